This design comes from an exercise in tuning for small area, a short achievable clock period and few clock cycles per item on the open sky130 flow, not from production work.
RTL that was checked went through simulation tests only; none was proved equivalent to the original.
The runs stand in the order in which they began. Some may have run side by side, so a run need not build on the results above it, and the first need not be the original design.
The series may have gaps, and a smaller design here may also do less where the tests do not look.
Function not checked in runs 7 and 8: the RTL went through the layout flow alone.
Power figures rest on the tool's default switching activity, not on a simulated workload.

$ cat config.mk
export PLATFORM = sky130hd
export DESIGN_NAME = vision_approach_steering
export DESIGN_NICKNAME = vision_approach_steering
export VERILOG_FILES = /design/flow/design.v
export SDC_FILE = /design/flow/constraint.sdc
export NUM_CORES = 4
export LEC_CHECK = 0
export CAP_MARGIN = 20
export CORE_MARGIN = 2
export CORE_UTILIZATION = 40
export SLEW_MARGIN = 20
$ cat design.v
package vas_pkg;
   typedef enum logic [1:0] {
      MODE_ILLUM = 2'd0,
      MODE_SEEK  = 2'd1,
      MODE_GRAB  = 2'd2,
      MODE_DONE  = 2'd3
   } mode_type;
   localparam logic [1:0] LIGHT_NONE = 2'd0;
   localparam logic [1:0] LIGHT_ON   = 2'd1;
   localparam logic [1:0] LIGHT_OFF  = 2'd2;
   localparam int unsigned CSR_IDX_W = 3;
   localparam logic [CSR_IDX_W-1:0] CSR_SPEED_GAIN      = 3'd0;
   localparam logic [CSR_IDX_W-1:0] CSR_TURN_GAIN       = 3'd1;
   localparam logic [CSR_IDX_W-1:0] CSR_CLOSE_THRESHOLD = 3'd2;
   localparam logic [CSR_IDX_W-1:0] CSR_SEARCH_FLOOR    = 3'd3;
   localparam logic [CSR_IDX_W-1:0] CSR_SEARCH_DECAY    = 3'd4;
   localparam logic [14:0] RST_SPEED_GAIN      = 15'd9830;
   localparam logic [15:0] RST_TURN_GAIN       = 16'hd99a;
   localparam logic [14:0] RST_CLOSE_THRESHOLD = 15'd328;
   localparam logic [14:0] RST_SEARCH_FLOOR    = 15'd4915;
   localparam logic [14:0] RST_SEARCH_DECAY    = 15'd14746;
   localparam logic [15:0] DIR_INIT  = 16'd4915;
   localparam logic [14:0] NEAR_ZERO = 15'd328;
   localparam logic [14:0] Q_ONE     = 15'd16384;
   localparam logic [15:0] S16_MAX   = 16'd32767;
   localparam logic [15:0] S16_MIN_MAG = 16'd32768;
   localparam int unsigned IDX_STEP = 163840;
   localparam int unsigned IDX_MUL  = 49;
   localparam int unsigned IDX_TH1 = (1 * IDX_STEP + IDX_MUL - 1) / IDX_MUL;
   localparam int unsigned IDX_TH2 = (2 * IDX_STEP + IDX_MUL - 1) / IDX_MUL;
   localparam int unsigned IDX_TH3 = (3 * IDX_STEP + IDX_MUL - 1) / IDX_MUL;
   localparam int unsigned IDX_TH4 = (4 * IDX_STEP + IDX_MUL - 1) / IDX_MUL;
   function automatic logic [14:0] speed_tab(input logic [2:0] row, input logic [2:0] col);
      logic [14:0] v;
      case ({row, col})
         6'o00: v = 15'd3277;  6'o01: v = 15'd6554;  6'o02: v = 15'd13107;
         6'o03: v = 15'd16384; 6'o04: v = 15'd16384;
         6'o10: v = 15'd0;     6'o11: v = 15'd3277;  6'o12: v = 15'd8192;
         6'o13: v = 15'd11469; 6'o14: v = 15'd11469;
         6'o20: v = 15'd0;     6'o21: v = 15'd3277;  6'o22: v = 15'd3277;
         6'o23: v = 15'd6554;  6'o24: v = 15'd8192;
         6'o30: v = 15'd0;     6'o31: v = 15'd3277;  6'o32: v = 15'd3277;
         6'o33: v = 15'd4915;  6'o34: v = 15'd6554;
         6'o40: v = 15'd0;     6'o41: v = 15'd3277;  6'o42: v = 15'd3277;
         6'o43: v = 15'd3277;  6'o44: v = 15'd4915;
         default: v = 15'd0;
      endcase
      speed_tab = v;
   endfunction
   function automatic logic [14:0] rot_tab(input logic [2:0] row);
      logic [14:0] v;
      case (row)
         3'd0: v = 15'd1638;
         3'd1: v = 15'd3277;
         3'd2: v = 15'd3277;
         3'd3: v = 15'd4915;
         3'd4: v = 15'd6554;
         default: v = 15'd0;
      endcase
      rot_tab = v;
   endfunction
   typedef struct packed {
      logic        cmd;
      logic        target_found;
      logic [14:0] distance;
      logic [15:0] direction;
      logic        arm_up;
      logic        claw_open;
   } req_type;
   typedef struct packed {
      logic        drive_valid;
      logic [14:0] drive_speed;
      logic [15:0] drive_turn;
      logic [1:0]  light_cmd;
      logic        lower_arm;
      logic        open_gripper;
      logic        dark_image;
      logic [1:0]  mode_now;
      logic        finished;
   } rsp_type;
   typedef struct packed {
      logic load;
      logic mul1;
      logic rnd;
      logic mul2;
      logic commit;
   } ctrl_cmd_type;
   function automatic logic [2:0] tab_index(input logic [15:0] mag);
      logic [2:0] idx;
      if (32'(mag) >= IDX_TH4) begin
         idx = 3'd4;
      end else if (32'(mag) >= IDX_TH3) begin
         idx = 3'd3;
      end else if (32'(mag) >= IDX_TH2) begin
         idx = 3'd2;
      end else if (32'(mag) >= IDX_TH1) begin
         idx = 3'd1;
      end else begin
         idx = 3'd0;
      end
      tab_index = idx;
   endfunction
   function automatic logic [18:0] q_round(input logic [31:0] prod);
      logic [32:0] sum;
      sum = 33'(prod) + 33'd8192;
      q_round = sum[32:14];
   endfunction
   function automatic logic [15:0] abs16(input logic [15:0] v);
      abs16 = v[15] ? 16'(16'd0 - v) : v;
   endfunction
endpackage
import vas_pkg::*;
module vas_ctrl (
   input  logic                  clock,
   input  logic                  reset,
   input  logic                  req_valid,
   output logic                  req_stall,
   output logic                  rsp_valid,
   input  logic                  rsp_stall,
   output vas_pkg::ctrl_cmd_type cmd
);
   typedef enum logic [4:0] {
      S_IDLE = 5'b00001,
      S_MUL1 = 5'b00010,
      S_RND  = 5'b00100,
      S_MUL2 = 5'b01000,
      S_OUT  = 5'b10000
   } ctrl_state_type;
   ctrl_state_type state_ff, state_in;
   logic           rsp_valid_ff, rsp_valid_in;
   logic           slot_free;
   assign slot_free = !rsp_valid_ff || !rsp_stall;
   always_comb begin
      state_in = state_ff;
      cmd      = '0;
      unique case (state_ff)
         S_IDLE: begin
            if (req_valid) begin
               cmd.load = 1'b1;
               state_in = S_MUL1;
            end
         end
         S_MUL1: begin
            cmd.mul1 = 1'b1;
            state_in = S_RND;
         end
         S_RND: begin
            cmd.rnd  = 1'b1;
            state_in = S_MUL2;
         end
         S_MUL2: begin
            cmd.mul2 = 1'b1;
            state_in = S_OUT;
         end
         S_OUT: begin
            if (slot_free) begin
               cmd.commit = 1'b1;
               state_in   = S_IDLE;
            end
         end
         default: state_in = S_IDLE;
      endcase
   end
   assign rsp_valid_in = cmd.commit || (rsp_valid_ff && rsp_stall);
   always_ff @(posedge clock) begin
      if (reset) begin
         state_ff     <= S_IDLE;
         rsp_valid_ff <= 1'b0;
      end else begin
         state_ff     <= state_in;
         rsp_valid_ff <= rsp_valid_in;
      end
   end
   assign req_stall = (state_ff != S_IDLE);
   assign rsp_valid = rsp_valid_ff;
endmodule
import vas_pkg::*;
module vas_dp (
   input  logic                            clock,
   input  logic                            reset,
   input  vas_pkg::ctrl_cmd_type           cmd,
   input  vas_pkg::req_type                req_data,
   input  logic                            csr_we,
   input  logic [vas_pkg::CSR_IDX_W-1:0]   csr_index,
   input  logic [15:0]                     csr_wdata,
   output vas_pkg::rsp_type                rsp_data
);
   logic [14:0] speed_gain_ff;
   logic [15:0] turn_gain_ff;
   logic [14:0] close_threshold_ff;
   logic [14:0] search_floor_ff;
   logic [14:0] search_decay_ff;
   vas_pkg::mode_type    mode_ff, mode_in;
   logic [15:0] last_dir_ff, last_dir_in;
   vas_pkg::req_type     in_ff;
   logic [31:0] prod_ff, prod_in;
   logic [14:0] spd_ff;
   logic [15:0] t_ff, t_in;
   logic        neg_ff;
   vas_pkg::rsp_type     rsp_ff, rsp_in;
   logic        dir_neg, ld_neg, decay_on;
   logic [15:0] dir_mag, ld_mag, dec_mag, dec_t, floor_t, rot_t;
   logic [2:0]  dir_idx, dist_idx;
   logic [14:0] spd_entry, rot_mag, trn_mag;
   logic [15:0] mul_a, mul_b;
   logic [18:0] r_val;
   logic        reached;
   always_ff @(posedge clock) begin
      if (reset) begin
         speed_gain_ff      <= RST_SPEED_GAIN;
         turn_gain_ff       <= RST_TURN_GAIN;
         close_threshold_ff <= RST_CLOSE_THRESHOLD;
         search_floor_ff    <= RST_SEARCH_FLOOR;
         search_decay_ff    <= RST_SEARCH_DECAY;
      end else if (csr_we) begin
         unique case (csr_index)
            CSR_SPEED_GAIN:      speed_gain_ff      <= csr_wdata[14:0];
            CSR_TURN_GAIN:       turn_gain_ff       <= csr_wdata;
            CSR_CLOSE_THRESHOLD: close_threshold_ff <= csr_wdata[14:0];
            CSR_SEARCH_FLOOR:    search_floor_ff    <= csr_wdata[14:0];
            CSR_SEARCH_DECAY:    search_decay_ff    <= csr_wdata[14:0];
            default: ;
         endcase
      end
   end
   assign dir_neg   = in_ff.direction[15];
   assign dir_mag   = vas_pkg::abs16(in_ff.direction);
   assign dir_idx   = vas_pkg::tab_index(dir_mag);
   assign dist_idx  = vas_pkg::tab_index({1'b0, in_ff.distance});
   assign spd_entry = (in_ff.distance < NEAR_ZERO) ? 15'd0 : vas_pkg::speed_tab(dir_idx, dist_idx);
   assign rot_mag   = vas_pkg::rot_tab(dir_idx);
   assign rot_t     = dir_neg ? 16'(16'd0 - {1'b0, rot_mag}) : {1'b0, rot_mag};
   assign ld_neg    = last_dir_ff[15];
   assign ld_mag    = vas_pkg::abs16(last_dir_ff);
   assign decay_on  = ld_mag >= {1'b0, search_floor_ff};
   assign floor_t   = ld_neg ? 16'(16'd0 - {1'b0, search_floor_ff}) : {1'b0, search_floor_ff};
   assign reached   = in_ff.distance <= close_threshold_ff;
   assign r_val = vas_pkg::q_round(prod_ff);
   always_comb begin
      if (ld_neg) begin
         dec_mag = (r_val > 19'(S16_MIN_MAG)) ? S16_MIN_MAG : r_val[15:0];
         dec_t   = 16'(16'd0 - dec_mag);
      end else begin
         dec_mag = (r_val > 19'(S16_MAX)) ? S16_MAX : r_val[15:0];
         dec_t   = dec_mag;
      end
   end
   always_comb begin
      if (cmd.mul1) begin
         mul_a = in_ff.target_found ? {1'b0, speed_gain_ff} : ld_mag;
         mul_b = in_ff.target_found ? {1'b0, spd_entry} : {1'b0, search_decay_ff};
      end else begin
         mul_a = vas_pkg::abs16(turn_gain_ff);
         mul_b = vas_pkg::abs16(t_ff);
      end
      prod_in = mul_a * mul_b;
   end
   always_comb begin
      if (in_ff.target_found) begin
         t_in = rot_t;
      end else if (decay_on) begin
         t_in = dec_t;
      end else begin
         t_in = floor_t;
      end
   end
   always_ff @(posedge clock) begin
      if (cmd.load) begin
         in_ff <= req_data;
      end
      if (cmd.mul1 || cmd.mul2) begin
         prod_ff <= prod_in;
      end
      if (cmd.rnd) begin
         spd_ff <= (r_val > 19'(Q_ONE)) ? Q_ONE : r_val[14:0];
         t_ff   <= t_in;
      end
      if (cmd.mul2) begin
         neg_ff <= turn_gain_ff[15] ^ t_ff[15];
      end
   end
   assign trn_mag = (r_val > 19'(Q_ONE)) ? Q_ONE : r_val[14:0];
   always_comb begin
      rsp_in      = '0;
      mode_in     = mode_ff;
      last_dir_in = last_dir_ff;
      if (!in_ff.cmd) begin
         rsp_in.dark_image = 1'b1;
         mode_in           = MODE_ILLUM;
         last_dir_in       = DIR_INIT;
      end else begin
         unique case (mode_ff)
            MODE_ILLUM: begin
               rsp_in.light_cmd    = LIGHT_ON;
               rsp_in.lower_arm    = in_ff.arm_up;
               rsp_in.open_gripper = !in_ff.claw_open;
               mode_in             = MODE_SEEK;
               last_dir_in         = DIR_INIT;
            end
            MODE_SEEK: begin
               rsp_in.drive_valid = 1'b1;
               if (in_ff.target_found) begin
                  last_dir_in = in_ff.direction;
                  if (reached) begin
                     mode_in = MODE_GRAB;
                  end else begin
                     rsp_in.drive_speed = spd_ff;
                     rsp_in.drive_turn  = neg_ff ? 16'(16'd0 - {1'b0, trn_mag})
                                                 : {1'b0, trn_mag};
                  end
               end else begin
                  if (decay_on) begin
                     last_dir_in = t_ff;
                  end
                  rsp_in.drive_turn = neg_ff ? 16'(16'd0 - {1'b0, trn_mag})
                                             : {1'b0, trn_mag};
               end
            end
            MODE_GRAB: begin
               rsp_in.light_cmd = LIGHT_OFF;
               mode_in          = MODE_DONE;
            end
            MODE_DONE: begin
               rsp_in.light_cmd = LIGHT_OFF;
            end
         endcase
      end
      rsp_in.mode_now = mode_in;
      rsp_in.finished = (mode_in == MODE_DONE);
   end
   always_ff @(posedge clock) begin
      if (reset) begin
         mode_ff     <= MODE_ILLUM;
         last_dir_ff <= DIR_INIT;
      end else if (cmd.commit) begin
         mode_ff     <= mode_in;
         last_dir_ff <= last_dir_in;
      end
   end
   always_ff @(posedge clock) begin
      if (cmd.commit) begin
         rsp_ff <= rsp_in;
      end
   end
   assign rsp_data = rsp_ff;
endmodule
import vas_pkg::*;
module vision_approach_steering (
   input  logic                          clock,
   input  logic                          reset,
   input  logic                          req_valid,
   output logic                          req_stall,
   input  logic [34:0]                   req_data,
   output logic                          rsp_valid,
   input  logic                          rsp_stall,
   output logic [39:0]                   rsp_data,
   input  logic                          csr_valid,
   output logic                          csr_ready,
   input  logic [2:0]                    csr_index,
   input  logic [15:0]                   csr_wdata
);
   vas_pkg::ctrl_cmd_type cmd;
   logic         csr_we;
   vas_pkg::req_type      req_s;
   vas_pkg::rsp_type      rsp_s;
   assign req_s    = vas_pkg::req_type'(req_data);
   assign rsp_data = rsp_s;
   assign csr_ready = 1'b1;
   assign csr_we    = csr_valid && csr_ready;
   vas_ctrl u_ctrl (
      .clock     (clock),
      .reset     (reset),
      .req_valid (req_valid),
      .req_stall (req_stall),
      .rsp_valid (rsp_valid),
      .rsp_stall (rsp_stall),
      .cmd       (cmd)
   );
   vas_dp u_dp (
      .clock     (clock),
      .reset     (reset),
      .cmd       (cmd),
      .req_data  (req_s),
      .csr_we    (csr_we),
      .csr_index (csr_index),
      .csr_wdata (csr_wdata),
      .rsp_data  (rsp_s)
   );
endmodule
$ cat constraint.sdc
create_clock -name core_clock -period 11.0 [get_ports {clock}]
set_input_delay 2.2000 -clock core_clock [delete_from_list [all_inputs] [get_ports {clock}]]
set_output_delay 2.2000 -clock core_clock [all_outputs]
set_load 0.01 [all_outputs]
$ cat run.sh
#!/bin/bash
# synth_recipe.tcl (not shown) runs the flow's synth.tcl, then flattens the netlist and writes it again
# the make line also repeats each setting of config.mk as NAME=value (left out here)
make -C /OpenROAD-flow-scripts/flow DESIGN_CONFIG=/design/flow/config.mk WORK_HOME=/design/flow/orfs CLKGATE_MAP_FILE= SYNTH_SCRIPT=/design/flow/synth_recipe.tcl finish
==> results of run 1 <==
==> flip-flops by register name, summed over array words and instances, names as in the netlist <==
name / flops
u_dp.rsp_ff: 40
u_dp.in_ff: 35
u_dp.prod_ff: 19
u_dp.last_dir_ff: 16
u_dp.t_ff: 16
u_dp.turn_gain_ff: 16
u_dp.close_threshold_ff: 15
u_dp.search_decay_ff: 15
u_dp.search_floor_ff: 15
u_dp.spd_ff: 15
u_dp.speed_gain_ff: 15
u_ctrl.state_ff: 5
u_dp.mode_ff: 2
u_ctrl.rsp_valid_ff: 1
u_dp.neg_ff: 1
==> kinds of logic (layout without fill, tap and decap cells) <==
kind of cell,count (synthesis),count (layout),synth area share (%)
adders and majority gates,341,341,26.4
AOI/OAI and AO/OA,425,425,13.2
muxes,40,40,2.01
xor gates and xnor gates,110,110,4.48
and+or+nand+nor,916,916,20.1
other,1,2,0.0173
DFF,226,226,26.7
buffers and inverters,400,473,7.15
==> metrics by stage <==
stage | instances | power, mW | setup WS, ns
3_3_place_gp | 3177 | 4.90 | 0.900
3_5_place_dp | 3177 | 4.97 | 0.795
2_1_floorplan | 2459 | 4.03 | 1.91
5_1_grt | 3228 | 6.58 | 0.0981
4_1_cts | 3227 | 6.01 | 0.757
6_report | 3229 | 6.01 | 0.706
==> synthesized netlist by cell type (40+ instances only) <==
| cell | number |
|---|---|
| a21oi_1 | 123 |
| and2_1 | 57 |
| clkbuf_1 | 89 |
| dfxtp_1 | 100 |
| edfxtp_1 | 126 |
| fa_1 | 193 |
| ha_1 | 148 |
| inv_1 | 288 |
| nand2_1 | 380 |
| nand3b_1 | 41 |
| nor2_1 | 193 |
| o21ai_0 | 72 |
| xnor2_1 | 69 |
| xor2_1 | 40 |
==> worst paths after layout <==
check                                       endpoint                                from  slack (ns)
setup reg to reg          u_dp.prod_ff[24]$_DFFE_PP_             u_dp.in_ff[2]$_DFFE_PP_        0.71
hold reg to reg   u_dp.speed_gain_ff[4]$_SDFFE_PP0P_  u_dp.speed_gain_ff[4]$_SDFFE_PP0P_        0.45
hold / removal    u_dp.speed_gain_ff[4]$_SDFFE_PP0P_  u_dp.speed_gain_ff[4]$_SDFFE_PP0P_        0.45
setup / recovery          u_dp.prod_ff[24]$_DFFE_PP_             u_dp.in_ff[2]$_DFFE_PP_        0.71
==> layer usage <==
layer  vias to the layer above  track usage (%)  part of all wire, %
met3                        74             4.08                  7.7
li1                       8363                -                    -
met5                         -                0                0.020
met4                         2             4.74                  2.0
met2                       574             37.3                   45
met1                      8663             32.8                   45
==> layout make-up <==
type	instances	area share, %
clock inverter	16	1.01
tap	696	3.57
antenna	1	0.0103
sequential	226	23.7
inverter	289	4.45
multi-input combinational	1833	58.9
clock buffer	34	3.09
timing repair buffer	134	5.21
==> power groups by stage <==
stage	clock network, mW	registers [mW]	logic (mW)
finish	1.00	1.16	3.86
global placement	0	1.17	3.73
floorplan	0	1.14	2.89
detailed placement	0	1.17	3.80
global route	1.05	1.16	4.37
CTS	1.02	1.16	3.84
==> layout by cell type, fill, tap and decap left out, types with 9 or more instances in the layout <==
| cell | netlist | final |
|---|---|---|
| clkbuf_16 | 0 | 29 |
| a21o_1 | 24 | 24 |
| o31ai_1 | 20 | 20 |
| or2_2 | 9 | 9 |
| or3_1 | 13 | 13 |
| nand3_1 | 37 | 37 |
| a211oi_1 | 17 | 17 |
| xor2_1 | 40 | 40 |
| nor4_1 | 16 | 16 |
| fa_1 | 193 | 193 |
| clkdlybuf4s50_1 | 0 | 99 |
| nand4_1 | 31 | 31 |
| mux2i_1 | 21 | 21 |
| buf_4 | 2 | 33 |
| mux2_2 | 18 | 18 |
| nor3_1 | 30 | 30 |
| inv_1 | 288 | 287 |
| edfxtp_1 | 126 | 126 |
| nand2b_1 | 32 | 32 |
| nand3b_1 | 41 | 41 |
| nor2_1 | 193 | 192 |
| o31a_1 | 10 | 10 |
| a211o_1 | 14 | 14 |
| and2_1 | 57 | 57 |
| a31oi_1 | 15 | 15 |
| o21ai_0 | 72 | 72 |
| o21a_1 | 28 | 28 |
| o21ai_1 | 9 | 9 |
| a21oi_1 | 123 | 122 |
| and3_1 | 11 | 11 |
| ha_1 | 148 | 148 |
| nand2_1 | 380 | 380 |
| or4_1 | 9 | 9 |
| xnor2_1 | 69 | 69 |
| nor2b_1 | 28 | 28 |
| dfxtp_1 | 100 | 100 |
==> worst max-delay path, delay by kind of cell, from the launching register on <==
kind / cells / cell delay [ns]
AOI/OAI and AO/OA: 14 / 3.32
DFF: 1 / 0.47
xor gates and xnor gates: 1 / 0.07
buffers and inverters: 5 / 0.37
adders and majority gates: 8 / 3.73
and+or+nand+nor: 6 / 2.06
==> run_results.csv, run 1 <==
group,metric,value,unit
status,outcome,"finished clean",
drt,wl_per_cell,20.0,µm
logic_synthesis,synth_cell_types,91,
die,die_h,237,µm
clock_tree,cts_buffers,27,
clock_tree,cts_resized,0,
power_and_ir_drop,vdd_ir_drop_max,275,µV
drt,postRouteAntennaNets,0,
die,rows,85,
placement,hpwl,50700,µm
timing,fin_crit_sh,93.6,%
logic_synthesis,synth_fp_nets,2859,
final_layout,areaGrowthSynthToFinish,12.6,%
logic_synthesis,ys_seq_area_share,26.7,%
global_route,grt_pass1_vias,17500,
critical_path,cp_slowest_cell,"o31a_1",
drt,wl,64400,µm
logic_synthesis,syn_avg_cell_area,8.81,µm²
power_and_ir_drop,p_seq_share,19.2,%
clock_tree,clkTransAtPathRegs,0.06,ns
die,start_util,40.3,%
drt,first_pass_iters,5,
logic_synthesis,synthFlopType,"edfxtp_1",
timing,min_period,10.29,ns
clock_tree,clock_latency,0.56,ns
min_path,hold_depth,2,
die,die_w,237,µm
global_route,grt_start_max_net_pins,101,
logic_synthesis,ys_ff_latch,226,
final_layout,drive_gt1_share,5.41,%
global_route,track_usage,23.2,%
logic_synthesis,yosysWarningCount,2,
final_layout,nets,2911,
drt,drc,0,
placement,finalWeightedCongestion,0.970,
critical_path,crit_arrival,10.60,ns
logic_synthesis,synth_top_area_share,17.8,%
die,core_area,53700,µm²
placement,placed_area,23300,µm²
drt,vias,17700,
critical_path,cp-end-kind,"register",
drt,viasPerCell,5.47,
die,die-area,56000,µm²
power_and_ir_drop,power_frac_comb,64.1,%
drt,drt-initial-drc-count,1502,
global_route,antenna_found_initial,1,
global_route,grt_first_pass_wirelength,102000,µm
timing,rsz0062_at_grt,"no",
clock_tree,cts_sinks,226,
final_layout,final_core_util,45.4,%
final_layout,multi_input_area,14400,µm²
clock_tree,post_cts_buffers,0,
logic_synthesis,syn_inst,2459,
logic_synthesis,async_flop_share,0,%
logic_synthesis,synth_area_leaders,"fa_1 (18%), edfxtp_1 (17%), dfxtp_1 (9.2%), ha_1 (8.5%), nand2_1 (6.6%)",
final_layout,seq_area,5790,µm²
timing,worstMarginPinSlew,1.11,ns
timing,finalHoldViolations,0,
timing,slew_violations,0,
power_and_ir_drop,power.internal,3.33,mW
placement,port-buffer-count,100,
timing,report.final.setup_viol,0,
clock_tree,clockBufferDepth,3,
power_and_ir_drop,swShare,44.7,%
critical_path,worst-r2r-cell-count,34,
clock_tree,htree_levels,1,
clock_tree,holdBufCountCts,0,
flow_run,drv_cap,0,
critical_path,worst_path_most_repeated_cell,"fa_1",
global_route,grt_overflow_total,0,
clock_tree,cts_tree,"done",
final_layout,final_area,24400,µm²
logic_synthesis,yosysTopAreaCell,"fa_1",
timing,hold_slack,0.453,ns
power_and_ir_drop,power_frac_clock,16.6,%
power_and_ir_drop,switchingPower,2.69,mW
timing,slew_headroom,26.0,%
critical_path,critical_path_class,"reg2reg",
critical_path,cp_data_required_time,11.31,ns
final_layout,fillers,5152,
timing,fin_skew,0.0130,ns
power_and_ir_drop,leakagePower,10.4,nW
power_and_ir_drop,p_per_area,247,nW/µm²
clock_tree,clockRootBuffer,"clkbuf_16",
logic_synthesis,synth_area,21700,µm²
critical_path,path_max_fanout,16,
logic_synthesis,synth-edff-count,126,
critical_path,critPathLaunchType,"register",
timing,fin_tns_setup,0,ns
critical_path,cpPeakStageDelay,0.67,ns
timing,fmax,97.1,MHz
min_path,hold_class,"reg2reg",
die,ios,102,
Testbench counts, summed over its fixed seeds: cycles 24,016, items 4,800.
--- run 2: outline of the changes from run 1 ---
design.v: 389 -> 1224 lines; modules unchanged: 0
  vas_ctrl: edited, 64 -> 41 lines
  vas_m1_tree: new, 377 lines, not shown
  vas_m2_tree: new, 438 lines, shown in part
  vision_approach_steering: edited, 42 -> 303 lines
  removed: vas_dp
  code outside the modules changed too, not shown
==> module vas_ctrl as of run 2 <==
module vas_ctrl (
   input  logic        clock,
   input  logic        reset,
   input  logic        in_valid,
   input  logic [39:0] in_data,
   output logic        adv,
   output logic        rsp_valid,
   input  logic        rsp_stall,
   output logic [39:0] rsp_data
);
   logic        o0_v, o1_v, take, inc;
   logic [39:0] o0, o1;
   assign adv  = !o1_v;
   assign take = o0_v && !rsp_stall;
   assign inc  = in_valid && adv;
   always_ff @(posedge clock) begin
      if (take || !o0_v) begin
         o0 <= o1_v ? o1 : in_data;
      end
      if (!o1_v) begin
         o1 <= in_data;
      end
   end
   always_ff @(posedge clock) begin
      if (reset) begin
         o0_v <= 1'b0;
         o1_v <= 1'b0;
      end else begin
         if (take || !o0_v) begin
            o0_v <= o1_v || inc;
         end
         if (o1_v) begin
            o1_v <= !take;
         end else begin
            o1_v <= inc && o0_v && !take;
         end
      end
   end
   assign rsp_valid = o0_v;
   assign rsp_data  = o0;
endmodule
==> module vas_m2_tree as of run 2, first 29 of 438 lines <==
module vas_m2_tree (
   input  logic [15:0] x,
   input  logic [8:0]  bneg,
   input  logic [8:0]  bone,
   input  logic [8:0]  btwo,
   input  logic        kn,
   output logic [31:0] s,
   output logic [31:0] c
);
   wire vas_m2_tree_p0_0 = (((bone[0] & x[0])) ^ bneg[0]);
   wire vas_m2_tree_p0_1 = (((bone[0] & x[1]) | (btwo[0] & x[0])) ^ bneg[0]);
   wire vas_m2_tree_p0_2 = (((bone[0] & x[2]) | (btwo[0] & x[1])) ^ bneg[0]);
   wire vas_m2_tree_p0_3 = (((bone[0] & x[3]) | (btwo[0] & x[2])) ^ bneg[0]);
   wire vas_m2_tree_p0_4 = (((bone[0] & x[4]) | (btwo[0] & x[3])) ^ bneg[0]);
   wire vas_m2_tree_p0_5 = (((bone[0] & x[5]) | (btwo[0] & x[4])) ^ bneg[0]);
   wire vas_m2_tree_p0_6 = (((bone[0] & x[6]) | (btwo[0] & x[5])) ^ bneg[0]);
   wire vas_m2_tree_p0_7 = (((bone[0] & x[7]) | (btwo[0] & x[6])) ^ bneg[0]);
   wire vas_m2_tree_p0_8 = (((bone[0] & x[8]) | (btwo[0] & x[7])) ^ bneg[0]);
   wire vas_m2_tree_p0_9 = (((bone[0] & x[9]) | (btwo[0] & x[8])) ^ bneg[0]);
   wire vas_m2_tree_p0_10 = (((bone[0] & x[10]) | (btwo[0] & x[9])) ^ bneg[0]);
   wire vas_m2_tree_p0_11 = (((bone[0] & x[11]) | (btwo[0] & x[10])) ^ bneg[0]);
   wire vas_m2_tree_p0_12 = (((bone[0] & x[12]) | (btwo[0] & x[11])) ^ bneg[0]);
   wire vas_m2_tree_p0_13 = (((bone[0] & x[13]) | (btwo[0] & x[12])) ^ bneg[0]);
   wire vas_m2_tree_p0_14 = (((bone[0] & x[14]) | (btwo[0] & x[13])) ^ bneg[0]);
   wire vas_m2_tree_p0_15 = (((bone[0] & x[15]) | (btwo[0] & x[14])) ^ bneg[0]);
   wire vas_m2_tree_p0_16 = (((btwo[0] & x[15])) ^ bneg[0]);
   wire vas_m2_tree_p1_0 = (((bone[1] & x[0])) ^ bneg[1]);
   wire vas_m2_tree_p1_1 = (((bone[1] & x[1]) | (btwo[1] & x[0])) ^ bneg[1]);
   wire vas_m2_tree_p1_2 = (((bone[1] & x[2]) | (btwo[1] & x[1])) ^ bneg[1]);
==> module vision_approach_steering as of run 2 <==
module vision_approach_steering (
   input  logic                          clock,
   input  logic                          reset,
   input  logic                          req_valid,
   output logic                          req_stall,
   input  logic [34:0]                   req_data,
   output logic                          rsp_valid,
   input  logic                          rsp_stall,
   output logic [39:0]                   rsp_data,
   input  logic                          csr_valid,
   output logic                          csr_ready,
   input  logic [2:0]                    csr_index,
   input  logic [15:0]                   csr_wdata
);
   logic [14:0] speed_gain_ff, close_threshold_ff, search_floor_ff, search_decay_ff;
   logic [15:0] turn_mag_ff;
   logic        turn_neg_ff;
   assign csr_ready = 1'b1;
   always_ff @(posedge clock) begin
      if (reset) begin
         speed_gain_ff      <= RST_SPEED_GAIN;
         turn_neg_ff        <= RST_TURN_GAIN[15];
         turn_mag_ff        <= 16'(16'd0 - RST_TURN_GAIN);
         close_threshold_ff <= RST_CLOSE_THRESHOLD;
         search_floor_ff    <= RST_SEARCH_FLOOR;
         search_decay_ff    <= RST_SEARCH_DECAY;
      end else if (csr_valid) begin
         case (csr_index)
            3'd0: speed_gain_ff <= csr_wdata[14:0];
            3'd1: begin
               turn_neg_ff <= csr_wdata[15];
               turn_mag_ff <= csr_wdata[15] ? 16'(16'd0 - csr_wdata) : csr_wdata;
            end
            3'd2: close_threshold_ff <= csr_wdata[14:0];
            3'd3: search_floor_ff    <= csr_wdata[14:0];
            3'd4: search_decay_ff    <= csr_wdata[14:0];
            default: ;
         endcase
      end
   end
   logic adv;           
   logic r0_v, hz_ff, b_v, c_v, d_v;
   logic acc, a_fire;
   assign req_stall = r0_v && (!adv || hz_ff);
   assign acc       = !req_stall;
   assign a_fire    = r0_v && adv && !hz_ff;
   logic        r0_cmd, r0_found, r0_arm, r0_claw, r0_near, r0_reached;
   logic [15:0] r0_dir;
   logic [3:0]  r0_dir_th, r0_dist_th;
   logic [14:0] in_dist;
   logic [15:0] in_dir;
   assign in_dist = req_data[32:18];
   assign in_dir  = req_data[17:2];
   function automatic logic dir_far(input logic [15:0] d, input logic [15:0] th);
      dir_far = d[15] ? (d <= 16'(16'd0 - th)) : (d >= th);
   endfunction
   always_ff @(posedge clock) begin
      if (acc) begin
         r0_cmd     <= req_data[34];
         r0_found   <= req_data[33];
         r0_arm     <= req_data[1];
         r0_claw    <= req_data[0];
         r0_dir     <= in_dir;
         r0_near    <= in_dist < NEAR_ZERO;
         r0_reached <= in_dist <= close_threshold_ff;
         r0_dist_th <= {in_dist >= 15'(IDX_TH4), in_dist >= 15'(IDX_TH3),
                        in_dist >= 15'(IDX_TH2), in_dist >= 15'(IDX_TH1)};
         r0_dir_th  <= {dir_far(in_dir, 16'd13375), dir_far(in_dir, 16'd10032),
                        dir_far(in_dir, 16'd6688),  dir_far(in_dir, 16'd3344)};
      end
   end
   always_ff @(posedge clock) begin
      if (reset) begin
         r0_v <= 1'b0;
      end else if (acc) begin
         r0_v <= req_valid;
      end
   end
   logic [1:0]  mode_ff, mode_in;
   logic [15:0] ldm_ff;         
   logic        ldn_ff;         
   logic        a_seek, a_decay_on, a_dodecay, a_spen, a_zero, a_ldw;
   logic [2:0]  a_dir_idx, a_dist_idx;
   logic [14:0] a_spd_entry, a_mul_y;
   logic [15:0] a_mul_x, a_dir_mag, a_ldm_in;
   logic        a_ldn_in;
   logic [7:0]  a_bneg, a_bone, a_btwo;
   logic [29:0] a_s, a_c;
   logic [1:0]  a_tsel, a_rot;
   logic [4:0]  a_misc;
   assign a_seek     = r0_cmd && (mode_ff == 2'd1);
   assign a_decay_on = ldm_ff >= {1'b0, search_floor_ff};
   assign a_dodecay  = a_seek && !r0_found && a_decay_on;
   assign a_spen     = a_seek && r0_found && !r0_reached;
   assign a_zero     = !(a_seek && (!r0_found || !r0_reached));
   assign a_dir_idx  = vas_pkg::th_index(r0_dir_th);
   assign a_dist_idx = vas_pkg::th_index(r0_dist_th);
   assign a_spd_entry = r0_near ? 15'd0 : vas_pkg::speed_tab(a_dir_idx, a_dist_idx);
   assign a_dir_mag  = r0_dir[15] ? 16'(16'd0 - r0_dir) : r0_dir;
   always_comb begin
      case (a_dir_idx)
         3'd0:    a_rot = 2'd0;
         3'd1:    a_rot = 2'd1;
         3'd2:    a_rot = 2'd1;
         3'd3:    a_rot = 2'd2;
         default: a_rot = 2'd3;
      endcase
   end
   assign a_tsel = a_zero ? 2'd0 : r0_found ? 2'd1 : a_decay_on ? 2'd2 : 2'd3;
   always_comb begin
      mode_in  = mode_ff;
      a_ldw    = 1'b0;
      a_ldm_in = DIR_INIT;
      a_ldn_in = 1'b0;
      if (!r0_cmd) begin
         mode_in = 2'd0;
         a_ldw   = 1'b1;
      end else begin
         case (mode_ff)
            2'd0: begin
               mode_in = 2'd1;
               a_ldw   = 1'b1;
            end
            2'd1: begin
               if (r0_found) begin
                  a_ldw    = 1'b1;
                  a_ldm_in = a_dir_mag;
                  a_ldn_in = r0_dir[15];
                  if (r0_reached) begin
                     mode_in = 2'd2;
                  end
               end
            end
            2'd2: mode_in = 2'd3;
            default: ;
         endcase
      end
   end
   assign a_misc = {mode_in, a_seek,
                    r0_cmd && (mode_ff == 2'd0) && r0_arm,
                    r0_cmd && (mode_ff == 2'd0) && !r0_claw};
   assign a_mul_x = r0_found ? {1'b0, speed_gain_ff} : ldm_ff;
   assign a_mul_y = r0_found ? a_spd_entry : search_decay_ff;
   logic [16:0] a_y_ext;
   assign a_y_ext = {1'b0, a_mul_y, 1'b0};
   for (genvar i = 0; i < 8; i++) begin : g_a_booth
      assign {a_bneg[i], a_bone[i], a_btwo[i]} = vas_pkg::booth_digit(a_y_ext[2*i+2 -: 3]);
   end
   vas_m1_tree u_m1 (
      .x    (a_mul_x),
      .bneg (a_bneg),
      .bone (a_bone),
      .btwo (a_btwo),
      .s    (a_s),
      .c    (a_c)
   );
   always_ff @(posedge clock) begin
      if (reset) begin
         hz_ff <= 1'b0;
      end else begin
         hz_ff <= (hz_ff && !adv) ||
                  (acc && req_valid && req_data[34] && !req_data[33] &&
                   (adv ? (a_fire && a_dodecay) : (b_v && b_dodecay)));
      end
   end
   logic [29:0] b_s, b_c;
   logic        b_dodecay, b_n0, b_tneg, b_spen;
   logic [1:0]  b_tsel, b_rot;
   logic [4:0]  b_misc;
   always_ff @(posedge clock) begin
      if (adv) begin
         b_s       <= a_s;
         b_c       <= a_c;
         b_dodecay <= a_dodecay;
         b_n0      <= ldn_ff;
         b_tneg    <= r0_found ? r0_dir[15] : ldn_ff;
         b_spen    <= a_spen;
         b_tsel    <= a_tsel;
         b_rot     <= a_rot;
         b_misc    <= a_misc;
      end
   end
   logic [29:0] b_sum;
   logic [15:0] b_r, b_dec, b_t;
   logic [14:0] b_spd;
   logic        b_ldw;
   assign b_sum = b_s + b_c;
   assign b_r   = b_sum[29:14];
   assign b_dec = b_n0 ? ((b_r[15] && (b_r[14:0] != 15'd0)) ? 16'd32768 : b_r)
                       : (b_r[15] ? 16'd32767 : b_r);
   assign b_spd = !b_spen ? 15'd0 :
                  (b_r[15] || (b_r[14] && (b_r[13:0] != 14'd0))) ? 15'd16384 : b_r[14:0];
   assign b_ldw = b_v && adv && b_dodecay;
   always_comb begin
      case (b_tsel)
         2'd0: b_t = 16'd0;
         2'd1: begin
            case (b_rot)
               2'd0: b_t = 16'd1638;
               2'd1: b_t = 16'd3277;
               2'd2: b_t = 16'd4915;
               default: b_t = 16'd6554;
            endcase
         end
         2'd2: b_t = b_dec;
         default: b_t = {1'b0, search_floor_ff};
      endcase
   end
   always_ff @(posedge clock) begin
      if (reset) begin
         mode_ff <= 2'd0;
         ldm_ff  <= DIR_INIT;
         ldn_ff  <= 1'b0;
      end else begin
         if (a_fire) begin
            mode_ff <= mode_in;
         end
         if (a_fire && a_ldw) begin
            ldm_ff <= a_ldm_in;
            ldn_ff <= a_ldn_in;
         end else if (b_ldw) begin
            ldm_ff <= b_dec;
            ldn_ff <= b_n0 && (b_r != 16'd0);
         end
      end
   end
   logic [15:0] c_t;
   logic        c_tneg;
   logic [14:0] c_spd;
   logic [4:0]  c_misc;
   always_ff @(posedge clock) begin
      if (adv) begin
         c_t    <= b_t;
         c_tneg <= turn_neg_ff ^ b_tneg;
         c_spd  <= b_spd;
         c_misc <= b_misc;
      end
   end
   logic [8:0]  c_bneg, c_bone, c_btwo;
   logic [31:0] c_s, c_c;
   logic [18:0] c_y_ext;
   assign c_y_ext = {2'b0, turn_mag_ff, 1'b0};
   for (genvar i = 0; i < 9; i++) begin : g_c_booth
      assign {c_bneg[i], c_bone[i], c_btwo[i]} = vas_pkg::booth_digit(c_y_ext[2*i+2 -: 3]);
   end
   vas_m2_tree u_m2 (
      .x    (c_t),
      .bneg (c_bneg),
      .bone (c_bone),
      .btwo (c_btwo),
      .kn   (!c_tneg),
      .s    (c_s),
      .c    (c_c)
   );
   logic [31:0] d_s, d_c;
   logic        d_tneg;
   logic [14:0] d_spd;
   logic [4:0]  d_misc;
   always_ff @(posedge clock) begin
      if (adv) begin
         d_s    <= c_s;
         d_c    <= c_c;
         d_tneg <= c_tneg;
         d_spd  <= c_spd;
         d_misc <= c_misc;
      end
   end
   logic [31:0] d_sum;
   logic [15:0] d_turn;
   logic        d_clamp;
   logic [1:0]  d_mode, d_light;
   logic [39:0] d_rsp;
   assign d_sum   = d_s + d_c;
   assign d_clamp = d_tneg ? (!d_sum[31] && (d_sum[30] || d_sum[29] || d_sum[28]))
                           : (d_sum[30] || d_sum[29] || (d_sum[28] && (d_sum[27:14] != 14'd0)));
   assign d_turn  = d_clamp ? (d_tneg ? 16'hc000 : 16'h4000)
                            : (d_tneg ? ~d_sum[29:14] : d_sum[29:14]);
   assign d_mode  = d_misc[4:3];
   assign d_light = (d_mode == 2'd3) ? 2'd2 : ((d_mode == 2'd1) && !d_misc[2]) ? 2'd1 : 2'd0;
   assign d_rsp   = {d_misc[2], d_spd, d_turn, d_light, d_misc[1], d_misc[0],
                     d_mode == 2'd0, d_mode, d_mode == 2'd3};
   always_ff @(posedge clock) begin
      if (reset) begin
         b_v <= 1'b0;
         c_v <= 1'b0;
         d_v <= 1'b0;
      end else if (adv) begin
         b_v <= a_fire;
         c_v <= b_v;
         d_v <= c_v;
      end
   end
   vas_ctrl u_out (
      .clock     (clock),
      .reset     (reset),
      .in_valid  (d_v),
      .in_data   (d_rsp),
      .adv       (adv),
      .rsp_valid (rsp_valid),
      .rsp_stall (rsp_stall),
      .rsp_data  (rsp_data)
   );
endmodule
--- a/config.mk
+++ b/config.mk
@@ -5,6 +5,7 @@
 export SDC_FILE = /design/flow/constraint.sdc
 export NUM_CORES = 4
 export LEC_CHECK = 0
+export ABC_CLOCK_PERIOD_IN_PS = 3500
 export CAP_MARGIN = 20
 export CORE_MARGIN = 2
 export CORE_UTILIZATION = 40
==> run_results.csv, run 2 <==
group,metric,value,unit
status,outcome,"finished clean",
power_and_ir_drop,switchingPower,3.65,mW
critical_path,cp_data_required_time,11.34,ns
timing,report.final.setup_viol,0,
final_layout,seq_area,10800,µm²
final_layout,areaGrowthSynthToFinish,11.3,%
timing,fin_crit_sh,66.6,%
critical_path,reg2reg_slack,3.68,ns
final_layout,fillers,7470,
placement,port-buffer-count,100,
logic_synthesis,syn_avg_cell_area,9.43,µm²
timing,slew_violations,0,
die,ios,102,
flow_run,drv_cap,0,
drt,postRouteAntennaNets,0,
global_route,track_usage,21.6,%
clock_tree,cts_buffers,48,
timing,finalHoldViolations,0,
clock_tree,clockBufferDepth,3,
logic_synthesis,ys_ff_latch,406,
logic_synthesis,synth_area_leaders,"edfxtp_1 (26%), fa_1 (13%), dfxtp_1 (9.2%), ha_1 (6.1%), xnor2_1 (5.1%)",
drt,wl_per_cell,20.1,µm
clock_tree,post_cts_buffers,0,
power_and_ir_drop,swShare,43.2,%
critical_path,crit_start,"r0_dist_th[3]$_DFFE_PN_",
critical_path,crit_arrival,7.66,ns
clock_tree,cts_sinks,406,
timing,fin_tns_setup,0,ns
power_and_ir_drop,p_seq_share,26.8,%
power_and_ir_drop,power_frac_comb,53.8,%
logic_synthesis,synth_fp_nets,3694,
placement,pre_cts_ws,3.76,ns
power_and_ir_drop,leakagePower,13.7,nW
logic_synthesis,synth_top_area_share,25.5,%
global_route,antenna_found_initial,2,
timing,setup_ws,3.68,ns
global_route,grt_start_max_net_pins,104,
drt,first_pass_iters,6,
global_route,grt_overflow_total,0,
drt,vias,24200,
clock_tree,cts_resized,0,
drt,viasPerCell,5.59,
die,core_area,77100,µm²
timing,fin_skew,0.0420,ns
final_layout,nets,3659,
logic_synthesis,yosysWarningCount,2,
global_route,grt_first_pass_wirelength,134000,µm
power_and_ir_drop,power_frac_clock,19.5,%
power_and_ir_drop,power.internal,4.79,mW
clock_tree,htree_levels,2,
clock_tree,holdBufCountCts,0,
drt,wl,86900,µm
logic_synthesis,synth_area,31000,µm²
die,start_util,40.2,%
clock_tree,clock_latency,0.61,ns
critical_path,cp_slowest_cell,"ha_1",
power_and_ir_drop,vdd_ir_drop_max,150,µV
min_path,min_from,"c_spd[0]$_SDFFCE_PP0N_",
die,die_w,282,µm
die,rows,102,
logic_synthesis,ys_seq_area_share,34.8,%
global_route,grt_pass1_vias,23200,
power_and_ir_drop,p_per_area,245,nW/µm²
timing,min_period,7.32,ns
logic_synthesis,synth_commonest_cells,"nand2_1 (383), inv_1 (294), edfxtp_1 (263)",
critical_path,path_max_fanout,18,
critical_path,rr_startpoint,"r0_dist_th[3]$_DFFE_PN_",
logic_synthesis,yosysTopAreaCell,"edfxtp_1",
logic_synthesis,synth.most_common_cell,"nand2_1",
placement,finalWeightedCongestion,0.904,
placement,hpwl,63500,µm
critical_path,cpPeakStageDelay,0.80,ns
drt,drc,0,
timing,worstMarginPinSlew,1.09,ns
logic_synthesis,synth_cell_types,87,
clock_tree,clkTransAtPathRegs,0.06,ns
critical_path,cp-end-kind,"register",
critical_path,critPathLaunchType,"register",
logic_synthesis,synthFlopType,"edfxtp_1",
timing,rsz0062_at_grt,"no",
clock_tree,cts_tree,"done",
min_path,hold_class,"reg2reg",
die,die-area,79600,µm²
final_layout,final_common_cell,"nand2_1",
final_layout,multi_input_area,18200,µm²
final_layout,mostFrequentLayoutCells,"nand2_1 (382), inv_1 (293), edfxtp_1 (263)",
drt,drt-initial-drc-count,2422,
logic_synthesis,syn_inst,3283,
critical_path,critical_path_class,"reg2reg",
final_layout,drive_gt1_share,6.17,%
timing,fmax,137,MHz
critical_path,worst_path_most_repeated_cell,"fa_1",
logic_synthesis,synth-edff-count,263,
final_layout,final_core_util,44.7,%
logic_synthesis,async_flop_share,0,%
critical_path,crit_chain,"inv_1 > o21ai_0 > ha_1 > nor2b_1 > nor3_1 > o41ai_1 > buf_4 > o21a_1 > ha_1 > nand2b_1 > clkinv_1 > nand2_1 > o21ai_0 > a221oi_1 > fa_1 > fa_1 > fa_1 > inv_1 > fa_1",
clock_tree,clockRootBuffer,"clkbuf_16",
die,die_h,282,µm
timing,slew_headroom,27.6,%
final_layout,reg_top3,"u_out.o0: 40 flops, u_out.o1: 40 flops, d_s: 32 flops",
timing,hold_slack,0.417,ns
## run 2: cell count changes in the layout (fill, tap and decap cells not counted), moves of 39 or more
cell | previous run | this run
a22oi_1 | 1 | 149
and2_1 | 57 | 18
dfxtp_1 | 100 | 142
edfxtp_1 | 126 | 263
o21ai_0 | 72 | 205
o22ai_1 | 5 | 59
xnor2_1 | 69 | 180
xor2_1 | 40 | 79
## run 2: cells by family after synthesis
| family | count (synthesis) | share of synthesized area (%) |
|---|---|---|
| mux | 56 | 1.95 |
| buf+inv | 542 | 6.60 |
| compound gates | 856 | 18.4 |
| simple gates | 811 | 11.9 |
| fa+ha+maj | 352 | 19.1 |
| other cells | 1 | 0.0121 |
| xor+xnor | 259 | 7.33 |
| flops | 406 | 34.8 |
## run 2: power groups by stage
stage	Clock [mW]	Sequential, mW	Combinational (mW)
final	1.64	2.26	4.54
after global routing	1.74	2.28	5.09
after CTS	1.68	2.26	4.54
after detailed placement	0	2.29	4.53
after global placement	0	2.29	4.44
after floorplan	0	2.23	3.17
## run 2: area by class of cell
class,instances,area share [%]
Tap cell,1040,3.78
Timing Repair Buffer,155,4.10
Multi-Input combinational cell,2335,52.8
Antenna cell,1,0.00726
Clock inverter,34,1.14
Sequential cell,406,31.2
Inverter,302,3.31
Clock buffer,56,3.66
## run 2: worst max-delay path, delay by kind of cell, from the launching register on
| kind | cells | cell delay (ns) |
|---|---|---|
| buf+inv | 4 | 0.99 |
| fa+ha+maj | 6 | 2.99 |
| simple gates | 4 | 0.73 |
| flops | 1 | 0.48 |
| compound gates | 5 | 1.83 |
## run 2: metrics by stage
| stage | std cells | total power, mW | instance area (µm²) |
|---|---|---|---|
| floorplan | 3283 | 5.40 | 31000 |
| global placement | 4238 | 6.73 | 32800 |
| detailed placement | 4238 | 6.82 | 32800 |
| CTS | 4328 | 8.48 | 34500 |
| global route | 4329 | 9.12 | 34500 |
| finish | 4329 | 8.44 | 34500 |
## run 2: path summary, 6_finish.rpt
kind | endpoint | depth (start not counted)
worst max-delay path | b_s[15]$_DFFE_PN_ | 19
worst min-delay path | d_spd[0]$_DFFE_PN_ | 0
worst max register to register | b_s[15]$_DFFE_PN_ | 19
worst min register to register | d_spd[0]$_DFFE_PN_ | 0
## run 2: per-layer routing
layer  vias to the layer above  share of wire [%]  global-route usage (%)  wire length (µm)
li1                      11400                  -                       -                 -
met1                     11700                 43                    28.8             37300
met2                       914                 46                    35.4             40100
met3                       199                7.1                    3.11              6130
met4                         2                3.9                    8.33              3410
met5                         -              0.015                       0                13
Testbench counts for the RTL of run 2, summed over its fixed seeds: cycles 4,986, items 4,800.
## Run 3: large edit since run 2, in outline
design.v: 1224 -> 1156 lines; modules unchanged: 1
  vas_m2_tree: edited, 438 -> 392 lines, shown in part
  vision_approach_steering: edited, 303 -> 298 lines
  removed: vas_ctrl
  code outside the modules changed too, not shown
==> module vas_m2_tree as of run 3, first 29 of 392 lines <==
module vas_m2_tree (
   input  logic [15:0] x,
   input  logic [7:0]  bneg,
   input  logic [7:0]  bone,
   input  logic [7:0]  btwo,
   input  logic        kn,
   output logic [31:0] s,
   output logic [31:0] c
);
   wire vas_m2_tree_p0_0 = (((bone[0] & x[0])) ^ bneg[0]);
   wire vas_m2_tree_p0_1 = (((bone[0] & x[1]) | (btwo[0] & x[0])) ^ bneg[0]);
   wire vas_m2_tree_p0_2 = (((bone[0] & x[2]) | (btwo[0] & x[1])) ^ bneg[0]);
   wire vas_m2_tree_p0_3 = (((bone[0] & x[3]) | (btwo[0] & x[2])) ^ bneg[0]);
   wire vas_m2_tree_p0_4 = (((bone[0] & x[4]) | (btwo[0] & x[3])) ^ bneg[0]);
   wire vas_m2_tree_p0_5 = (((bone[0] & x[5]) | (btwo[0] & x[4])) ^ bneg[0]);
   wire vas_m2_tree_p0_6 = (((bone[0] & x[6]) | (btwo[0] & x[5])) ^ bneg[0]);
   wire vas_m2_tree_p0_7 = (((bone[0] & x[7]) | (btwo[0] & x[6])) ^ bneg[0]);
   wire vas_m2_tree_p0_8 = (((bone[0] & x[8]) | (btwo[0] & x[7])) ^ bneg[0]);
   wire vas_m2_tree_p0_9 = (((bone[0] & x[9]) | (btwo[0] & x[8])) ^ bneg[0]);
   wire vas_m2_tree_p0_10 = (((bone[0] & x[10]) | (btwo[0] & x[9])) ^ bneg[0]);
   wire vas_m2_tree_p0_11 = (((bone[0] & x[11]) | (btwo[0] & x[10])) ^ bneg[0]);
   wire vas_m2_tree_p0_12 = (((bone[0] & x[12]) | (btwo[0] & x[11])) ^ bneg[0]);
   wire vas_m2_tree_p0_13 = (((bone[0] & x[13]) | (btwo[0] & x[12])) ^ bneg[0]);
   wire vas_m2_tree_p0_14 = (((bone[0] & x[14]) | (btwo[0] & x[13])) ^ bneg[0]);
   wire vas_m2_tree_p0_15 = (((bone[0] & x[15]) | (btwo[0] & x[14])) ^ bneg[0]);
   wire vas_m2_tree_p0_16 = (((btwo[0] & x[15])) ^ bneg[0]);
   wire vas_m2_tree_p1_0 = (((bone[1] & x[0])) ^ bneg[1]);
   wire vas_m2_tree_p1_1 = (((bone[1] & x[1]) | (btwo[1] & x[0])) ^ bneg[1]);
   wire vas_m2_tree_p1_2 = (((bone[1] & x[2]) | (btwo[1] & x[1])) ^ bneg[1]);
==> module vision_approach_steering as of run 3 <==
module vision_approach_steering (
   input  logic                          clock,
   input  logic                          reset,
   input  logic                          req_valid,
   output logic                          req_stall,
   input  logic [34:0]                   req_data,
   output logic                          rsp_valid,
   input  logic                          rsp_stall,
   output logic [39:0]                   rsp_data,
   input  logic                          csr_valid,
   output logic                          csr_ready,
   input  logic [2:0]                    csr_index,
   input  logic [15:0]                   csr_wdata
);
   logic [14:0] speed_gain_ff, close_threshold_ff, search_floor_ff;
   logic [6:0]  dc_neg_ff;
   logic [7:0]  dc_one_ff, dc_two_ff;
   logic [7:0]  tg_neg_ff, tg_one_ff, tg_two_ff;
   logic        turn_neg_ff;
   logic [23:0] csr_dc_b, csr_tg_b;
   assign csr_ready = 1'b1;
   assign csr_dc_b  = vas_pkg::booth16({1'b0, csr_wdata[14:0]});
   assign csr_tg_b  = vas_pkg::booth16(csr_wdata);
   always_ff @(posedge clock) begin
      if (reset) begin
         speed_gain_ff      <= RST_SPEED_GAIN;
         close_threshold_ff <= RST_CLOSE_THRESHOLD;
         search_floor_ff    <= RST_SEARCH_FLOOR;
         {dc_neg_ff, dc_one_ff, dc_two_ff} <= {RST_DC_BOOTH[22:16], RST_DC_BOOTH[15:0]};
         turn_neg_ff        <= RST_TURN_GAIN[15];
         {tg_neg_ff, tg_one_ff, tg_two_ff} <= RST_TG_BOOTH;
      end else if (csr_valid) begin
         case (csr_index)
            3'd0: speed_gain_ff <= csr_wdata[14:0];
            3'd1: begin
               turn_neg_ff <= csr_wdata[15];
               tg_neg_ff   <= csr_wdata[15] ? (~csr_tg_b[23:16] & (csr_tg_b[15:8] | csr_tg_b[7:0]))
                                            : csr_tg_b[23:16];
               tg_one_ff   <= csr_tg_b[15:8];
               tg_two_ff   <= csr_tg_b[7:0];
            end
            3'd2: close_threshold_ff <= csr_wdata[14:0];
            3'd3: search_floor_ff    <= csr_wdata[14:0];
            3'd4: {dc_neg_ff, dc_one_ff, dc_two_ff} <= {csr_dc_b[22:16], csr_dc_b[15:0]};
            default: ;
         endcase
      end
   end
   logic adv;           
   logic s_v, r0_v, b_v, c_v, d_v, o_v;
   logic hz, a_fire, r0_free, take;
   assign adv       = !o_v || !rsp_stall;
   assign a_fire    = r0_v && adv && !hz;
   assign r0_free   = !r0_v || a_fire;
   assign take      = req_valid && !s_v;
   assign req_stall = s_v;
   localparam int RW = 1 + 1 + 1 + 1 + 1 + 2 + 3 + 16;
   logic [14:0]   in_dist;
   logic [15:0]   in_dir;
   logic [3:0]    in_dir_th, in_dist_th;
   logic [2:0]    in_dir_idx, in_dist_idx, in_entry;
   logic [RW-1:0] in_rec, s_rec, r0_rec;
   function automatic logic dir_far(input logic [15:0] d, input logic [15:0] th);
      dir_far = d[15] ? (d <= 16'(16'd0 - th)) : (d >= th);
   endfunction
   assign in_dist     = req_data[32:18];
   assign in_dir      = req_data[17:2];
   assign in_dist_th  = {in_dist >= 15'(IDX_TH4), in_dist >= 15'(IDX_TH3),
                         in_dist >= 15'(IDX_TH2), in_dist >= 15'(IDX_TH1)};
   assign in_dir_th   = {dir_far(in_dir, 16'd13375), dir_far(in_dir, 16'd10032),
                         dir_far(in_dir, 16'd6688),  dir_far(in_dir, 16'd3344)};
   assign in_dir_idx  = vas_pkg::th_index(in_dir_th);
   assign in_dist_idx = vas_pkg::th_index(in_dist_th);
   assign in_entry    = (in_dist < NEAR_ZERO) ? 3'd0 : vas_pkg::speed_code(in_dir_idx, in_dist_idx);
   assign in_rec      = {req_data[34], req_data[33], req_data[1], req_data[0],
                         in_dist <= close_threshold_ff, vas_pkg::rot_code(in_dir_idx),
                         in_entry, in_dir};
   always_ff @(posedge clock) begin
      if (!s_v) begin
         s_rec <= in_rec;
      end
      if (r0_free) begin
         r0_rec <= s_v ? s_rec : in_rec;
      end
   end
   always_ff @(posedge clock) begin
      if (reset) begin
         s_v  <= 1'b0;
         r0_v <= 1'b0;
      end else begin
         if (r0_free) begin
            r0_v <= s_v || take;
            s_v  <= 1'b0;
         end else begin
            s_v  <= s_v || take;
         end
      end
   end
   logic        r0_cmd, r0_found, r0_arm, r0_claw, r0_reached;
   logic [1:0]  r0_rot;
   logic [2:0]  r0_entry;
   logic [15:0] r0_dir;
   assign {r0_cmd, r0_found, r0_arm, r0_claw, r0_reached, r0_rot, r0_entry, r0_dir} = r0_rec;
   logic [1:0]  mode_ff, mode_in;
   logic [15:0] ldm_ff;         
   logic        ldn_ff;         
   logic        a_seek, a_decay_on, a_dodecay, a_spen, a_zero, a_ldw;
   logic [15:0] a_mul_x, a_dir_mag, a_ldm_in;
   logic        a_ldn_in;
   logic [23:0] a_tab_b;
   logic [7:0]  a_bneg, a_bone, a_btwo;
   logic [29:0] a_s, a_c;
   logic [1:0]  a_tsel;
   logic [4:0]  a_misc;
   assign a_seek     = r0_cmd && (mode_ff == 2'd1);
   assign a_decay_on = ldm_ff >= {1'b0, search_floor_ff};
   assign a_dodecay  = a_seek && !r0_found && a_decay_on;
   assign a_spen     = a_seek && r0_found && !r0_reached;
   assign a_zero     = !(a_seek && (!r0_found || !r0_reached));
   assign a_dir_mag  = r0_dir[15] ? 16'(16'd0 - r0_dir) : r0_dir;
   assign a_tsel = a_zero ? 2'd0 : r0_found ? 2'd1 : a_decay_on ? 2'd2 : 2'd3;
   always_comb begin
      mode_in  = mode_ff;
      a_ldw    = 1'b0;
      a_ldm_in = DIR_INIT;
      a_ldn_in = 1'b0;
      if (!r0_cmd) begin
         mode_in = 2'd0;
         a_ldw   = 1'b1;
      end else begin
         case (mode_ff)
            2'd0: begin
               mode_in = 2'd1;
               a_ldw   = 1'b1;
            end
            2'd1: begin
               if (r0_found) begin
                  a_ldw    = 1'b1;
                  a_ldm_in = a_dir_mag;
                  a_ldn_in = r0_dir[15];
                  if (r0_reached) begin
                     mode_in = 2'd2;
                  end
               end
            end
            2'd2: mode_in = 2'd3;
            default: ;
         endcase
      end
   end
   assign a_misc = {mode_in, a_seek,
                    r0_cmd && (mode_ff == 2'd0) && r0_arm,
                    r0_cmd && (mode_ff == 2'd0) && !r0_claw};
   assign a_tab_b = vas_pkg::entry_booth(r0_entry);
   assign a_mul_x = r0_found ? {1'b0, speed_gain_ff} : ldm_ff;
   assign a_bneg  = r0_found ? a_tab_b[23:16] : {1'b0, dc_neg_ff};
   assign a_bone  = r0_found ? a_tab_b[15:8]  : dc_one_ff;
   assign a_btwo  = r0_found ? a_tab_b[7:0]   : dc_two_ff;
   vas_m1_tree u_m1 (
      .x    (a_mul_x),
      .bneg (a_bneg),
      .bone (a_bone),
      .btwo (a_btwo),
      .s    (a_s),
      .c    (a_c)
   );
   logic [29:0] b_s, b_c;
   logic        b_dodecay, b_n0, b_tneg, b_spen;
   logic [1:0]  b_tsel, b_rot;
   logic [4:0]  b_misc;
   always_ff @(posedge clock) begin
      if (adv) begin
         b_s       <= a_s;
         b_c       <= a_c;
         b_dodecay <= a_dodecay;
         b_n0      <= ldn_ff;
         b_tneg    <= r0_found ? r0_dir[15] : ldn_ff;
         b_spen    <= a_spen;
         b_tsel    <= a_tsel;
         b_rot     <= r0_rot;
         b_misc    <= a_misc;
      end
   end
   assign hz = r0_cmd && !r0_found && b_v && b_dodecay;
   logic [29:0] b_sum;
   logic [15:0] b_r, b_dec, b_t;
   logic [14:0] b_spd;
   logic        b_ldw;
   assign b_sum = b_s + b_c;
   assign b_r   = b_sum[29:14];
   assign b_dec = b_n0 ? ((b_r[15] && (b_r[14:0] != 15'd0)) ? 16'd32768 : b_r)
                       : (b_r[15] ? 16'd32767 : b_r);
   assign b_spd = !b_spen ? 15'd0 :
                  (b_r[15] || (b_r[14] && (b_r[13:0] != 14'd0))) ? 15'd16384 : b_r[14:0];
   assign b_ldw = b_v && adv && b_dodecay;
   always_comb begin
      case (b_tsel)
         2'd0: b_t = 16'd0;
         2'd1: begin
            case (b_rot)
               2'd0: b_t = 16'd1638;
               2'd1: b_t = 16'd3277;
               2'd2: b_t = 16'd4915;
               default: b_t = 16'd6554;
            endcase
         end
         2'd2: b_t = b_dec;
         default: b_t = {1'b0, search_floor_ff};
      endcase
   end
   always_ff @(posedge clock) begin
      if (reset) begin
         mode_ff <= 2'd0;
         ldm_ff  <= DIR_INIT;
         ldn_ff  <= 1'b0;
      end else begin
         if (a_fire) begin
            mode_ff <= mode_in;
         end
         if (a_fire && a_ldw) begin
            ldm_ff <= a_ldm_in;
            ldn_ff <= a_ldn_in;
         end else if (b_ldw) begin
            ldm_ff <= b_dec;
            ldn_ff <= b_n0 && (b_r != 16'd0);
         end
      end
   end
   logic [15:0] c_t;
   logic        c_tneg;
   logic [14:0] c_spd;
   logic [4:0]  c_misc;
   always_ff @(posedge clock) begin
      if (adv) begin
         c_t    <= b_t;
         c_tneg <= turn_neg_ff ^ b_tneg;
         c_spd  <= b_spd;
         c_misc <= b_misc;
      end
   end
   logic [31:0] c_s, c_c;
   vas_m2_tree u_m2 (
      .x    (c_t),
      .bneg (tg_neg_ff),
      .bone (tg_one_ff),
      .btwo (tg_two_ff),
      .kn   (!c_tneg),
      .s    (c_s),
      .c    (c_c)
   );
   logic [31:0] d_s, d_c;
   logic        d_tneg;
   logic [14:0] d_spd;
   logic [4:0]  d_misc;
   always_ff @(posedge clock) begin
      if (adv) begin
         d_s    <= c_s;
         d_c    <= c_c;
         d_tneg <= c_tneg;
         d_spd  <= c_spd;
         d_misc <= c_misc;
      end
   end
   logic [31:0] d_sum;
   logic [15:0] d_turn;
   logic        d_clamp;
   logic [1:0]  d_mode, d_light;
   logic [39:0] d_rsp, o_rsp;
   assign d_sum   = d_s + d_c;
   assign d_clamp = d_tneg ? (!d_sum[31] && (d_sum[30] || d_sum[29] || d_sum[28]))
                           : (d_sum[30] || d_sum[29] || (d_sum[28] && (d_sum[27:14] != 14'd0)));
   assign d_turn  = d_clamp ? (d_tneg ? 16'hc000 : 16'h4000)
                            : (d_tneg ? ~d_sum[29:14] : d_sum[29:14]);
   assign d_mode  = d_misc[4:3];
   assign d_light = (d_mode == 2'd3) ? 2'd2 : ((d_mode == 2'd1) && !d_misc[2]) ? 2'd1 : 2'd0;
   assign d_rsp   = {d_misc[2], d_spd, d_turn, d_light, d_misc[1], d_misc[0],
                     d_mode == 2'd0, d_mode, d_mode == 2'd3};
   always_ff @(posedge clock) begin
      if (adv) begin
         o_rsp <= d_rsp;
      end
   end
   always_ff @(posedge clock) begin
      if (reset) begin
         b_v <= 1'b0;
         c_v <= 1'b0;
         d_v <= 1'b0;
         o_v <= 1'b0;
      end else if (adv) begin
         b_v <= a_fire;
         c_v <= b_v;
         d_v <= c_v;
         o_v <= d_v;
      end
   end
   assign rsp_valid = o_v;
   assign rsp_data  = o_rsp;
endmodule
--- a/config.mk
+++ b/config.mk
@@ -8,5 +8,6 @@
 export ABC_CLOCK_PERIOD_IN_PS = 3500
 export CAP_MARGIN = 20
 export CORE_MARGIN = 2
-export CORE_UTILIZATION = 40
+export CORE_UTILIZATION = 60
+export SETUP_SLACK_MARGIN = 5
 export SLEW_MARGIN = 20
==> run_results.csv, run 3 <==
group,metric,value,unit
drt,viasPerCell,6.28,
logic_synthesis,synthFlopType,"edfxtp_1",
critical_path,path_max_fanout,7,
global_route,grt_pass1_vias,22200,
logic_synthesis,synth_fa_ha_area_share,18.8,%
critical_path,crit_start,"req_data[25]",
logic_synthesis,yosys.area_share.simple,10.4,%
final_layout,max_flop_register,"o_rsp",
drt,drc,0,
critical_path,worst-r2r-cell-count,7,
die,die-area,51000,µm²
logic_synthesis,ys_seq_area_share,36.7,%
status,outcome,"finished clean",
clock_tree,clockRootBuffer,"clkbuf_16",
logic_synthesis,yosysTopAreaCell,"edfxtp_1",
global_route,grt_overflow_total,0,
timing,min_period,5.52,ns
drt,vias,23200,
clock_tree,cts_resized,0,
flow_run,drv_cap,0,
global_route,grt_start_max_net_pins,103,
timing,report.final.setup_viol,0,
die,die_h,226,µm
critical_path,critical_path_class,"in2reg",
timing,rsz0062_at_grt,"no",
final_layout,largest_reg_flops,40,
placement,placed_area,31000,µm²
critical_path,cp-end-kind,"register",
logic_synthesis,synth.most_common_cell,"nand2_1",
clock_tree,htree_levels,2,
placement,pre_cts_ws,4.93,ns
placement,finalWeightedCongestion,0.973,
timing,finalHoldViolations,0,
critical_path,cp_data_required_time,11.47,ns
die,ios,102,
timing,fin_crit_sh,50.2,%
final_layout,drive_gt1_share,6.02,%
critical_path,crit_arrival,5.99,ns
clock_tree,clkTransAtPathRegs,0.06,ns
min_path,hold_depth,0,
placement,hpwl,63400,µm
die,die_w,226,µm
drt,postRouteAntennaNets,0,
global_route,grt_first_pass_wirelength,132000,µm
power_and_ir_drop,p_per_area,294,nW/µm²
min_path,min_from,"c_spd[11]$_SDFFCE_PP0N_",
timing,slew_violations,0,
critical_path,cp_slowest_cell,"or4_1",
critical_path,rr_startpoint,"tg_neg_ff[4]$_SDFFE_PP1P_",
die,start_util,60.5,%
global_route,antenna_found_initial,3,
logic_synthesis,synth_fp_nets,3378,
final_layout,mostFrequentLayoutCells,"nand2_1 (267), inv_1 (267), edfxtp_1 (259)",
timing,hold_slack,0.411,ns
clock_tree,cts_sinks,412,
final_layout,nets,3377,
drt,first_pass_iters,8,
timing,worstMarginPinSlew,1.12,ns
die,rows,81,
clock_tree,clock_latency,0.58,ns
clock_tree,clockBufferDepth,3,
logic_synthesis,muxShareOfSynthArea,2.55,%
clock_tree,cts_tree,"done",
logic_synthesis,synth_cell_types,89,
logic_synthesis,synth-edff-count,259,
clock_tree,post_cts_buffers,0,
power_and_ir_drop,vdd_ir_drop_max,153,µV
timing,setup_ws,5.48,ns
logic_synthesis,syn_avg_cell_area,9.88,µm²
logic_synthesis,synth_commonest_cells,"nand2_1 (268), inv_1 (267), edfxtp_1 (259)",
die,core_area,48700,µm²
timing,fin_skew,0.0151,ns
global_route,track_usage,34.2,%
final_layout,reg_top3,"o_rsp: 40 flops, d_s: 32 flops, d_c: 31 flops",
critical_path,cpPeakStageDelay,0.55,ns
clock_tree,cts_buffers,45,
placement,port-buffer-count,100,
logic_synthesis,synth_top_area_share,26.4,%
logic_synthesis,yosysWarningCount,1,
critical_path,crit_chain,"clkdlybuf4s50_1 > or4_1 > a21oi_1 > o221ai_1 > a221oi_1 > inv_1 > ha_1 > mux2i_1 > a32oi_1 > o21ai_1 > a21oi_1 > inv_1 > ha_1 > mux2_2",
final_layout,final_area,32500,µm²
drt,wl,86600,µm
logic_synthesis,synth_area_leaders,"edfxtp_1 (26%), fa_1 (13%), dfxtp_1 (10%), xnor2_1 (6.8%), ha_1 (6.1%)",
timing,slew_headroom,25.3,%
placement,dp_cells,3603,
final_layout,fin_cells,3689,
final_layout,areaGrowthSynthToFinish,10.0,%
logic_synthesis,synth_area,29500,µm²
critical_path,critPathLaunchType,"primary input",
logic_synthesis,ys_ff_latch,412,
timing,fmax,181,MHz
logic_synthesis,async_flop_share,0,%
logic_synthesis,synth_xor_xnor_area_share,8.93,%
drt,drt-initial-drc-count,2720,
logic_synthesis,synth_compound_area_share,16.4,%
final_layout,fillers,3872,
clock_tree,holdBufCountCts,0,
logic_synthesis,synth_comb_area_leader,"adder cells",
timing,fin_tns_setup,0,ns
power_and_ir_drop,leakagePower,12.8,nW
min_path,hold_class,"reg2reg",
logic_synthesis,syn_inst,2988,
drt,wl_per_cell,23.5,µm
run 3: cell count changes after synthesis, sizes merged, moves of 28 or more:
cell    previous run  this run
a221o             29         1
clkbuf           214       171
o21ai            220       120
o22ai             59        95
xnor2            180       231
nand2            383       268
run 3: routing by layer:
metal	vias up	GRT usage, %	wire [µm]
met4	4	12.5	3270
met1	11300	49.4	36700
li1	10500	-	-
met5	-	0	22
met2	1191	51.3	37900
met3	204	6.51	8770
run 3: through the flow:
step | total power, mW | utilization [%]
after floorplan | 5.98 | -
after global placement | 7.71 | 63.5
after detailed placement | 7.91 | 63.5
after CTS | 9.42 | 66.5
after global routing | 10.2 | 66.6
final | 9.53 | 66.6
run 3: where the power goes:
| group | switching (mW) | internal [mW] |
|---|---|---|
| Sequential | 0.215 | 2.25 |
| Clock | 0.626 | 0.869 |
| Combinational | 3.45 | 2.12 |
| Total | 4.29 | 5.24 |
run 3: kinds of logic after synthesis:
logic type	Yosys count
AO/OA/AOI/OAI	737
AND/OR/NAND/NOR	658
buffers and inverters	478
flip-flops	412
adder cells (fa/ha/maj)	331
XOR/XNOR	299
multiplexers	72
other	1
run 3: final timing paths:
| kind | slack [ns] | end |
|---|---|---|
| min | 0.41 | d_spd[11]$_DFFE_PN_ |
| max | 5.48 | a_tab_b[16]$_DFF_P_ |
| max reg2reg | 6.59 | d_s[17]$_DFFE_PN_ |
| min reg2reg | 0.41 | d_spd[11]$_DFFE_PN_ |
run 3: area by class of cell:
class	instances	area (µm²)	area share, %
diodes	3	7.51	0.0231
inverters	274	1030	3.17
well taps	664	831	2.56
clock inverters	22	213	0.655
clock buffers	60	1240	3.83
flip-flops and latches	412	10800	33.4
repair buffers	156	1430	4.41
multi-input cells	2098	16900	52.0
run 3: worst max-delay path, delay by kind of cell:
family                   cells  cell delay, ns
buffers and inverters        3            0.78
AND/OR/NAND/NOR              1            0.55
AO/OA/AOI/OAI                6            1.58
multiplexers                 2            0.34
adder cells (fa/ha/maj)      2            0.53
Testbench counts for the RTL of run 3, summed over its fixed seeds: cycles 4,986, items 4,800.
==> inputs of run 4 (changes only) <==
--- a/config.mk
+++ b/config.mk
@@ -5,7 +5,6 @@
 export SDC_FILE = /design/flow/constraint.sdc
 export NUM_CORES = 4
 export LEC_CHECK = 0
-export ABC_CLOCK_PERIOD_IN_PS = 3500
 export CAP_MARGIN = 20
 export CORE_MARGIN = 2
 export CORE_UTILIZATION = 60
==> run_results.csv, run 4 <==
group,metric,value,unit
status,outcome,"finished clean",
die,start_util,60.5,%
timing,setup_ws,5.48,ns
power_and_ir_drop,vdd_ir_drop_max,153,µV
clock_tree,clock_latency,0.58,ns
logic_synthesis,synth.most_common_cell,"nand2_1",
logic_synthesis,synthFlopType,"edfxtp_1",
final_layout,areaGrowthSynthToFinish,10.0,%
clock_tree,cts_buffers,45,
clock_tree,cts_sinks,412,
global_route,track_usage,34.2,%
global_route,antenna_found_initial,3,
flow_run,drv_cap,0,
timing,fin_skew,0.0151,ns
power_and_ir_drop,p_seq_share,25.9,%
timing,fin_tns_setup,0,ns
final_layout,drive_gt1_share,6.02,%
clock_tree,cts_tree,"done",
final_layout,multi_input_area,16900,µm²
drt,drt-initial-drc-count,2720,
timing,rsz0062_at_grt,"no",
critical_path,crit_arrival,5.99,ns
clock_tree,post_cts_buffers,0,
power_and_ir_drop,power.internal,5.24,mW
critical_path,cpPeakStageDelay,0.55,ns
timing,fin_crit_sh,50.2,%
power_and_ir_drop,swShare,45.0,%
final_layout,max_flop_register,"o_rsp",
timing,finalHoldViolations,0,
global_route,grt_pass1_vias,22200,
logic_synthesis,syn_avg_cell_area,9.88,µm²
clock_tree,clockRootBuffer,"clkbuf_16",
final_layout,largest_reg_flops,40,
timing,worstMarginPinSlew,1.12,ns
final_layout,mostFrequentLayoutCells,"nand2_1 (267), inv_1 (267), edfxtp_1 (259)",
final_layout,seq_area,10800,µm²
critical_path,cp_slowest_cell,"or4_1",
timing,fmax,181,MHz
critical_path,crit_chain,"clkdlybuf4s50_1 > or4_1 > a21oi_1 > o221ai_1 > a221oi_1 > inv_1 > ha_1 > mux2i_1 > a32oi_1 > o21ai_1 > a21oi_1 > inv_1 > ha_1 > mux2_2",
power_and_ir_drop,switchingPower,4.29,mW
power_and_ir_drop,total_power,9.53,mW
power_and_ir_drop,leakagePower,12.8,nW
logic_synthesis,synth_cell_types,89,
die,die_w,226,µm
clock_tree,cts_resized,0,
critical_path,critical_path_class,"in2reg",
placement,finalWeightedCongestion,0.973,
global_route,grt_first_pass_wirelength,132000,µm
logic_synthesis,synth_top_area_share,26.4,%
final_layout,final_core_util,66.6,%
drt,wl_per_cell,23.5,µm
global_route,grt_overflow_total,0,
logic_synthesis,synth_fp_nets,3378,
drt,viasPerCell,6.28,
critical_path,cp_data_required_time,11.47,ns
min_path,min_from,"c_spd[11]$_SDFFCE_PP0N_",
critical_path,path_max_fanout,7,
timing,report.final.setup_viol,0,
critical_path,crit_start,"req_data[25]",
timing,slew_violations,0,
logic_synthesis,synth_commonest_cells,"nand2_1 (268), inv_1 (267), edfxtp_1 (259)",
placement,port-buffer-count,100,
logic_synthesis,yosysWarningCount,1,
die,rows,81,
drt,first_pass_iters,8,
final_layout,reg_top3,"o_rsp: 40 flops, d_s: 32 flops, d_c: 31 flops",
logic_synthesis,syn_inst,2988,
timing,hold_slack,0.411,ns
power_and_ir_drop,power_frac_clock,15.7,%
placement,pre_cts_ws,4.93,ns
logic_synthesis,synth_area,29500,µm²
placement,hpwl,63400,µm
clock_tree,holdBufCountCts,0,
clock_tree,clockBufferDepth,3,
drt,postRouteAntennaNets,0,
logic_synthesis,synth-edff-count,259,
critical_path,cp-end-kind,"register",
die,die-area,51000,µm²
global_route,grt_start_max_net_pins,103,
power_and_ir_drop,power_frac_comb,58.5,%
logic_synthesis,synth_area_leaders,"edfxtp_1 (26%), fa_1 (13%), dfxtp_1 (10%), xnor2_1 (6.8%), ha_1 (6.1%)",
drt,drc,0,
final_layout,nets,3377,
final_layout,fillers,3872,
die,core_area,48700,µm²
timing,min_period,5.52,ns
clock_tree,htree_levels,2,
logic_synthesis,yosysTopAreaCell,"edfxtp_1",
logic_synthesis,ys_ff_latch,412,
drt,wl,86600,µm
logic_synthesis,async_flop_share,0,%
timing,slew_headroom,25.3,%
power_and_ir_drop,p_per_area,294,nW/µm²
die,die_h,226,µm
critical_path,critPathLaunchType,"primary input",
min_path,hold_class,"reg2reg",
critical_path,rr_startpoint,"tg_neg_ff[4]$_SDFFE_PP1P_",
drt,vias,23200,
die,ios,102,
clock_tree,clkTransAtPathRegs,0.06,ns
logic_synthesis,ys_seq_area_share,36.7,%
run 4: cell counts after synthesis:
Identical to the previous run, type by type.
run 4: metal layers:
layer	share of wire [%]	track usage (%)	routed length, µm	up-vias
li1	-	-	-	10500
met1	42	49.4	36700	11300
met2	44	51.3	37900	1191
met3	10	6.51	8770	204
met4	3.8	12.5	3270	4
met5	0.025	0	22	-
run 4: worst max-delay path: cells and delay by family:
family | cells | cell delay, ns
adder cells (fa/ha/maj) | 2 | 0.53
AND/OR/NAND/NOR | 1 | 0.55
buffers and inverters | 3 | 0.78
AO/OA/AOI/OAI | 6 | 1.58
multiplexers | 2 | 0.34
run 4: worst paths after layout:
path	end	slack, ns	cells past startpoint
setup / recovery	a_tab_b[16]$_DFF_P_	5.48	14
hold / removal	d_spd[11]$_DFFE_PN_	0.41	0
setup reg to reg	d_s[17]$_DFFE_PN_	6.59	7
hold reg to reg	d_spd[11]$_DFFE_PN_	0.41	0
run 4: power groups by stage:
stage / sequential (mW) / combinational, mW / clock (mW)
3_5_place_dp: 2.49 / 5.42 / 0
3_3_place_gp: 2.48 / 5.23 / 0
6_report: 2.47 / 5.57 / 1.49
2_1_floorplan: 2.37 / 3.61 / 0
4_1_cts: 2.46 / 5.45 / 1.51
5_1_grt: 2.49 / 6.14 / 1.58
run 4: kinds of logic after synthesis:
kind of cell	count (synthesis)	synth area share (%)
DFF	412	36.7
adders and majority gates	331	18.8
other	1	0.0127
xor gates and xnor gates	299	8.93
muxes	72	2.55
buffers and inverters	478	6.18
AOI/OAI and AO/OA	737	16.4
and+or+nand+nor	658	10.4
run 4: metrics by stage:
stage          area (µm²)  std cells
5_1_grt             32500       3686
2_1_floorplan       29500       2988
6_report            32500       3689
3_3_place_gp        31000       3603
3_5_place_dp        31000       3603
4_1_cts             32400       3685
run 4: cell type report:
class / count / area share [%]
Inverter: 274 / 3.17
Sequential cell: 412 / 33.4
Clock buffer: 60 / 3.83
Clock inverter: 22 / 0.655
Multi-Input combinational cell: 2098 / 52.0
Timing Repair Buffer: 156 / 4.41
Antenna cell: 3 / 0.0231
Tap cell: 664 / 2.56
==> inputs of run 5 (changes only) <==
==> flow/run.sh (new file) <==
#!/bin/bash
set -uo pipefail
bash standard.sh SETUP_SLACK_MARGIN=7.6 finish > standard.log 2>&1
status=$?
tail -n 40 standard.log
exit $status
==> standard.sh (new file) <==
#!/bin/bash
# synth_recipe.tcl (not shown) runs the flow's synth.tcl, then flattens the netlist and writes it again
# the make line also repeats each setting of config.mk as NAME=value (left out here)
make -C /OpenROAD-flow-scripts/flow DESIGN_CONFIG=/design/flow/config.mk WORK_HOME=/design/flow/orfs CLKGATE_MAP_FILE= SYNTH_SCRIPT=/design/flow/synth_recipe.tcl "${@:-finish}"
--- a/config.mk
+++ b/config.mk
@@ -7,6 +7,5 @@
 export LEC_CHECK = 0
 export CAP_MARGIN = 20
 export CORE_MARGIN = 2
-export CORE_UTILIZATION = 60
-export SETUP_SLACK_MARGIN = 5
+export CORE_UTILIZATION = 50
 export SLEW_MARGIN = 20
removed: run.sh
==> run_results.csv, run 5 <==
group,metric,value,unit
status,outcome,"finished clean",
final_layout,drive_gt1_share,23.6,%
timing,fmax,223,MHz
clock_tree,holdBufCountCts,0,
die,die-area,61000,µm²
die,die_w,247,µm
final_layout,areaGrowthSynthToFinish,24.2,%
logic_synthesis,synthFlopType,"edfxtp_1",
power_and_ir_drop,p_per_area,277,nW/µm²
critical_path,crit_chain,"buf_8 > or4_4 > a21oi_4 > buf_4 > o21a_1 > a211oi_2 > inv_1 > ha_4 > inv_2 > a2bb2oi_2 > o21ai_1 > o21ai_1 > mux2_4 > buf_4 > ha_1 > mux2_2",
logic_synthesis,synth_cell_types,89,
final_layout,mostFrequentLayoutCells,"edfxtp_1 (259), nand2_1 (255), inv_1 (232)",
critical_path,path_max_fanout,4,
min_path,hold_depth,0,
timing,min_period,4.48,ns
drt,postRouteAntennaNets,0,
min_path,hold_class,"reg2reg",
clock_tree,cts_tree,"done",
timing,worstMarginPinSlew,1.03,ns
logic_synthesis,synth_commonest_cells,"nand2_1 (268), inv_1 (267), edfxtp_1 (259)",
power_and_ir_drop,total_power,10.1,mW
critical_path,crit_arrival,4.97,ns
drt,first_pass_iters,6,
power_and_ir_drop,leakagePower,14.6,nW
logic_synthesis,ys_seq_area_share,36.7,%
critical_path,cpPeakStageDelay,0.53,ns
logic_synthesis,synth_area_leaders,"edfxtp_1 (26%), fa_1 (13%), dfxtp_1 (10%), xnor2_1 (6.8%), ha_1 (6.1%)",
drt,viasPerCell,6.03,
logic_synthesis,synth-edff-count,259,
die,core_area,58700,µm²
timing,report.final.setup_viol,0,
logic_synthesis,synth.most_common_cell,"nand2_1",
critical_path,path_buf_inv,5,
final_layout,max_flop_register,"o_rsp",
timing,fin_tns_setup,0,ns
clock_tree,clockRootBuffer,"clkbuf_16",
logic_synthesis,syn_inst,2988,
drt,wl_per_cell,22.9,µm
global_route,track_usage,29.5,%
critical_path,cpLargestDelayFamily,"compound AO/OA/AOI/OAI gates",
timing,finalHoldViolations,0,
global_route,grt_start_max_net_pins,164,
timing,rsz0062_at_grt,"yes",
die,die_h,247,µm
die,rows,89,
clock_tree,clock_latency,0.61,ns
global_route,grt_overflow_total,0,
critical_path,critPathLaunchType,"primary input",
logic_synthesis,ys_ff_latch,412,
final_layout,nets,3571,
clock_tree,cts_sinks,412,
final_layout,largest_reg_flops,40,
global_route,grt_first_pass_wirelength,139000,µm
logic_synthesis,yosysTopAreaCell,"edfxtp_1",
die,start_util,50.3,%
logic_synthesis,async_flop_share,0,%
critical_path,cp_data_required_time,11.49,ns
logic_synthesis,syn_avg_cell_area,9.88,µm²
clock_tree,clkTransAtPathRegs,0.06,ns
timing,fin_crit_sh,40.7,%
placement,finalWeightedCongestion,0.946,
placement,port-buffer-count,100,
drt,drt-initial-drc-count,2424,
critical_path,cp-end-kind,"register",
clock_tree,htree_levels,2,
logic_synthesis,synth_area,29500,µm²
clock_tree,cts_buffers,48,
critical_path,cp_slowest_cell,"or4_4",
timing,slew_violations,0,
critical_path,cp.depth,16,
global_route,antenna_found_initial,1,
placement,hpwl,62300,µm
final_layout,final_common_cell,"edfxtp_1",
die,ios,102,
global_route,grt_pass1_vias,23900,
timing,slew_headroom,31.3,%
logic_synthesis,yosysWarningCount,1,
timing,fin_skew,0.0248,ns
drt,wl,91500,µm
final_layout,reg_top3,"o_rsp: 40 flops, d_s: 32 flops, d_c: 31 flops",
critical_path,worst-r2r-cell-count,14,
clock_tree,clockBufferDepth,3,
critical_path,critical_path_class,"in2reg",
power_and_ir_drop,vdd_ir_drop_max,192,µV
logic_synthesis,synth_fp_nets,3378,
drt,vias,24100,
drt,drc,0,
logic_synthesis,synth_top_area_share,26.4,%
flow_run,drv_cap,0,
-- run 5: cell counts after synthesis --
Identical to the previous run, type by type.
-- run 5: cell type report --
| class | count | area, µm² |
|---|---|---|
| clock buffers | 63 | 1290 |
| repair buffers | 342 | 3330 |
| fillers | 4643 | 22000 |
| inverters | 274 | 1070 |
| clock inverters | 27 | 272 |
| flip-flops and latches | 412 | 10900 |
| multi-input cells | 2103 | 18800 |
| diodes | 1 | 2.50 |
| well taps | 773 | 967 |
-- run 5: what timing repair did --
| item | in CTS | in global routing |
|---|---|---|
| setup endpoints to repair | 474 | 350 |
| gates cloned | 8 | 2 |
| setup buffers | 176 | 41 |
| pin swaps | 105 | 67 |
| gates resized for setup | 507 | 189 |
-- run 5: path summary, 6_finish.rpt --
| kind | slack (ns) | start | end |
|---|---|---|---|
| worst max-delay path | 6.52 | req_data[24] | a_tab_b[6]$_DFF_P_ |
| worst min-delay path | 0.42 | d_spd[7]$_DFFE_PN_ | o_rsp[31]$_DFFE_PN_ |
| worst max register to register | 7.11 | r0_rec[24]$_DFFE_PN_ | b_s[15]$_DFFE_PN_ |
| worst min register to register | 0.42 | d_spd[7]$_DFFE_PN_ | o_rsp[31]$_DFFE_PN_ |
-- run 5: metal layers --
metal | GRT usage (%) | vias up | wire length, µm
met5 | 0 | - | 0
met3 | 6.05 | 313 | 6700
met2 | 47.4 | 1105 | 42300
met4 | 15.7 | 0 | 5400
li1 | - | 10900 | -
met1 | 37.6 | 11800 | 37100
-- run 5: logic make-up after synthesis --
| group | share of synthesized area, % |
|---|---|
| buffers and inverters | 6.18 |
| AO/OA/AOI/OAI | 16.4 |
| AND/OR/NAND/NOR | 10.4 |
| XOR/XNOR | 8.93 |
| adder cells (fa/ha/maj) | 18.8 |
| multiplexers | 2.55 |
| other | 0.0127 |
| flip-flops | 36.7 |
-- run 5: stage by stage --
stage | area (µm²) | util, % | cells | hold slack, ns | setup WS (ns)
finish | 36700 | 62.5 | 3995 | 0.416 | 6.52
global route | 36700 | 62.5 | 3994 | 0.422 | 6.45
CTS | 35700 | 60.9 | 3951 | 0.417 | 6.60
detailed placement | 31500 | 53.7 | 3677 | 0.405 | 5.46
global placement | 31500 | 53.7 | 3677 | 0.405 | 5.49
floorplan | 30600 | - | 2988 | 0.400 | 6.26
-- run 5: report_power, final --
| part | leakage [nW] | switching [mW] | internal [mW] | total [mW] |
|---|---|---|---|---|
| registers | 4.14 | 0.192 | 2.25 | 2.44 |
| clock network | 0.758 | 0.671 | 0.907 | 1.58 |
| logic | 9.72 | 3.57 | 2.55 | 6.12 |
| total | 14.6 | 4.44 | 5.71 | 10.1 |
==> inputs of run 6 (changes only) <==
==> flow/run.sh (replaced) <==
#!/bin/bash
set -uo pipefail
bash standard.sh SETUP_SLACK_MARGIN=7.0 finish > standard.log 2>&1
status=$?
tail -n 40 standard.log
exit $status
==> run_results.csv, run 6 <==
group,metric,value,unit
status,outcome,"finished clean",
logic_synthesis,syn_inst,2988,
logic_synthesis,synth_commonest_cells,"nand2_1 (268), inv_1 (267), edfxtp_1 (259)",
drt,drt-initial-drc-count,2521,
logic_synthesis,synth_cell_types,89,
drt,vias,23300,
drt,drc,0,
global_route,gr-usage-met2,45.8,%
final_layout,reg_top3,"o_rsp: 40 flops, d_s: 32 flops, d_c: 31 flops",
die,die_h,247,µm
final_layout,largest_reg_flops,40,
timing,rsz0062_at_grt,"yes",
clock_tree,clkTransAtPathRegs,0.06,ns
min_path,hold_class,"reg2reg",
placement,pre_cts_ws,5.31,ns
logic_synthesis,synth_area,29500,µm²
clock_tree,clockBufferDepth,3,
global_route,met3_usage,6.44,%
critical_path,r2r-end,"b_s[16]$_DFFE_PN_",
die,core_area,58700,µm²
min_path,hold_depth,0,
drt,first_pass_iters,6,
timing,fin_crit_sh,40.5,%
timing,worstMarginPinSlew,1.07,ns
clock_tree,clock_latency,0.59,ns
timing,min_period,4.46,ns
final_layout,max_flop_register,"o_rsp",
critical_path,worst-r2r-cell-count,13,
die,die_w,247,µm
final_layout,fillers,5010,
clock_tree,htree_levels,2,
critical_path,cp_data_required_time,11.48,ns
global_route,grt-busiest-layer,"met2",
final_layout,final_common_cell,"nand2_1",
drt,postRouteAntennaNets,0,
die,die-area,61000,µm²
power_and_ir_drop,leakagePower,13.4,nW
timing,setup_ws,6.54,ns
clock_tree,clockRootBuffer,"clkbuf_16",
logic_synthesis,ys_ff_latch,412,
timing,fin_tns_setup,0,ns
logic_synthesis,synth_area_leaders,"edfxtp_1 (26%), fa_1 (13%), dfxtp_1 (10%), xnor2_1 (6.8%), ha_1 (6.1%)",
global_route,antenna_found_initial,8,
critical_path,reg2reg_slack,7.06,ns
timing,finalHoldViolations,0,
global_route,grt.met1_usage,42.9,%
clock_tree,cts_tree,"done",
logic_synthesis,ys_seq_area_share,36.7,%
die,ios,102,
logic_synthesis,yosysTopAreaCell,"edfxtp_1",
logic_synthesis,yosysWarningCount,1,
logic_synthesis,syn_avg_cell_area,9.88,µm²
global_route,grt_pass1_vias,22500,
global_route,grt_overflow_total,0,
timing,slew_violations,0,
power_and_ir_drop,vdd_ir_drop_max,210,µV
timing,hold_slack,0.418,ns
min_path,min_to,"d_spd[8]$_DFFE_PN_",
global_route,grt_first_pass_wirelength,138000,µm
clock_tree,holdBufCountCts,0,
die,start_util,50.3,%
logic_synthesis,synth.most_common_cell,"nand2_1",
final_layout,nets,3444,
critical_path,critical_path_class,"in2reg",
timing,fin_skew,0.0243,ns
final_layout,mostFrequentLayoutCells,"nand2_1 (265), inv_1 (261), edfxtp_1 (259)",
flow_run,drv_cap,0,
clock_tree,cts_buffers,45,
global_route,grt_start_max_net_pins,99,
global_route,track_usage,30.0,%
timing,fmax,224,MHz
power_and_ir_drop,p_per_area,289,nW/µm²
logic_synthesis,async_flop_share,0,%
die,rows,89,
min_path,min_from,"c_spd[8]$_SDFFCE_PP0N_",
placement,port-buffer-count,100,
critical_path,rr_startpoint,"r0_rec[24]$_DFFE_PN_",
drt,viasPerCell,6.04,
logic_synthesis,synth-edff-count,259,
critical_path,critPathLaunchType,"primary input",
timing,slew_headroom,28.6,%
final_layout,drive_gt1_share,10.6,%
logic_synthesis,synth_top_area_share,26.4,%
placement,hpwl,66100,µm
final_layout,areaGrowthSynthToFinish,14.4,%
critical_path,crit_arrival,4.94,ns
drt,wl_per_cell,23.7,µm
clock_tree,cts_sinks,412,
power_and_ir_drop,total_power,9.74,mW
drt,wl,91400,µm
timing,report.final.setup_viol,0,
logic_synthesis,synth_fp_nets,3378,
critical_path,cp-end-kind,"register",
placement,finalWeightedCongestion,0.964,
logic_synthesis,synthFlopType,"edfxtp_1",
critical_path,path_max_fanout,3,
-- run 6: cell counts after synthesis --
Identical to the previous run, type by type.
-- run 6: cell families (layout without fill, tap and decap cells) --
group | after synthesis | count (layout) | share of synthesized area (%)
other | 1 | 2 | 0.0127
AND/OR/NAND/NOR | 658 | 659 | 10.4
multiplexers | 72 | 72 | 2.55
flip-flops | 412 | 412 | 36.7
adder cells (fa/ha/maj) | 331 | 331 | 18.8
buffers and inverters | 478 | 577 | 6.18
XOR/XNOR | 299 | 299 | 8.93
AO/OA/AOI/OAI | 737 | 737 | 16.4
-- run 6: area by class of cell --
class | instances | area (µm²) | area share, %
timing repair buffer | 222 | 2050 | 6.08
inverter | 274 | 1050 | 3.11
multi-input combinational | 2099 | 17300 | 51.3
antenna | 1 | 2.50 | 0.00741
clock buffer | 54 | 1200 | 3.56
clock inverter | 27 | 309 | 0.916
tap | 773 | 967 | 2.87
sequential | 412 | 10800 | 32.1
-- run 6: where the power goes --
group / internal (mW) / leakage (nW) / total [mW] / switching (mW)
registers: 2.25 / 4.14 / 2.45 / 0.198
logic: 2.22 / 8.52 / 5.75 / 3.53
clock network: 0.905 / 0.736 / 1.54 / 0.636
total: 5.38 / 13.4 / 9.74 / 4.36
-- run 6: worst max-delay path by stage --
stage	from	endpoint
2_1_floorplan	req_data[23]	a_tab_b[16]$_DFF_P_
3_3_place_gp	req_data[26]	a_tab_b[9]$_DFF_P_
3_5_place_dp	req_data[26]	a_tab_b[9]$_DFF_P_
4_1_cts	req_data[24]	a_tab_b[16]$_DFF_P_
5_1_grt	req_data[20]	a_tab_b[16]$_DFF_P_
6_report	req_data[24]	a_tab_b[16]$_DFF_P_
-- run 6: metal layers --
metal	wire length (µm)	share of wire, %	up-vias
met3	8280	9.1	178
li1	-	-	10600
met4	2500	2.7	10
met1	40200	44	11500
met2	40300	44	1034
met5	76	0.083	-
-- run 6: repair_timing --
| action | in CTS | in global routing |
|---|---|---|
| gates resized for setup | 90 | 58 |
| setup buffers | 42 | 17 |
| setup endpoints to repair | 212 | 124 |
| hold endpoints to repair | 0 | 0 |
| pin swaps | 23 | 13 |
| gates cloned | 2 | 0 |
-- run 6: worst max-delay path: stages --
cell      delay [ns]
buf_8           0.09
or4_4           0.54
a21oi_4         0.15
o221ai_2        0.13
a221oi_2        0.28
inv_1           0.12
ha_4            0.28
mux2i_2         0.07
a32oi_2         0.23
o21ai_4         0.10
a21oi_4         0.23
inv_4           0.09
ha_4            0.17
mux2_4          0.26
-- run 6: stage by stage --
step,area [µm²],std cells,util (%)
2_1_floorplan,29600,2988,-
3_3_place_gp,31300,3719,53.3
3_5_place_dp,31300,3719,53.3
4_1_cts,33400,3844,56.9
5_1_grt,33800,3861,57.5
6_report,33800,3862,57.5
==> inputs of run 7 (changes only) <==
--- a/design.v
+++ b/design.v
@@ -36,18 +36,35 @@
       rot_code = v;
    endfunction
    function automatic logic [23:0] entry_booth(input logic [2:0] code);
+      logic [7:0]  oh;
       logic [23:0] v;
-      case (code)
-         3'd0: v = {8'h00, 8'h00, 8'h00};   
-         3'd1: v = {8'h2a, 8'h7f, 8'h00};   
-         3'd2: v = {8'h15, 8'h7f, 8'h00};   
-         3'd3: v = {8'h2b, 8'h02, 8'h7d};   
-         3'd4: v = {8'h40, 8'h80, 8'h40};   
-         3'd5: v = {8'h6a, 8'hff, 8'h00};   
-         3'd6: v = {8'h55, 8'hff, 8'h00};   
-         3'd7: v = {8'h00, 8'h80, 8'h00};   
-         default: v = 24'd0;
-      endcase
+      for (int k = 0; k < 8; k++) begin
+         oh[k] = (code == 3'(k));
+      end
+      v[0] = |(oh & 8'h08);
+      v[1] = |(oh & 8'h00);
+      v[2] = |(oh & 8'h08);
+      v[3] = |(oh & 8'h08);
+      v[4] = |(oh & 8'h08);
+      v[5] = |(oh & 8'h08);
+      v[6] = |(oh & 8'h18);
+      v[7] = |(oh & 8'h00);
+      v[8] = |(oh & 8'h66);
+      v[9] = |(oh & 8'h6e);
+      v[10] = |(oh & 8'h66);
+      v[11] = |(oh & 8'h66);
+      v[12] = |(oh & 8'h66);
+      v[13] = |(oh & 8'h66);
+      v[14] = |(oh & 8'h66);
+      v[15] = |(oh & 8'hf0);
+      v[16] = |(oh & 8'h4c);
+      v[17] = |(oh & 8'h2a);
+      v[18] = |(oh & 8'h44);
+      v[19] = |(oh & 8'h2a);
+      v[20] = |(oh & 8'h44);
+      v[21] = |(oh & 8'h2a);
+      v[22] = |(oh & 8'h70);
+      v[23] = |(oh & 8'h00);
       entry_booth = v;
    endfunction
    function automatic logic [2:0] th_index(input logic [3:0] th);
@@ -969,7 +986,7 @@
    logic [7:0]  a_bneg, a_bone, a_btwo;
    logic [29:0] a_s, a_c;
    logic [1:0]  a_tsel;
-   logic [4:0]  a_misc;
+   logic [2:0]  a_misc;
    assign a_seek     = r0_cmd && (mode_ff == 2'd1);
    assign a_decay_on = ldm_ff >= {1'b0, search_floor_ff};
    assign a_dodecay  = a_seek && !r0_found && a_decay_on;
@@ -1006,9 +1023,9 @@
          endcase
       end
    end
-   assign a_misc = {mode_in, a_seek,
-                    r0_cmd && (mode_ff == 2'd0) && r0_arm,
-                    r0_cmd && (mode_ff == 2'd0) && !r0_claw};
+   assign a_misc = !r0_cmd          ? 3'd0 :
+                   (mode_ff == 2'd0) ? {1'b1, r0_arm, !r0_claw} :
+                   (mode_ff == 2'd1) ? ((r0_found && r0_reached) ? 3'd2 : 3'd1) : 3'd3;
    assign a_tab_b = vas_pkg::entry_booth(r0_entry);
    assign a_mul_x = r0_found ? {1'b0, speed_gain_ff} : ldm_ff;
    assign a_bneg  = r0_found ? a_tab_b[23:16] : {1'b0, dc_neg_ff};
@@ -1025,7 +1042,7 @@
    logic [29:0] b_s, b_c;
    logic        b_dodecay, b_n0, b_tneg, b_spen;
    logic [1:0]  b_tsel, b_rot;
-   logic [4:0]  b_misc;
+   logic [2:0]  b_misc;
    always_ff @(posedge clock) begin
       if (adv) begin
          b_s       <= a_s;
@@ -1087,7 +1104,7 @@
    logic [15:0] c_t;
    logic        c_tneg;
    logic [14:0] c_spd;
-   logic [4:0]  c_misc;
+   logic [2:0]  c_misc;
    always_ff @(posedge clock) begin
       if (adv) begin
          c_t    <= b_t;
@@ -1109,7 +1126,7 @@
    logic [31:0] d_s, d_c;
    logic        d_tneg;
    logic [14:0] d_spd;
-   logic [4:0]  d_misc;
+   logic [2:0]  d_misc;
    always_ff @(posedge clock) begin
       if (adv) begin
          d_s    <= c_s;
@@ -1129,10 +1146,11 @@
                            : (d_sum[30] || d_sum[29] || (d_sum[28] && (d_sum[27:14] != 14'd0)));
    assign d_turn  = d_clamp ? (d_tneg ? 16'hc000 : 16'h4000)
                             : (d_tneg ? ~d_sum[29:14] : d_sum[29:14]);
-   assign d_mode  = d_misc[4:3];
-   assign d_light = (d_mode == 2'd3) ? 2'd2 : ((d_mode == 2'd1) && !d_misc[2]) ? 2'd1 : 2'd0;
-   assign d_rsp   = {d_misc[2], d_spd, d_turn, d_light, d_misc[1], d_misc[0],
-                     d_mode == 2'd0, d_mode, d_mode == 2'd3};
+   assign d_mode  = d_misc[2] ? 2'd1 : d_misc[1:0];
+   assign d_light = d_misc[2] ? 2'd1 : (d_misc == 3'd3) ? 2'd2 : 2'd0;
+   assign d_rsp   = {!d_misc[2] && (d_misc[1] ^ d_misc[0]), d_spd, d_turn, d_light,
+                     d_misc[2] && d_misc[1], d_misc[2] && d_misc[0],
+                     d_misc == 3'd0, d_mode, d_misc == 3'd3};
    always_ff @(posedge clock) begin
       if (adv) begin
          o_rsp <= d_rsp;
==> run_results.csv, run 7 <==
group,metric,value,unit
timing,finalHoldViolations,0,
logic_synthesis,ys_seq_area_share,35.7,%
timing,slew_violations,0,
drt,viasPerCell,5.97,
clock_tree,cts_buffers,46,
power_and_ir_drop,vdd_ir_drop_max,229,µV
final_layout,final_area,33200,µm²
critical_path,cp_data_required_time,11.32,ns
critical_path,cp_slowest_cell,"fa_1",
drt,drt-initial-drc-count,1819,
drt,postRouteAntennaNets,0,
logic_synthesis,yosysWarningCount,1,
logic_synthesis,ys_ff_latch,397,
logic_synthesis,synth_area,29300,µm²
timing,slew_headroom,38.1,%
logic_synthesis,synth_compound_area_share,16.6,%
clock_tree,htree_levels,2,
global_route,antenna_found_initial,0,
global_route,track_usage,28.4,%
final_layout,final_common_cell,"nand2_1",
critical_path,path_max_fanout,5,
drt,wl_per_cell,22.7,µm
critical_path,crit_arrival,4.29,ns
timing,fmax,252,MHz
timing,rsz0062_at_grt,"yes",
logic_synthesis,synth_commonest_cells,"nand2_1 (283), inv_1 (263), edfxtp_1 (253)",
timing,worstMarginPinSlew,0.928,ns
final_layout,areaGrowthSynthToFinish,13.2,%
critical_path,cp-end-kind,"register",
placement,dp_cells,3649,
logic_synthesis,synth_cell_types,100,
placement,placed_area,30800,µm²
placement,port-buffer-count,100,
logic_synthesis,yosys.area_share.simple,11.2,%
drt,drc,0,
logic_synthesis,synth_top_area_share,25.9,%
logic_synthesis,synth_fa_ha_area_share,19.0,%
final_layout,reg_top3,"o_rsp: 40 flops, d_s: 32 flops, d_c: 31 flops",
timing,hold_slack,0.415,ns
logic_synthesis,synth_area_leaders,"edfxtp_1 (26%), fa_1 (13%), dfxtp_1 (9.8%), ha_1 (6.3%), xnor2_1 (6.2%)",
critical_path,rr_startpoint,"r0_rec[17]$_DFFE_PP_",
global_route,grt_start_max_net_pins,95,
die,core_area,57800,µm²
final_layout,fillers,4935,
flow_run,drv_cap,0,
final_layout,drive_gt1_share,10.6,%
critical_path,crit_start,"r0_rec[17]$_DFFE_PP_",
die,die-area,60600,µm²
clock_tree,holdBufCountCts,0,
clock_tree,clockRootBuffer,"clkbuf_16",
critical_path,cpPeakStageDelay,0.50,ns
final_layout,final_core_util,57.4,%
logic_synthesis,synth_fp_nets,3349,
logic_synthesis,synth.most_common_cell,"nand2_1",
final_layout,antenna_cells,0,
timing,report.final.setup_viol,0,
clock_tree,cts_tree,"done",
timing,setup_ws,7.02,ns
die,rows,88,
final_layout,max_flop_register,"o_rsp",
critical_path,crit_chain,"ha_2 > nor2b_4 > nand2_4 > o21ai_4 > buf_4 > a22oi_1 > xor2_1 > fa_1 > fa_1 > fa_1 > inv_1 > fa_1",
logic_synthesis,synth-edff-count,253,
logic_synthesis,async_flop_share,0,%
critical_path,critPathLaunchType,"register",
logic_synthesis,synth_xor_xnor_area_share,9.28,%
drt,wl,86100,µm
clock_tree,clockBufferDepth,3,
timing,fin_crit_sh,36.1,%
status,outcome,"finished clean",
drt,first_pass_iters,5,
die,die_h,246,µm
timing,fin_skew,0.0321,ns
placement,hpwl,62500,µm
power_and_ir_drop,total_power,9.17,mW
drt,vias,22600,
min_path,min_from,"c_spd[9]$_SDFFCE_PP0N_",
logic_synthesis,synth_comb_area_leader,"adder cells",
timing,min_period,3.98,ns
min_path,hold_class,"reg2reg",
placement,pre_cts_ws,5.96,ns
logic_synthesis,yosysTopAreaCell,"edfxtp_1",
die,die_w,246,µm
placement,finalWeightedCongestion,0.936,
critical_path,worst_path_most_repeated_cell,"fa_1",
logic_synthesis,syn_inst,2956,
final_layout,nets,3376,
final_layout,mostFrequentLayoutCells,"nand2_1 (278), inv_1 (258), edfxtp_1 (253)",
global_route,grt_overflow_total,0,
global_route,grt_pass1_vias,22800,
final_layout,fin_cells,3785,
die,ios,102,
clock_tree,clock_latency,0.60,ns
power_and_ir_drop,p_per_area,276,nW/µm²
clock_tree,cts_sinks,397,
logic_synthesis,syn_avg_cell_area,9.92,µm²
logic_synthesis,muxShareOfSynthArea,1.76,%
die,start_util,50.7,%
logic_synthesis,synthFlopType,"edfxtp_1",
power_and_ir_drop,leakagePower,13.0,nW
final_layout,largest_reg_flops,40,
critical_path,critical_path_class,"reg2reg",
clock_tree,clkTransAtPathRegs,0.06,ns
global_route,grt_first_pass_wirelength,133000,µm
timing,fin_tns_setup,0,ns
[run 7: cells by family (layout without fill, tap and decap cells)]
group / count (synthesis) / in the layout
other: 1 / 1
adder cells (fa/ha/maj): 334 / 334
flip-flops: 397 / 397
multiplexers: 47 / 47
AND/OR/NAND/NOR: 688 / 691
buffers and inverters: 476 / 537
XOR/XNOR: 308 / 308
AO/OA/AOI/OAI: 705 / 705
[run 7: cell type report]
type                            instances  area [µm²]  area share (%)
Clock inverter                         28         322           0.969
Timing Repair Buffer                  183        1760            5.29
Inverter                              269        1020            3.08
Tap cell                              765         957            2.88
Clock buffer                           57        1250            3.78
Multi-Input combinational cell       2086       17400            52.4
Sequential cell                       397       10500            31.6
[run 7: timing repair]
item,in CTS,in global routing
gates resized for setup,52,72
setup buffers,17,28
gates cloned,3,3
pin swaps,9,30
endpoints found under the setup margin,220,44
hold endpoints to repair,0,0
[run 7: path summary, 6_finish.rpt]
check | cells after the start | slack, ns | to
setup / recovery | 12 | 7.02 | b_s[22]$_DFFE_PN_
hold / removal | 0 | 0.42 | d_spd[9]$_DFFE_PN_
setup reg to reg | 12 | 7.02 | b_s[22]$_DFFE_PN_
hold reg to reg | 0 | 0.42 | d_spd[9]$_DFFE_PN_
[run 7: report_power, final]
part	switching, mW	internal [mW]
sequential	0.190	2.14
combinational	3.24	2.02
clock	0.645	0.934
total	4.08	5.09
[run 7: layer usage]
metal  share of wire, %  global-route usage (%)  vias to the layer above
met5                  0                       0                        -
met4                4.2                    12.6                        0
met3                6.2                    3.70                      179
met2                 48                    47.1                      892
met1                 42                    37.2                    11100
li1                   -                       -                    10400
[run 7: critical path: cells and delay by family, from the launching register on]
family | cells | cell delay (ns)
adder cells (fa/ha/maj) | 5 | 2.05
flip-flops | 1 | 0.49
AND/OR/NAND/NOR | 2 | 0.33
AO/OA/AOI/OAI | 2 | 0.31
XOR/XNOR | 1 | 0.26
buffers and inverters | 2 | 0.24
==> inputs of run 8 (changes only) <==
==> flow/run.sh (replaced) <==
#!/bin/bash
set -uo pipefail
bash standard.sh SETUP_SLACK_MARGIN=7.3 finish > standard.log 2>&1
status=$?
tail -n 40 standard.log
exit $status
==> run_results.csv, run 8 <==
group,metric,value,unit
status,outcome,"finished clean",
final_layout,largest_reg_flops,40,
timing,fin_skew,0.0254,ns
logic_synthesis,syn_inst,2956,
logic_synthesis,yosysTopAreaCell,"edfxtp_1",
clock_tree,cts_buffers,46,
logic_synthesis,synth_top_area_share,25.9,%
timing,finalHoldViolations,0,
clock_tree,htree_levels,2,
drt,viasPerCell,6.00,
critical_path,cp-end-kind,"register",
final_layout,nets,3438,
global_route,grt_first_pass_wirelength,137000,µm
final_layout,areaGrowthSynthToFinish,18.5,%
clock_tree,cts_tree,"done",
logic_synthesis,synth_cell_types,100,
die,die_w,246,µm
clock_tree,clockRootBuffer,"clkbuf_16",
logic_synthesis,synth_compound_area_share,16.6,%
timing,rsz0062_at_grt,"yes",
placement,hpwl,62700,µm
power_and_ir_drop,p_per_area,278,nW/µm²
critical_path,critical_path_class,"reg2reg",
global_route,grt_pass1_vias,23300,
timing,fmax,253,MHz
logic_synthesis,synth.most_common_cell,"nand2_1",
power_and_ir_drop,leakagePower,13.9,nW
critical_path,worst_path_most_repeated_cell,"fa_1",
global_route,antenna_found_initial,0,
critical_path,cpLargestDelayFamily,"adder cells",
critical_path,path_max_fanout,6,
timing,fin_tns_setup,0,ns
logic_synthesis,synth_comb_area_leader,"adder cells",
clock_tree,clock_latency,0.61,ns
clock_tree,cts_sinks,397,
critical_path,cp_slowest_cell,"fa_1",
critical_path,crit_chain,"ha_2 > nor2b_4 > buf_12 > nand2_8 > o21ai_2 > buf_6 > a22oi_1 > xor2_1 > fa_1 > fa_2 > fa_1 > inv_1 > fa_1",
die,die_h,246,µm
final_layout,final_common_cell,"nand2_1",
timing,min_period,3.95,ns
drt,postRouteAntennaNets,0,
logic_synthesis,synth_fp_nets,3349,
critical_path,path_buf_inv,3,
timing,setup_ws,7.05,ns
timing,slew_violations,0,
die,start_util,50.7,%
placement,placed_area,31000,µm²
final_layout,reg_top3,"o_rsp: 40 flops, d_s: 32 flops, d_c: 31 flops",
critical_path,cpPeakStageDelay,0.52,ns
drt,vias,23100,
logic_synthesis,yosysWarningCount,1,
logic_synthesis,synth_xor_xnor_area_share,9.28,%
logic_synthesis,synth_area_leaders,"edfxtp_1 (26%), fa_1 (13%), dfxtp_1 (9.8%), ha_1 (6.3%), xnor2_1 (6.2%)",
logic_synthesis,synth_area,29300,µm²
final_layout,final_area,34700,µm²
final_layout,max_flop_register,"o_rsp",
timing,worstMarginPinSlew,0.870,ns
logic_synthesis,synth_commonest_cells,"nand2_1 (283), inv_1 (263), edfxtp_1 (253)",
die,rows,88,
critical_path,crit_arrival,4.29,ns
critical_path,critPathLaunchType,"register",
drt,wl,89000,µm
drt,wl_per_cell,23.1,µm
logic_synthesis,synthFlopType,"edfxtp_1",
logic_synthesis,synth-edff-count,253,
critical_path,cp_data_required_time,11.34,ns
die,die-area,60600,µm²
flow_run,drv_cap,0,
logic_synthesis,synth_fa_ha_area_share,19.0,%
drt,drc,0,
clock_tree,clkTransAtPathRegs,0.06,ns
die,core_area,57800,µm²
drt,drt-initial-drc-count,1851,
logic_synthesis,syn_avg_cell_area,9.92,µm²
placement,port-buffer-count,100,
min_path,hold_class,"reg2reg",
die,ios,102,
timing,fin_crit_sh,35.9,%
logic_synthesis,yosys.area_share.simple,11.2,%
power_and_ir_drop,total_power,9.66,mW
final_layout,final_core_util,60.1,%
final_layout,mostFrequentLayoutCells,"nand2_1 (276), edfxtp_1 (253), inv_1 (247)",
logic_synthesis,async_flop_share,0,%
clock_tree,clockBufferDepth,3,
placement,pre_cts_ws,5.99,ns
global_route,grt_start_max_net_pins,114,
final_layout,drive_gt1_share,16.5,%
global_route,grt_overflow_total,0,
timing,report.final.setup_viol,0,
power_and_ir_drop,vdd_ir_drop_max,242,µV
timing,slew_headroom,41.9,%
logic_synthesis,muxShareOfSynthArea,1.76,%
placement,finalWeightedCongestion,0.923,
logic_synthesis,ys_ff_latch,397,
logic_synthesis,ys_seq_area_share,35.7,%
drt,first_pass_iters,7,
global_route,track_usage,29.5,%
## run 8: cell families (layout without fill, tap and decap cells)
kind of cell,Yosys count,after routing
adders and majority gates,334,334
DFF,397,397
AOI/OAI and AO/OA,705,706
and+or+nand+nor,688,691
buffers and inverters,476,599
muxes,47,47
xor gates and xnor gates,308,308
other,1,2
## run 8: final timing paths
kind	start	end	slack (ns)	depth (start not counted)
setup / recovery	r0_rec[17]$_DFFE_PP_	b_s[16]$_DFFE_PN_	7.05	13
setup reg to reg	r0_rec[17]$_DFFE_PP_	b_s[16]$_DFFE_PN_	7.05	13
hold / removal	d_spd[4]$_DFFE_PN_	o_rsp[28]$_DFFE_PN_	0.41	0
hold reg to reg	d_spd[4]$_DFFE_PN_	o_rsp[28]$_DFFE_PN_	0.41	0
## run 8: routing by layer
| metal | GRT usage [%] | vias to the layer above | routed length [µm] |
|---|---|---|---|
| met1 | 38.2 | 11400 | 36500 |
| met2 | 48.5 | 922 | 42200 |
| met5 | 0 | - | 0 |
| met3 | 4.28 | 212 | 5990 |
| li1 | - | 10600 | - |
| met4 | 14.2 | 0 | 4370 |
## run 8: final cells by class
type / instances / area, µm²
Multi-Input combinational cell: 2087 / 18100
Tap cell: 765 / 957
Antenna cell: 1 / 2.50
Clock buffer: 52 / 1180
Inverter: 269 / 1020
Sequential cell: 397 / 10500
Clock inverter: 34 / 440
Fill cell: 4927 / 23100
Timing Repair Buffer: 244 / 2550
## run 8: stage by stage
stage,hold WS [ns],std cells
global placement,0.402,3644
floorplan,0.400,2956
finish,0.414,3849
global route,0.424,3848
detailed placement,0.405,3644
CTS,0.415,3815
## run 8: what timing repair did
item / in CTS / in global routing
cloned: 9 / 0
resized for setup: 190 / 123
endpoints found under the hold margin: 0 / 0
setup endpoints to repair: 313 / 219
hold buffers: 0 / 0
setup buffers: 76 / 33
pin swaps: 72 / 70
## run 8: power breakdown
part           switching [mW]  internal [mW]  total, mW
clock network           0.651          0.976       1.63
registers               0.192           2.14       2.33
logic                    3.41           2.29       5.70
==> inputs of run 9 (changes only) <==
--- a/design.v
+++ b/design.v
@@ -4,7 +4,6 @@
    localparam logic [14:0] RST_CLOSE_THRESHOLD = 15'd328;
    localparam logic [14:0] RST_SEARCH_FLOOR    = 15'd4915;
    localparam logic [14:0] RST_SEARCH_DECAY    = 15'd14746;
-   localparam logic [23:0] RST_DC_BOOTH = {8'h2b, 8'h82, 8'h3d};
    localparam logic [23:0] RST_TG_BOOTH = {8'h54, 8'h82, 8'h7d};
    localparam logic [15:0] DIR_INIT  = 16'd4915;
    localparam logic [14:0] NEAR_ZERO = 15'd328;
@@ -887,21 +886,18 @@
    input  logic [2:0]                    csr_index,
    input  logic [15:0]                   csr_wdata
 );
-   logic [14:0] speed_gain_ff, close_threshold_ff, search_floor_ff;
-   logic [6:0]  dc_neg_ff;
-   logic [7:0]  dc_one_ff, dc_two_ff;
+   logic [14:0] speed_gain_ff, close_threshold_ff, search_floor_ff, search_decay_ff;
    logic [7:0]  tg_neg_ff, tg_one_ff, tg_two_ff;
    logic        turn_neg_ff;
-   logic [23:0] csr_dc_b, csr_tg_b;
+   logic [23:0] csr_tg_b, dc_b;
    assign csr_ready = 1'b1;
-   assign csr_dc_b  = vas_pkg::booth16({1'b0, csr_wdata[14:0]});
    assign csr_tg_b  = vas_pkg::booth16(csr_wdata);
    always_ff @(posedge clock) begin
       if (reset) begin
          speed_gain_ff      <= RST_SPEED_GAIN;
          close_threshold_ff <= RST_CLOSE_THRESHOLD;
          search_floor_ff    <= RST_SEARCH_FLOOR;
-         {dc_neg_ff, dc_one_ff, dc_two_ff} <= {RST_DC_BOOTH[22:16], RST_DC_BOOTH[15:0]};
+         search_decay_ff    <= RST_SEARCH_DECAY;
          turn_neg_ff        <= RST_TURN_GAIN[15];
          {tg_neg_ff, tg_one_ff, tg_two_ff} <= RST_TG_BOOTH;
       end else if (csr_valid) begin
@@ -916,7 +912,7 @@
             end
             3'd2: close_threshold_ff <= csr_wdata[14:0];
             3'd3: search_floor_ff    <= csr_wdata[14:0];
-            3'd4: {dc_neg_ff, dc_one_ff, dc_two_ff} <= {csr_dc_b[22:16], csr_dc_b[15:0]};
+            3'd4: search_decay_ff    <= csr_wdata[14:0];
             default: ;
          endcase
       end
@@ -979,7 +975,7 @@
    logic [1:0]  mode_ff, mode_in;
    logic [15:0] ldm_ff;         
    logic        ldn_ff;         
-   logic        a_seek, a_decay_on, a_dodecay, a_spen, a_zero, a_ldw;
+   logic        a_seek, a_decay_on, a_zero, a_ldw;
    logic [15:0] a_mul_x, a_dir_mag, a_ldm_in;
    logic        a_ldn_in;
    logic [23:0] a_tab_b;
@@ -989,8 +985,6 @@
    logic [2:0]  a_misc;
    assign a_seek     = r0_cmd && (mode_ff == 2'd1);
    assign a_decay_on = ldm_ff >= {1'b0, search_floor_ff};
-   assign a_dodecay  = a_seek && !r0_found && a_decay_on;
-   assign a_spen     = a_seek && r0_found && !r0_reached;
    assign a_zero     = !(a_seek && (!r0_found || !r0_reached));
    assign a_dir_mag  = r0_dir[15] ? 16'(16'd0 - r0_dir) : r0_dir;
    assign a_tsel = a_zero ? 2'd0 : r0_found ? 2'd1 : a_decay_on ? 2'd2 : 2'd3;
@@ -1028,9 +1022,10 @@
                    (mode_ff == 2'd1) ? ((r0_found && r0_reached) ? 3'd2 : 3'd1) : 3'd3;
    assign a_tab_b = vas_pkg::entry_booth(r0_entry);
    assign a_mul_x = r0_found ? {1'b0, speed_gain_ff} : ldm_ff;
-   assign a_bneg  = r0_found ? a_tab_b[23:16] : {1'b0, dc_neg_ff};
-   assign a_bone  = r0_found ? a_tab_b[15:8]  : dc_one_ff;
-   assign a_btwo  = r0_found ? a_tab_b[7:0]   : dc_two_ff;
+   assign dc_b    = vas_pkg::booth16({1'b0, search_decay_ff});
+   assign a_bneg  = r0_found ? a_tab_b[23:16] : dc_b[23:16];
+   assign a_bone  = r0_found ? a_tab_b[15:8]  : dc_b[15:8];
+   assign a_btwo  = r0_found ? a_tab_b[7:0]   : dc_b[7:0];
    vas_m1_tree u_m1 (
       .x    (a_mul_x),
       .bneg (a_bneg),
@@ -1040,22 +1035,21 @@
       .c    (a_c)
    );
    logic [29:0] b_s, b_c;
-   logic        b_dodecay, b_n0, b_tneg, b_spen;
+   logic        b_dodecay, b_tneg, b_spen;
    logic [1:0]  b_tsel, b_rot;
    logic [2:0]  b_misc;
    always_ff @(posedge clock) begin
       if (adv) begin
          b_s       <= a_s;
          b_c       <= a_c;
-         b_dodecay <= a_dodecay;
-         b_n0      <= ldn_ff;
          b_tneg    <= r0_found ? r0_dir[15] : ldn_ff;
-         b_spen    <= a_spen;
          b_tsel    <= a_tsel;
          b_rot     <= r0_rot;
          b_misc    <= a_misc;
       end
    end
+   assign b_dodecay = b_tsel == 2'd2;
+   assign b_spen    = b_tsel == 2'd1;
    assign hz = r0_cmd && !r0_found && b_v && b_dodecay;
    logic [29:0] b_sum;
    logic [15:0] b_r, b_dec, b_t;
@@ -1063,7 +1057,7 @@
    logic        b_ldw;
    assign b_sum = b_s + b_c;
    assign b_r   = b_sum[29:14];
-   assign b_dec = b_n0 ? ((b_r[15] && (b_r[14:0] != 15'd0)) ? 16'd32768 : b_r)
+   assign b_dec = b_tneg ? ((b_r[15] && (b_r[14:0] != 15'd0)) ? 16'd32768 : b_r)
                        : (b_r[15] ? 16'd32767 : b_r);
    assign b_spd = !b_spen ? 15'd0 :
                   (b_r[15] || (b_r[14] && (b_r[13:0] != 14'd0))) ? 15'd16384 : b_r[14:0];
@@ -1097,7 +1091,7 @@
             ldn_ff <= a_ldn_in;
          end else if (b_ldw) begin
             ldm_ff <= b_dec;
-            ldn_ff <= b_n0 && (b_r != 16'd0);
+            ldn_ff <= b_tneg && (b_r != 16'd0);
          end
       end
    end
==> flow/run.sh (replaced) <==
#!/bin/bash
set -uo pipefail
bash standard.sh SETUP_SLACK_MARGIN=7.0 finish > standard.log 2>&1
status=$?
tail -n 40 standard.log
exit $status
==> run_results.csv, run 9 <==
group,metric,value,unit
logic_synthesis,muxShareOfSynthArea,2.73,%
timing,report.final.setup_viol,0,
timing,finalHoldViolations,0,
placement,placed_area,30500,µm²
die,rows,88,
min_path,hold_class,"reg2reg",
clock_tree,htree_levels,2,
die,start_util,50.3,%
global_route,track_usage,26.9,%
final_layout,final_core_util,57.3,%
final_layout,areaGrowthSynthToFinish,13.9,%
critical_path,cp_slowest_cell,"clkdlybuf4s50_1",
final_layout,drive_gt1_share,11.3,%
logic_synthesis,yosysTopAreaCell,"edfxtp_1",
placement,finalWeightedCongestion,0.923,
timing,hold_slack,0.413,ns
flow_run,drv_cap,0,
critical_path,cpLargestDelayFamily,"compound AO/OA/AOI/OAI gates",
clock_tree,clock_latency,0.59,ns
global_route,grt_start_max_net_pins,85,
timing,fmax,249,MHz
global_route,grt_overflow_total,0,
final_layout,mostFrequentLayoutCells,"nand2_1 (282), inv_1 (260), edfxtp_1 (250)",
critical_path,path_buf_inv,1,
logic_synthesis,synth_top_area_share,26.0,%
drt,first_pass_iters,5,
global_route,antenna_found_initial,0,
final_layout,multi_input_area,17400,µm²
power_and_ir_drop,p_per_area,262,nW/µm²
logic_synthesis,yosys.area_share.simple,10.2,%
critical_path,critical_path_class,"in2reg",
global_route,grt_first_pass_wirelength,125000,µm
logic_synthesis,ys_ff_latch,386,
logic_synthesis,synth_xor_xnor_area_share,8.85,%
final_layout,antenna_cells,0,
critical_path,cp-end-kind,"register",
power_and_ir_drop,vdd_ir_drop_max,164,µV
timing,slew_violations,0,
critical_path,cpPeakStageDelay,0.57,ns
die,core_area,57500,µm²
power_and_ir_drop,power_frac_clock,16.2,%
timing,fin_skew,0.0312,ns
final_layout,reg_top3,"o_rsp: 40 flops, d_s: 32 flops, d_c: 31 flops",
clock_tree,holdBufCountCts,0,
logic_synthesis,syn_inst,2914,
logic_synthesis,synth_fp_nets,3315,
timing,rsz0062_at_grt,"yes",
drt,vias,22100,
critical_path,critPathLaunchType,"primary input",
timing,setup_ws,6.98,ns
logic_synthesis,synth_area,28900,µm²
final_layout,max_flop_register,"o_rsp",
critical_path,path_max_fanout,4,
logic_synthesis,synth_cell_types,92,
final_layout,seq_area,10200,µm²
logic_synthesis,async_flop_share,0,%
logic_synthesis,synth_comb_area_leader,"adder cells",
logic_synthesis,synthFlopType,"edfxtp_1",
power_and_ir_drop,switchingPower,3.78,mW
power_and_ir_drop,total_power,8.62,mW
die,die_h,245,µm
critical_path,cp_data_required_time,11.34,ns
placement,dp_cells,3617,
timing,slew_headroom,28.4,%
logic_synthesis,synth_compound_area_share,16.9,%
power_and_ir_drop,power.internal,4.85,mW
critical_path,crit_chain,"clkdlybuf4s50_1 > nor3_1 > a211oi_1 > o21ai_0 > a21o_1 > a211oi_2 > mux2i_1 > o21ai_1 > o31ai_1 > a32o_2",
timing,fin_crit_sh,36.5,%
critical_path,crit_arrival,4.36,ns
final_layout,nets,3364,
placement,port-buffer-count,100,
logic_synthesis,synth-edff-count,250,
global_route,grt_pass1_vias,21400,
logic_synthesis,yosysWarningCount,1,
clock_tree,clockBufferDepth,3,
die,die-area,59800,µm²
drt,wl_per_cell,21.6,µm
clock_tree,cts_buffers,43,
final_layout,fillers,5005,
die,ios,102,
drt,drc,0,
clock_tree,clkTransAtPathRegs,0.06,ns
final_layout,final_area,33000,µm²
clock_tree,clockRootBuffer,"clkbuf_16",
drt,drt-initial-drc-count,1671,
logic_synthesis,synth_commonest_cells,"nand2_1 (290), inv_1 (264), edfxtp_1 (250)",
clock_tree,cts_sinks,386,
drt,viasPerCell,5.87,
timing,min_period,4.02,ns
final_layout,largest_reg_flops,40,
status,outcome,"finished clean",
logic_synthesis,synth_fa_ha_area_share,19.6,%
placement,pre_cts_ws,5.41,ns
power_and_ir_drop,power_frac_comb,57.7,%
timing,worstMarginPinSlew,1.07,ns
timing,fin_tns_setup,0,ns
power_and_ir_drop,p_seq_share,26.1,%
final_layout,final_common_cell,"nand2_1",
drt,wl,81400,µm
clock_tree,cts_tree,"done",
power_and_ir_drop,leakagePower,13.1,nW
die,die_w,245,µm
drt,postRouteAntennaNets,0,
logic_synthesis,ys_seq_area_share,35.4,%
final_layout,fin_cells,3761,
logic_synthesis,synth_area_leaders,"edfxtp_1 (26%), fa_1 (13%), dfxtp_1 (9.4%), ha_1 (6.7%), xnor2_1 (6.1%)",
logic_synthesis,syn_avg_cell_area,9.93,µm²
power_and_ir_drop,swShare,43.8,%
logic_synthesis,synth.most_common_cell,"nand2_1",
placement,hpwl,58700,µm
## run 9: changes by cell type in the layout (fill, tap and decap cells not counted), sizes merged, moves of 19 or more
cell / previous run / this run
buf: 150 / 105
a22oi: 243 / 205
o22ai: 8 / 39
nor3: 52 / 26
clkdlybuf4s50: 53 / 76
mux2i: 11 / 34
nand3b: 27 / 7
nand3: 37 / 56
nor2: 149 / 130
## run 9: layer usage
metal	part of all wire [%]	track usage [%]
met3	6.8	4.28
met1	45	38.1
met4	2.7	7.86
met2	45	42.6
met5	0	0
## run 9: cells by family after synthesis
family                     Yosys count
AOI/OAI and AO/OA                  706
other                                1
and+or+nand+nor                    643
muxes                               74
adders and majority gates          342
buffers and inverters              472
DFF                                386
xor gates and xnor gates           290
## run 9: layout make-up
cell class | instances | share of cell area, %
Sequential cell | 386 | 31.0
Multi-Input combinational cell | 2060 | 52.9
Inverter | 270 | 3.12
Clock buffer | 55 | 3.49
Timing Repair Buffer | 202 | 5.88
Clock inverter | 23 | 0.691
Tap cell | 765 | 2.90
## run 9: repair_timing
| action | 4_1_cts | 5_1_grt |
|---|---|---|
| cloned | 2 | 3 |
| pin swaps | 18 | 27 |
| resized for setup | 86 | 78 |
| setup buffers | 15 | 46 |
| setup endpoints to repair | 220 | 126 |
## run 9: power by group through the flow
stage               Combinational, mW  Clock (mW)  Sequential [mW]
global placement                 4.72           0             2.28
finish                           4.97        1.40             2.25
global route                     5.56        1.49             2.28
CTS                              4.85        1.43             2.25
floorplan                        3.28           0             2.21
detailed placement               4.80           0             2.28
## run 9: worst register-to-register path: stages (launching register included)
cell and delay [ns]:
edfxtp_1 0.51, ha_2 0.26, nand2b_1 0.18, a21oi_1 0.25, buf_6 0.20, a22oi_2 0.09
xnor2_2 0.16, fa_1 0.55, inv_2 0.04, fa_2 0.39, fa_1 0.56, inv_2 0.04
fa_1 0.46
## run 9: path summary, 6_finish.rpt
| check | endpoint | startpoint | cells past startpoint | slack, ns |
|---|---|---|---|---|
| setup reg to reg | b_s[19]$_DFFE_PN_ | r0_rec[16]$_DFFE_PP_ | 12 | 7.01 |
| hold / removal | c_misc[2]$_DFFE_PN_ | b_misc[2]$_SDFFCE_PN0N_ | 0 | 0.41 |
| hold reg to reg | c_misc[2]$_DFFE_PN_ | b_misc[2]$_SDFFCE_PN0N_ | 0 | 0.41 |
| setup / recovery | r0_rec[16]$_DFFE_PP_ | req_data[3] | 10 | 6.98 |
Testbench counts for the RTL of run 9, summed over its fixed seeds: cycles 4,986, items 4,800.
==> inputs of run 10 (changes only) <==
--- a/config.mk
+++ b/config.mk
@@ -5,6 +5,7 @@
 export SDC_FILE = /design/flow/constraint.sdc
 export NUM_CORES = 4
 export LEC_CHECK = 0
+export ABC_AREA = 1
 export CAP_MARGIN = 20
 export CORE_MARGIN = 2
 export CORE_UTILIZATION = 50
==> run_results.csv, run 10 <==
group,metric,value,unit
status,outcome,"finished clean",
logic_synthesis,synth_area_leaders,"edfxtp_1 (26%), fa_1 (13%), dfxtp_1 (9.3%), xor2_1 (8.1%), nand2_1 (7.8%)",
drt,drt-initial-drc-count,2166,
timing,fmax,250,MHz
logic_synthesis,synth_top_area_share,25.5,%
logic_synthesis,synth-edff-count,250,
timing,fin_tns_setup,0,ns
timing,report.final.setup_viol,0,
final_layout,nets,4000,
final_layout,multi_input_area,17000,µm²
global_route,grt_overflow_total,0,
final_layout,fillers,5259,
die,start_util,50.8,%
critical_path,critPathLaunchType,"register",
timing,slew_violations,0,
clock_tree,clockRootBuffer,"clkbuf_16",
die,rows,88,
logic_synthesis,synth_fp_nets,3840,
critical_path,cp-end-kind,"register",
flow_run,drv_cap,0,
clock_tree,clkTransAtPathRegs,0.06,ns
drt,first_pass_iters,6,
power_and_ir_drop,leakagePower,15.9,nW
timing,min_period,4.00,ns
placement,port-buffer-count,100,
die,core_area,57900,µm²
logic_synthesis,synth.most_common_cell,"nand2_1",
die,die-area,60800,µm²
critical_path,cp_data_required_time,11.34,ns
global_route,grt_first_pass_wirelength,143000,µm
logic_synthesis,ys_ff_latch,386,
power_and_ir_drop,p_per_area,306,nW/µm²
global_route,grt_pass1_vias,24000,
logic_synthesis,yosysTopAreaCell,"edfxtp_1",
clock_tree,htree_levels,2,
drt,vias,24800,
drt,wl,93200,µm
placement,placed_area,31200,µm²
timing,slew_headroom,15.8,%
die,ios,102,
final_layout,reg_top3,"o_rsp: 40 flops, d_s: 32 flops, d_c: 31 flops",
final_layout,final_common_cell,"nand2_1",
logic_synthesis,async_flop_share,0,%
drt,wl_per_cell,21.2,µm
die,die_w,247,µm
logic_synthesis,ys_seq_area_share,34.8,%
critical_path,critical_path_class,"reg2reg",
timing,finalHoldViolations,0,
logic_synthesis,yosysWarningCount,1,
global_route,grt_start_max_net_pins,183,
clock_tree,cts_buffers,44,
logic_synthesis,syn_inst,3439,
clock_tree,cts_tree,"done",
final_layout,final_area,34200,µm²
final_layout,seq_area,10200,µm²
final_layout,final_core_util,59.1,%
global_route,antenna_found_initial,3,
logic_synthesis,syn_avg_cell_area,8.55,µm²
final_layout,largest_reg_flops,40,
drt,viasPerCell,5.64,
clock_tree,cts_sinks,386,
power_and_ir_drop,vdd_ir_drop_max,187,µV
placement,finalWeightedCongestion,0.931,
final_layout,drive_gt1_share,11.1,%
logic_synthesis,synth_area,29400,µm²
logic_synthesis,synth_cell_types,55,
critical_path,crit_arrival,4.34,ns
logic_synthesis,synthFlopType,"edfxtp_1",
timing,worstMarginPinSlew,1.26,ns
drt,postRouteAntennaNets,0,
final_layout,max_flop_register,"o_rsp",
clock_tree,clockBufferDepth,3,
min_path,hold_class,"reg2reg",
timing,setup_ws,7.00,ns
placement,pre_cts_ws,5.81,ns
global_route,track_usage,30.7,%
critical_path,path_max_fanout,7,
placement,dp_cells,4204,
timing,fin_skew,0.0273,ns
timing,hold_slack,0.419,ns
drt,drc,0,
power_and_ir_drop,total_power,10.5,mW
timing,fin_crit_sh,36.4,%
final_layout,mostFrequentLayoutCells,"nand2_1 (600), inv_1 (540), xor2_1 (265)",
final_layout,fin_cells,4400,
die,die_h,247,µm
placement,hpwl,68000,µm
logic_synthesis,synth_commonest_cells,"nand2_1 (609), inv_1 (560), xor2_1 (272)",
clock_tree,clock_latency,0.60,ns
final_layout,areaGrowthSynthToFinish,16.4,%
timing,rsz0062_at_grt,"yes",
[run 10: cell count changes after synthesis, sizes merged, moves of 24 or more]
cell    delta
nand2    +330
inv      +306
a22oi    -205
o22ai    +203
xor2     +185
xnor2    -182
nor2      +94
o21ai     +84
clkbuf    -59
nand3     +53
mux2      -40
mux2i     -34
a21o      -24
[run 10: logic make-up (layout without fill, tap and decap cells)]
group / count (synthesis) / after routing / synth area share, %
compound gates: 666 / 667 / 13.3
other cells: 1 / 2 / 0.0128
simple gates: 1034 / 1036 / 14.6
buf+inv: 717 / 909 / 9.31
fa+ha+maj: 342 / 342 / 19.3
xor+xnor: 293 / 293 / 8.75
flops: 386 / 386 / 34.8
[run 10: layer usage]
layer | track usage (%) | wire length [µm] | vias to the layer above
met4 | 8.95 | 2780 | 4
li1 | - | - | 11600
met5 | 0 | 32 | -
met3 | 6.86 | 8160 | 178
met1 | 43.7 | 41900 | 11900
met2 | 46.9 | 40300 | 1118
[run 10: worst max-delay path, stage by stage, from the launching register on]
cell	delay, ns
edfxtp_1	0.38
buf_6	0.15
buf_6	0.12
inv_6	0.06
ha_4	0.20
or2_4	0.29
buf_12	0.15
o21ai_4	0.13
o22ai_1	0.14
xor2_1	0.18
fa_1	0.59
inv_2	0.05
fa_2	0.35
fa_1	0.48
inv_1	0.05
fa_1	0.42
[run 10: path summary, 6_finish.rpt]
path / depth (start not counted) / endpoint / start / slack, ns
max: 15 / b_s[14]$_DFFE_PN_ / r0_rec[16]$_DFFE_PP_ / 7.00
min: 0 / d_spd[7]$_DFFE_PN_ / c_spd[7]$_SDFFCE_PP0N_ / 0.42
max reg2reg: 15 / b_s[14]$_DFFE_PN_ / r0_rec[16]$_DFFE_PP_ / 7.00
min reg2reg: 0 / d_spd[7]$_DFFE_PN_ / c_spd[7]$_SDFFCE_PP0N_ / 0.42
[run 10: final cells by class]
class	count	share of cell area [%]
antenna	1	0.00731
clock buffer	57	3.60
clock inverter	24	0.508
inverter	578	6.48
multi-input combinational	2339	49.8
sequential	386	29.9
tap	765	2.80
timing repair buffer	250	6.94
[run 10: timing repair]
action | CTS | global route
hold buffers | 0 | 0
setup buffers | 68 | 39
setup endpoints to repair | 77 | 39
gates resized for setup | 114 | 93
cloned | 6 | 1
pin swaps | 33 | 36
[run 10: power by group]
part           switching [mW]  internal (mW)
clock                   0.616          0.817
combinational            4.20           2.42
sequential              0.169           2.27
==> inputs of run 11 (changes only) <==
--- a/design.v
+++ b/design.v
@@ -4,7 +4,6 @@
    localparam logic [14:0] RST_CLOSE_THRESHOLD = 15'd328;
    localparam logic [14:0] RST_SEARCH_FLOOR    = 15'd4915;
    localparam logic [14:0] RST_SEARCH_DECAY    = 15'd14746;
-   localparam logic [23:0] RST_TG_BOOTH = {8'h54, 8'h82, 8'h7d};
    localparam logic [15:0] DIR_INIT  = 16'd4915;
    localparam logic [14:0] NEAR_ZERO = 15'd328;
    localparam int unsigned IDX_TH1 = 3344;
@@ -887,29 +886,22 @@
    input  logic [15:0]                   csr_wdata
 );
    logic [14:0] speed_gain_ff, close_threshold_ff, search_floor_ff, search_decay_ff;
-   logic [7:0]  tg_neg_ff, tg_one_ff, tg_two_ff;
-   logic        turn_neg_ff;
-   logic [23:0] csr_tg_b, dc_b;
+   logic [15:0] turn_gain_ff;
+   logic        turn_neg;
+   logic [23:0] tg_b, dc_b;
+   logic [7:0]  tg_neg;
    assign csr_ready = 1'b1;
-   assign csr_tg_b  = vas_pkg::booth16(csr_wdata);
    always_ff @(posedge clock) begin
       if (reset) begin
          speed_gain_ff      <= RST_SPEED_GAIN;
          close_threshold_ff <= RST_CLOSE_THRESHOLD;
          search_floor_ff    <= RST_SEARCH_FLOOR;
          search_decay_ff    <= RST_SEARCH_DECAY;
-         turn_neg_ff        <= RST_TURN_GAIN[15];
-         {tg_neg_ff, tg_one_ff, tg_two_ff} <= RST_TG_BOOTH;
+         turn_gain_ff       <= RST_TURN_GAIN;
       end else if (csr_valid) begin
          case (csr_index)
             3'd0: speed_gain_ff <= csr_wdata[14:0];
-            3'd1: begin
-               turn_neg_ff <= csr_wdata[15];
-               tg_neg_ff   <= csr_wdata[15] ? (~csr_tg_b[23:16] & (csr_tg_b[15:8] | csr_tg_b[7:0]))
-                                            : csr_tg_b[23:16];
-               tg_one_ff   <= csr_tg_b[15:8];
-               tg_two_ff   <= csr_tg_b[7:0];
-            end
+            3'd1: turn_gain_ff  <= csr_wdata;
             3'd2: close_threshold_ff <= csr_wdata[14:0];
             3'd3: search_floor_ff    <= csr_wdata[14:0];
             3'd4: search_decay_ff    <= csr_wdata[14:0];
@@ -1102,17 +1094,20 @@
    always_ff @(posedge clock) begin
       if (adv) begin
          c_t    <= b_t;
-         c_tneg <= turn_neg_ff ^ b_tneg;
+         c_tneg <= turn_neg ^ b_tneg;
          c_spd  <= b_spd;
          c_misc <= b_misc;
       end
    end
    logic [31:0] c_s, c_c;
+   assign turn_neg = turn_gain_ff[15];
+   assign tg_b   = vas_pkg::booth16(turn_gain_ff);
+   assign tg_neg = turn_neg ? (~tg_b[23:16] & (tg_b[15:8] | tg_b[7:0])) : tg_b[23:16];
    vas_m2_tree u_m2 (
       .x    (c_t),
-      .bneg (tg_neg_ff),
-      .bone (tg_one_ff),
-      .btwo (tg_two_ff),
+      .bneg (tg_neg),
+      .bone (tg_b[15:8]),
+      .btwo (tg_b[7:0]),
       .kn   (!c_tneg),
       .s    (c_s),
       .c    (c_c)
--- a/config.mk
+++ b/config.mk
@@ -5,7 +5,6 @@
 export SDC_FILE = /design/flow/constraint.sdc
 export NUM_CORES = 4
 export LEC_CHECK = 0
-export ABC_AREA = 1
 export CAP_MARGIN = 20
 export CORE_MARGIN = 2
 export CORE_UTILIZATION = 50
==> run_results.csv, run 11 <==
group,metric,value,unit
status,outcome,"finished clean",
logic_synthesis,synth.most_common_cell,"nand2_1",
critical_path,cp-end-kind,"register",
clock_tree,holdBufCountCts,0,
power_and_ir_drop,p_seq_share,25.2,%
die,die_h,243,µm
timing,fin_tns_setup,0,ns
die,die_w,243,µm
power_and_ir_drop,power_frac_clock,16.3,%
drt,wl_per_cell,21.7,µm
critical_path,critPathLaunchType,"register",
timing,worstMarginPinSlew,0.979,ns
final_layout,largest_reg_flops,40,
clock_tree,cts_buffers,43,
logic_synthesis,synth_commonest_cells,"nand2_1 (346), inv_1 (268), edfxtp_1 (250)",
critical_path,cp_data_required_time,11.33,ns
critical_path,crit_arrival,4.28,ns
final_layout,max_flop_register,"o_rsp",
logic_synthesis,synth_area,28600,µm²
global_route,track_usage,27.2,%
timing,finalHoldViolations,0,
drt,viasPerCell,5.92,
placement,port-buffer-count,100,
drt,drt-initial-drc-count,1584,
die,die-area,59000,µm²
drt,drc,0,
logic_synthesis,synthFlopType,"edfxtp_1",
final_layout,mostFrequentLayoutCells,"nand2_1 (338), inv_1 (263), edfxtp_1 (250)",
final_layout,fin_cells,3771,
min_path,min_from,"c_spd[13]$_SDFFCE_PP0N_",
critical_path,rr_startpoint,"turn_gain_ff[7]$_SDFFE_PP1P_",
logic_synthesis,syn_avg_cell_area,9.81,µm²
logic_synthesis,ys_ff_latch,377,
critical_path,path_max_fanout,19,
global_route,grt_first_pass_wirelength,126000,µm
logic_synthesis,synth_area_leaders,"edfxtp_1 (26%), fa_1 (13%), dfxtp_1 (8.9%), ha_1 (6.8%), xnor2_1 (5.6%)",
clock_tree,clockRootBuffer,"clkbuf_16",
final_layout,drive_gt1_share,12.2,%
power_and_ir_drop,swShare,44.0,%
critical_path,worst-r2r-cell-count,11,
min_path,hold_class,"reg2reg",
logic_synthesis,syn_inst,2910,
logic_synthesis,yosysWarningCount,1,
clock_tree,cts_tree,"done",
critical_path,r2r-end,"d_s[17]$_DFFE_PN_",
final_layout,antenna_cells,0,
logic_synthesis,synth_fp_nets,3311,
logic_synthesis,ys_seq_area_share,35.2,%
critical_path,cp_slowest_cell,"fa_1",
drt,postRouteAntennaNets,0,
clock_tree,cts_sinks,377,
flow_run,drv_cap,0,
timing,setup_ws,7.05,ns
final_layout,nets,3381,
final_layout,fillers,4942,
die,core_area,56400,µm²
final_layout,areaGrowthSynthToFinish,16.4,%
critical_path,path_buf_inv,3,
drt,first_pass_iters,6,
placement,dp_cells,3624,
power_and_ir_drop,power_frac_comb,58.5,%
drt,vias,22300,
logic_synthesis,async_flop_share,0,%
logic_synthesis,synth_top_area_share,26.3,%
critical_path,critical_path_class,"reg2reg",
drt,wl,81700,µm
logic_synthesis,synth_cell_types,87,
power_and_ir_drop,power.internal,5.09,mW
timing,report.final.setup_viol,0,
critical_path,reg2reg_slack,7.05,ns
power_and_ir_drop,leakagePower,13.3,nW
global_route,grt_start_max_net_pins,94,
min_path,hold_depth,0,
global_route,grt_pass1_vias,22200,
final_layout,final_area,33200,µm²
timing,fin_skew,0.0177,ns
clock_tree,clock_latency,0.59,ns
timing,fin_crit_sh,35.9,%
placement,pre_cts_ws,5.17,ns
die,ios,102,
logic_synthesis,synth-edff-count,250,
placement,placed_area,30200,µm²
critical_path,cpLargestDelayFamily,"adder cells",
timing,min_period,3.95,ns
power_and_ir_drop,switchingPower,4.00,mW
power_and_ir_drop,vdd_ir_drop_max,266,µV
die,rows,87,
logic_synthesis,yosysTopAreaCell,"edfxtp_1",
timing,fmax,253,MHz
power_and_ir_drop,p_per_area,274,nW/µm²
global_route,grt_overflow_total,0,
clock_tree,htree_levels,2,
critical_path,worst_path_most_repeated_cell,"fa_1",
die,start_util,50.6,%
timing,slew_headroom,34.8,%
timing,rsz0062_at_grt,"yes",
clock_tree,clkTransAtPathRegs,0.06,ns
final_layout,final_common_cell,"nand2_1",
timing,slew_violations,0,
global_route,antenna_found_initial,0,
final_layout,reg_top3,"o_rsp: 40 flops, d_s: 32 flops, d_c: 31 flops",
placement,finalWeightedCongestion,0.946,
critical_path,crit_chain,"ha_4 > o221ai_1 > o31ai_4 > buf_4 > xnor2_1 > fa_1 > fa_1 > inv_1 > fa_1 > inv_1 > fa_1",
placement,hpwl,59300,µm
critical_path,cpPeakStageDelay,0.51,ns
clock_tree,clockBufferDepth,3,
min_path,min_to,"d_spd[13]$_DFFE_PN_",
==> run 11: stage by stage <==
stage / power (mW) / hold WS (ns) / util (%)
after global routing: 9.85 / 0.426 / 58.9
after global placement: 7.29 / 0.400 / 53.6
after floorplan: 5.78 / 0.400 / -
final: 9.09 / 0.415 / 58.9
after detailed placement: 7.44 / 0.405 / 53.6
after CTS: 8.99 / 0.419 / 57.2
==> run 11: power by group through the flow <==
stage	clock (mW)	sequential [mW]	combinational, mW
global placement	0	2.31	4.98
CTS	1.52	2.30	5.18
global route	1.57	2.33	5.96
floorplan	0	2.25	3.52
detailed placement	0	2.32	5.12
finish	1.48	2.29	5.32
==> run 11: final cells by class <==
cell class	count	area, µm²	share of cell area [%]
multi-input cells	2080	17600	53.0
flip-flops and latches	377	10100	30.3
repair buffers	207	2130	6.40
clock buffers	57	1190	3.58
inverters	271	1030	3.10
well taps	756	946	2.85
clock inverters	23	275	0.828
==> run 11: kinds of logic (layout without fill, tap and decap cells) <==
kind of cell	after synthesis	in the layout	synth area share [%]
xor gates and xnor gates	283	283	8.71
muxes	67	67	2.53
AOI/OAI and AO/OA	691	691	16.3
adders and majority gates	342	342	19.9
and+or+nand+nor	695	696	11.3
buffers and inverters	454	558	6.07
DFF	377	377	35.2
other	1	1	0.0131
==> run 11: per-layer routing <==
layer	routed length (µm)	global-route usage [%]
met1	34300	35.1
met2	39400	46.6
met3	4890	3.27
met4	3100	10.7
met5	0	0
==> run 11: worst max-delay path by stage <==
| stage | startpoint | end | slack [ns] | cells past startpoint |
|---|---|---|---|---|
| after floorplan | rsp_stall | ldm_ff[10]$_SDFFE_PP0P_ | 4.02 | 11 |
| after global placement | rsp_stall | o_rsp[11]$_SDFFCE_PP0N_ | 5.24 | 6 |
| after detailed placement | rsp_stall | o_rsp[11]$_SDFFCE_PP0N_ | 5.17 | 6 |
| after CTS | turn_gain_ff[3]$_SDFFE_PP1P_ | d_s[17]$_DFFE_PN_ | 6.97 | 14 |
| after global routing | turn_gain_ff[5]$_SDFFE_PP0P_ | d_s[17]$_DFFE_PN_ | 6.94 | 14 |
| final | turn_gain_ff[7]$_SDFFE_PP1P_ | d_s[17]$_DFFE_PN_ | 7.05 | 11 |
==> run 11: what timing repair did <==
item                       in CTS  in global routing
setup endpoints to repair     259                128
setup buffers                  14                 46
resized for setup              96                122
cloned                          2                  5
pin swaps                       7                 15
==> run 11: worst reg2reg max path, cell delays in order (launching register included) <==
cell and delay, ns:
dfxtp_2 0.38, ha_4 0.44, o221ai_1 0.21, o31ai_4 0.09, buf_4 0.37, xnor2_1 0.18, fa_1 0.46, fa_1 0.51
inv_1 0.06, fa_1 0.52, inv_1 0.06, fa_1 0.43
Testbench counts for the RTL of run 11, summed over its fixed seeds: cycles 4,986, items 4,800.
==> inputs of run 12 (changes only) <==
--- a/config.mk
+++ b/config.mk
@@ -8,4 +8,7 @@
 export CAP_MARGIN = 20
 export CORE_MARGIN = 2
 export CORE_UTILIZATION = 50
+export CTS_BUF_LIST = sky130_fd_sc_hd__clkbuf_8
+export CTS_CLUSTER_DIAMETER = 40
+export CTS_CLUSTER_SIZE = 16
 export SLEW_MARGIN = 20
==> run_results.csv, run 12 <==
group,metric,value,unit
logic_synthesis,async_flop_share,0,%
die,die-area,59000,µm²
power_and_ir_drop,vdd_ir_drop_max,251,µV
clock_tree,cts_tree,"done",
timing,fin_skew,0.0504,ns
logic_synthesis,synth.most_common_cell,"nand2_1",
clock_tree,cts_sinks,377,
final_layout,nets,3405,
clock_tree,clock_latency,0.67,ns
logic_synthesis,yosysWarningCount,1,
critical_path,critical_path_class,"in2reg",
drt,met3_length,4880,µm
logic_synthesis,synth_area,28600,µm²
global_route,grt_first_pass_wirelength,126000,µm
timing,finalHoldViolations,0,
die,die_h,243,µm
critical_path,cp-end-kind,"register",
drt,first_pass_iters,6,
timing,min_period,3.94,ns
global_route,track_usage,27.2,%
drt,met2WireLength,39300,µm
clock_tree,htree_levels,3,
timing,fin_tns_setup,0,ns
logic_synthesis,synth-edff-count,250,
logic_synthesis,synth_top_area_share,26.3,%
clock_tree,clkTransAtPathRegs,0.08,ns
drt,wl_per_cell,21.4,µm
die,core_area,56400,µm²
drt,drt-met1-wl,34200,µm
drt,drt-initial-drc-count,1569,
timing,slew_violations,0,
final_layout,largest_reg_flops,40,
logic_synthesis,syn_inst,2910,
global_route,grt_overflow_total,0,
min_path,hold_depth,0,
timing,fin_crit_sh,35.9,%
placement,port-buffer-count,100,
clock_tree,clockRootBuffer,"clkbuf_8",
final_layout,max_flop_register,"o_rsp",
logic_synthesis,ys_ff_latch,377,
die,start_util,50.6,%
drt,wl,81600,µm
critical_path,path_max_fanout,5,
critical_path,worst-r2r-cell-count,12,
logic_synthesis,synth_cell_types,87,
drt,dr.max_layer_used,"met4",
drt,viasPerCell,5.87,
clock_tree,clockBufferDepth,3,
global_route,antenna_found_initial,2,
critical_path,cp_data_required_time,11.39,ns
timing,slew_headroom,34.7,%
timing,report.final.setup_viol,0,
global_route,grt_pass1_vias,22400,
placement,hpwl,59300,µm
min_path,hold_class,"reg2reg",
die,rows,87,
die,die_w,243,µm
clock_tree,cts_buffers,69,
flow_run,drv_cap,0,
final_layout,drive_gt1_share,13.0,%
placement,finalWeightedCongestion,0.946,
logic_synthesis,ys_seq_area_share,35.2,%
power_and_ir_drop,leakagePower,13.2,nW
logic_synthesis,synth_fp_nets,3311,
final_layout,reg_top3,"o_rsp: 40 flops, d_s: 32 flops, d_c: 31 flops",
timing,worstMarginPinSlew,0.980,ns
drt,drc,0,
final_layout,areaGrowthSynthToFinish,16.1,%
drt,vias,22400,
die,ios,102,
status,outcome,"finished clean",
power_and_ir_drop,p_per_area,272,nW/µm²
critical_path,critPathLaunchType,"primary input",
timing,fmax,254,MHz
logic_synthesis,synth_area_leaders,"edfxtp_1 (26%), fa_1 (13%), dfxtp_1 (8.9%), ha_1 (6.8%), xnor2_1 (5.6%)",
logic_synthesis,syn_avg_cell_area,9.81,µm²
global_route,grt_start_max_net_pins,94,
final_layout,final_common_cell,"nand2_1",
final_layout,mostFrequentLayoutCells,"nand2_1 (337), inv_1 (270), edfxtp_1 (250)",
timing,rsz0062_at_grt,"yes",
critical_path,crit_arrival,4.34,ns
logic_synthesis,synth_commonest_cells,"nand2_1 (346), inv_1 (268), edfxtp_1 (250)",
drt,postRouteAntennaNets,0,
logic_synthesis,yosysTopAreaCell,"edfxtp_1",
logic_synthesis,synthFlopType,"edfxtp_1",
final_layout,final_core_util,58.8,%
run 12: cell counts after synthesis:
No cell type changed its count.
run 12: metrics by stage:
step                      instances  worst slack [ns]  power (mW)  cell area (µm²)  hold slack (ns)
after global placement         3623              5.24        7.29            30200            0.400
after detailed placement       3624              5.17        7.44            30200            0.405
final                          3815              7.06        9.00            33100            0.414
after floorplan                2910              4.02        5.78            28600            0.400
after CTS                      3764              6.93        8.92            32200            0.401
after global routing           3815              6.92        9.79            33100            0.427
run 12: repair_timing:
action	CTS	global route
cloned	1	5
resized for setup	80	121
pin swaps	5	13
setup buffers	14	45
setup endpoints to repair	256	75
hold buffers	0	0
run 12: power breakdown:
| part | switching [mW] | internal [mW] |
|---|---|---|
| Sequential | 0.165 | 2.13 |
| Combinational | 3.21 | 2.09 |
| Clock | 0.661 | 0.745 |
| Total | 4.04 | 4.96 |
run 12: logic make-up after synthesis:
kind of cell / after synthesis / share of synthesized area, %
buffers and inverters: 454 / 6.07
DFF: 377 / 35.2
AOI/OAI and AO/OA: 691 / 16.3
xor gates and xnor gates: 283 / 8.71
adders and majority gates: 342 / 19.9
muxes: 67 / 2.53
other: 1 / 0.0131
and+or+nand+nor: 695 / 11.3
run 12: per-layer routing:
metal | vias to the layer above | track usage, %
met5 | - | 0
met4 | 0 | 11.8
met3 | 201 | 3.88
met2 | 797 | 46.0
met1 | 11000 | 34.8
li1 | 10400 | -
run 12: critical path: stages:
cell and delay (ns):
clkdlybuf4s50_1 0.51, or4_1 0.53, a21oi_1 0.15, o21ai_0 0.09
nor2_1 0.14, a21oi_2 0.08, o311ai_1 0.29, o211ai_1 0.13
a22o_1 0.21
run 12: area by class of cell:
| cell class | count | area (µm²) |
|---|---|---|
| Clock inverter | 52 | 473 |
| Clock buffer | 73 | 1000 |
| Multi-Input combinational cell | 2080 | 17500 |
| Fill cell | 5015 | 23200 |
| Timing Repair Buffer | 205 | 2100 |
| Inverter | 271 | 1040 |
| Tap cell | 756 | 946 |
| Antenna cell | 1 | 2.50 |
| Sequential cell | 377 | 10100 |
run 12: worst paths after layout:
path	startpoint	end	slack (ns)
max	req_data[9]	r0_rec[16]$_DFFE_PP_	7.06
max reg2reg	r0_rec[17]$_DFFE_PP_	b_s[17]$_DFFE_PN_	7.07
min	c_spd[1]$_SDFFCE_PP0N_	d_spd[1]$_DFFE_PN_	0.41
min reg2reg	c_spd[1]$_SDFFCE_PP0N_	d_spd[1]$_DFFE_PN_	0.41
==> inputs of run 13 (changes only) <==
--- a/config.mk
+++ b/config.mk
@@ -7,8 +7,5 @@
 export LEC_CHECK = 0
 export CAP_MARGIN = 20
 export CORE_MARGIN = 2
-export CORE_UTILIZATION = 50
-export CTS_BUF_LIST = sky130_fd_sc_hd__clkbuf_8
-export CTS_CLUSTER_DIAMETER = 40
-export CTS_CLUSTER_SIZE = 16
+export CORE_UTILIZATION = 65
 export SLEW_MARGIN = 20
==> run_results.csv, run 13 <==
group,metric,value,unit
status,outcome,"finished clean",
final_layout,drive_gt1_share,10.8,%
critical_path,r2r-end,"b_s[20]$_DFFE_PN_",
min_path,hold_depth,0,
logic_synthesis,ys_ff_latch,377,
timing,report.final.setup_viol,0,
drt,first_pass_iters,8,
logic_synthesis,ys_seq_area_share,35.2,%
logic_synthesis,synth_fa_ha_area_share,19.9,%
placement,hpwl,56100,µm
logic_synthesis,muxShareOfSynthArea,2.53,%
drt,viasPerCell,6.39,
die,core_area,43200,µm²
power_and_ir_drop,leakagePower,13.0,nW
clock_tree,clock_latency,0.60,ns
timing,fin_tns_setup,0,ns
global_route,grt_pass1_vias,22600,
drt,vias,22800,
timing,rsz0062_at_grt,"yes",
global_route,grt_first_pass_wirelength,122000,µm
critical_path,rr_startpoint,"r0_rec[17]$_DFFE_PP_",
final_layout,antenna_cells,0,
final_layout,areaGrowthSynthToFinish,13.9,%
global_route,grt_start_max_net_pins,94,
timing,fin_crit_sh,36.6,%
final_layout,max_flop_register,"o_rsp",
logic_synthesis,synth_top_area_share,26.3,%
final_layout,fin_cells,3567,
timing,fin_skew,0.0188,ns
critical_path,worst-r2r-cell-count,12,
power_and_ir_drop,total_power,8.91,mW
drt,postRouteAntennaNets,0,
logic_synthesis,async_flop_share,0,%
power_and_ir_drop,swShare,44.0,%
critical_path,critical_path_class,"reg2reg",
critical_path,path_max_fanout,10,
final_layout,seq_area,10100,µm²
final_layout,nets,3349,
logic_synthesis,synth-edff-count,250,
min_path,min_to,"d_spd[12]$_DFFE_PN_",
placement,finalWeightedCongestion,0.944,
timing,worstMarginPinSlew,1.03,ns
logic_synthesis,synth_fp_nets,3311,
timing,min_period,4.03,ns
logic_synthesis,synth_comb_area_leader,"adder cells",
logic_synthesis,yosys.area_share.simple,11.3,%
power_and_ir_drop,power_frac_clock,16.1,%
timing,slew_violations,0,
min_path,min_from,"c_spd[12]$_SDFFCE_PP0N_",
logic_synthesis,yosysWarningCount,1,
die,die_w,214,µm
logic_synthesis,synth_xor_xnor_area_share,8.71,%
flow_run,drv_cap,0,
final_layout,final_common_cell,"nand2_1",
clock_tree,cts_tree,"done",
drt,drc,0,
logic_synthesis,synth_area_leaders,"edfxtp_1 (26%), fa_1 (13%), dfxtp_1 (8.9%), ha_1 (6.8%), xnor2_1 (5.6%)",
timing,slew_headroom,30.5,%
drt,drt-initial-drc-count,2180,
final_layout,mostFrequentLayoutCells,"nand2_1 (338), inv_1 (261), edfxtp_1 (250)",
clock_tree,holdBufCountCts,0,
final_layout,largest_reg_flops,40,
placement,port-buffer-count,100,
timing,hold_slack,0.411,ns
placement,dp_cells,3449,
timing,fmax,248,MHz
logic_synthesis,synth_area,28600,µm²
timing,finalHoldViolations,0,
final_layout,multi_input_area,17500,µm²
critical_path,crit_arrival,4.36,ns
critical_path,reg2reg_slack,6.97,ns
logic_synthesis,syn_inst,2910,
power_and_ir_drop,vdd_ir_drop_max,190,µV
logic_synthesis,yosysTopAreaCell,"edfxtp_1",
global_route,track_usage,34.8,%
clock_tree,cts_sinks,377,
drt,wl,78700,µm
final_layout,reg_top3,"o_rsp: 40 flops, d_s: 32 flops, d_c: 31 flops",
power_and_ir_drop,p_per_area,274,nW/µm²
min_path,hold_class,"reg2reg",
die,rows,76,
logic_synthesis,synth.most_common_cell,"nand2_1",
final_layout,fillers,3050,
die,die_h,214,µm
die,die-area,45600,µm²
clock_tree,htree_levels,2,
power_and_ir_drop,power.internal,4.99,mW
clock_tree,cts_buffers,42,
die,ios,102,
clock_tree,clockRootBuffer,"clkbuf_16",
critical_path,cp-end-kind,"register",
logic_synthesis,synthFlopType,"edfxtp_1",
logic_synthesis,synth_commonest_cells,"nand2_1 (346), inv_1 (268), edfxtp_1 (250)",
logic_synthesis,syn_avg_cell_area,9.81,µm²
power_and_ir_drop,power_frac_comb,58.1,%
critical_path,cp_data_required_time,11.33,ns
critical_path,critPathLaunchType,"register",
logic_synthesis,synth_cell_types,87,
global_route,grt_overflow_total,0,
power_and_ir_drop,switchingPower,3.92,mW
logic_synthesis,synth_compound_area_share,16.3,%
power_and_ir_drop,p_seq_share,25.9,%
global_route,antenna_found_initial,0,
drt,wl_per_cell,22.1,µm
clock_tree,clockBufferDepth,3,
die,start_util,66.1,%
clock_tree,clkTransAtPathRegs,0.07,ns
[run 13: cell counts after synthesis]
No cell type changed its count.
[run 13: per-layer routing]
metal | up-vias | track usage (%) | share of wire (%)
li1 | 10300 | - | -
met3 | 301 | 6.05 | 8.5
met1 | 11000 | 43.6 | 38
met4 | 0 | 19.0 | 5.8
met5 | - | 0 | 0
met2 | 1211 | 57.8 | 47
[run 13: what timing repair did]
| action | 4_1_cts | 5_1_grt |
|---|---|---|
| setup buffers | 13 | 24 |
| pin swaps | 10 | 20 |
| cloned | 1 | 2 |
| gates resized for setup | 97 | 97 |
| endpoints found under the setup margin | 270 | 68 |
[run 13: cell families (layout without fill, tap and decap cells)]
group	Yosys count	after routing
simple gates	695	695
compound gates	691	691
buf+inv	454	526
flops	377	377
fa+ha+maj	342	342
xor+xnor	283	283
mux	67	67
other cells	1	1
[run 13: worst max-delay path: stages, from the launching register on]
cell and delay [ns]:
edfxtp_1 0.53, buf_4 0.21, ha_4 0.18, o311ai_2 0.31, o21ai_0 0.16, buf_4 0.25, inv_8 0.15, xnor2_1 0.15
fa_1 0.46, fa_1 0.42, fa_1 0.49, inv_1 0.05, fa_1 0.41
[run 13: power groups by stage]
stage	registers, mW	logic [mW]	clock network [mW]
2_1_floorplan	2.25	3.52	0
3_3_place_gp	2.31	4.78	0
3_5_place_dp	2.33	5.00	0
4_1_cts	2.30	5.06	1.45
5_1_grt	2.34	5.78	1.50
6_report	2.30	5.17	1.43
[run 13: final cells by class]
type,count,area share (%)
clock buffers,51,3.40
well taps,585,2.25
flip-flops and latches,377,31.0
clock inverters,27,0.989
repair buffers,177,5.50
multi-input cells,2079,53.7
inverters,271,3.19
[run 13: stage by stage]
step,setup slack (ns),util [%],cell area [µm²]
2_1_floorplan,4.02,-,28600
3_3_place_gp,5.32,69.4,30000
3_5_place_dp,5.20,69.5,30000
4_1_cts,7.00,74.0,32000
5_1_grt,6.89,75.3,32500
6_report,6.97,75.3,32500
[run 13: worst max path at each step]
stage                                  start                 endpoint  slack [ns]
5_1_grt                 r0_rec[17]$_DFFE_PP_        b_s[20]$_DFFE_PN_        6.89
3_5_place_dp                       rsp_stall        d_c[23]$_DFFE_PN_        5.20
2_1_floorplan                      rsp_stall  ldm_ff[10]$_SDFFE_PP0P_        4.02
3_3_place_gp                       rsp_stall   o_rsp[9]$_SDFFCE_PP0N_        5.32
4_1_cts        turn_gain_ff[15]$_SDFFE_PP1P_        d_s[16]$_DFFE_PN_        7.00
6_report                r0_rec[17]$_DFFE_PP_        b_s[20]$_DFFE_PN_        6.97
==> inputs of run 14 (changes only) <==
--- a/config.mk
+++ b/config.mk
@@ -5,7 +5,7 @@
 export SDC_FILE = /design/flow/constraint.sdc
 export NUM_CORES = 4
 export LEC_CHECK = 0
-export CAP_MARGIN = 20
+export CAP_MARGIN = 10
 export CORE_MARGIN = 2
 export CORE_UTILIZATION = 65
-export SLEW_MARGIN = 20
+export SLEW_MARGIN = 10
==> run_results.csv, run 14 <==
group,metric,value,unit
final_layout,final_common_cell,"nand2_1",
placement,hpwl,55900,µm
logic_synthesis,synth_commonest_cells,"nand2_1 (346), inv_1 (268), edfxtp_1 (250)",
timing,fin_skew,0.0225,ns
critical_path,rr_startpoint,"r0_rec[17]$_DFFE_PP_",
timing,fin_tns_setup,0,ns
placement,placed_area,30000,µm²
timing,slew_violations,0,
power_and_ir_drop,vdd_ir_drop_max,242,µV
logic_synthesis,syn_inst,2910,
timing,min_period,4.02,ns
global_route,grt_first_pass_wirelength,122000,µm
global_route,track_usage,34.7,%
power_and_ir_drop,power.internal,5.02,mW
critical_path,cp-end-kind,"register",
die,start_util,66.1,%
final_layout,max_flop_register,"o_rsp",
flow_run,drv_cap,0,
final_layout,final_area,32600,µm²
die,die_h,214,µm
final_layout,areaGrowthSynthToFinish,14.3,%
drt,vias,23000,
final_layout,drive_gt1_share,11.6,%
critical_path,path_max_fanout,8,
logic_synthesis,synth_area_leaders,"edfxtp_1 (26%), fa_1 (13%), dfxtp_1 (8.9%), ha_1 (6.8%), xnor2_1 (5.6%)",
power_and_ir_drop,leakagePower,13.0,nW
final_layout,antenna_cells,0,
logic_synthesis,synthFlopType,"edfxtp_1",
final_layout,mostFrequentLayoutCells,"nand2_1 (337), inv_1 (261), edfxtp_1 (250)",
die,core_area,43200,µm²
clock_tree,cts_buffers,41,
die,ios,102,
logic_synthesis,synth_cell_types,87,
min_path,min_to,"d_spd[6]$_DFFE_PN_",
final_layout,largest_reg_flops,40,
power_and_ir_drop,power_frac_clock,16.0,%
drt,wl_per_cell,22.1,µm
critical_path,critPathLaunchType,"register",
critical_path,worst-r2r-cell-count,12,
clock_tree,clockBufferDepth,3,
drt,drc,0,
placement,finalWeightedCongestion,0.944,
logic_synthesis,syn_avg_cell_area,9.81,µm²
logic_synthesis,synth_fp_nets,3311,
critical_path,crit_arrival,4.33,ns
logic_synthesis,ys_seq_area_share,35.2,%
logic_synthesis,synth_compound_area_share,16.3,%
critical_path,r2r-end,"b_s[21]$_DFFE_PN_",
logic_synthesis,yosys.area_share.simple,11.3,%
critical_path,cp_data_required_time,11.31,ns
logic_synthesis,muxShareOfSynthArea,2.53,%
clock_tree,htree_levels,2,
power_and_ir_drop,power_frac_comb,58.3,%
logic_synthesis,async_flop_share,0,%
final_layout,nets,3362,
die,rows,76,
global_route,grt_start_max_net_pins,94,
drt,viasPerCell,6.42,
clock_tree,clockRootBuffer,"clkbuf_16",
logic_synthesis,synth.most_common_cell,"nand2_1",
logic_synthesis,synth-edff-count,250,
logic_synthesis,synth_xor_xnor_area_share,8.71,%
clock_tree,holdBufCountCts,0,
global_route,grt_overflow_total,0,
timing,fin_crit_sh,36.6,%
placement,port-buffer-count,100,
logic_synthesis,ys_ff_latch,377,
power_and_ir_drop,swShare,43.9,%
critical_path,reg2reg_slack,6.98,ns
timing,finalHoldViolations,0,
clock_tree,cts_sinks,377,
min_path,min_from,"c_spd[6]$_SDFFCE_PP0N_",
status,outcome,"finished clean",
final_layout,final_core_util,75.6,%
drt,drt-initial-drc-count,2192,
logic_synthesis,yosysWarningCount,1,
timing,report.final.setup_viol,0,
power_and_ir_drop,switchingPower,3.93,mW
timing,fmax,249,MHz
drt,wl,79000,µm
clock_tree,clock_latency,0.59,ns
power_and_ir_drop,p_per_area,274,nW/µm²
timing,slew_headroom,38.2,%
final_layout,reg_top3,"o_rsp: 40 flops, d_s: 32 flops, d_c: 31 flops",
die,die-area,45600,µm²
drt,postRouteAntennaNets,0,
min_path,hold_depth,0,
power_and_ir_drop,p_seq_share,25.7,%
global_route,antenna_found_initial,0,
logic_synthesis,synth_fa_ha_area_share,19.9,%
logic_synthesis,yosysTopAreaCell,"edfxtp_1",
logic_synthesis,synth_comb_area_leader,"adder cells",
min_path,hold_class,"reg2reg",
logic_synthesis,synth_top_area_share,26.3,%
timing,worstMarginPinSlew,0.927,ns
clock_tree,clkTransAtPathRegs,0.06,ns
global_route,grt_pass1_vias,22500,
timing,rsz0062_at_grt,"yes",
die,die_w,214,µm
drt,first_pass_iters,6,
logic_synthesis,synth_area,28600,µm²
critical_path,critical_path_class,"reg2reg",
clock_tree,cts_tree,"done",
==> run 14: cell counts after synthesis <==
Identical to the previous run, type by type.
==> run 14: how the worst max path moves through the flow <==
stage                                    to                  from  slack, ns
CTS                       b_s[14]$_DFFE_PN_  r0_rec[16]$_DFFE_PP_       6.98
finish                    b_s[21]$_DFFE_PN_  r0_rec[17]$_DFFE_PP_       6.98
detailed placement  o_rsp[13]$_SDFFCE_PP0N_             rsp_stall       5.21
floorplan           ldm_ff[10]$_SDFFE_PP0P_             rsp_stall       4.02
global placement     o_rsp[9]$_SDFFCE_PP0N_             rsp_stall       5.32
global route              b_s[15]$_DFFE_PN_  r0_rec[17]$_DFFE_PP_       6.90
==> run 14: routing by layer <==
metal,share of wire [%],global-route usage (%),up-vias
met5,0,0,-
met4,5.8,19.2,0
met3,8.6,6.49,331
met2,47,57.3,1214
met1,38,43.3,11100
li1,-,-,10300
==> run 14: per-stage QoR <==
stage | hold WS (ns) | total power, mW | instances | setup slack [ns]
2_1_floorplan | 0.400 | 5.78 | 2910 | 4.02
3_3_place_gp | 0.402 | 7.10 | 3449 | 5.32
3_5_place_dp | 0.405 | 7.32 | 3449 | 5.21
4_1_cts | 0.414 | 8.82 | 3541 | 6.98
5_1_grt | 0.424 | 9.68 | 3579 | 6.90
6_report | 0.415 | 8.95 | 3579 | 6.98
==> run 14: logic make-up after synthesis <==
logic type,Yosys count
simple gates,695
compound gates,691
buf+inv,454
flops,377
fa+ha+maj,342
xor+xnor,283
mux,67
other cells,1
==> run 14: worst max-delay path, cell delays in order (launching register included) <==
cell,delay [ns]
edfxtp_1,0.53
inv_2,0.13
ha_2,0.32
nand2_4,0.17
o21ai_4,0.14
buf_6,0.18
a22oi_1,0.23
xnor2_1,0.13
fa_1,0.43
fa_1,0.46
fa_1,0.50
inv_1,0.05
fa_1,0.46
==> run 14: power by group through the flow <==
| stage | logic (mW) | registers [mW] | clock network, mW |
|---|---|---|---|
| after floorplan | 3.52 | 2.25 | 0 |
| after global placement | 4.78 | 2.31 | 0 |
| after detailed placement | 4.99 | 2.33 | 0 |
| after CTS | 5.07 | 2.30 | 1.45 |
| after global routing | 5.84 | 2.34 | 1.50 |
| final | 5.22 | 2.30 | 1.43 |
==> run 14: final cells by class <==
cell class | count | area (µm²)
clock buffer | 55 | 1150
clock inverter | 21 | 258
fill | 3086 | 10500
inverter | 271 | 1040
multi-input combinational | 2081 | 17500
sequential | 377 | 10100
tap | 585 | 732
timing repair buffer | 189 | 1890
==> run 14: timing repair <==
| action | 4_1_cts | 5_1_grt |
|---|---|---|
| endpoints found under the setup margin | 270 | 133 |
| setup buffers | 15 | 34 |
| gates resized for setup | 100 | 110 |
| pin swaps | 10 | 19 |
| cloned | 1 | 4 |
==> inputs of run 15 (changes only) <==
--- a/design.v
+++ b/design.v
@@ -106,8 +106,9 @@
    input  logic [7:0]  bneg,
    input  logic [7:0]  bone,
    input  logic [7:0]  btwo,
-   output logic [29:0] s,
-   output logic [29:0] c
+   output logic [29:6] s,
+   output logic [29:6] c,
+   output logic        ci
 );
    wire vas_m1_tree_p0_0 = (((bone[0] & x[0])) ^ bneg[0]);
    wire vas_m1_tree_p0_1 = (((bone[0] & x[1]) | (btwo[0] & x[0])) ^ bneg[0]);
@@ -475,8 +476,11 @@
    wire vas_m1_tree_c113 = (vas_m1_tree_p7_14 & vas_m1_tree_s86) | (vas_m1_tree_p7_14 & vas_m1_tree_c85) | (vas_m1_tree_s86 & vas_m1_tree_c85);
    wire vas_m1_tree_s114 = ~bneg[6] ^ vas_m1_tree_p7_15 ^ vas_m1_tree_c86;
    wire vas_m1_tree_c114 = (~bneg[6] & vas_m1_tree_p7_15) | (~bneg[6] & vas_m1_tree_c86) | (vas_m1_tree_p7_15 & vas_m1_tree_c86);
-   assign s = {vas_m1_tree_s114, vas_m1_tree_s113, vas_m1_tree_s112, vas_m1_tree_s111, vas_m1_tree_s110, vas_m1_tree_s109, vas_m1_tree_s108, vas_m1_tree_s107, vas_m1_tree_s106, vas_m1_tree_s105, vas_m1_tree_s104, vas_m1_tree_s103, vas_m1_tree_s102, vas_m1_tree_s101, vas_m1_tree_s100, vas_m1_tree_s99, vas_m1_tree_s98, vas_m1_tree_s97, vas_m1_tree_s96, vas_m1_tree_s95, vas_m1_tree_s94, vas_m1_tree_s93, vas_m1_tree_s92, vas_m1_tree_s91, vas_m1_tree_s90, vas_m1_tree_s89, vas_m1_tree_s88, vas_m1_tree_s87, vas_m1_tree_p0_1, bneg[0]};
-   assign c = {vas_m1_tree_c113, vas_m1_tree_c112, vas_m1_tree_c111, vas_m1_tree_c110, vas_m1_tree_c109, vas_m1_tree_c108, vas_m1_tree_c107, vas_m1_tree_c106, vas_m1_tree_c105, vas_m1_tree_c104, vas_m1_tree_c103, vas_m1_tree_c102, vas_m1_tree_c101, vas_m1_tree_c100, vas_m1_tree_c99, vas_m1_tree_c98, vas_m1_tree_c97, vas_m1_tree_c96, vas_m1_tree_c95, vas_m1_tree_c94, vas_m1_tree_c93, vas_m1_tree_c92, vas_m1_tree_c91, vas_m1_tree_c90, vas_m1_tree_c89, vas_m1_tree_c88, vas_m1_tree_c87, vas_m1_tree_p1_0, 1'b0, vas_m1_tree_p0_0};
+   logic [6:0] lo;
+   assign lo = {1'b0, vas_m1_tree_s90, vas_m1_tree_s89, vas_m1_tree_s88, vas_m1_tree_s87, vas_m1_tree_p0_1, bneg[0]} + {1'b0, vas_m1_tree_c89, vas_m1_tree_c88, vas_m1_tree_c87, vas_m1_tree_p1_0, 1'b0, vas_m1_tree_p0_0};
+   assign ci = lo[6];
+   assign s = {vas_m1_tree_s114, vas_m1_tree_s113, vas_m1_tree_s112, vas_m1_tree_s111, vas_m1_tree_s110, vas_m1_tree_s109, vas_m1_tree_s108, vas_m1_tree_s107, vas_m1_tree_s106, vas_m1_tree_s105, vas_m1_tree_s104, vas_m1_tree_s103, vas_m1_tree_s102, vas_m1_tree_s101, vas_m1_tree_s100, vas_m1_tree_s99, vas_m1_tree_s98, vas_m1_tree_s97, vas_m1_tree_s96, vas_m1_tree_s95, vas_m1_tree_s94, vas_m1_tree_s93, vas_m1_tree_s92, vas_m1_tree_s91};
+   assign c = {vas_m1_tree_c113, vas_m1_tree_c112, vas_m1_tree_c111, vas_m1_tree_c110, vas_m1_tree_c109, vas_m1_tree_c108, vas_m1_tree_c107, vas_m1_tree_c106, vas_m1_tree_c105, vas_m1_tree_c104, vas_m1_tree_c103, vas_m1_tree_c102, vas_m1_tree_c101, vas_m1_tree_c100, vas_m1_tree_c99, vas_m1_tree_c98, vas_m1_tree_c97, vas_m1_tree_c96, vas_m1_tree_c95, vas_m1_tree_c94, vas_m1_tree_c93, vas_m1_tree_c92, vas_m1_tree_c91, vas_m1_tree_c90};
 endmodule
 module vas_m2_tree (
    input  logic [15:0] x,
@@ -484,8 +488,9 @@
    input  logic [7:0]  bone,
    input  logic [7:0]  btwo,
    input  logic        kn,
-   output logic [31:0] s,
-   output logic [31:0] c
+   output logic [31:6] s,
+   output logic [31:6] c,
+   output logic        ci
 );
    wire vas_m2_tree_p0_0 = (((bone[0] & x[0])) ^ bneg[0]);
    wire vas_m2_tree_p0_1 = (((bone[0] & x[1]) | (btwo[0] & x[0])) ^ bneg[0]);
@@ -623,252 +628,253 @@
    wire vas_m2_tree_p7_14 = (((bone[7] & x[14]) | (btwo[7] & x[13])) ^ bneg[7]);
    wire vas_m2_tree_p7_15 = (((bone[7] & x[15]) | (btwo[7] & x[14])) ^ bneg[7]);
    wire vas_m2_tree_p7_16 = (((btwo[7] & x[15])) ^ bneg[7]);
-   wire vas_m2_tree_s0 = 1'b1 ^ bneg[7] ^ kn;
-   wire vas_m2_tree_c0 = (1'b1 & bneg[7]) | (1'b1 & kn) | (bneg[7] & kn);
-   wire vas_m2_tree_s1 = 1'b1 ^ vas_m2_tree_p0_15;
-   wire vas_m2_tree_c1 = 1'b1 & vas_m2_tree_p0_15;
-   wire vas_m2_tree_s2 = 1'b1 ^ vas_m2_tree_p0_16;
-   wire vas_m2_tree_c2 = 1'b1 & vas_m2_tree_p0_16;
-   wire vas_m2_tree_s3 = bneg[5] ^ vas_m2_tree_p0_10;
-   wire vas_m2_tree_c3 = bneg[5] & vas_m2_tree_p0_10;
-   wire vas_m2_tree_s4 = vas_m2_tree_p0_11 ^ vas_m2_tree_p1_9;
-   wire vas_m2_tree_c4 = vas_m2_tree_p0_11 & vas_m2_tree_p1_9;
-   wire vas_m2_tree_s5 = bneg[6] ^ vas_m2_tree_p0_12 ^ vas_m2_tree_p1_10;
-   wire vas_m2_tree_c5 = (bneg[6] & vas_m2_tree_p0_12) | (bneg[6] & vas_m2_tree_p1_10) | (vas_m2_tree_p0_12 & vas_m2_tree_p1_10);
-   wire vas_m2_tree_s6 = vas_m2_tree_p2_8 ^ vas_m2_tree_p3_6;
-   wire vas_m2_tree_c6 = vas_m2_tree_p2_8 & vas_m2_tree_p3_6;
-   wire vas_m2_tree_s7 = 1'b1 ^ vas_m2_tree_p0_13 ^ vas_m2_tree_p1_11;
-   wire vas_m2_tree_c7 = (1'b1 & vas_m2_tree_p0_13) | (1'b1 & vas_m2_tree_p1_11) | (vas_m2_tree_p0_13 & vas_m2_tree_p1_11);
-   wire vas_m2_tree_s8 = vas_m2_tree_p2_9 ^ vas_m2_tree_p3_7 ^ vas_m2_tree_p4_5;
-   wire vas_m2_tree_c8 = (vas_m2_tree_p2_9 & vas_m2_tree_p3_7) | (vas_m2_tree_p2_9 & vas_m2_tree_p4_5) | (vas_m2_tree_p3_7 & vas_m2_tree_p4_5);
-   wire vas_m2_tree_s9 = vas_m2_tree_p0_14 ^ vas_m2_tree_p1_12 ^ vas_m2_tree_p2_10;
-   wire vas_m2_tree_c9 = (vas_m2_tree_p0_14 & vas_m2_tree_p1_12) | (vas_m2_tree_p0_14 & vas_m2_tree_p2_10) | (vas_m2_tree_p1_12 & vas_m2_tree_p2_10);
-   wire vas_m2_tree_s10 = vas_m2_tree_p3_8 ^ vas_m2_tree_p4_6 ^ vas_m2_tree_p5_4;
-   wire vas_m2_tree_c10 = (vas_m2_tree_p3_8 & vas_m2_tree_p4_6) | (vas_m2_tree_p3_8 & vas_m2_tree_p5_4) | (vas_m2_tree_p4_6 & vas_m2_tree_p5_4);
-   wire vas_m2_tree_s11 = vas_m2_tree_p6_2 ^ vas_m2_tree_p7_0;
-   wire vas_m2_tree_c11 = vas_m2_tree_p6_2 & vas_m2_tree_p7_0;
-   wire vas_m2_tree_s12 = vas_m2_tree_p1_13 ^ vas_m2_tree_p2_11 ^ vas_m2_tree_p3_9;
-   wire vas_m2_tree_c12 = (vas_m2_tree_p1_13 & vas_m2_tree_p2_11) | (vas_m2_tree_p1_13 & vas_m2_tree_p3_9) | (vas_m2_tree_p2_11 & vas_m2_tree_p3_9);
-   wire vas_m2_tree_s13 = vas_m2_tree_p4_7 ^ vas_m2_tree_p5_5 ^ vas_m2_tree_p6_3;
-   wire vas_m2_tree_c13 = (vas_m2_tree_p4_7 & vas_m2_tree_p5_5) | (vas_m2_tree_p4_7 & vas_m2_tree_p6_3) | (vas_m2_tree_p5_5 & vas_m2_tree_p6_3);
-   wire vas_m2_tree_s14 = vas_m2_tree_p7_1 ^ vas_m2_tree_c0 ^ vas_m2_tree_s1;
-   wire vas_m2_tree_c14 = (vas_m2_tree_p7_1 & vas_m2_tree_c0) | (vas_m2_tree_p7_1 & vas_m2_tree_s1) | (vas_m2_tree_c0 & vas_m2_tree_s1);
-   wire vas_m2_tree_s15 = vas_m2_tree_p1_14 ^ vas_m2_tree_p2_12 ^ vas_m2_tree_p3_10;
-   wire vas_m2_tree_c15 = (vas_m2_tree_p1_14 & vas_m2_tree_p2_12) | (vas_m2_tree_p1_14 & vas_m2_tree_p3_10) | (vas_m2_tree_p2_12 & vas_m2_tree_p3_10);
-   wire vas_m2_tree_s16 = vas_m2_tree_p4_8 ^ vas_m2_tree_p5_6 ^ vas_m2_tree_p6_4;
-   wire vas_m2_tree_c16 = (vas_m2_tree_p4_8 & vas_m2_tree_p5_6) | (vas_m2_tree_p4_8 & vas_m2_tree_p6_4) | (vas_m2_tree_p5_6 & vas_m2_tree_p6_4);
-   wire vas_m2_tree_s17 = vas_m2_tree_p7_2 ^ vas_m2_tree_c1 ^ vas_m2_tree_s2;
-   wire vas_m2_tree_c17 = (vas_m2_tree_p7_2 & vas_m2_tree_c1) | (vas_m2_tree_p7_2 & vas_m2_tree_s2) | (vas_m2_tree_c1 & vas_m2_tree_s2);
-   wire vas_m2_tree_s18 = ~bneg[0] ^ vas_m2_tree_p1_15 ^ vas_m2_tree_p2_13;
-   wire vas_m2_tree_c18 = (~bneg[0] & vas_m2_tree_p1_15) | (~bneg[0] & vas_m2_tree_p2_13) | (vas_m2_tree_p1_15 & vas_m2_tree_p2_13);
-   wire vas_m2_tree_s19 = vas_m2_tree_p3_11 ^ vas_m2_tree_p4_9 ^ vas_m2_tree_p5_7;
-   wire vas_m2_tree_c19 = (vas_m2_tree_p3_11 & vas_m2_tree_p4_9) | (vas_m2_tree_p3_11 & vas_m2_tree_p5_7) | (vas_m2_tree_p4_9 & vas_m2_tree_p5_7);
-   wire vas_m2_tree_s20 = vas_m2_tree_p6_5 ^ vas_m2_tree_p7_3 ^ vas_m2_tree_c2;
-   wire vas_m2_tree_c20 = (vas_m2_tree_p6_5 & vas_m2_tree_p7_3) | (vas_m2_tree_p6_5 & vas_m2_tree_c2) | (vas_m2_tree_p7_3 & vas_m2_tree_c2);
-   wire vas_m2_tree_s21 = 1'b1 ^ vas_m2_tree_p1_16 ^ vas_m2_tree_p2_14;
-   wire vas_m2_tree_c21 = (1'b1 & vas_m2_tree_p1_16) | (1'b1 & vas_m2_tree_p2_14) | (vas_m2_tree_p1_16 & vas_m2_tree_p2_14);
-   wire vas_m2_tree_s22 = vas_m2_tree_p3_12 ^ vas_m2_tree_p4_10 ^ vas_m2_tree_p5_8;
-   wire vas_m2_tree_c22 = (vas_m2_tree_p3_12 & vas_m2_tree_p4_10) | (vas_m2_tree_p3_12 & vas_m2_tree_p5_8) | (vas_m2_tree_p4_10 & vas_m2_tree_p5_8);
-   wire vas_m2_tree_s23 = vas_m2_tree_p6_6 ^ vas_m2_tree_p7_4;
-   wire vas_m2_tree_c23 = vas_m2_tree_p6_6 & vas_m2_tree_p7_4;
-   wire vas_m2_tree_s24 = ~bneg[1] ^ vas_m2_tree_p2_15 ^ vas_m2_tree_p3_13;
-   wire vas_m2_tree_c24 = (~bneg[1] & vas_m2_tree_p2_15) | (~bneg[1] & vas_m2_tree_p3_13) | (vas_m2_tree_p2_15 & vas_m2_tree_p3_13);
-   wire vas_m2_tree_s25 = vas_m2_tree_p4_11 ^ vas_m2_tree_p5_9 ^ vas_m2_tree_p6_7;
-   wire vas_m2_tree_c25 = (vas_m2_tree_p4_11 & vas_m2_tree_p5_9) | (vas_m2_tree_p4_11 & vas_m2_tree_p6_7) | (vas_m2_tree_p5_9 & vas_m2_tree_p6_7);
-   wire vas_m2_tree_s26 = 1'b1 ^ vas_m2_tree_p2_16 ^ vas_m2_tree_p3_14;
-   wire vas_m2_tree_c26 = (1'b1 & vas_m2_tree_p2_16) | (1'b1 & vas_m2_tree_p3_14) | (vas_m2_tree_p2_16 & vas_m2_tree_p3_14);
-   wire vas_m2_tree_s27 = vas_m2_tree_p4_12 ^ vas_m2_tree_p5_10;
-   wire vas_m2_tree_c27 = vas_m2_tree_p4_12 & vas_m2_tree_p5_10;
-   wire vas_m2_tree_s28 = ~bneg[2] ^ vas_m2_tree_p3_15 ^ vas_m2_tree_p4_13;
-   wire vas_m2_tree_c28 = (~bneg[2] & vas_m2_tree_p3_15) | (~bneg[2] & vas_m2_tree_p4_13) | (vas_m2_tree_p3_15 & vas_m2_tree_p4_13);
-   wire vas_m2_tree_s29 = 1'b1 ^ vas_m2_tree_p3_16;
-   wire vas_m2_tree_c29 = 1'b1 & vas_m2_tree_p3_16;
-   wire vas_m2_tree_s30 = bneg[3] ^ vas_m2_tree_p0_6;
-   wire vas_m2_tree_c30 = bneg[3] & vas_m2_tree_p0_6;
-   wire vas_m2_tree_s31 = vas_m2_tree_p0_7 ^ vas_m2_tree_p1_5;
-   wire vas_m2_tree_c31 = vas_m2_tree_p0_7 & vas_m2_tree_p1_5;
-   wire vas_m2_tree_s32 = bneg[4] ^ vas_m2_tree_p0_8 ^ vas_m2_tree_p1_6;
-   wire vas_m2_tree_c32 = (bneg[4] & vas_m2_tree_p0_8) | (bneg[4] & vas_m2_tree_p1_6) | (vas_m2_tree_p0_8 & vas_m2_tree_p1_6);
-   wire vas_m2_tree_s33 = vas_m2_tree_p2_4 ^ vas_m2_tree_p3_2;
-   wire vas_m2_tree_c33 = vas_m2_tree_p2_4 & vas_m2_tree_p3_2;
-   wire vas_m2_tree_s34 = vas_m2_tree_p0_9 ^ vas_m2_tree_p1_7 ^ vas_m2_tree_p2_5;
-   wire vas_m2_tree_c34 = (vas_m2_tree_p0_9 & vas_m2_tree_p1_7) | (vas_m2_tree_p0_9 & vas_m2_tree_p2_5) | (vas_m2_tree_p1_7 & vas_m2_tree_p2_5);
-   wire vas_m2_tree_s35 = vas_m2_tree_p3_3 ^ vas_m2_tree_p4_1;
-   wire vas_m2_tree_c35 = vas_m2_tree_p3_3 & vas_m2_tree_p4_1;
-   wire vas_m2_tree_s36 = vas_m2_tree_p1_8 ^ vas_m2_tree_p2_6 ^ vas_m2_tree_p3_4;
-   wire vas_m2_tree_c36 = (vas_m2_tree_p1_8 & vas_m2_tree_p2_6) | (vas_m2_tree_p1_8 & vas_m2_tree_p3_4) | (vas_m2_tree_p2_6 & vas_m2_tree_p3_4);
-   wire vas_m2_tree_s37 = vas_m2_tree_p4_2 ^ vas_m2_tree_p5_0 ^ vas_m2_tree_s3;
-   wire vas_m2_tree_c37 = (vas_m2_tree_p4_2 & vas_m2_tree_p5_0) | (vas_m2_tree_p4_2 & vas_m2_tree_s3) | (vas_m2_tree_p5_0 & vas_m2_tree_s3);
-   wire vas_m2_tree_s38 = vas_m2_tree_p2_7 ^ vas_m2_tree_p3_5 ^ vas_m2_tree_p4_3;
-   wire vas_m2_tree_c38 = (vas_m2_tree_p2_7 & vas_m2_tree_p3_5) | (vas_m2_tree_p2_7 & vas_m2_tree_p4_3) | (vas_m2_tree_p3_5 & vas_m2_tree_p4_3);
-   wire vas_m2_tree_s39 = vas_m2_tree_p5_1 ^ vas_m2_tree_c3 ^ vas_m2_tree_s4;
-   wire vas_m2_tree_c39 = (vas_m2_tree_p5_1 & vas_m2_tree_c3) | (vas_m2_tree_p5_1 & vas_m2_tree_s4) | (vas_m2_tree_c3 & vas_m2_tree_s4);
-   wire vas_m2_tree_s40 = vas_m2_tree_p4_4 ^ vas_m2_tree_p5_2 ^ vas_m2_tree_p6_0;
-   wire vas_m2_tree_c40 = (vas_m2_tree_p4_4 & vas_m2_tree_p5_2) | (vas_m2_tree_p4_4 & vas_m2_tree_p6_0) | (vas_m2_tree_p5_2 & vas_m2_tree_p6_0);
-   wire vas_m2_tree_s41 = vas_m2_tree_c4 ^ vas_m2_tree_s6 ^ vas_m2_tree_s5;
-   wire vas_m2_tree_c41 = (vas_m2_tree_c4 & vas_m2_tree_s6) | (vas_m2_tree_c4 & vas_m2_tree_s5) | (vas_m2_tree_s6 & vas_m2_tree_s5);
-   wire vas_m2_tree_s42 = vas_m2_tree_p5_3 ^ vas_m2_tree_p6_1 ^ vas_m2_tree_c6;
-   wire vas_m2_tree_c42 = (vas_m2_tree_p5_3 & vas_m2_tree_p6_1) | (vas_m2_tree_p5_3 & vas_m2_tree_c6) | (vas_m2_tree_p6_1 & vas_m2_tree_c6);
-   wire vas_m2_tree_s43 = vas_m2_tree_c5 ^ vas_m2_tree_s7 ^ vas_m2_tree_s8;
-   wire vas_m2_tree_c43 = (vas_m2_tree_c5 & vas_m2_tree_s7) | (vas_m2_tree_c5 & vas_m2_tree_s8) | (vas_m2_tree_s7 & vas_m2_tree_s8);
-   wire vas_m2_tree_s44 = vas_m2_tree_s0 ^ vas_m2_tree_s11 ^ vas_m2_tree_c7;
-   wire vas_m2_tree_c44 = (vas_m2_tree_s0 & vas_m2_tree_s11) | (vas_m2_tree_s0 & vas_m2_tree_c7) | (vas_m2_tree_s11 & vas_m2_tree_c7);
-   wire vas_m2_tree_s45 = vas_m2_tree_c8 ^ vas_m2_tree_s10 ^ vas_m2_tree_s9;
-   wire vas_m2_tree_c45 = (vas_m2_tree_c8 & vas_m2_tree_s10) | (vas_m2_tree_c8 & vas_m2_tree_s9) | (vas_m2_tree_s10 & vas_m2_tree_s9);
-   wire vas_m2_tree_s46 = vas_m2_tree_c11 ^ vas_m2_tree_c10 ^ vas_m2_tree_c9;
-   wire vas_m2_tree_c46 = (vas_m2_tree_c11 & vas_m2_tree_c10) | (vas_m2_tree_c11 & vas_m2_tree_c9) | (vas_m2_tree_c10 & vas_m2_tree_c9);
-   wire vas_m2_tree_s47 = vas_m2_tree_s12 ^ vas_m2_tree_s13 ^ vas_m2_tree_s14;
-   wire vas_m2_tree_c47 = (vas_m2_tree_s12 & vas_m2_tree_s13) | (vas_m2_tree_s12 & vas_m2_tree_s14) | (vas_m2_tree_s13 & vas_m2_tree_s14);
-   wire vas_m2_tree_s48 = vas_m2_tree_c12 ^ vas_m2_tree_c13 ^ vas_m2_tree_s15;
-   wire vas_m2_tree_c48 = (vas_m2_tree_c12 & vas_m2_tree_c13) | (vas_m2_tree_c12 & vas_m2_tree_s15) | (vas_m2_tree_c13 & vas_m2_tree_s15);
-   wire vas_m2_tree_s49 = vas_m2_tree_s16 ^ vas_m2_tree_c14 ^ vas_m2_tree_s17;
-   wire vas_m2_tree_c49 = (vas_m2_tree_s16 & vas_m2_tree_c14) | (vas_m2_tree_s16 & vas_m2_tree_s17) | (vas_m2_tree_c14 & vas_m2_tree_s17);
-   wire vas_m2_tree_s50 = vas_m2_tree_c15 ^ vas_m2_tree_c16 ^ vas_m2_tree_s18;
-   wire vas_m2_tree_c50 = (vas_m2_tree_c15 & vas_m2_tree_c16) | (vas_m2_tree_c15 & vas_m2_tree_s18) | (vas_m2_tree_c16 & vas_m2_tree_s18);
-   wire vas_m2_tree_s51 = vas_m2_tree_s19 ^ vas_m2_tree_s20 ^ vas_m2_tree_c17;
-   wire vas_m2_tree_c51 = (vas_m2_tree_s19 & vas_m2_tree_s20) | (vas_m2_tree_s19 & vas_m2_tree_c17) | (vas_m2_tree_s20 & vas_m2_tree_c17);
-   wire vas_m2_tree_s52 = vas_m2_tree_s23 ^ vas_m2_tree_c18 ^ vas_m2_tree_c19;
-   wire vas_m2_tree_c52 = (vas_m2_tree_s23 & vas_m2_tree_c18) | (vas_m2_tree_s23 & vas_m2_tree_c19) | (vas_m2_tree_c18 & vas_m2_tree_c19);
-   wire vas_m2_tree_s53 = vas_m2_tree_s21 ^ vas_m2_tree_s22 ^ vas_m2_tree_c20;
-   wire vas_m2_tree_c53 = (vas_m2_tree_s21 & vas_m2_tree_s22) | (vas_m2_tree_s21 & vas_m2_tree_c20) | (vas_m2_tree_s22 & vas_m2_tree_c20);
-   wire vas_m2_tree_s54 = vas_m2_tree_p7_5 ^ vas_m2_tree_c23 ^ vas_m2_tree_c21;
-   wire vas_m2_tree_c54 = (vas_m2_tree_p7_5 & vas_m2_tree_c23) | (vas_m2_tree_p7_5 & vas_m2_tree_c21) | (vas_m2_tree_c23 & vas_m2_tree_c21);
-   wire vas_m2_tree_s55 = vas_m2_tree_c22 ^ vas_m2_tree_s24 ^ vas_m2_tree_s25;
-   wire vas_m2_tree_c55 = (vas_m2_tree_c22 & vas_m2_tree_s24) | (vas_m2_tree_c22 & vas_m2_tree_s25) | (vas_m2_tree_s24 & vas_m2_tree_s25);
-   wire vas_m2_tree_s56 = vas_m2_tree_p6_8 ^ vas_m2_tree_p7_6 ^ vas_m2_tree_s27;
-   wire vas_m2_tree_c56 = (vas_m2_tree_p6_8 & vas_m2_tree_p7_6) | (vas_m2_tree_p6_8 & vas_m2_tree_s27) | (vas_m2_tree_p7_6 & vas_m2_tree_s27);
-   wire vas_m2_tree_s57 = vas_m2_tree_c24 ^ vas_m2_tree_c25 ^ vas_m2_tree_s26;
-   wire vas_m2_tree_c57 = (vas_m2_tree_c24 & vas_m2_tree_c25) | (vas_m2_tree_c24 & vas_m2_tree_s26) | (vas_m2_tree_c25 & vas_m2_tree_s26);
-   wire vas_m2_tree_s58 = vas_m2_tree_p5_11 ^ vas_m2_tree_p6_9 ^ vas_m2_tree_p7_7;
-   wire vas_m2_tree_c58 = (vas_m2_tree_p5_11 & vas_m2_tree_p6_9) | (vas_m2_tree_p5_11 & vas_m2_tree_p7_7) | (vas_m2_tree_p6_9 & vas_m2_tree_p7_7);
-   wire vas_m2_tree_s59 = vas_m2_tree_c27 ^ vas_m2_tree_c26 ^ vas_m2_tree_s28;
-   wire vas_m2_tree_c59 = (vas_m2_tree_c27 & vas_m2_tree_c26) | (vas_m2_tree_c27 & vas_m2_tree_s28) | (vas_m2_tree_c26 & vas_m2_tree_s28);
-   wire vas_m2_tree_s60 = vas_m2_tree_p4_14 ^ vas_m2_tree_p5_12 ^ vas_m2_tree_p6_10;
-   wire vas_m2_tree_c60 = (vas_m2_tree_p4_14 & vas_m2_tree_p5_12) | (vas_m2_tree_p4_14 & vas_m2_tree_p6_10) | (vas_m2_tree_p5_12 & vas_m2_tree_p6_10);
-   wire vas_m2_tree_s61 = vas_m2_tree_p7_8 ^ vas_m2_tree_s29 ^ vas_m2_tree_c28;
-   wire vas_m2_tree_c61 = (vas_m2_tree_p7_8 & vas_m2_tree_s29) | (vas_m2_tree_p7_8 & vas_m2_tree_c28) | (vas_m2_tree_s29 & vas_m2_tree_c28);
-   wire vas_m2_tree_s62 = ~bneg[3] ^ vas_m2_tree_p4_15 ^ vas_m2_tree_p5_13;
-   wire vas_m2_tree_c62 = (~bneg[3] & vas_m2_tree_p4_15) | (~bneg[3] & vas_m2_tree_p5_13) | (vas_m2_tree_p4_15 & vas_m2_tree_p5_13);
-   wire vas_m2_tree_s63 = vas_m2_tree_p6_11 ^ vas_m2_tree_p7_9 ^ vas_m2_tree_c29;
-   wire vas_m2_tree_c63 = (vas_m2_tree_p6_11 & vas_m2_tree_p7_9) | (vas_m2_tree_p6_11 & vas_m2_tree_c29) | (vas_m2_tree_p7_9 & vas_m2_tree_c29);
-   wire vas_m2_tree_s64 = 1'b1 ^ vas_m2_tree_p4_16 ^ vas_m2_tree_p5_14;
-   wire vas_m2_tree_c64 = (1'b1 & vas_m2_tree_p4_16) | (1'b1 & vas_m2_tree_p5_14) | (vas_m2_tree_p4_16 & vas_m2_tree_p5_14);
-   wire vas_m2_tree_s65 = vas_m2_tree_p6_12 ^ vas_m2_tree_p7_10;
-   wire vas_m2_tree_c65 = vas_m2_tree_p6_12 & vas_m2_tree_p7_10;
-   wire vas_m2_tree_s66 = ~bneg[4] ^ vas_m2_tree_p5_15 ^ vas_m2_tree_p6_13;
-   wire vas_m2_tree_c66 = (~bneg[4] & vas_m2_tree_p5_15) | (~bneg[4] & vas_m2_tree_p6_13) | (vas_m2_tree_p5_15 & vas_m2_tree_p6_13);
-   wire vas_m2_tree_s67 = 1'b1 ^ vas_m2_tree_p5_16;
-   wire vas_m2_tree_c67 = 1'b1 & vas_m2_tree_p5_16;
-   wire vas_m2_tree_s68 = bneg[2] ^ vas_m2_tree_p0_4;
-   wire vas_m2_tree_c68 = bneg[2] & vas_m2_tree_p0_4;
-   wire vas_m2_tree_s69 = vas_m2_tree_p0_5 ^ vas_m2_tree_p1_3;
-   wire vas_m2_tree_c69 = vas_m2_tree_p0_5 & vas_m2_tree_p1_3;
-   wire vas_m2_tree_s70 = vas_m2_tree_p1_4 ^ vas_m2_tree_p2_2 ^ vas_m2_tree_p3_0;
-   wire vas_m2_tree_c70 = (vas_m2_tree_p1_4 & vas_m2_tree_p2_2) | (vas_m2_tree_p1_4 & vas_m2_tree_p3_0) | (vas_m2_tree_p2_2 & vas_m2_tree_p3_0);
-   wire vas_m2_tree_s71 = vas_m2_tree_p2_3 ^ vas_m2_tree_p3_1 ^ vas_m2_tree_c30;
-   wire vas_m2_tree_c71 = (vas_m2_tree_p2_3 & vas_m2_tree_p3_1) | (vas_m2_tree_p2_3 & vas_m2_tree_c30) | (vas_m2_tree_p3_1 & vas_m2_tree_c30);
-   wire vas_m2_tree_s72 = vas_m2_tree_p4_0 ^ vas_m2_tree_c31 ^ vas_m2_tree_s33;
-   wire vas_m2_tree_c72 = (vas_m2_tree_p4_0 & vas_m2_tree_c31) | (vas_m2_tree_p4_0 & vas_m2_tree_s33) | (vas_m2_tree_c31 & vas_m2_tree_s33);
-   wire vas_m2_tree_s73 = vas_m2_tree_c33 ^ vas_m2_tree_s35 ^ vas_m2_tree_c32;
-   wire vas_m2_tree_c73 = (vas_m2_tree_c33 & vas_m2_tree_s35) | (vas_m2_tree_c33 & vas_m2_tree_c32) | (vas_m2_tree_s35 & vas_m2_tree_c32);
-   wire vas_m2_tree_s74 = vas_m2_tree_c35 ^ vas_m2_tree_c34 ^ vas_m2_tree_s36;
-   wire vas_m2_tree_c74 = (vas_m2_tree_c35 & vas_m2_tree_c34) | (vas_m2_tree_c35 & vas_m2_tree_s36) | (vas_m2_tree_c34 & vas_m2_tree_s36);
-   wire vas_m2_tree_s75 = vas_m2_tree_c36 ^ vas_m2_tree_s38 ^ vas_m2_tree_c37;
-   wire vas_m2_tree_c75 = (vas_m2_tree_c36 & vas_m2_tree_s38) | (vas_m2_tree_c36 & vas_m2_tree_c37) | (vas_m2_tree_s38 & vas_m2_tree_c37);
-   wire vas_m2_tree_s76 = vas_m2_tree_c38 ^ vas_m2_tree_s40 ^ vas_m2_tree_c39;
-   wire vas_m2_tree_c76 = (vas_m2_tree_c38 & vas_m2_tree_s40) | (vas_m2_tree_c38 & vas_m2_tree_c39) | (vas_m2_tree_s40 & vas_m2_tree_c39);
-   wire vas_m2_tree_s77 = vas_m2_tree_c40 ^ vas_m2_tree_s42 ^ vas_m2_tree_c41;
-   wire vas_m2_tree_c77 = (vas_m2_tree_c40 & vas_m2_tree_s42) | (vas_m2_tree_c40 & vas_m2_tree_c41) | (vas_m2_tree_s42 & vas_m2_tree_c41);
-   wire vas_m2_tree_s78 = vas_m2_tree_c42 ^ vas_m2_tree_c43 ^ vas_m2_tree_s44;
-   wire vas_m2_tree_c78 = (vas_m2_tree_c42 & vas_m2_tree_c43) | (vas_m2_tree_c42 & vas_m2_tree_s44) | (vas_m2_tree_c43 & vas_m2_tree_s44);
-   wire vas_m2_tree_s79 = vas_m2_tree_c44 ^ vas_m2_tree_c45 ^ vas_m2_tree_s46;
-   wire vas_m2_tree_c79 = (vas_m2_tree_c44 & vas_m2_tree_c45) | (vas_m2_tree_c44 & vas_m2_tree_s46) | (vas_m2_tree_c45 & vas_m2_tree_s46);
-   wire vas_m2_tree_s80 = vas_m2_tree_c46 ^ vas_m2_tree_s48 ^ vas_m2_tree_c47;
-   wire vas_m2_tree_c80 = (vas_m2_tree_c46 & vas_m2_tree_s48) | (vas_m2_tree_c46 & vas_m2_tree_c47) | (vas_m2_tree_s48 & vas_m2_tree_c47);
-   wire vas_m2_tree_s81 = vas_m2_tree_c48 ^ vas_m2_tree_s50 ^ vas_m2_tree_c49;
-   wire vas_m2_tree_c81 = (vas_m2_tree_c48 & vas_m2_tree_s50) | (vas_m2_tree_c48 & vas_m2_tree_c49) | (vas_m2_tree_s50 & vas_m2_tree_c49);
-   wire vas_m2_tree_s82 = vas_m2_tree_c50 ^ vas_m2_tree_s52 ^ vas_m2_tree_c51;
-   wire vas_m2_tree_c82 = (vas_m2_tree_c50 & vas_m2_tree_s52) | (vas_m2_tree_c50 & vas_m2_tree_c51) | (vas_m2_tree_s52 & vas_m2_tree_c51);
-   wire vas_m2_tree_s83 = vas_m2_tree_c52 ^ vas_m2_tree_s54 ^ vas_m2_tree_c53;
-   wire vas_m2_tree_c83 = (vas_m2_tree_c52 & vas_m2_tree_s54) | (vas_m2_tree_c52 & vas_m2_tree_c53) | (vas_m2_tree_s54 & vas_m2_tree_c53);
-   wire vas_m2_tree_s84 = vas_m2_tree_c54 ^ vas_m2_tree_s56 ^ vas_m2_tree_c55;
-   wire vas_m2_tree_c84 = (vas_m2_tree_c54 & vas_m2_tree_s56) | (vas_m2_tree_c54 & vas_m2_tree_c55) | (vas_m2_tree_s56 & vas_m2_tree_c55);
-   wire vas_m2_tree_s85 = vas_m2_tree_s58 ^ vas_m2_tree_c56 ^ vas_m2_tree_c57;
-   wire vas_m2_tree_c85 = (vas_m2_tree_s58 & vas_m2_tree_c56) | (vas_m2_tree_s58 & vas_m2_tree_c57) | (vas_m2_tree_c56 & vas_m2_tree_c57);
-   wire vas_m2_tree_s86 = vas_m2_tree_c58 ^ vas_m2_tree_s60 ^ vas_m2_tree_c59;
-   wire vas_m2_tree_c86 = (vas_m2_tree_c58 & vas_m2_tree_s60) | (vas_m2_tree_c58 & vas_m2_tree_c59) | (vas_m2_tree_s60 & vas_m2_tree_c59);
-   wire vas_m2_tree_s87 = vas_m2_tree_c60 ^ vas_m2_tree_s62 ^ vas_m2_tree_s63;
-   wire vas_m2_tree_c87 = (vas_m2_tree_c60 & vas_m2_tree_s62) | (vas_m2_tree_c60 & vas_m2_tree_s63) | (vas_m2_tree_s62 & vas_m2_tree_s63);
-   wire vas_m2_tree_s88 = vas_m2_tree_s65 ^ vas_m2_tree_c62 ^ vas_m2_tree_s64;
-   wire vas_m2_tree_c88 = (vas_m2_tree_s65 & vas_m2_tree_c62) | (vas_m2_tree_s65 & vas_m2_tree_s64) | (vas_m2_tree_c62 & vas_m2_tree_s64);
-   wire vas_m2_tree_s89 = vas_m2_tree_p7_11 ^ vas_m2_tree_c65 ^ vas_m2_tree_c64;
-   wire vas_m2_tree_c89 = (vas_m2_tree_p7_11 & vas_m2_tree_c65) | (vas_m2_tree_p7_11 & vas_m2_tree_c64) | (vas_m2_tree_c65 & vas_m2_tree_c64);
-   wire vas_m2_tree_s90 = vas_m2_tree_p6_14 ^ vas_m2_tree_p7_12 ^ vas_m2_tree_s67;
-   wire vas_m2_tree_c90 = (vas_m2_tree_p6_14 & vas_m2_tree_p7_12) | (vas_m2_tree_p6_14 & vas_m2_tree_s67) | (vas_m2_tree_p7_12 & vas_m2_tree_s67);
-   wire vas_m2_tree_s91 = ~bneg[5] ^ vas_m2_tree_p6_15 ^ vas_m2_tree_p7_13;
-   wire vas_m2_tree_c91 = (~bneg[5] & vas_m2_tree_p6_15) | (~bneg[5] & vas_m2_tree_p7_13) | (vas_m2_tree_p6_15 & vas_m2_tree_p7_13);
-   wire vas_m2_tree_s92 = 1'b1 ^ vas_m2_tree_p6_16;
-   wire vas_m2_tree_c92 = 1'b1 & vas_m2_tree_p6_16;
-   wire vas_m2_tree_s93 = bneg[1] ^ vas_m2_tree_p0_2;
-   wire vas_m2_tree_c93 = bneg[1] & vas_m2_tree_p0_2;
-   wire vas_m2_tree_s94 = vas_m2_tree_p0_3 ^ vas_m2_tree_p1_1;
-   wire vas_m2_tree_c94 = vas_m2_tree_p0_3 & vas_m2_tree_p1_1;
-   wire vas_m2_tree_s95 = vas_m2_tree_p1_2 ^ vas_m2_tree_p2_0 ^ vas_m2_tree_s68;
-   wire vas_m2_tree_c95 = (vas_m2_tree_p1_2 & vas_m2_tree_p2_0) | (vas_m2_tree_p1_2 & vas_m2_tree_s68) | (vas_m2_tree_p2_0 & vas_m2_tree_s68);
-   wire vas_m2_tree_s96 = vas_m2_tree_p2_1 ^ vas_m2_tree_c68 ^ vas_m2_tree_s69;
-   wire vas_m2_tree_c96 = (vas_m2_tree_p2_1 & vas_m2_tree_c68) | (vas_m2_tree_p2_1 & vas_m2_tree_s69) | (vas_m2_tree_c68 & vas_m2_tree_s69);
-   wire vas_m2_tree_s97 = vas_m2_tree_c69 ^ vas_m2_tree_s30 ^ vas_m2_tree_s70;
-   wire vas_m2_tree_c97 = (vas_m2_tree_c69 & vas_m2_tree_s30) | (vas_m2_tree_c69 & vas_m2_tree_s70) | (vas_m2_tree_s30 & vas_m2_tree_s70);
-   wire vas_m2_tree_s98 = vas_m2_tree_s31 ^ vas_m2_tree_c70 ^ vas_m2_tree_s71;
-   wire vas_m2_tree_c98 = (vas_m2_tree_s31 & vas_m2_tree_c70) | (vas_m2_tree_s31 & vas_m2_tree_s71) | (vas_m2_tree_c70 & vas_m2_tree_s71);
-   wire vas_m2_tree_s99 = vas_m2_tree_s32 ^ vas_m2_tree_c71 ^ vas_m2_tree_s72;
-   wire vas_m2_tree_c99 = (vas_m2_tree_s32 & vas_m2_tree_c71) | (vas_m2_tree_s32 & vas_m2_tree_s72) | (vas_m2_tree_c71 & vas_m2_tree_s72);
-   wire vas_m2_tree_s100 = vas_m2_tree_s34 ^ vas_m2_tree_c72 ^ vas_m2_tree_s73;
-   wire vas_m2_tree_c100 = (vas_m2_tree_s34 & vas_m2_tree_c72) | (vas_m2_tree_s34 & vas_m2_tree_s73) | (vas_m2_tree_c72 & vas_m2_tree_s73);
-   wire vas_m2_tree_s101 = vas_m2_tree_c73 ^ vas_m2_tree_s37 ^ vas_m2_tree_s74;
-   wire vas_m2_tree_c101 = (vas_m2_tree_c73 & vas_m2_tree_s37) | (vas_m2_tree_c73 & vas_m2_tree_s74) | (vas_m2_tree_s37 & vas_m2_tree_s74);
-   wire vas_m2_tree_s102 = vas_m2_tree_s39 ^ vas_m2_tree_c74 ^ vas_m2_tree_s75;
-   wire vas_m2_tree_c102 = (vas_m2_tree_s39 & vas_m2_tree_c74) | (vas_m2_tree_s39 & vas_m2_tree_s75) | (vas_m2_tree_c74 & vas_m2_tree_s75);
-   wire vas_m2_tree_s103 = vas_m2_tree_s41 ^ vas_m2_tree_c75 ^ vas_m2_tree_s76;
-   wire vas_m2_tree_c103 = (vas_m2_tree_s41 & vas_m2_tree_c75) | (vas_m2_tree_s41 & vas_m2_tree_s76) | (vas_m2_tree_c75 & vas_m2_tree_s76);
-   wire vas_m2_tree_s104 = vas_m2_tree_s43 ^ vas_m2_tree_c76 ^ vas_m2_tree_s77;
-   wire vas_m2_tree_c104 = (vas_m2_tree_s43 & vas_m2_tree_c76) | (vas_m2_tree_s43 & vas_m2_tree_s77) | (vas_m2_tree_c76 & vas_m2_tree_s77);
-   wire vas_m2_tree_s105 = vas_m2_tree_s45 ^ vas_m2_tree_c77 ^ vas_m2_tree_s78;
-   wire vas_m2_tree_c105 = (vas_m2_tree_s45 & vas_m2_tree_c77) | (vas_m2_tree_s45 & vas_m2_tree_s78) | (vas_m2_tree_c77 & vas_m2_tree_s78);
-   wire vas_m2_tree_s106 = vas_m2_tree_c78 ^ vas_m2_tree_s47 ^ vas_m2_tree_s79;
-   wire vas_m2_tree_c106 = (vas_m2_tree_c78 & vas_m2_tree_s47) | (vas_m2_tree_c78 & vas_m2_tree_s79) | (vas_m2_tree_s47 & vas_m2_tree_s79);
-   wire vas_m2_tree_s107 = vas_m2_tree_c79 ^ vas_m2_tree_s49 ^ vas_m2_tree_s80;
-   wire vas_m2_tree_c107 = (vas_m2_tree_c79 & vas_m2_tree_s49) | (vas_m2_tree_c79 & vas_m2_tree_s80) | (vas_m2_tree_s49 & vas_m2_tree_s80);
-   wire vas_m2_tree_s108 = vas_m2_tree_s51 ^ vas_m2_tree_c80 ^ vas_m2_tree_s81;
-   wire vas_m2_tree_c108 = (vas_m2_tree_s51 & vas_m2_tree_c80) | (vas_m2_tree_s51 & vas_m2_tree_s81) | (vas_m2_tree_c80 & vas_m2_tree_s81);
-   wire vas_m2_tree_s109 = vas_m2_tree_s53 ^ vas_m2_tree_c81 ^ vas_m2_tree_s82;
-   wire vas_m2_tree_c109 = (vas_m2_tree_s53 & vas_m2_tree_c81) | (vas_m2_tree_s53 & vas_m2_tree_s82) | (vas_m2_tree_c81 & vas_m2_tree_s82);
-   wire vas_m2_tree_s110 = vas_m2_tree_s55 ^ vas_m2_tree_c82 ^ vas_m2_tree_s83;
-   wire vas_m2_tree_c110 = (vas_m2_tree_s55 & vas_m2_tree_c82) | (vas_m2_tree_s55 & vas_m2_tree_s83) | (vas_m2_tree_c82 & vas_m2_tree_s83);
-   wire vas_m2_tree_s111 = vas_m2_tree_s57 ^ vas_m2_tree_c83 ^ vas_m2_tree_s84;
-   wire vas_m2_tree_c111 = (vas_m2_tree_s57 & vas_m2_tree_c83) | (vas_m2_tree_s57 & vas_m2_tree_s84) | (vas_m2_tree_c83 & vas_m2_tree_s84);
-   wire vas_m2_tree_s112 = vas_m2_tree_s59 ^ vas_m2_tree_c84 ^ vas_m2_tree_s85;
-   wire vas_m2_tree_c112 = (vas_m2_tree_s59 & vas_m2_tree_c84) | (vas_m2_tree_s59 & vas_m2_tree_s85) | (vas_m2_tree_c84 & vas_m2_tree_s85);
-   wire vas_m2_tree_s113 = vas_m2_tree_s61 ^ vas_m2_tree_c85 ^ vas_m2_tree_s86;
-   wire vas_m2_tree_c113 = (vas_m2_tree_s61 & vas_m2_tree_c85) | (vas_m2_tree_s61 & vas_m2_tree_s86) | (vas_m2_tree_c85 & vas_m2_tree_s86);
-   wire vas_m2_tree_s114 = vas_m2_tree_c61 ^ vas_m2_tree_s87 ^ vas_m2_tree_c86;
-   wire vas_m2_tree_c114 = (vas_m2_tree_c61 & vas_m2_tree_s87) | (vas_m2_tree_c61 & vas_m2_tree_c86) | (vas_m2_tree_s87 & vas_m2_tree_c86);
-   wire vas_m2_tree_s115 = vas_m2_tree_c63 ^ vas_m2_tree_s88 ^ vas_m2_tree_c87;
-   wire vas_m2_tree_c115 = (vas_m2_tree_c63 & vas_m2_tree_s88) | (vas_m2_tree_c63 & vas_m2_tree_c87) | (vas_m2_tree_s88 & vas_m2_tree_c87);
-   wire vas_m2_tree_s116 = vas_m2_tree_s66 ^ vas_m2_tree_c88 ^ vas_m2_tree_s89;
-   wire vas_m2_tree_c116 = (vas_m2_tree_s66 & vas_m2_tree_c88) | (vas_m2_tree_s66 & vas_m2_tree_s89) | (vas_m2_tree_c88 & vas_m2_tree_s89);
-   wire vas_m2_tree_s117 = vas_m2_tree_c66 ^ vas_m2_tree_c89 ^ vas_m2_tree_s90;
-   wire vas_m2_tree_c117 = (vas_m2_tree_c66 & vas_m2_tree_c89) | (vas_m2_tree_c66 & vas_m2_tree_s90) | (vas_m2_tree_c89 & vas_m2_tree_s90);
-   wire vas_m2_tree_s118 = vas_m2_tree_c67 ^ vas_m2_tree_s91 ^ vas_m2_tree_c90;
-   wire vas_m2_tree_c118 = (vas_m2_tree_c67 & vas_m2_tree_s91) | (vas_m2_tree_c67 & vas_m2_tree_c90) | (vas_m2_tree_s91 & vas_m2_tree_c90);
-   wire vas_m2_tree_s119 = vas_m2_tree_p7_14 ^ vas_m2_tree_s92 ^ vas_m2_tree_c91;
-   wire vas_m2_tree_c119 = (vas_m2_tree_p7_14 & vas_m2_tree_s92) | (vas_m2_tree_p7_14 & vas_m2_tree_c91) | (vas_m2_tree_s92 & vas_m2_tree_c91);
-   wire vas_m2_tree_s120 = ~bneg[6] ^ vas_m2_tree_p7_15 ^ vas_m2_tree_c92;
-   wire vas_m2_tree_c120 = (~bneg[6] & vas_m2_tree_p7_15) | (~bneg[6] & vas_m2_tree_c92) | (vas_m2_tree_p7_15 & vas_m2_tree_c92);
-   wire vas_m2_tree_s121 = 1'b1 ^ vas_m2_tree_p7_16;
-   wire vas_m2_tree_c121 = 1'b1 & vas_m2_tree_p7_16;
-   assign s = {~bneg[7], vas_m2_tree_s121, vas_m2_tree_s120, vas_m2_tree_s119, vas_m2_tree_s118, vas_m2_tree_s117, vas_m2_tree_s116, vas_m2_tree_s115, vas_m2_tree_s114, vas_m2_tree_s113, vas_m2_tree_s112, vas_m2_tree_s111, vas_m2_tree_s110, vas_m2_tree_s109, vas_m2_tree_s108, vas_m2_tree_s107, vas_m2_tree_s106, vas_m2_tree_s105, vas_m2_tree_s104, vas_m2_tree_s103, vas_m2_tree_s102, vas_m2_tree_s101, vas_m2_tree_s100, vas_m2_tree_s99, vas_m2_tree_s98, vas_m2_tree_s97, vas_m2_tree_s96, vas_m2_tree_s95, vas_m2_tree_s94, vas_m2_tree_s93, vas_m2_tree_p0_1, bneg[0]};
-   assign c = {vas_m2_tree_c121, vas_m2_tree_c120, vas_m2_tree_c119, vas_m2_tree_c118, vas_m2_tree_c117, vas_m2_tree_c116, vas_m2_tree_c115, vas_m2_tree_c114, vas_m2_tree_c113, vas_m2_tree_c112, vas_m2_tree_c111, vas_m2_tree_c110, vas_m2_tree_c109, vas_m2_tree_c108, vas_m2_tree_c107, vas_m2_tree_c106, vas_m2_tree_c105, vas_m2_tree_c104, vas_m2_tree_c103, vas_m2_tree_c102, vas_m2_tree_c101, vas_m2_tree_c100, vas_m2_tree_c99, vas_m2_tree_c98, vas_m2_tree_c97, vas_m2_tree_c96, vas_m2_tree_c95, vas_m2_tree_c94, vas_m2_tree_c93, vas_m2_tree_p1_0, 1'b0, vas_m2_tree_p0_0};
+   wire m2_f14 = (~bneg[7] & ~kn) | (bneg[7] & kn);
+   wire m2_f15 = (~bneg[7] & ~kn);
+   wire m2_f16 = (~bneg[7] & ~kn);
+   wire m2_f17 = (~bneg[7] & kn) | (bneg[7] & ~kn) | (bneg[7] & kn);
+   wire vas_m2_tree_s0 = bneg[5] ^ vas_m2_tree_p0_10;
+   wire vas_m2_tree_c0 = bneg[5] & vas_m2_tree_p0_10;
+   wire vas_m2_tree_s1 = vas_m2_tree_p0_11 ^ vas_m2_tree_p1_9;
+   wire vas_m2_tree_c1 = vas_m2_tree_p0_11 & vas_m2_tree_p1_9;
+   wire vas_m2_tree_s2 = bneg[6] ^ vas_m2_tree_p0_12 ^ vas_m2_tree_p1_10;
+   wire vas_m2_tree_c2 = (bneg[6] & vas_m2_tree_p0_12) | (bneg[6] & vas_m2_tree_p1_10) | (vas_m2_tree_p0_12 & vas_m2_tree_p1_10);
+   wire vas_m2_tree_s3 = vas_m2_tree_p2_8 ^ vas_m2_tree_p3_6;
+   wire vas_m2_tree_c3 = vas_m2_tree_p2_8 & vas_m2_tree_p3_6;
+   wire vas_m2_tree_s4 = 1'b1 ^ vas_m2_tree_p0_13 ^ vas_m2_tree_p1_11;
+   wire vas_m2_tree_c4 = (1'b1 & vas_m2_tree_p0_13) | (1'b1 & vas_m2_tree_p1_11) | (vas_m2_tree_p0_13 & vas_m2_tree_p1_11);
+   wire vas_m2_tree_s5 = vas_m2_tree_p2_9 ^ vas_m2_tree_p3_7 ^ vas_m2_tree_p4_5;
+   wire vas_m2_tree_c5 = (vas_m2_tree_p2_9 & vas_m2_tree_p3_7) | (vas_m2_tree_p2_9 & vas_m2_tree_p4_5) | (vas_m2_tree_p3_7 & vas_m2_tree_p4_5);
+   wire vas_m2_tree_s6 = m2_f14 ^ vas_m2_tree_p0_14 ^ vas_m2_tree_p1_12;
+   wire vas_m2_tree_c6 = (m2_f14 & vas_m2_tree_p0_14) | (m2_f14 & vas_m2_tree_p1_12) | (vas_m2_tree_p0_14 & vas_m2_tree_p1_12);
+   wire vas_m2_tree_s7 = vas_m2_tree_p2_10 ^ vas_m2_tree_p3_8 ^ vas_m2_tree_p4_6;
+   wire vas_m2_tree_c7 = (vas_m2_tree_p2_10 & vas_m2_tree_p3_8) | (vas_m2_tree_p2_10 & vas_m2_tree_p4_6) | (vas_m2_tree_p3_8 & vas_m2_tree_p4_6);
+   wire vas_m2_tree_s8 = vas_m2_tree_p5_4 ^ vas_m2_tree_p6_2;
+   wire vas_m2_tree_c8 = vas_m2_tree_p5_4 & vas_m2_tree_p6_2;
+   wire vas_m2_tree_s9 = m2_f15 ^ vas_m2_tree_p0_15 ^ vas_m2_tree_p1_13;
+   wire vas_m2_tree_c9 = (m2_f15 & vas_m2_tree_p0_15) | (m2_f15 & vas_m2_tree_p1_13) | (vas_m2_tree_p0_15 & vas_m2_tree_p1_13);
+   wire vas_m2_tree_s10 = vas_m2_tree_p2_11 ^ vas_m2_tree_p3_9 ^ vas_m2_tree_p4_7;
+   wire vas_m2_tree_c10 = (vas_m2_tree_p2_11 & vas_m2_tree_p3_9) | (vas_m2_tree_p2_11 & vas_m2_tree_p4_7) | (vas_m2_tree_p3_9 & vas_m2_tree_p4_7);
+   wire vas_m2_tree_s11 = vas_m2_tree_p5_5 ^ vas_m2_tree_p6_3 ^ vas_m2_tree_p7_1;
+   wire vas_m2_tree_c11 = (vas_m2_tree_p5_5 & vas_m2_tree_p6_3) | (vas_m2_tree_p5_5 & vas_m2_tree_p7_1) | (vas_m2_tree_p6_3 & vas_m2_tree_p7_1);
+   wire vas_m2_tree_s12 = m2_f16 ^ vas_m2_tree_p0_16 ^ vas_m2_tree_p1_14;
+   wire vas_m2_tree_c12 = (m2_f16 & vas_m2_tree_p0_16) | (m2_f16 & vas_m2_tree_p1_14) | (vas_m2_tree_p0_16 & vas_m2_tree_p1_14);
+   wire vas_m2_tree_s13 = vas_m2_tree_p2_12 ^ vas_m2_tree_p3_10 ^ vas_m2_tree_p4_8;
+   wire vas_m2_tree_c13 = (vas_m2_tree_p2_12 & vas_m2_tree_p3_10) | (vas_m2_tree_p2_12 & vas_m2_tree_p4_8) | (vas_m2_tree_p3_10 & vas_m2_tree_p4_8);
+   wire vas_m2_tree_s14 = vas_m2_tree_p5_6 ^ vas_m2_tree_p6_4 ^ vas_m2_tree_p7_2;
+   wire vas_m2_tree_c14 = (vas_m2_tree_p5_6 & vas_m2_tree_p6_4) | (vas_m2_tree_p5_6 & vas_m2_tree_p7_2) | (vas_m2_tree_p6_4 & vas_m2_tree_p7_2);
+   wire vas_m2_tree_s15 = ~bneg[0] ^ m2_f17 ^ vas_m2_tree_p1_15;
+   wire vas_m2_tree_c15 = (~bneg[0] & m2_f17) | (~bneg[0] & vas_m2_tree_p1_15) | (m2_f17 & vas_m2_tree_p1_15);
+   wire vas_m2_tree_s16 = vas_m2_tree_p2_13 ^ vas_m2_tree_p3_11 ^ vas_m2_tree_p4_9;
+   wire vas_m2_tree_c16 = (vas_m2_tree_p2_13 & vas_m2_tree_p3_11) | (vas_m2_tree_p2_13 & vas_m2_tree_p4_9) | (vas_m2_tree_p3_11 & vas_m2_tree_p4_9);
+   wire vas_m2_tree_s17 = vas_m2_tree_p5_7 ^ vas_m2_tree_p6_5 ^ vas_m2_tree_p7_3;
+   wire vas_m2_tree_c17 = (vas_m2_tree_p5_7 & vas_m2_tree_p6_5) | (vas_m2_tree_p5_7 & vas_m2_tree_p7_3) | (vas_m2_tree_p6_5 & vas_m2_tree_p7_3);
+   wire vas_m2_tree_s18 = 1'b1 ^ vas_m2_tree_p1_16 ^ vas_m2_tree_p2_14;
+   wire vas_m2_tree_c18 = (1'b1 & vas_m2_tree_p1_16) | (1'b1 & vas_m2_tree_p2_14) | (vas_m2_tree_p1_16 & vas_m2_tree_p2_14);
+   wire vas_m2_tree_s19 = vas_m2_tree_p3_12 ^ vas_m2_tree_p4_10 ^ vas_m2_tree_p5_8;
+   wire vas_m2_tree_c19 = (vas_m2_tree_p3_12 & vas_m2_tree_p4_10) | (vas_m2_tree_p3_12 & vas_m2_tree_p5_8) | (vas_m2_tree_p4_10 & vas_m2_tree_p5_8);
+   wire vas_m2_tree_s20 = vas_m2_tree_p6_6 ^ vas_m2_tree_p7_4;
+   wire vas_m2_tree_c20 = vas_m2_tree_p6_6 & vas_m2_tree_p7_4;
+   wire vas_m2_tree_s21 = ~bneg[1] ^ vas_m2_tree_p2_15 ^ vas_m2_tree_p3_13;
+   wire vas_m2_tree_c21 = (~bneg[1] & vas_m2_tree_p2_15) | (~bneg[1] & vas_m2_tree_p3_13) | (vas_m2_tree_p2_15 & vas_m2_tree_p3_13);
+   wire vas_m2_tree_s22 = vas_m2_tree_p4_11 ^ vas_m2_tree_p5_9 ^ vas_m2_tree_p6_7;
+   wire vas_m2_tree_c22 = (vas_m2_tree_p4_11 & vas_m2_tree_p5_9) | (vas_m2_tree_p4_11 & vas_m2_tree_p6_7) | (vas_m2_tree_p5_9 & vas_m2_tree_p6_7);
+   wire vas_m2_tree_s23 = 1'b1 ^ vas_m2_tree_p2_16 ^ vas_m2_tree_p3_14;
+   wire vas_m2_tree_c23 = (1'b1 & vas_m2_tree_p2_16) | (1'b1 & vas_m2_tree_p3_14) | (vas_m2_tree_p2_16 & vas_m2_tree_p3_14);
+   wire vas_m2_tree_s24 = vas_m2_tree_p4_12 ^ vas_m2_tree_p5_10;
+   wire vas_m2_tree_c24 = vas_m2_tree_p4_12 & vas_m2_tree_p5_10;
+   wire vas_m2_tree_s25 = ~bneg[2] ^ vas_m2_tree_p3_15 ^ vas_m2_tree_p4_13;
+   wire vas_m2_tree_c25 = (~bneg[2] & vas_m2_tree_p3_15) | (~bneg[2] & vas_m2_tree_p4_13) | (vas_m2_tree_p3_15 & vas_m2_tree_p4_13);
+   wire vas_m2_tree_s26 = 1'b1 ^ vas_m2_tree_p3_16;
+   wire vas_m2_tree_c26 = 1'b1 & vas_m2_tree_p3_16;
+   wire vas_m2_tree_s27 = bneg[3] ^ vas_m2_tree_p0_6;
+   wire vas_m2_tree_c27 = bneg[3] & vas_m2_tree_p0_6;
+   wire vas_m2_tree_s28 = vas_m2_tree_p0_7 ^ vas_m2_tree_p1_5;
+   wire vas_m2_tree_c28 = vas_m2_tree_p0_7 & vas_m2_tree_p1_5;
+   wire vas_m2_tree_s29 = bneg[4] ^ vas_m2_tree_p0_8 ^ vas_m2_tree_p1_6;
+   wire vas_m2_tree_c29 = (bneg[4] & vas_m2_tree_p0_8) | (bneg[4] & vas_m2_tree_p1_6) | (vas_m2_tree_p0_8 & vas_m2_tree_p1_6);
+   wire vas_m2_tree_s30 = vas_m2_tree_p2_4 ^ vas_m2_tree_p3_2;
+   wire vas_m2_tree_c30 = vas_m2_tree_p2_4 & vas_m2_tree_p3_2;
+   wire vas_m2_tree_s31 = vas_m2_tree_p0_9 ^ vas_m2_tree_p1_7 ^ vas_m2_tree_p2_5;
+   wire vas_m2_tree_c31 = (vas_m2_tree_p0_9 & vas_m2_tree_p1_7) | (vas_m2_tree_p0_9 & vas_m2_tree_p2_5) | (vas_m2_tree_p1_7 & vas_m2_tree_p2_5);
+   wire vas_m2_tree_s32 = vas_m2_tree_p3_3 ^ vas_m2_tree_p4_1;
+   wire vas_m2_tree_c32 = vas_m2_tree_p3_3 & vas_m2_tree_p4_1;
+   wire vas_m2_tree_s33 = vas_m2_tree_p1_8 ^ vas_m2_tree_p2_6 ^ vas_m2_tree_p3_4;
+   wire vas_m2_tree_c33 = (vas_m2_tree_p1_8 & vas_m2_tree_p2_6) | (vas_m2_tree_p1_8 & vas_m2_tree_p3_4) | (vas_m2_tree_p2_6 & vas_m2_tree_p3_4);
+   wire vas_m2_tree_s34 = vas_m2_tree_p4_2 ^ vas_m2_tree_p5_0 ^ vas_m2_tree_s0;
+   wire vas_m2_tree_c34 = (vas_m2_tree_p4_2 & vas_m2_tree_p5_0) | (vas_m2_tree_p4_2 & vas_m2_tree_s0) | (vas_m2_tree_p5_0 & vas_m2_tree_s0);
+   wire vas_m2_tree_s35 = vas_m2_tree_p2_7 ^ vas_m2_tree_p3_5 ^ vas_m2_tree_p4_3;
+   wire vas_m2_tree_c35 = (vas_m2_tree_p2_7 & vas_m2_tree_p3_5) | (vas_m2_tree_p2_7 & vas_m2_tree_p4_3) | (vas_m2_tree_p3_5 & vas_m2_tree_p4_3);
+   wire vas_m2_tree_s36 = vas_m2_tree_p5_1 ^ vas_m2_tree_c0 ^ vas_m2_tree_s1;
+   wire vas_m2_tree_c36 = (vas_m2_tree_p5_1 & vas_m2_tree_c0) | (vas_m2_tree_p5_1 & vas_m2_tree_s1) | (vas_m2_tree_c0 & vas_m2_tree_s1);
+   wire vas_m2_tree_s37 = vas_m2_tree_p4_4 ^ vas_m2_tree_p5_2 ^ vas_m2_tree_p6_0;
+   wire vas_m2_tree_c37 = (vas_m2_tree_p4_4 & vas_m2_tree_p5_2) | (vas_m2_tree_p4_4 & vas_m2_tree_p6_0) | (vas_m2_tree_p5_2 & vas_m2_tree_p6_0);
+   wire vas_m2_tree_s38 = vas_m2_tree_c1 ^ vas_m2_tree_s3 ^ vas_m2_tree_s2;
+   wire vas_m2_tree_c38 = (vas_m2_tree_c1 & vas_m2_tree_s3) | (vas_m2_tree_c1 & vas_m2_tree_s2) | (vas_m2_tree_s3 & vas_m2_tree_s2);
+   wire vas_m2_tree_s39 = vas_m2_tree_p5_3 ^ vas_m2_tree_p6_1 ^ vas_m2_tree_c3;
+   wire vas_m2_tree_c39 = (vas_m2_tree_p5_3 & vas_m2_tree_p6_1) | (vas_m2_tree_p5_3 & vas_m2_tree_c3) | (vas_m2_tree_p6_1 & vas_m2_tree_c3);
+   wire vas_m2_tree_s40 = vas_m2_tree_c2 ^ vas_m2_tree_s4 ^ vas_m2_tree_s5;
+   wire vas_m2_tree_c40 = (vas_m2_tree_c2 & vas_m2_tree_s4) | (vas_m2_tree_c2 & vas_m2_tree_s5) | (vas_m2_tree_s4 & vas_m2_tree_s5);
+   wire vas_m2_tree_s41 = vas_m2_tree_p7_0 ^ vas_m2_tree_s8 ^ vas_m2_tree_c4;
+   wire vas_m2_tree_c41 = (vas_m2_tree_p7_0 & vas_m2_tree_s8) | (vas_m2_tree_p7_0 & vas_m2_tree_c4) | (vas_m2_tree_s8 & vas_m2_tree_c4);
+   wire vas_m2_tree_s42 = vas_m2_tree_c5 ^ vas_m2_tree_s6 ^ vas_m2_tree_s7;
+   wire vas_m2_tree_c42 = (vas_m2_tree_c5 & vas_m2_tree_s6) | (vas_m2_tree_c5 & vas_m2_tree_s7) | (vas_m2_tree_s6 & vas_m2_tree_s7);
+   wire vas_m2_tree_s43 = vas_m2_tree_c8 ^ vas_m2_tree_c6 ^ vas_m2_tree_c7;
+   wire vas_m2_tree_c43 = (vas_m2_tree_c8 & vas_m2_tree_c6) | (vas_m2_tree_c8 & vas_m2_tree_c7) | (vas_m2_tree_c6 & vas_m2_tree_c7);
+   wire vas_m2_tree_s44 = vas_m2_tree_s10 ^ vas_m2_tree_s11 ^ vas_m2_tree_s9;
+   wire vas_m2_tree_c44 = (vas_m2_tree_s10 & vas_m2_tree_s11) | (vas_m2_tree_s10 & vas_m2_tree_s9) | (vas_m2_tree_s11 & vas_m2_tree_s9);
+   wire vas_m2_tree_s45 = vas_m2_tree_c10 ^ vas_m2_tree_c11 ^ vas_m2_tree_c9;
+   wire vas_m2_tree_c45 = (vas_m2_tree_c10 & vas_m2_tree_c11) | (vas_m2_tree_c10 & vas_m2_tree_c9) | (vas_m2_tree_c11 & vas_m2_tree_c9);
+   wire vas_m2_tree_s46 = vas_m2_tree_s12 ^ vas_m2_tree_s13 ^ vas_m2_tree_s14;
+   wire vas_m2_tree_c46 = (vas_m2_tree_s12 & vas_m2_tree_s13) | (vas_m2_tree_s12 & vas_m2_tree_s14) | (vas_m2_tree_s13 & vas_m2_tree_s14);
+   wire vas_m2_tree_s47 = vas_m2_tree_c12 ^ vas_m2_tree_c13 ^ vas_m2_tree_c14;
+   wire vas_m2_tree_c47 = (vas_m2_tree_c12 & vas_m2_tree_c13) | (vas_m2_tree_c12 & vas_m2_tree_c14) | (vas_m2_tree_c13 & vas_m2_tree_c14);
+   wire vas_m2_tree_s48 = vas_m2_tree_s15 ^ vas_m2_tree_s16 ^ vas_m2_tree_s17;
+   wire vas_m2_tree_c48 = (vas_m2_tree_s15 & vas_m2_tree_s16) | (vas_m2_tree_s15 & vas_m2_tree_s17) | (vas_m2_tree_s16 & vas_m2_tree_s17);
+   wire vas_m2_tree_s49 = vas_m2_tree_s20 ^ vas_m2_tree_c15 ^ vas_m2_tree_c16;
+   wire vas_m2_tree_c49 = (vas_m2_tree_s20 & vas_m2_tree_c15) | (vas_m2_tree_s20 & vas_m2_tree_c16) | (vas_m2_tree_c15 & vas_m2_tree_c16);
+   wire vas_m2_tree_s50 = vas_m2_tree_c17 ^ vas_m2_tree_s18 ^ vas_m2_tree_s19;
+   wire vas_m2_tree_c50 = (vas_m2_tree_c17 & vas_m2_tree_s18) | (vas_m2_tree_c17 & vas_m2_tree_s19) | (vas_m2_tree_s18 & vas_m2_tree_s19);
+   wire vas_m2_tree_s51 = vas_m2_tree_p7_5 ^ vas_m2_tree_c20 ^ vas_m2_tree_c18;
+   wire vas_m2_tree_c51 = (vas_m2_tree_p7_5 & vas_m2_tree_c20) | (vas_m2_tree_p7_5 & vas_m2_tree_c18) | (vas_m2_tree_c20 & vas_m2_tree_c18);
+   wire vas_m2_tree_s52 = vas_m2_tree_c19 ^ vas_m2_tree_s21 ^ vas_m2_tree_s22;
+   wire vas_m2_tree_c52 = (vas_m2_tree_c19 & vas_m2_tree_s21) | (vas_m2_tree_c19 & vas_m2_tree_s22) | (vas_m2_tree_s21 & vas_m2_tree_s22);
+   wire vas_m2_tree_s53 = vas_m2_tree_p6_8 ^ vas_m2_tree_p7_6 ^ vas_m2_tree_s24;
+   wire vas_m2_tree_c53 = (vas_m2_tree_p6_8 & vas_m2_tree_p7_6) | (vas_m2_tree_p6_8 & vas_m2_tree_s24) | (vas_m2_tree_p7_6 & vas_m2_tree_s24);
+   wire vas_m2_tree_s54 = vas_m2_tree_c21 ^ vas_m2_tree_c22 ^ vas_m2_tree_s23;
+   wire vas_m2_tree_c54 = (vas_m2_tree_c21 & vas_m2_tree_c22) | (vas_m2_tree_c21 & vas_m2_tree_s23) | (vas_m2_tree_c22 & vas_m2_tree_s23);
+   wire vas_m2_tree_s55 = vas_m2_tree_p5_11 ^ vas_m2_tree_p6_9 ^ vas_m2_tree_p7_7;
+   wire vas_m2_tree_c55 = (vas_m2_tree_p5_11 & vas_m2_tree_p6_9) | (vas_m2_tree_p5_11 & vas_m2_tree_p7_7) | (vas_m2_tree_p6_9 & vas_m2_tree_p7_7);
+   wire vas_m2_tree_s56 = vas_m2_tree_c24 ^ vas_m2_tree_c23 ^ vas_m2_tree_s25;
+   wire vas_m2_tree_c56 = (vas_m2_tree_c24 & vas_m2_tree_c23) | (vas_m2_tree_c24 & vas_m2_tree_s25) | (vas_m2_tree_c23 & vas_m2_tree_s25);
+   wire vas_m2_tree_s57 = vas_m2_tree_p4_14 ^ vas_m2_tree_p5_12 ^ vas_m2_tree_p6_10;
+   wire vas_m2_tree_c57 = (vas_m2_tree_p4_14 & vas_m2_tree_p5_12) | (vas_m2_tree_p4_14 & vas_m2_tree_p6_10) | (vas_m2_tree_p5_12 & vas_m2_tree_p6_10);
+   wire vas_m2_tree_s58 = vas_m2_tree_p7_8 ^ vas_m2_tree_s26 ^ vas_m2_tree_c25;
+   wire vas_m2_tree_c58 = (vas_m2_tree_p7_8 & vas_m2_tree_s26) | (vas_m2_tree_p7_8 & vas_m2_tree_c25) | (vas_m2_tree_s26 & vas_m2_tree_c25);
+   wire vas_m2_tree_s59 = ~bneg[3] ^ vas_m2_tree_p4_15 ^ vas_m2_tree_p5_13;
+   wire vas_m2_tree_c59 = (~bneg[3] & vas_m2_tree_p4_15) | (~bneg[3] & vas_m2_tree_p5_13) | (vas_m2_tree_p4_15 & vas_m2_tree_p5_13);
+   wire vas_m2_tree_s60 = vas_m2_tree_p6_11 ^ vas_m2_tree_p7_9 ^ vas_m2_tree_c26;
+   wire vas_m2_tree_c60 = (vas_m2_tree_p6_11 & vas_m2_tree_p7_9) | (vas_m2_tree_p6_11 & vas_m2_tree_c26) | (vas_m2_tree_p7_9 & vas_m2_tree_c26);
+   wire vas_m2_tree_s61 = 1'b1 ^ vas_m2_tree_p4_16 ^ vas_m2_tree_p5_14;
+   wire vas_m2_tree_c61 = (1'b1 & vas_m2_tree_p4_16) | (1'b1 & vas_m2_tree_p5_14) | (vas_m2_tree_p4_16 & vas_m2_tree_p5_14);
+   wire vas_m2_tree_s62 = vas_m2_tree_p6_12 ^ vas_m2_tree_p7_10;
+   wire vas_m2_tree_c62 = vas_m2_tree_p6_12 & vas_m2_tree_p7_10;
+   wire vas_m2_tree_s63 = ~bneg[4] ^ vas_m2_tree_p5_15 ^ vas_m2_tree_p6_13;
+   wire vas_m2_tree_c63 = (~bneg[4] & vas_m2_tree_p5_15) | (~bneg[4] & vas_m2_tree_p6_13) | (vas_m2_tree_p5_15 & vas_m2_tree_p6_13);
+   wire vas_m2_tree_s64 = 1'b1 ^ vas_m2_tree_p5_16;
+   wire vas_m2_tree_c64 = 1'b1 & vas_m2_tree_p5_16;
+   wire vas_m2_tree_s65 = bneg[2] ^ vas_m2_tree_p0_4;
+   wire vas_m2_tree_c65 = bneg[2] & vas_m2_tree_p0_4;
+   wire vas_m2_tree_s66 = vas_m2_tree_p0_5 ^ vas_m2_tree_p1_3;
+   wire vas_m2_tree_c66 = vas_m2_tree_p0_5 & vas_m2_tree_p1_3;
+   wire vas_m2_tree_s67 = vas_m2_tree_p1_4 ^ vas_m2_tree_p2_2 ^ vas_m2_tree_p3_0;
+   wire vas_m2_tree_c67 = (vas_m2_tree_p1_4 & vas_m2_tree_p2_2) | (vas_m2_tree_p1_4 & vas_m2_tree_p3_0) | (vas_m2_tree_p2_2 & vas_m2_tree_p3_0);
+   wire vas_m2_tree_s68 = vas_m2_tree_p2_3 ^ vas_m2_tree_p3_1 ^ vas_m2_tree_c27;
+   wire vas_m2_tree_c68 = (vas_m2_tree_p2_3 & vas_m2_tree_p3_1) | (vas_m2_tree_p2_3 & vas_m2_tree_c27) | (vas_m2_tree_p3_1 & vas_m2_tree_c27);
+   wire vas_m2_tree_s69 = vas_m2_tree_p4_0 ^ vas_m2_tree_c28 ^ vas_m2_tree_s30;
+   wire vas_m2_tree_c69 = (vas_m2_tree_p4_0 & vas_m2_tree_c28) | (vas_m2_tree_p4_0 & vas_m2_tree_s30) | (vas_m2_tree_c28 & vas_m2_tree_s30);
+   wire vas_m2_tree_s70 = vas_m2_tree_c30 ^ vas_m2_tree_s32 ^ vas_m2_tree_c29;
+   wire vas_m2_tree_c70 = (vas_m2_tree_c30 & vas_m2_tree_s32) | (vas_m2_tree_c30 & vas_m2_tree_c29) | (vas_m2_tree_s32 & vas_m2_tree_c29);
+   wire vas_m2_tree_s71 = vas_m2_tree_c32 ^ vas_m2_tree_c31 ^ vas_m2_tree_s33;
+   wire vas_m2_tree_c71 = (vas_m2_tree_c32 & vas_m2_tree_c31) | (vas_m2_tree_c32 & vas_m2_tree_s33) | (vas_m2_tree_c31 & vas_m2_tree_s33);
+   wire vas_m2_tree_s72 = vas_m2_tree_c33 ^ vas_m2_tree_s35 ^ vas_m2_tree_c34;
+   wire vas_m2_tree_c72 = (vas_m2_tree_c33 & vas_m2_tree_s35) | (vas_m2_tree_c33 & vas_m2_tree_c34) | (vas_m2_tree_s35 & vas_m2_tree_c34);
+   wire vas_m2_tree_s73 = vas_m2_tree_c35 ^ vas_m2_tree_s37 ^ vas_m2_tree_c36;
+   wire vas_m2_tree_c73 = (vas_m2_tree_c35 & vas_m2_tree_s37) | (vas_m2_tree_c35 & vas_m2_tree_c36) | (vas_m2_tree_s37 & vas_m2_tree_c36);
+   wire vas_m2_tree_s74 = vas_m2_tree_c37 ^ vas_m2_tree_s39 ^ vas_m2_tree_c38;
+   wire vas_m2_tree_c74 = (vas_m2_tree_c37 & vas_m2_tree_s39) | (vas_m2_tree_c37 & vas_m2_tree_c38) | (vas_m2_tree_s39 & vas_m2_tree_c38);
+   wire vas_m2_tree_s75 = vas_m2_tree_c39 ^ vas_m2_tree_c40 ^ vas_m2_tree_s41;
+   wire vas_m2_tree_c75 = (vas_m2_tree_c39 & vas_m2_tree_c40) | (vas_m2_tree_c39 & vas_m2_tree_s41) | (vas_m2_tree_c40 & vas_m2_tree_s41);
+   wire vas_m2_tree_s76 = vas_m2_tree_c41 ^ vas_m2_tree_c42 ^ vas_m2_tree_s43;
+   wire vas_m2_tree_c76 = (vas_m2_tree_c41 & vas_m2_tree_c42) | (vas_m2_tree_c41 & vas_m2_tree_s43) | (vas_m2_tree_c42 & vas_m2_tree_s43);
+   wire vas_m2_tree_s77 = vas_m2_tree_c43 ^ vas_m2_tree_c44 ^ vas_m2_tree_s45;
+   wire vas_m2_tree_c77 = (vas_m2_tree_c43 & vas_m2_tree_c44) | (vas_m2_tree_c43 & vas_m2_tree_s45) | (vas_m2_tree_c44 & vas_m2_tree_s45);
+   wire vas_m2_tree_s78 = vas_m2_tree_c45 ^ vas_m2_tree_c46 ^ vas_m2_tree_s47;
+   wire vas_m2_tree_c78 = (vas_m2_tree_c45 & vas_m2_tree_c46) | (vas_m2_tree_c45 & vas_m2_tree_s47) | (vas_m2_tree_c46 & vas_m2_tree_s47);
+   wire vas_m2_tree_s79 = vas_m2_tree_c47 ^ vas_m2_tree_c48 ^ vas_m2_tree_s49;
+   wire vas_m2_tree_c79 = (vas_m2_tree_c47 & vas_m2_tree_c48) | (vas_m2_tree_c47 & vas_m2_tree_s49) | (vas_m2_tree_c48 & vas_m2_tree_s49);
+   wire vas_m2_tree_s80 = vas_m2_tree_c49 ^ vas_m2_tree_c50 ^ vas_m2_tree_s51;
+   wire vas_m2_tree_c80 = (vas_m2_tree_c49 & vas_m2_tree_c50) | (vas_m2_tree_c49 & vas_m2_tree_s51) | (vas_m2_tree_c50 & vas_m2_tree_s51);
+   wire vas_m2_tree_s81 = vas_m2_tree_c51 ^ vas_m2_tree_s53 ^ vas_m2_tree_c52;
+   wire vas_m2_tree_c81 = (vas_m2_tree_c51 & vas_m2_tree_s53) | (vas_m2_tree_c51 & vas_m2_tree_c52) | (vas_m2_tree_s53 & vas_m2_tree_c52);
+   wire vas_m2_tree_s82 = vas_m2_tree_s55 ^ vas_m2_tree_c53 ^ vas_m2_tree_c54;
+   wire vas_m2_tree_c82 = (vas_m2_tree_s55 & vas_m2_tree_c53) | (vas_m2_tree_s55 & vas_m2_tree_c54) | (vas_m2_tree_c53 & vas_m2_tree_c54);
+   wire vas_m2_tree_s83 = vas_m2_tree_c55 ^ vas_m2_tree_s57 ^ vas_m2_tree_c56;
+   wire vas_m2_tree_c83 = (vas_m2_tree_c55 & vas_m2_tree_s57) | (vas_m2_tree_c55 & vas_m2_tree_c56) | (vas_m2_tree_s57 & vas_m2_tree_c56);
+   wire vas_m2_tree_s84 = vas_m2_tree_c57 ^ vas_m2_tree_s59 ^ vas_m2_tree_s60;
+   wire vas_m2_tree_c84 = (vas_m2_tree_c57 & vas_m2_tree_s59) | (vas_m2_tree_c57 & vas_m2_tree_s60) | (vas_m2_tree_s59 & vas_m2_tree_s60);
+   wire vas_m2_tree_s85 = vas_m2_tree_s62 ^ vas_m2_tree_c59 ^ vas_m2_tree_s61;
+   wire vas_m2_tree_c85 = (vas_m2_tree_s62 & vas_m2_tree_c59) | (vas_m2_tree_s62 & vas_m2_tree_s61) | (vas_m2_tree_c59 & vas_m2_tree_s61);
+   wire vas_m2_tree_s86 = vas_m2_tree_p7_11 ^ vas_m2_tree_c62 ^ vas_m2_tree_c61;
+   wire vas_m2_tree_c86 = (vas_m2_tree_p7_11 & vas_m2_tree_c62) | (vas_m2_tree_p7_11 & vas_m2_tree_c61) | (vas_m2_tree_c62 & vas_m2_tree_c61);
+   wire vas_m2_tree_s87 = vas_m2_tree_p6_14 ^ vas_m2_tree_p7_12 ^ vas_m2_tree_s64;
+   wire vas_m2_tree_c87 = (vas_m2_tree_p6_14 & vas_m2_tree_p7_12) | (vas_m2_tree_p6_14 & vas_m2_tree_s64) | (vas_m2_tree_p7_12 & vas_m2_tree_s64);
+   wire vas_m2_tree_s88 = ~bneg[5] ^ vas_m2_tree_p6_15 ^ vas_m2_tree_p7_13;
+   wire vas_m2_tree_c88 = (~bneg[5] & vas_m2_tree_p6_15) | (~bneg[5] & vas_m2_tree_p7_13) | (vas_m2_tree_p6_15 & vas_m2_tree_p7_13);
+   wire vas_m2_tree_s89 = 1'b1 ^ vas_m2_tree_p6_16;
+   wire vas_m2_tree_c89 = 1'b1 & vas_m2_tree_p6_16;
+   wire vas_m2_tree_s90 = bneg[1] ^ vas_m2_tree_p0_2;
+   wire vas_m2_tree_c90 = bneg[1] & vas_m2_tree_p0_2;
+   wire vas_m2_tree_s91 = vas_m2_tree_p0_3 ^ vas_m2_tree_p1_1;
+   wire vas_m2_tree_c91 = vas_m2_tree_p0_3 & vas_m2_tree_p1_1;
+   wire vas_m2_tree_s92 = vas_m2_tree_p1_2 ^ vas_m2_tree_p2_0 ^ vas_m2_tree_s65;
+   wire vas_m2_tree_c92 = (vas_m2_tree_p1_2 & vas_m2_tree_p2_0) | (vas_m2_tree_p1_2 & vas_m2_tree_s65) | (vas_m2_tree_p2_0 & vas_m2_tree_s65);
+   wire vas_m2_tree_s93 = vas_m2_tree_p2_1 ^ vas_m2_tree_c65 ^ vas_m2_tree_s66;
+   wire vas_m2_tree_c93 = (vas_m2_tree_p2_1 & vas_m2_tree_c65) | (vas_m2_tree_p2_1 & vas_m2_tree_s66) | (vas_m2_tree_c65 & vas_m2_tree_s66);
+   wire vas_m2_tree_s94 = vas_m2_tree_c66 ^ vas_m2_tree_s27 ^ vas_m2_tree_s67;
+   wire vas_m2_tree_c94 = (vas_m2_tree_c66 & vas_m2_tree_s27) | (vas_m2_tree_c66 & vas_m2_tree_s67) | (vas_m2_tree_s27 & vas_m2_tree_s67);
+   wire vas_m2_tree_s95 = vas_m2_tree_s28 ^ vas_m2_tree_c67 ^ vas_m2_tree_s68;
+   wire vas_m2_tree_c95 = (vas_m2_tree_s28 & vas_m2_tree_c67) | (vas_m2_tree_s28 & vas_m2_tree_s68) | (vas_m2_tree_c67 & vas_m2_tree_s68);
+   wire vas_m2_tree_s96 = vas_m2_tree_s29 ^ vas_m2_tree_c68 ^ vas_m2_tree_s69;
+   wire vas_m2_tree_c96 = (vas_m2_tree_s29 & vas_m2_tree_c68) | (vas_m2_tree_s29 & vas_m2_tree_s69) | (vas_m2_tree_c68 & vas_m2_tree_s69);
+   wire vas_m2_tree_s97 = vas_m2_tree_s31 ^ vas_m2_tree_c69 ^ vas_m2_tree_s70;
+   wire vas_m2_tree_c97 = (vas_m2_tree_s31 & vas_m2_tree_c69) | (vas_m2_tree_s31 & vas_m2_tree_s70) | (vas_m2_tree_c69 & vas_m2_tree_s70);
+   wire vas_m2_tree_s98 = vas_m2_tree_c70 ^ vas_m2_tree_s34 ^ vas_m2_tree_s71;
+   wire vas_m2_tree_c98 = (vas_m2_tree_c70 & vas_m2_tree_s34) | (vas_m2_tree_c70 & vas_m2_tree_s71) | (vas_m2_tree_s34 & vas_m2_tree_s71);
+   wire vas_m2_tree_s99 = vas_m2_tree_s36 ^ vas_m2_tree_c71 ^ vas_m2_tree_s72;
+   wire vas_m2_tree_c99 = (vas_m2_tree_s36 & vas_m2_tree_c71) | (vas_m2_tree_s36 & vas_m2_tree_s72) | (vas_m2_tree_c71 & vas_m2_tree_s72);
+   wire vas_m2_tree_s100 = vas_m2_tree_s38 ^ vas_m2_tree_c72 ^ vas_m2_tree_s73;
+   wire vas_m2_tree_c100 = (vas_m2_tree_s38 & vas_m2_tree_c72) | (vas_m2_tree_s38 & vas_m2_tree_s73) | (vas_m2_tree_c72 & vas_m2_tree_s73);
+   wire vas_m2_tree_s101 = vas_m2_tree_s40 ^ vas_m2_tree_c73 ^ vas_m2_tree_s74;
+   wire vas_m2_tree_c101 = (vas_m2_tree_s40 & vas_m2_tree_c73) | (vas_m2_tree_s40 & vas_m2_tree_s74) | (vas_m2_tree_c73 & vas_m2_tree_s74);
+   wire vas_m2_tree_s102 = vas_m2_tree_s42 ^ vas_m2_tree_c74 ^ vas_m2_tree_s75;
+   wire vas_m2_tree_c102 = (vas_m2_tree_s42 & vas_m2_tree_c74) | (vas_m2_tree_s42 & vas_m2_tree_s75) | (vas_m2_tree_c74 & vas_m2_tree_s75);
+   wire vas_m2_tree_s103 = vas_m2_tree_s44 ^ vas_m2_tree_c75 ^ vas_m2_tree_s76;
+   wire vas_m2_tree_c103 = (vas_m2_tree_s44 & vas_m2_tree_c75) | (vas_m2_tree_s44 & vas_m2_tree_s76) | (vas_m2_tree_c75 & vas_m2_tree_s76);
+   wire vas_m2_tree_s104 = vas_m2_tree_s46 ^ vas_m2_tree_c76 ^ vas_m2_tree_s77;
+   wire vas_m2_tree_c104 = (vas_m2_tree_s46 & vas_m2_tree_c76) | (vas_m2_tree_s46 & vas_m2_tree_s77) | (vas_m2_tree_c76 & vas_m2_tree_s77);
+   wire vas_m2_tree_s105 = vas_m2_tree_s48 ^ vas_m2_tree_c77 ^ vas_m2_tree_s78;
+   wire vas_m2_tree_c105 = (vas_m2_tree_s48 & vas_m2_tree_c77) | (vas_m2_tree_s48 & vas_m2_tree_s78) | (vas_m2_tree_c77 & vas_m2_tree_s78);
+   wire vas_m2_tree_s106 = vas_m2_tree_s50 ^ vas_m2_tree_c78 ^ vas_m2_tree_s79;
+   wire vas_m2_tree_c106 = (vas_m2_tree_s50 & vas_m2_tree_c78) | (vas_m2_tree_s50 & vas_m2_tree_s79) | (vas_m2_tree_c78 & vas_m2_tree_s79);
+   wire vas_m2_tree_s107 = vas_m2_tree_s52 ^ vas_m2_tree_c79 ^ vas_m2_tree_s80;
+   wire vas_m2_tree_c107 = (vas_m2_tree_s52 & vas_m2_tree_c79) | (vas_m2_tree_s52 & vas_m2_tree_s80) | (vas_m2_tree_c79 & vas_m2_tree_s80);
+   wire vas_m2_tree_s108 = vas_m2_tree_s54 ^ vas_m2_tree_c80 ^ vas_m2_tree_s81;
+   wire vas_m2_tree_c108 = (vas_m2_tree_s54 & vas_m2_tree_c80) | (vas_m2_tree_s54 & vas_m2_tree_s81) | (vas_m2_tree_c80 & vas_m2_tree_s81);
+   wire vas_m2_tree_s109 = vas_m2_tree_s56 ^ vas_m2_tree_c81 ^ vas_m2_tree_s82;
+   wire vas_m2_tree_c109 = (vas_m2_tree_s56 & vas_m2_tree_c81) | (vas_m2_tree_s56 & vas_m2_tree_s82) | (vas_m2_tree_c81 & vas_m2_tree_s82);
+   wire vas_m2_tree_s110 = vas_m2_tree_s58 ^ vas_m2_tree_c82 ^ vas_m2_tree_s83;
+   wire vas_m2_tree_c110 = (vas_m2_tree_s58 & vas_m2_tree_c82) | (vas_m2_tree_s58 & vas_m2_tree_s83) | (vas_m2_tree_c82 & vas_m2_tree_s83);
+   wire vas_m2_tree_s111 = vas_m2_tree_c58 ^ vas_m2_tree_s84 ^ vas_m2_tree_c83;
+   wire vas_m2_tree_c111 = (vas_m2_tree_c58 & vas_m2_tree_s84) | (vas_m2_tree_c58 & vas_m2_tree_c83) | (vas_m2_tree_s84 & vas_m2_tree_c83);
+   wire vas_m2_tree_s112 = vas_m2_tree_c60 ^ vas_m2_tree_s85 ^ vas_m2_tree_c84;
+   wire vas_m2_tree_c112 = (vas_m2_tree_c60 & vas_m2_tree_s85) | (vas_m2_tree_c60 & vas_m2_tree_c84) | (vas_m2_tree_s85 & vas_m2_tree_c84);
+   wire vas_m2_tree_s113 = vas_m2_tree_s63 ^ vas_m2_tree_c85 ^ vas_m2_tree_s86;
+   wire vas_m2_tree_c113 = (vas_m2_tree_s63 & vas_m2_tree_c85) | (vas_m2_tree_s63 & vas_m2_tree_s86) | (vas_m2_tree_c85 & vas_m2_tree_s86);
+   wire vas_m2_tree_s114 = vas_m2_tree_c63 ^ vas_m2_tree_c86 ^ vas_m2_tree_s87;
+   wire vas_m2_tree_c114 = (vas_m2_tree_c63 & vas_m2_tree_c86) | (vas_m2_tree_c63 & vas_m2_tree_s87) | (vas_m2_tree_c86 & vas_m2_tree_s87);
+   wire vas_m2_tree_s115 = vas_m2_tree_c64 ^ vas_m2_tree_s88 ^ vas_m2_tree_c87;
+   wire vas_m2_tree_c115 = (vas_m2_tree_c64 & vas_m2_tree_s88) | (vas_m2_tree_c64 & vas_m2_tree_c87) | (vas_m2_tree_s88 & vas_m2_tree_c87);
+   wire vas_m2_tree_s116 = vas_m2_tree_p7_14 ^ vas_m2_tree_s89 ^ vas_m2_tree_c88;
+   wire vas_m2_tree_c116 = (vas_m2_tree_p7_14 & vas_m2_tree_s89) | (vas_m2_tree_p7_14 & vas_m2_tree_c88) | (vas_m2_tree_s89 & vas_m2_tree_c88);
+   wire vas_m2_tree_s117 = ~bneg[6] ^ vas_m2_tree_p7_15 ^ vas_m2_tree_c89;
+   wire vas_m2_tree_c117 = (~bneg[6] & vas_m2_tree_p7_15) | (~bneg[6] & vas_m2_tree_c89) | (vas_m2_tree_p7_15 & vas_m2_tree_c89);
+   wire vas_m2_tree_s118 = 1'b1 ^ vas_m2_tree_p7_16;
+   wire vas_m2_tree_c118 = 1'b1 & vas_m2_tree_p7_16;
+   logic [6:0] lo;
+   assign lo = {1'b0, vas_m2_tree_s93, vas_m2_tree_s92, vas_m2_tree_s91, vas_m2_tree_s90, vas_m2_tree_p0_1, bneg[0]} + {1'b0, vas_m2_tree_c92, vas_m2_tree_c91, vas_m2_tree_c90, vas_m2_tree_p1_0, 1'b0, vas_m2_tree_p0_0};
+   assign ci = lo[6];
+   assign s = {~bneg[7], vas_m2_tree_s118, vas_m2_tree_s117, vas_m2_tree_s116, vas_m2_tree_s115, vas_m2_tree_s114, vas_m2_tree_s113, vas_m2_tree_s112, vas_m2_tree_s111, vas_m2_tree_s110, vas_m2_tree_s109, vas_m2_tree_s108, vas_m2_tree_s107, vas_m2_tree_s106, vas_m2_tree_s105, vas_m2_tree_s104, vas_m2_tree_s103, vas_m2_tree_s102, vas_m2_tree_s101, vas_m2_tree_s100, vas_m2_tree_s99, vas_m2_tree_s98, vas_m2_tree_s97, vas_m2_tree_s96, vas_m2_tree_s95, vas_m2_tree_s94};
+   assign c = {vas_m2_tree_c118, vas_m2_tree_c117, vas_m2_tree_c116, vas_m2_tree_c115, vas_m2_tree_c114, vas_m2_tree_c113, vas_m2_tree_c112, vas_m2_tree_c111, vas_m2_tree_c110, vas_m2_tree_c109, vas_m2_tree_c108, vas_m2_tree_c107, vas_m2_tree_c106, vas_m2_tree_c105, vas_m2_tree_c104, vas_m2_tree_c103, vas_m2_tree_c102, vas_m2_tree_c101, vas_m2_tree_c100, vas_m2_tree_c99, vas_m2_tree_c98, vas_m2_tree_c97, vas_m2_tree_c96, vas_m2_tree_c95, vas_m2_tree_c94, vas_m2_tree_c93};
 endmodule
 import vas_pkg::*;
 module vision_approach_steering (
@@ -972,7 +978,8 @@
    logic        a_ldn_in;
    logic [23:0] a_tab_b;
    logic [7:0]  a_bneg, a_bone, a_btwo;
-   logic [29:0] a_s, a_c;
+   logic [29:6] a_s, a_c;
+   logic        a_ci;
    logic [1:0]  a_tsel;
    logic [2:0]  a_misc;
    assign a_seek     = r0_cmd && (mode_ff == 2'd1);
@@ -1024,9 +1031,11 @@
       .bone (a_bone),
       .btwo (a_btwo),
       .s    (a_s),
-      .c    (a_c)
+      .c    (a_c),
+      .ci   (a_ci)
    );
-   logic [29:0] b_s, b_c;
+   logic [29:6] b_s, b_c;
+   logic        b_ci;
    logic        b_dodecay, b_tneg, b_spen;
    logic [1:0]  b_tsel, b_rot;
    logic [2:0]  b_misc;
@@ -1034,6 +1043,7 @@
       if (adv) begin
          b_s       <= a_s;
          b_c       <= a_c;
+         b_ci      <= a_ci;
          b_tneg    <= r0_found ? r0_dir[15] : ldn_ff;
          b_tsel    <= a_tsel;
          b_rot     <= r0_rot;
@@ -1043,12 +1053,12 @@
    assign b_dodecay = b_tsel == 2'd2;
    assign b_spen    = b_tsel == 2'd1;
    assign hz = r0_cmd && !r0_found && b_v && b_dodecay;
-   logic [29:0] b_sum;
+   logic [24:0] b_sum;     
    logic [15:0] b_r, b_dec, b_t;
    logic [14:0] b_spd;
    logic        b_ldw;
-   assign b_sum = b_s + b_c;
-   assign b_r   = b_sum[29:14];
+   assign b_sum = {b_s, 1'b1} + {b_c, b_ci};
+   assign b_r   = b_sum[24:9];
    assign b_dec = b_tneg ? ((b_r[15] && (b_r[14:0] != 15'd0)) ? 16'd32768 : b_r)
                        : (b_r[15] ? 16'd32767 : b_r);
    assign b_spd = !b_spen ? 15'd0 :
@@ -1099,7 +1109,8 @@
          c_misc <= b_misc;
       end
    end
-   logic [31:0] c_s, c_c;
+   logic [31:6] c_s, c_c;
+   logic        c_ci;
    assign turn_neg = turn_gain_ff[15];
    assign tg_b   = vas_pkg::booth16(turn_gain_ff);
    assign tg_neg = turn_neg ? (~tg_b[23:16] & (tg_b[15:8] | tg_b[7:0])) : tg_b[23:16];
@@ -1110,9 +1121,11 @@
       .btwo (tg_b[7:0]),
       .kn   (!c_tneg),
       .s    (c_s),
-      .c    (c_c)
+      .c    (c_c),
+      .ci   (c_ci)
    );
-   logic [31:0] d_s, d_c;
+   logic [31:6] d_s, d_c;
+   logic        d_ci;
    logic        d_tneg;
    logic [14:0] d_spd;
    logic [2:0]  d_misc;
@@ -1120,21 +1133,24 @@
       if (adv) begin
          d_s    <= c_s;
          d_c    <= c_c;
+         d_ci   <= c_ci;
          d_tneg <= c_tneg;
          d_spd  <= c_spd;
          d_misc <= c_misc;
       end
    end
-   logic [31:0] d_sum;
+   logic [26:0] d_sum;     
+   logic [31:14] d_p;
    logic [15:0] d_turn;
    logic        d_clamp;
    logic [1:0]  d_mode, d_light;
    logic [39:0] d_rsp, o_rsp;
-   assign d_sum   = d_s + d_c;
-   assign d_clamp = d_tneg ? (!d_sum[31] && (d_sum[30] || d_sum[29] || d_sum[28]))
-                           : (d_sum[30] || d_sum[29] || (d_sum[28] && (d_sum[27:14] != 14'd0)));
+   assign d_sum   = {d_s, 1'b1} + {d_c, d_ci};
+   assign d_p     = d_sum[26:9];
+   assign d_clamp = d_tneg ? (!d_p[31] && (d_p[30] || d_p[29] || d_p[28]))
+                           : (d_p[30] || d_p[29] || (d_p[28] && (d_p[27:14] != 14'd0)));
    assign d_turn  = d_clamp ? (d_tneg ? 16'hc000 : 16'h4000)
-                            : (d_tneg ? ~d_sum[29:14] : d_sum[29:14]);
+                            : (d_tneg ? ~d_p[29:14] : d_p[29:14]);
    assign d_mode  = d_misc[2] ? 2'd1 : d_misc[1:0];
    assign d_light = d_misc[2] ? 2'd1 : (d_misc == 3'd3) ? 2'd2 : 2'd0;
    assign d_rsp   = {!d_misc[2] && (d_misc[1] ^ d_misc[0]), d_spd, d_turn, d_light,
--- a/config.mk
+++ b/config.mk
@@ -5,7 +5,7 @@
 export SDC_FILE = /design/flow/constraint.sdc
 export NUM_CORES = 4
 export LEC_CHECK = 0
-export CAP_MARGIN = 10
+export CAP_MARGIN = 20
 export CORE_MARGIN = 2
 export CORE_UTILIZATION = 65
-export SLEW_MARGIN = 10
+export SLEW_MARGIN = 20
==> run_results.csv, run 15 <==
group,metric,value,unit
status,outcome,"finished clean",
timing,report.final.setup_viol,0,
logic_synthesis,synth_commonest_cells,"nand2_1 (305), inv_1 (280), edfxtp_1 (230)",
timing,slew_violations,0,
clock_tree,clockRootBuffer,"clkbuf_16",
timing,fin_crit_sh,36.3,%
critical_path,cp-end-kind,"register",
drt,wl,76800,µm
logic_synthesis,synth_top_area_share,24.4,%
die,die-area,45200,µm²
power_and_ir_drop,leakagePower,12.9,nW
final_layout,drive_gt1_share,12.2,%
power_and_ir_drop,total_power,9.10,mW
logic_synthesis,synth_fp_nets,3318,
flow_run,drv_cap,0,
drt,drc,0,
logic_synthesis,synth_area,28300,µm²
timing,rsz0062_at_grt,"yes",
power_and_ir_drop,vdd_ir_drop_max,211,µV
drt,first_pass_iters,6,
timing,fmax,250,MHz
logic_synthesis,synth-edff-count,230,
placement,port-buffer-count,100,
die,die_h,213,µm
drt,drt-initial-drc-count,2420,
power_and_ir_drop,p_seq_share,24.0,%
clock_tree,clockBufferDepth,3,
timing,slew_headroom,31.0,%
global_route,grt_start_max_net_pins,103,
placement,hpwl,55200,µm
critical_path,critical_path_class,"reg2reg",
timing,finalHoldViolations,0,
final_layout,fin_cells,3564,
power_and_ir_drop,power.internal,5.01,mW
logic_synthesis,synth_area_leaders,"edfxtp_1 (24%), fa_1 (13%), dfxtp_1 (9.0%), ha_1 (6.9%), xnor2_1 (5.9%)",
clock_tree,cts_sinks,357,
drt,viasPerCell,6.35,
critical_path,cp_data_required_time,11.28,ns
critical_path,critPathLaunchType,"register",
logic_synthesis,syn_avg_cell_area,9.69,µm²
final_layout,mostFrequentLayoutCells,"nand2_1 (293), inv_1 (275), edfxtp_1 (230)",
final_layout,largest_reg_flops,40,
final_layout,final_core_util,74.8,%
power_and_ir_drop,switchingPower,4.09,mW
logic_synthesis,synth_cell_types,85,
global_route,grt_overflow_total,0,
drt,vias,22600,
placement,finalWeightedCongestion,0.925,
clock_tree,holdBufCountCts,0,
die,core_area,43000,µm²
global_route,grt_pass1_vias,22300,
timing,fin_tns_setup,0,ns
clock_tree,clock_latency,0.57,ns
logic_synthesis,yosysTopAreaCell,"edfxtp_1",
logic_synthesis,synth.most_common_cell,"nand2_1",
logic_synthesis,yosysWarningCount,1,
timing,min_period,4.00,ns
power_and_ir_drop,power_frac_comb,61.2,%
clock_tree,cts_buffers,39,
global_route,track_usage,34.0,%
final_layout,antenna_cells,0,
clock_tree,clkTransAtPathRegs,0.06,ns
global_route,antenna_found_initial,0,
die,start_util,65.7,%
global_route,grt_first_pass_wirelength,120000,µm
timing,fin_skew,0.0256,ns
drt,postRouteAntennaNets,0,
power_and_ir_drop,power_frac_clock,14.7,%
die,die_w,213,µm
drt,wl_per_cell,21.5,µm
placement,dp_cells,3439,
power_and_ir_drop,p_per_area,283,nW/µm²
final_layout,max_flop_register,"o_rsp",
critical_path,path_max_fanout,33,
logic_synthesis,ys_ff_latch,357,
timing,worstMarginPinSlew,1.03,ns
critical_path,crit_arrival,4.28,ns
logic_synthesis,ys_seq_area_share,33.4,%
die,rows,76,
clock_tree,cts_tree,"done",
die,ios,102,
logic_synthesis,synthFlopType,"edfxtp_1",
final_layout,areaGrowthSynthToFinish,13.8,%
clock_tree,htree_levels,2,
logic_synthesis,async_flop_share,0,%
logic_synthesis,syn_inst,2917,
power_and_ir_drop,swShare,45.0,%
min_path,hold_class,"reg2reg",
final_layout,final_common_cell,"nand2_1",
final_layout,nets,3349,
-- run 15: layout make-up --
cell class,instances,area [µm²]
Fill cell,2995,10800
Tap cell,585,732
Multi-Input combinational cell,2085,17700
Clock buffer,51,1150
Clock inverter,21,184
Inverter,281,1070
Sequential cell,357,9460
Timing Repair Buffer,184,1830
-- run 15: logic make-up after synthesis --
logic type                 after synthesis  synth area share (%)
AOI/OAI and AO/OA                      717                  17.2
xor gates and xnor gates               301                  9.33
adders and majority gates              342                  20.1
buffers and inverters                  477                  6.45
DFF                                    357                  33.4
muxes                                   70                  2.66
other                                    1                0.0133
and+or+nand+nor                        652                  10.8
-- run 15: power by group through the flow --
stage	clock [mW]	combinational (mW)	sequential (mW)
finish	1.34	5.58	2.19
global route	1.40	6.19	2.22
detailed placement	0	5.33	2.21
CTS	1.35	5.42	2.18
floorplan	0	3.77	2.13
global placement	0	5.12	2.20
-- run 15: final timing paths --
| kind | slack (ns) | end | cells past startpoint | from |
|---|---|---|---|---|
| setup reg to reg | 7.00 | b_s[16]$_DFFE_PN_ | 9 | r0_rec[24]$_DFFE_PP_ |
| hold reg to reg | 0.41 | o_rsp[38]$_DFFE_PN_ | 0 | d_spd[14]$_DFFE_PN_ |
| setup / recovery | 7.00 | b_s[16]$_DFFE_PN_ | 9 | r0_rec[24]$_DFFE_PP_ |
| hold / removal | 0.41 | o_rsp[38]$_DFFE_PN_ | 0 | d_spd[14]$_DFFE_PN_ |
-- run 15: critical path: stages, from the launching register on --
cell and delay [ns]:
edfxtp_1 0.46, clkbuf_16 0.29, mux2_2 0.50, a22oi_1 0.25
xor2_1 0.26, fa_1 0.50, fa_1 0.44, fa_1 0.51
inv_1 0.05, fa_1 0.44
-- run 15: layer usage --
metal	share of wire (%)	GRT usage [%]	vias to the layer above
met1	40	44.3	11100
met4	5.1	15.7	0
met5	0	0	-
met3	7.9	5.21	261
met2	47	56.3	1061
li1	-	-	10300
-- run 15: stage by stage --
stage	worst slack, ns	hold slack (ns)	area [µm²]
after floorplan	6.72	0.400	28400
after global placement	6.01	0.400	29600
after detailed placement	5.94	0.405	29600
after CTS	6.97	0.417	31500
after global routing	6.90	0.420	32200
final	7.00	0.414	32200
-- run 15: what timing repair did --
action / 4_1_cts / 5_1_grt
gates resized for setup: 119 / 103
pin swaps: 22 / 35
setup buffers: 24 / 25
endpoints found under the setup margin: 96 / 55
cloned: 1 / 2
Testbench counts for the RTL of run 15, summed over its fixed seeds: cycles 4,986, items 4,800.
==> inputs of run 16 (changes only) <==
==> flow/run.sh (replaced) <==
#!/bin/bash
set -uo pipefail
bash standard.sh SETUP_SLACK_MARGIN=6.8 finish > standard.log 2>&1
status=$?
tail -n 40 standard.log
exit $status
==> run_results.csv, run 16 <==
group,metric,value,unit
critical_path,crit_arrival,4.56,ns
timing,min_period,4.15,ns
final_layout,mostFrequentLayoutCells,"nand2_1 (298), inv_1 (278), edfxtp_1 (230)",
flow_run,drv_cap,0,
power_and_ir_drop,total_power,8.99,mW
logic_synthesis,synth.most_common_cell,"nand2_1",
final_layout,max_flop_register,"o_rsp",
critical_path,rr_startpoint,"r0_rec[17]$_DFFE_PP_",
timing,worstMarginPinSlew,1.02,ns
power_and_ir_drop,power_frac_comb,61.1,%
die,die-area,45200,µm²
die,die_w,213,µm
global_route,track_usage,34.4,%
power_and_ir_drop,switchingPower,4.07,mW
logic_synthesis,synth-edff-count,230,
min_path,hold_class,"reg2reg",
timing,finalHoldViolations,0,
logic_synthesis,synth_commonest_cells,"nand2_1 (305), inv_1 (280), edfxtp_1 (230)",
min_path,min_to,"d_spd[5]$_DFFE_PN_",
clock_tree,clockBufferDepth,3,
drt,drt-initial-drc-count,2222,
clock_tree,cts_buffers,39,
drt,wl_per_cell,21.7,µm
clock_tree,cts_sinks,357,
final_layout,final_common_cell,"nand2_1",
final_layout,largest_reg_flops,40,
timing,fmax,241,MHz
timing,rsz0062_at_grt,"yes",
critical_path,critical_path_class,"in2reg",
final_layout,drive_gt1_share,9.15,%
die,core_area,43000,µm²
final_layout,antenna_cells,0,
logic_synthesis,yosysWarningCount,1,
clock_tree,htree_levels,2,
timing,setup_ws,6.85,ns
power_and_ir_drop,leakagePower,12.6,nW
drt,vias,22400,
logic_synthesis,async_flop_share,0,%
critical_path,reg2reg_slack,6.86,ns
power_and_ir_drop,p_seq_share,24.3,%
min_path,min_from,"c_spd[5]$_SDFFCE_PP0N_",
logic_synthesis,syn_inst,2917,
timing,report.final.setup_viol,0,
final_layout,final_core_util,73.0,%
drt,wl,76600,µm
critical_path,crit_start,"req_data[14]",
global_route,grt_overflow_total,0,
logic_synthesis,synth_fp_nets,3318,
final_layout,fillers,3113,
placement,hpwl,55400,µm
global_route,grt_pass1_vias,22500,
timing,slew_headroom,31.7,%
placement,pre_cts_ws,5.78,ns
placement,finalWeightedCongestion,0.938,
drt,viasPerCell,6.34,
logic_synthesis,synth_area,28300,µm²
clock_tree,clkTransAtPathRegs,0.06,ns
timing,fin_tns_setup,0,ns
power_and_ir_drop,power_frac_clock,14.6,%
power_and_ir_drop,swShare,45.3,%
clock_tree,clockRootBuffer,"clkbuf_16",
die,start_util,65.7,%
final_layout,multi_input_area,17400,µm²
global_route,grt_start_max_net_pins,103,
clock_tree,clock_latency,0.57,ns
logic_synthesis,ys_seq_area_share,33.4,%
logic_synthesis,synthFlopType,"edfxtp_1",
clock_tree,cts_tree,"done",
clock_tree,holdBufCountCts,0,
critical_path,worst-r2r-cell-count,13,
final_layout,seq_area,9460,µm²
global_route,antenna_found_initial,0,
status,outcome,"finished clean",
critical_path,cp_data_required_time,11.41,ns
logic_synthesis,syn_avg_cell_area,9.69,µm²
power_and_ir_drop,vdd_ir_drop_max,229,µV
power_and_ir_drop,p_per_area,286,nW/µm²
timing,slew_violations,0,
die,ios,102,
final_layout,nets,3321,
drt,postRouteAntennaNets,0,
logic_synthesis,yosysTopAreaCell,"edfxtp_1",
drt,first_pass_iters,8,
timing,fin_crit_sh,37.7,%
global_route,grt_first_pass_wirelength,121000,µm
timing,fin_skew,0.0177,ns
power_and_ir_drop,power.internal,4.91,mW
logic_synthesis,ys_ff_latch,357,
logic_synthesis,synth_cell_types,85,
logic_synthesis,synth_top_area_share,24.4,%
critical_path,r2r-end,"b_s[19]$_DFFE_PN_",
min_path,hold_depth,0,
placement,port-buffer-count,100,
final_layout,areaGrowthSynthToFinish,11.0,%
logic_synthesis,synth_area_leaders,"edfxtp_1 (24%), fa_1 (13%), dfxtp_1 (9.0%), ha_1 (6.9%), xnor2_1 (5.9%)",
critical_path,path_max_fanout,8,
critical_path,critPathLaunchType,"primary input",
drt,drc,0,
die,die_h,213,µm
critical_path,cp-end-kind,"register",
die,rows,76,
-- run 16: cell counts after synthesis --
Identical to the previous run, type by type.
-- run 16: repair_timing --
action,4_1_cts,5_1_grt
endpoints found under the setup margin,140,46
setup buffers,7,13
cloned,3,0
pin swaps,1,10
resized for setup,50,53
-- run 16: power by group through the flow --
stage / clock network (mW) / logic [mW] / registers (mW)
after floorplan: 0 / 3.77 / 2.13
after global routing: 1.38 / 6.12 / 2.21
after detailed placement: 0 / 5.35 / 2.21
after global placement: 0 / 5.11 / 2.19
after CTS: 1.33 / 5.40 / 2.18
final: 1.31 / 5.49 / 2.18
-- run 16: worst max-delay path, cell delays in order --
cell and delay (ns):
clkdlybuf4s50_1 0.58, or4b_2 0.67, nor4_1 0.22, a211oi_1 0.10, a21oi_2 0.21, o21ai_1 0.12
o211ai_1 0.18, o21ai_0 0.12, o21ai_1 0.16
-- run 16: how the worst max path moves through the flow --
stage                        endpoint  slack, ns  depth (start not counted)
3_5_place_dp      ldn_ff$_SDFFE_PP0P_       5.78                          8
2_1_floorplan  ldm_ff[8]$_SDFFE_PP1P_       6.70                          9
5_1_grt          r0_rec[17]$_DFFE_PP_       6.67                          9
4_1_cts                     rsp_valid       6.65                          1
3_3_place_gp      ldn_ff$_SDFFE_PP0P_       5.88                          8
6_report         r0_rec[17]$_DFFE_PP_       6.85                          9
-- run 16: cell type report --
| type | instances | share of cell area (%) |
|---|---|---|
| clock buffers | 53 | 3.37 |
| repair buffers | 155 | 4.59 |
| inverters | 281 | 3.39 |
| multi-input cells | 2086 | 55.5 |
| flip-flops and latches | 357 | 30.1 |
| clock inverters | 19 | 0.722 |
| well taps | 585 | 2.33 |
-- run 16: logic make-up after synthesis --
| family | synth area share (%) |
|---|---|
| compound gates | 17.2 |
| simple gates | 10.8 |
| buf+inv | 6.45 |
| flops | 33.4 |
| fa+ha+maj | 20.1 |
| xor+xnor | 9.33 |
| mux | 2.66 |
| other cells | 0.0133 |
-- run 16: routing by layer --
| layer | wire (µm) | part of all wire [%] | track usage [%] |
|---|---|---|---|
| met1 | 29900 | 39 | 43.7 |
| met2 | 36200 | 47 | 57.3 |
| met3 | 6380 | 8.3 | 5.26 |
| met4 | 4110 | 5.4 | 17.8 |
| met5 | 0 | 0 | 0 |
-- run 16: through the flow --
stage	cell area [µm²]	hold WS [ns]	cells
floorplan	28400	0.400	2917
global placement	29600	0.401	3441
detailed placement	29600	0.405	3441
CTS	31100	0.414	3523
global route	31400	0.431	3536
finish	31400	0.412	3536

[re-timing with driven ports]
Ports are ideal in the flow. The routed layouts listed here were re-timed in OpenROAD. Step 1, drivers: a clkbuf_16 drives clock and a buf_2 each remaining input, both assumed. Step 2 also shifts input and output timing later by t, the mid clock arrival at the registers, as if the neighbouring blocks saw the same clock. Three values: ideal, step 1, step 2; two values: the first two.
run | t (ns) | setup slack, ns | worst hold slack (ns) | worst register clock-pin slew, ns | cell pins on the clock port's net
run 1 | 0.609 | 0.706 / 0.706 / 0.706 | 0.453 / 0.453 / 0.453 | 0.06 / 0.06 | 1
run 2 | 0.662 | 3.677 / 3.677 / 3.677 | 0.417 / 0.417 / 0.417 | 0.07 / 0.07 | 1
run 3 | 0.635 | 5.477 / 5.511 / 4.875 | 0.411 / 0.411 / 0.411 | 0.06 / 0.06 | 1
run 4 | 0.635 | 5.477 / 5.511 / 4.875 | 0.411 / 0.411 / 0.411 | 0.06 / 0.06 | 1
run 5 | 0.659 | 6.524 / 6.544 / 5.884 | 0.416 / 0.416 / 0.416 | 0.06 / 0.06 | 1
run 6 | 0.645 | 6.540 / 6.568 / 5.923 | 0.418 / 0.418 / 0.418 | 0.06 / 0.06 | 1
run 7 | 0.655 | 7.025 / 7.020 / 6.451 | 0.415 / 0.415 / 0.415 | 0.07 / 0.07 | 1
run 8 | 0.658 | 7.054 / 7.054 / 6.653 | 0.414 / 0.414 / 0.414 | 0.07 / 0.07 | 1
run 9 | 0.638 | 6.984 / 7.003 / 6.381 | 0.413 / 0.413 / 0.413 | 0.06 / 0.06 | 1
run 10 | 0.648 | 6.996 / 6.996 / 6.438 | 0.419 / 0.419 / 0.419 | 0.07 / 0.07 | 1
run 11 | 0.643 | 7.050 / 7.050 / 6.495 | 0.415 / 0.415 / 0.415 | 0.06 / 0.06 | 1
run 12 | 0.695 | 7.056 / 7.074 / 6.390 | 0.414 / 0.414 / 0.414 | 0.09 / 0.09 | 1
run 13 | 0.643 | 6.972 / 6.972 / 6.465 | 0.411 / 0.411 / 0.411 | 0.07 / 0.07 | 1
run 14 | 0.635 | 6.977 / 6.977 / 6.445 | 0.415 / 0.415 / 0.415 | 0.07 / 0.07 | 1
run 15 | 0.613 | 7.004 / 7.004 / 6.475 | 0.414 / 0.414 / 0.414 | 0.07 / 0.07 | 1
run 16 | 0.620 | 6.854 / 6.843 / 6.269 | 0.412 / 0.412 / 0.412 | 0.06 / 0.06 | 1
After both steps setup and hold are still met in every run listed. The setup slack of run 12, which loses most, moves by +0.018 ns with the drivers and by -0.666 ns with both steps.
